This is an optimization exercise on Yosys and OpenROAD, whose aim is a short achievable clock period and few clock cycles per item, not a production implementation. RTL that was checked went through simulation tests only; none was proved equivalent to the original. Order is by start time. A run may have started before the one above it ended, and the first run may already hold edits. Not every run is shown, and edits may drop behaviour that the tests do not exercise. The RTL of runs 1 and 4 was laid out without a check of its function. Power figures rest on the tool's default switching activity, not on a simulated workload.

## flow/run.sh

```bash
#!/bin/bash
# synth_recipe.tcl (not shown) runs the flow's synth.tcl, then flattens the netlist and writes it again
# the make line also repeats each setting of config.mk as NAME=value (left out here)
make -C /OpenROAD-flow-scripts/flow DESIGN_CONFIG=/design/flow/config.mk WORK_HOME=/design/flow/orfs CLKGATE_MAP_FILE= SYNTH_SCRIPT=/design/flow/synth_recipe.tcl finish
```

## flow/config.mk

```make
export PLATFORM = sky130hd
export DESIGN_NAME = rv_core
export DESIGN_NICKNAME = rv_core
export VERILOG_FILES = /design/flow/design.v
export SDC_FILE = /design/flow/constraint.sdc
export NUM_CORES = 4
export LEC_CHECK = 0
export ABC_CLOCK_PERIOD_IN_PS = 2800
export CAP_MARGIN = 20
export CORE_MARGIN = 2
export CORE_UTILIZATION = 40
export SETUP_SLACK_MARGIN = 4.0
export SLEW_MARGIN = 20
```

## flow/constraint.sdc

```tcl
create_clock -name core_clock -period 7.0 [get_ports {clk}]
set_input_delay 1.4000 -clock core_clock [delete_from_list [all_inputs] [get_ports {clk}]]
set_output_delay 1.4000 -clock core_clock [all_outputs]
set_load 0.01 [all_outputs]
```

## flow/design.v

```verilog
package rv_pkg;
	typedef enum logic [6:0] {
		OP_LOAD   = 7'b0000011,
		OP_STORE  = 7'b0100011,
		OP_OP     = 7'b0110011,
		OP_OP_IMM = 7'b0010011,
		OP_BRANCH = 7'b1100011,
		OP_JAL    = 7'b1101111
	} opcode_e;
	typedef enum logic [2:0] {
		ALU_ADD = 3'b000,
		ALU_SUB = 3'b001,
		ALU_AND = 3'b010,
		ALU_OR  = 3'b011,
		ALU_SLT = 3'b101  
	} alu_op_e;
	typedef enum logic [1:0] {IMM_I, IMM_S, IMM_B, IMM_J} imm_sel_e;
	typedef enum logic [1:0] {RES_ALU, RES_LOAD, RES_PC4} result_sel_e;
	typedef enum logic [1:0] {
		FWD_REG = 2'b00,
		FWD_WB  = 2'b01,
		FWD_MEM = 2'b10
	} fwd_sel_e;
	typedef struct packed {
		logic        reg_write;
		logic        mem_write;
		logic        branch;
		logic        jump;
		logic        alu_src;  
		result_sel_e result_sel;
		alu_op_e     alu_op;
	} ctrl_t;
endpackage
`timescale 1ns/1ps
module rv_core (
	input  logic clk,
	input  logic rst,
	output logic [31:0] imem_addr,
	input  logic [31:0] imem_data,
	output logic [31:0] dmem_addr,
	output logic [31:0] dmem_wdata,
	output logic dmem_we,
	input  logic [31:0] dmem_rdata
);
	localparam logic [6:0] OP_LOAD   = 7'b0000011;
	localparam logic [6:0] OP_STORE  = 7'b0100011;
	localparam logic [6:0] OP_OP     = 7'b0110011;
	localparam logic [6:0] OP_OP_IMM = 7'b0010011;
	localparam logic [6:0] OP_BRANCH = 7'b1100011;
	localparam logic [6:0] OP_JAL    = 7'b1101111;
	logic [31:0] pc_f;
	logic [4:0]  rs1_d, rs2_d, rd_d;
	logic [31:0] imm_d, target_d, link_d;
	logic [31:1] sel1_d, sel2_d;  
	logic        byp1_d, byp2_d;  
	logic        wr_d, ld_d, st_d, br_d, jal_d, use1_d, use2_d, useimm_d;
	logic        sub_d, slt_d, and_d, or_d;
	logic [31:0] a_e, b_e, bi_e, target_e, link_e;
	logic [4:0]  rd_e;
	logic        wr_e, ld_e, st_e, br_e, jal_e, fwd_a_e, fwd_b_e, fwd_bi_e;
	logic        sub_e, slt_e, and_e, or_e;
	logic [31:0] res_m, sd_m;
	logic [4:0]  rd_m;
	logic        wr_m, ld_m, we_m;
	logic [31:0] regs [1:31];
	logic stall_d, redirect_e;
	logic [31:0] ins;
	logic [6:0]  opc_f;
	logic [4:0]  rs1_f, rs2_f, rd_f;
	logic        ld_f, st_f, op_f, opi_f, br_f, jal_f, bra_f;
	logic [31:0] imm_i_f, imm_s_f, imm_b_f, imm_j_f;
	logic [31:0] pc4_f, tgt_b_f, tgt_j_f;
	assign imem_addr = pc_f;
	assign ins = imem_data;
	assign opc_f = ins[6:0];
	assign rs1_f = ins[19:15];
	assign rs2_f = ins[24:20];
	assign rd_f  = ins[11:7];
	assign ld_f  = (opc_f == OP_LOAD);
	assign st_f  = (opc_f == OP_STORE);
	assign op_f  = (opc_f == OP_OP);
	assign opi_f = (opc_f == OP_OP_IMM);
	assign br_f  = (opc_f == OP_BRANCH);
	assign jal_f = (opc_f == OP_JAL);
	assign bra_f = br_f && (rs1_f == rs2_f);
	assign imm_i_f = {{20{ins[31]}}, ins[31:20]};
	assign imm_s_f = {{20{ins[31]}}, ins[31:25], ins[11:7]};
	assign imm_b_f = {{20{ins[31]}}, ins[7], ins[30:25], ins[11:8], 1'b0};
	assign imm_j_f = {{12{ins[31]}}, ins[19:12], ins[20], ins[30:21], 1'b0};
	assign pc4_f = pc_f + 32'd4;
	assign tgt_b_f = pc_f + imm_b_f;
	assign tgt_j_f = pc_f + imm_j_f;
	always_ff @(posedge clk) begin
		if (rst)
			pc_f <= 32'h0000_0000;
		else if (redirect_e)
			pc_f <= target_e;
		else if (stall_d)
			pc_f <= pc_f;
		else if (jal_f)
			pc_f <= tgt_j_f;
		else if (bra_f)
			pc_f <= tgt_b_f;
		else
			pc_f <= pc4_f;
	end
	logic [4:0] rs1_n, rs2_n;
	assign rs1_n = stall_d ? rs1_d : rs1_f;
	assign rs2_n = stall_d ? rs2_d : rs2_f;
	always_ff @(posedge clk) begin
		if (rst || redirect_e) begin
			wr_d <= 1'b0;
			ld_d <= 1'b0;
			st_d <= 1'b0;
			br_d <= 1'b0;
			jal_d <= 1'b0;
			use1_d <= 1'b0;
			use2_d <= 1'b0;
		end else if (!stall_d) begin
			wr_d <= (ld_f || op_f || opi_f || jal_f) && (rd_f != 5'd0);
			ld_d <= ld_f;
			st_d <= st_f;
			br_d <= br_f && !bra_f;
			jal_d <= jal_f;
			use1_d <= ld_f || st_f || op_f || opi_f || (br_f && !bra_f);
			use2_d <= st_f || op_f || (br_f && !bra_f);
		end
		if (!stall_d) begin
			rs1_d <= rs1_f;
			rs2_d <= rs2_f;
			rd_d <= rd_f;
			useimm_d <= ld_f || st_f || opi_f;
			imm_d <= st_f ? imm_s_f : imm_i_f;
			target_d <= tgt_b_f;
			link_d <= pc4_f;
			sub_d <= op_f && ((ins[14:12] == 3'b000 && ins[30]) || ins[14:12] == 3'b010);
			slt_d <= op_f && ins[14:12] == 3'b010;
			and_d <= op_f && ins[14:12] == 3'b111;
			or_d  <= op_f && ins[14:12] == 3'b110;
			for (int i = 1; i < 32; i++) begin
				sel1_d[i] <= (rs1_f == 5'(i));
				sel2_d[i] <= (rs2_f == 5'(i));
			end
		end
		byp1_d <= wr_e && (rd_e == rs1_n);
		byp2_d <= wr_e && (rd_e == rs2_n);
	end
	logic [31:0] wd_m, rf1, rf2, rv1_d, rv2_d;
	assign wd_m = ld_m ? dmem_rdata : res_m;
	always_comb begin
		rf1 = 32'd0;
		rf2 = 32'd0;
		for (int i = 1; i < 32; i++) begin
			rf1 = rf1 | ({32{sel1_d[i]}} & regs[i]);
			rf2 = rf2 | ({32{sel2_d[i]}} & regs[i]);
		end
	end
	assign rv1_d = byp1_d ? wd_m : rf1;
	assign rv2_d = byp2_d ? wd_m : rf2;
	assign stall_d = ld_e && wr_e &&
		((use1_d && rs1_d == rd_e) || (use2_d && rs2_d == rd_e));
	always_ff @(posedge clk) begin
		if (rst || redirect_e || stall_d) begin
			wr_e <= 1'b0;
			ld_e <= 1'b0;
			st_e <= 1'b0;
			br_e <= 1'b0;
			jal_e <= 1'b0;
		end else begin
			wr_e <= wr_d;
			ld_e <= ld_d;
			st_e <= st_d;
			br_e <= br_d;
			jal_e <= jal_d;
		end
		a_e <= rv1_d;
		b_e <= rv2_d;
		bi_e <= useimm_d ? imm_d : rv2_d;
		target_e <= target_d;
		link_e <= link_d;
		rd_e <= rd_d;
		fwd_a_e <= wr_e && !ld_e && (rd_e == rs1_d);
		fwd_b_e <= wr_e && !ld_e && (rd_e == rs2_d);
		fwd_bi_e <= wr_e && !ld_e && (rd_e == rs2_d) && !useimm_d;
		sub_e <= sub_d;
		slt_e <= slt_d;
		and_e <= and_d;
		or_e  <= or_d;
	end
	logic [31:0] src_a, src_b, sd_e, sum_e, res_e;
	logic lt_e;
	assign src_a = fwd_a_e ? res_m : a_e;
	assign sd_e  = fwd_b_e ? res_m : b_e;
	assign src_b = fwd_bi_e ? res_m : bi_e;
	assign sum_e = src_a + (sub_e ? ~src_b : src_b) + {31'd0, sub_e};
	assign lt_e = (src_a[31] != src_b[31]) ? src_a[31] : sum_e[31];
	always_comb begin
		if (jal_e)
			res_e = link_e;
		else if (slt_e)
			res_e = {31'd0, lt_e};
		else if (and_e)
			res_e = src_a & src_b;
		else if (or_e)
			res_e = src_a | src_b;
		else
			res_e = sum_e;
	end
	assign redirect_e = br_e && (src_a == sd_e);
	always_ff @(posedge clk) begin
		if (rst) begin
			wr_m <= 1'b0;
			ld_m <= 1'b0;
			we_m <= 1'b0;
		end else begin
			wr_m <= wr_e;
			ld_m <= ld_e;
			we_m <= st_e;
		end
		res_m <= res_e;
		sd_m <= sd_e;
		rd_m <= rd_e;
	end
	assign dmem_addr = res_m;
	assign dmem_wdata = sd_m;
	assign dmem_we = we_m;
	always_ff @(posedge clk) begin
		for (int i = 1; i < 32; i++)
			if (wr_m && rd_m == 5'(i))
				regs[i] <= wd_m;
	end
endmodule
```

==> results of run 1 <==
path summary, 6_finish.rpt:
check | from | end | slack, ps | cells after the start
min | target_d[7]$_DFFE_PN_ | target_e[7]$_DFF_P_ | 330 | 0
max reg2reg | fwd_a_e$_DFF_P_ | res_m[0]$_DFF_P_ | 3380 | 16
min reg2reg | target_d[7]$_DFFE_PN_ | target_e[7]$_DFF_P_ | 330 | 0
max | fwd_a_e$_DFF_P_ | res_m[0]$_DFF_P_ | 3380 | 16
flip-flops by register name (all words and copies together) (netlist names), 5 cells and up:
name and count:
rd_m 5, bi_e 32, a_e 32, target_d 31
rd_d 5, target_e 31, sel2_d 31, res_m 32
b_e 32, link_d 32, regs 992, sd_m 32
rd_e 5, rs2_d 5, link_e 32, imm_d 12
sel1_d 31, pc_f 32, rs1_d 5
power by group:
part	switching, mW	total, mW	internal [mW]
registers	0.511	11.0	10.5
logic	2.64	3.93	1.30
clock network	3.54	8.16	4.62
total	6.69	23.1	16.4
routing by layer:
layer	vias to the layer above	global-route usage, %
li1	20300	-
met1	26400	47.3
met2	5782	48.5
met3	1251	14.8
met4	8	19.0
met5	-	0.327
cells in the final DEF (no fill, tap or decap), drive strengths merged, types with 133 or more instances in the layout:
master / n
nand4: 148
edfxtp: 1139
buf: 390
clkbuf: 207
a221oi: 334
inv: 133
nor2: 222
dfxtp: 299
a22o: 324
nand2: 172
a22oi: 332
a21oi: 234
layout make-up:
class	instances	area, sq um
antenna	10	25.0
timing repair inverter	8	58.8
sequential	1438	40400
clock buffer	205	4220
fill	13400	79100
inverter	132	544
clock inverter	68	698
timing repair buffer	538	5040
multi-input combinational	2928	23700
tap	2058	2570
synth_stat cells (7+ instances only):
| master | n | share of area (%) |
|---|---|---|
| dfxtp_1 | 299 | 9.5 |
| a32o_1 | 21 | 0.33 |
| o221ai_1 | 7 | 0.097 |
| a311oi_1 | 9 | 0.12 |
| a21o_1 | 42 | 0.50 |
| nand2b_1 | 28 | 0.28 |
| mux2i_1 | 114 | 1.8 |
| a211oi_1 | 11 | 0.13 |
| xnor2_1 | 124 | 1.7 |
| a21oi_1 | 231 | 1.8 |
| edfxtp_1 | 1139 | 54 |
| nand2_1 | 169 | 1.0 |
| a2111oi_2 | 15 | 0.36 |
| ha_1 | 76 | 1.5 |
| nor4_1 | 17 | 0.17 |
| nor2b_1 | 20 | 0.20 |
| mux2_2 | 40 | 0.71 |
| a221oi_1 | 333 | 4.6 |
| a31oi_1 | 34 | 0.34 |
| buf_2 | 18 | 0.14 |
| and2_1 | 17 | 0.17 |
| o21bai_1 | 10 | 0.12 |
| and3_1 | 16 | 0.16 |
| or2_2 | 9 | 0.089 |
| a22o_1 | 324 | 4.5 |
| a32oi_1 | 9 | 0.12 |
| a22oi_1 | 332 | 3.9 |
| nor3_1 | 110 | 0.87 |
| o21ai_0 | 103 | 0.82 |
| xor2_1 | 72 | 1.0 |
| buf_1 | 38 | 0.23 |
| inv_1 | 132 | 0.79 |
| a221o_1 | 8 | 0.13 |
| clkbuf_1 | 247 | 1.5 |
| nor2_1 | 220 | 1.3 |
| nand4_1 | 148 | 1.5 |
| o21a_1 | 14 | 0.17 |
| buf_6 | 8 | 0.14 |
| o211ai_1 | 11 | 0.13 |
| o22ai_1 | 7 | 0.069 |
| or3_1 | 10 | 0.099 |
| nand3_1 | 111 | 0.88 |
metrics by stage:
| stage | worst slack, ps | power, mW | hold WS, ps | cell area [sq um] | cells |
|---|---|---|---|---|---|
| 6_report | 3380 | 23.1 | 326 | 77300 | 7385 |
| 2_1_floorplan | 3240 | 12.7 | 323 | 63700 | 4811 |
| 3_5_place_dp | 1890 | 14.3 | 327 | 68000 | 6882 |
| 3_3_place_gp | 1920 | 14.3 | 323 | 68000 | 6882 |
| 4_1_cts | 3480 | 22.6 | 328 | 75900 | 7315 |
| 5_1_grt | 3290 | 23.5 | 345 | 77300 | 7376 |
timing repair:
| item | in CTS | in global routing |
|---|---|---|
| resized for setup | 640 | 180 |
| pin swaps | 130 | 93 |
| hold buffers | 0 | 0 |
| gates cloned | 9 | 8 |
| setup endpoints to repair | 573 | 367 |
| setup buffers | 151 | 52 |
cells by family after synthesis:
family                     synth area share [%]
buffers and inverters                      2.81
muxes                                      2.59
adders and majority gates                  1.60
xor gates and xnor gates                   2.72
DFF                                        63.7
AOI/OAI and AO/OA                          19.5
and+or+nand+nor                            7.11
==> qor.yml, run 1 <==
outcome:
  status: "finished clean"
timing:
  fin_worst_skew_ps: 41.2
  final.period_utilization_pct: 51.7
  slew_viol_final: 0
  slew_headroom_pct: 23.6
  finalHoldViolCount: 0
  tightest_slew_ps: 1150
  finalSetupViolCount: 0
  period_minus_slack_ps: 3620
  rsz0062_at_grt: "true"
  fmax_ghz: 0.276
  tns_ps: 0
global_route:
  track_usage_pct: 35.4
  grt_max_degree: 71
  grt_pass1_wl_um: 399000
  grt_pass1_vias: 50000
  antenna_found_initial: 15
  grt-ovfl-total: 0
layout:
  layout.nets: 5340
  synthToLayoutAreaGrowth_pct: 22.5
  finish.utilization_pct: 49.4
  drive_gt1_share_pct: 21.6
detailed_routing:
  met2_length_um: 119000
  wirelength_um: 298000
  met3_length_um: 52000
  top_layer: "met5"
  ant_nets: 0
  viasPerCell: 7.28
  drc: 0
  drt_iter0_drc: 12000
  vias: 53700
  drt-met1-wl_um: 107000
  drt-pass1-iter-count: 12
  wl_per_cell_um: 40.3
worst_setup_path:
  cp_common_cell: "buf_4"
  end_kind: "flop"
  path_buf_inv: 4
  path_cells: "buf_4 > mux2i_2 > inv_1 > ha_1 > a21oi_1 > o21ai_2 > a221oi_2 > o32a_1 > o21ai_4 > o41ai_4 > buf_4 > o211ai_4 > xnor2_2 > buf_4 > nand3_1 > nand3_1"
  max_stage_delay_ps: 430
  crit_path_max_fanout: 6
  critPathKind: "flop to flop"
  arrival_ps: 4300
  crit_path_start_kind: "flop"
  critPathSlowestCell: "dfxtp_4"
  cp_data_required_time_ps: 7680
  critPathTopFamily: "compound AO/OA/AOI/OAI gates"
place:
  dp_hpwl_um: 165000
  gp_congestion: 0.960
  port_buffers: 162
clock_network:
  clkLatencyLatePin_ps: 820
  htreeDepth: 4
  cts_buffers: 149
  clock-root-buffer: "clkbuf_16"
  cts.clk_slew.worst_paths_ps: 60
  cts_tree: "done"
  cts.sinks: 1438
  cts_buffer_depth: 3
power:
  p_leak_nw: 26.7
  powerDensity_nw_per_um2: 299
  peakVddDrop_uv: 266
floorplanning:
  pin_count: 163
  die_w_um: 401
  initial_core_util_pct: 40.4
  fp.dieH_um: 401
  rows: 145
  die-area_sq_um: 161000
  core_area_sq_um: 156000
synthesis:
  syn_inst: 4811
  syn_avg_cell_area_sq_um: 13.1
  synth_edf_count: 1139
  synth_ff_type: "edfxtp_1"
  synth_area_sq_um: 63100
  seq_area_frac_synth_pct: 63.7
  ys_types: 96
  ys_seq_elements: 1438
  yosysWarnings: 2
  synthArstFlopShare_pct: 0
flow_run:
  maxCapViolCount: 0
hold_path:
  hold_class: "flop to flop"
==> run 2: changes to the inputs <==
--- a/flow/design.v
+++ b/flow/design.v
@@ -58,5 +58,5 @@
 	logic [31:0] a_e, b_e, bi_e, target_e, link_e;
 	logic [4:0]  rd_e;
-	logic        wr_e, ld_e, st_e, br_e, jal_e, fwd_a_e, fwd_b_e, fwd_bi_e;
+	logic        wr_e, ld_e, st_e, br_e, jal_e;
 	logic        sub_e, slt_e, and_e, or_e;
 	logic [31:0] res_m, sd_m;
@@ -160,4 +160,8 @@
 	assign stall_d = ld_e && wr_e &&
 		((use1_d && rs1_d == rd_e) || (use2_d && rs2_d == rd_e));
+	logic fa_d, fb_d;
+	logic [31:0] res_e;
+	assign fa_d = wr_e && !ld_e && (rd_e == rs1_d);
+	assign fb_d = wr_e && !ld_e && (rd_e == rs2_d);
 	always_ff @(posedge clk) begin
 		if (rst || redirect_e || stall_d) begin
@@ -174,13 +178,10 @@
 			jal_e <= jal_d;
 		end
-		a_e <= rv1_d;
-		b_e <= rv2_d;
-		bi_e <= useimm_d ? imm_d : rv2_d;
+		a_e <= fa_d ? res_e : rv1_d;
+		b_e <= fb_d ? res_e : rv2_d;
+		bi_e <= useimm_d ? imm_d : fb_d ? res_e : rv2_d;
 		target_e <= target_d;
 		link_e <= link_d;
 		rd_e <= rd_d;
-		fwd_a_e <= wr_e && !ld_e && (rd_e == rs1_d);
-		fwd_b_e <= wr_e && !ld_e && (rd_e == rs2_d);
-		fwd_bi_e <= wr_e && !ld_e && (rd_e == rs2_d) && !useimm_d;
 		sub_e <= sub_d;
 		slt_e <= slt_d;
@@ -188,11 +189,8 @@
 		or_e  <= or_d;
 	end
-	logic [31:0] src_a, src_b, sd_e, sum_e, res_e;
+	logic [31:0] sum_e;
 	logic lt_e;
-	assign src_a = fwd_a_e ? res_m : a_e;
-	assign sd_e  = fwd_b_e ? res_m : b_e;
-	assign src_b = fwd_bi_e ? res_m : bi_e;
-	assign sum_e = src_a + (sub_e ? ~src_b : src_b) + {31'd0, sub_e};
-	assign lt_e = (src_a[31] != src_b[31]) ? src_a[31] : sum_e[31];
+	assign sum_e = a_e + (sub_e ? ~bi_e : bi_e) + {31'd0, sub_e};
+	assign lt_e = (a_e[31] != bi_e[31]) ? a_e[31] : sum_e[31];
 	always_comb begin
 		if (jal_e)
@@ -201,11 +199,11 @@
 			res_e = {31'd0, lt_e};
 		else if (and_e)
-			res_e = src_a & src_b;
+			res_e = a_e & bi_e;
 		else if (or_e)
-			res_e = src_a | src_b;
+			res_e = a_e | bi_e;
 		else
 			res_e = sum_e;
 	end
-	assign redirect_e = br_e && (src_a == sd_e);
+	assign redirect_e = br_e && (a_e == b_e);
 	always_ff @(posedge clk) begin
 		if (rst) begin
@@ -219,5 +217,5 @@
 		end
 		res_m <= res_e;
-		sd_m <= sd_e;
+		sd_m <= b_e;
 		rd_m <= rd_e;
 	end
--- a/flow/config.mk
+++ b/flow/config.mk
@@ -6,8 +6,8 @@
 export NUM_CORES = 4
 export LEC_CHECK = 0
-export ABC_CLOCK_PERIOD_IN_PS = 2800
+export ABC_CLOCK_PERIOD_IN_PS = 2500
 export CAP_MARGIN = 20
 export CORE_MARGIN = 2
-export CORE_UTILIZATION = 40
+export CORE_UTILIZATION = 30
 export SETUP_SLACK_MARGIN = 4.0
 export SLEW_MARGIN = 20
==> run 2 against run 1 <==
Net effect:
- still clean
- clock-buffer cell count shrank 16
- sequential cell count is 3 lower
- combinational power barely moved
- register-to-register slack improved by 220 ps
- critical path depth shrank 4
- clock power down 2%
- sequential power is essentially flat
- critical endpoint is now bi_e[0]$_DFF_P_
- synthesized cell count up 1.2%
- via count fell by 0.54%
- sequential share of layout area up 0.52 points
- clock skew shrank 2.2 ps
==> qor.yml, run 2 <==
global_route:
  track_usage_pct: 27.2  # -8.2 points
  antenna_found_initial: 12  # -3
  grt_pass1_wl_um: 403000  # +0.92%
  grt_max_degree: 100  # +41%
  grt-ovfl-total: 0  # unchanged
  grt_pass1_vias: 50200  # +0.48%
worst_setup_path:
  cp_data_required_time_ps: 7710  # +30 ps
  timing.rr.end: "bi_e[0]$_DFF_P_"
  end_kind: "flop"
  max_stage_delay_ps: 540  # +110 ps
  ff2ff_path_depth: 12  # -4
  path_cells: "buf_12 > buf_12 > xor2_4 > ha_4 > nand2_4 > or4_4 > o211ai_4 > a21oi_4 > nor3_4 > o31ai_4 > mux2_4 > mux2_4"
  arrival_ps: 4110  # -190 ps
  path_buf_inv: 2  # -2
  critPathKind: "flop to flop"
  critPathSlowestCell: "or4_4"
  crit_path_start_kind: "flop"
  r2r-start: "sub_e$_DFF_P_"
  ff2ff_setup_slack_ps: 3600  # +220 ps
  critPathTopFamily: "simple AND/OR/NAND/NOR gates"
  crit_path_max_fanout: 7  # +1
synthesis:
  synth_most_common_cell: "edfxtp_1"
  synthArstFlopShare_pct: 0  # unchanged
  synth_common_cells: "edfxtp_1 (1139), a22oi_1 (640), dfxtp_1 (296)"
  ys_types: 89  # -7.3%
  synth_ff_type: "edfxtp_1"
  synth_top_area_share_pct: 54.9  # +0.66 points
  seq_area_frac_synth_pct: 64.4  # +0.68 points
  syn_inst: 4870  # +1.2%
  synth_area_sq_um: 62300  # -1.2%
  yosysWarnings: 2  # unchanged
  ys_seq_elements: 1435  # -0.21%
  synth_top_cell_by_area: "edfxtp_1"
  synth_edf_count: 1139  # unchanged
  syn_avg_cell_area_sq_um: 12.8  # -2.4%
  synth_area_leaders: "edfxtp_1 (55%), dfxtp_1 (9.5%), a22oi_1 (7.7%)"
place:
  gp_congestion: 0.976  # +1.6%
  dp_hpwl_um: 171000  # +4.0%
  place_ws_ps: 2040  # +158 ps
  port_buffers: 162  # unchanged
layout:
  layout_common_cells: "edfxtp_1 (1139), a22oi_1 (640), buf_4 (307)"
  final_common_cell: "edfxtp_1"
  drive_gt1_share_pct: 19.3  # -2.3 points
  max_flop_register: "regs"
  synthToLayoutAreaGrowth_pct: 22.3
  largest_reg_flops: 992  # unchanged
  layout.nets: 5355  # +0.28%
  nFillCells: 19700  # +46%
  finish.utilization_pct: 36.9  # -13 points
timing:
  tightest_slew_ps: 1220  # +70.6 ps
  postLayoutSetupSlackWorst_ps: 3600  # +221 ps
  rsz0062_at_grt: "true"
  tns_ps: 0  # unchanged
  slew_viol_final: 0  # unchanged
  period_minus_slack_ps: 3400  # -221 ps
  slew_headroom_pct: 18.7  # -4.9 points
  fmax_ghz: 0.294  # +6.5%
  final.period_utilization_pct: 48.6  # -3.2 points
  finalSetupViolCount: 0  # unchanged
  finalHoldViolCount: 0  # unchanged
  fin_worst_skew_ps: 39.0  # -2.25 ps
floorplanning:
  rows: 167  # +15%
  fp.dieH_um: 460  # +15%
  core_area_sq_um: 207000  # +32%
  die-area_sq_um: 211000  # +31%
  die_w_um: 460  # +15%
  initial_core_util_pct: 30.1  # -10 points
  pin_count: 163  # unchanged
clock_network:
  clkLatencyLatePin_ps: 850  # +30 ps
  cts_tree: "done"
  cts_hold_buf: 0  # unchanged
  cts_buffer_depth: 3  # unchanged
  cts.sinks: 1435  # -0.21%
  cts.clk_slew.worst_paths_ps: 60  # about the same
  clock-root-buffer: "clkbuf_16"
  cts_buffers: 145  # -2.7%
  htreeDepth: 4  # unchanged
detailed_routing:
  wirelength_um: 299000  # +0.49%
  drt_iter0_drc: 12000  # -0.59%
  drt-pass1-iter-count: 9  # -3
  vias: 53400  # -0.54%
  wl_per_cell_um: 37.2  # -7.7%
  drc: 0  # unchanged
  ant_nets: 0  # unchanged
  viasPerCell: 6.65  # -8.7%
power:
  peakVddDrop_uv: 229  # -14%
  fin_total_pwr_mw: 22.6  # -2.0%
  p_leak_nw: 26.2  # -2.1%
  powerDensity_nw_per_um2: 297  # -0.64%
flow_run:
  maxCapViolCount: 0  # unchanged
hold_path:
  hold_path_depth: 0  # unchanged
  hold_class: "flop to flop"
  hold_path.startpoint: "target_d[2]$_DFFE_PN_"
  min_to: "target_e[2]$_DFF_P_"
outcome:
  status: "finished clean"
==> run 2: changes by cell type after synthesis, sizes merged, moves of 40 or more <==
cell    previous run  this run
o21a              14        54
a221oi           334       178
nor4              18        84
a22oi            332       640
xnor2            124        83
mux2i            115        39
nor3             112        68
nand3            111       165
nand2            171       213
a22o             324       165
==> run 2: kinds of logic (layout without fill, tap and decap cells) <==
| logic type | Yosys count | after routing | share of synthesized area [%] |
|---|---|---|---|
| AND/OR/NAND/NOR | 1014 | 1014 | 8.17 |
| AO/OA/AOI/OAI | 1662 | 1662 | 19.5 |
| buffers and inverters | 432 | 888 | 2.63 |
| flip-flops | 1435 | 1435 | 64.4 |
| other | 0 | 11 | 0 |
| XOR/XNOR | 170 | 170 | 2.39 |
| multiplexers | 76 | 76 | 1.29 |
| adder cells (fa/ha/maj) | 81 | 81 | 1.66 |
==> run 2: routing by layer <==
| layer | track usage [%] | share of wire, % | vias up |
|---|---|---|---|
| met4 | 16.7 | 7.9 | 15 |
| li1 | - | - | 20300 |
| met3 | 11.7 | 17 | 1347 |
| met1 | 35.9 | 36 | 26100 |
| met5 | 0.321 | 0.090 | - |
| met2 | 36.2 | 39 | 5685 |
==> run 2: worst max path at each step <==
stage                   from                      to  depth (start not counted)
2_1_floorplan  imem_data[27]  target_d[30]$_DFFE_PN_                         10
3_3_place_gp   imem_data[20]   pc_f[22]$_SDFFE_PP0P_                         11
3_5_place_dp   imem_data[20]   pc_f[22]$_SDFFE_PP0P_                         11
4_1_cts        sub_e$_DFF_P_        bi_e[26]$_DFF_P_                         13
5_1_grt        sub_e$_DFF_P_         bi_e[0]$_DFF_P_                         13
6_report       sub_e$_DFF_P_         bi_e[0]$_DFF_P_                         12
==> run 2: repair_timing <==
action / 4_1_cts / 5_1_grt
hold endpoints to repair: 0 / 0
pin swaps: 81 / 93
endpoints found under the setup margin: 648 / 246
resized for setup: 512 / 219
gates cloned: 3 / 3
setup buffers: 107 / 61
==> run 2: worst register-to-register path, delay by kind of cell (launching register included) <==
| kind | cells | cell delay (ps) |
|---|---|---|
| AOI/OAI and AO/OA | 3 | 610 |
| xor gates and xnor gates | 1 | 210 |
| adders and majority gates | 1 | 320 |
| buffers and inverters | 2 | 290 |
| DFF | 1 | 380 |
| muxes | 2 | 560 |
| and+or+nand+nor | 3 | 920 |
==> run 2: area by class of cell <==
type	count	area [sq um]	area share, %
Antenna cell	11	27.5	0.0361
Clock buffer	189	3950	5.18
Tap cell	2704	3380	4.44
Clock inverter	76	845	1.11
Sequential cell	1435	40300	52.8
Multi-Input combinational cell	3003	22800	29.9
Timing Repair inverter	4	31.3	0.0410
Inverter	106	444	0.583
Timing Repair Buffer	513	4470	5.86
==> run 2: report_power, final <==
| group | switching (mW) | internal [mW] |
|---|---|---|
| sequential | 0.300 | 10.4 |
| clock | 3.55 | 4.47 |
| combinational | 2.67 | 1.24 |
| total | 6.51 | 16.1 |
==> run 2: through the flow <==
stage | std cells | hold slack [ps] | area [sq um]
after floorplan | 4870 | 323 | 62900
after global placement | 7588 | 323 | 68100
after detailed placement | 7590 | 327 | 68200
after CTS | 7965 | 327 | 74800
after global routing | 8030 | 345 | 76200
final | 8041 | 327 | 76300
Testbench counts for the RTL of run 2, summed over its fixed seeds: cycles 122,086, programs 48.
==> run 3: changes to the inputs <==
--- a/flow/design.v
+++ b/flow/design.v
@@ -33,4 +33,15 @@
 endpackage
 `timescale 1ns/1ps
+module rv_add #(parameter int W = 32) (
+	input  logic [W-1:0] a,
+	input  logic [W-1:0] b,
+	input  logic ci,
+	output logic [W-1:0] y
+);
+	logic [W:0] s;
+	assign s = {a, 1'b1} + {b, ci};  
+	assign y = s[W:1];
+endmodule
+`timescale 1ns/1ps
 module rv_core (
 	input  logic clk,
@@ -59,5 +70,5 @@
 	logic [4:0]  rd_e;
 	logic        wr_e, ld_e, st_e, br_e, jal_e;
-	logic        sub_e, slt_e, and_e, or_e;
+	logic        sub_e, slt_e, and_e, or_e, arith_e;
 	logic [31:0] res_m, sd_m;
 	logic [4:0]  rd_m;
@@ -89,20 +100,15 @@
 	assign imm_j_f = {{12{ins[31]}}, ins[19:12], ins[20], ins[30:21], 1'b0};
 	assign pc4_f = pc_f + 32'd4;
-	assign tgt_b_f = pc_f + imm_b_f;
-	assign tgt_j_f = pc_f + imm_j_f;
-	always_ff @(posedge clk) begin
-		if (rst)
-			pc_f <= 32'h0000_0000;
-		else if (redirect_e)
-			pc_f <= target_e;
-		else if (stall_d)
-			pc_f <= pc_f;
-		else if (jal_f)
-			pc_f <= tgt_j_f;
-		else if (bra_f)
-			pc_f <= tgt_b_f;
-		else
-			pc_f <= pc4_f;
-	end
+	rv_add #(31) u_add_b (.a(pc_f[31:1]), .b(imm_b_f[31:1]), .ci(1'b0), .y(tgt_b_f[31:1]));
+	rv_add #(31) u_add_j (.a(pc_f[31:1]), .b(imm_j_f[31:1]), .ci(1'b0), .y(tgt_j_f[31:1]));
+	assign tgt_b_f[0] = pc_f[0];
+	assign tgt_j_f[0] = pc_f[0];
+	logic [31:0] pc_early;
+	logic take_j, take_b;
+	assign pc_early = rst ? 32'h0000_0000 : redirect_e ? target_e : stall_d ? link_d : pc4_f;
+	assign take_j = !rst && !redirect_e && !stall_d && jal_f;
+	assign take_b = !rst && !redirect_e && !stall_d && bra_f;
+	always_ff @(posedge clk)
+		pc_f <= take_j ? tgt_j_f : take_b ? tgt_b_f : pc_early;
 	logic [4:0] rs1_n, rs2_n;
 	assign rs1_n = stall_d ? rs1_d : rs1_f;
@@ -180,29 +186,34 @@
 		a_e <= fa_d ? res_e : rv1_d;
 		b_e <= fb_d ? res_e : rv2_d;
-		bi_e <= useimm_d ? imm_d : fb_d ? res_e : rv2_d;
+		bi_e <= (fb_d && !useimm_d) ? res_e : useimm_d ? imm_d : rv2_d;
 		target_e <= target_d;
 		link_e <= link_d;
 		rd_e <= rd_d;
 		sub_e <= sub_d;
-		slt_e <= slt_d;
-		and_e <= and_d;
-		or_e  <= or_d;
-	end
-	logic [31:0] sum_e;
+		slt_e <= !jal_d && slt_d;
+		and_e <= !jal_d && and_d;
+		or_e  <= !jal_d && or_d;
+		arith_e <= !jal_d && !slt_d && !and_d && !or_d;
+	end
+	logic [31:0] sum_e, oth_e;
 	logic lt_e;
-	assign sum_e = a_e + (sub_e ? ~bi_e : bi_e) + {31'd0, sub_e};
-	assign lt_e = (a_e[31] != bi_e[31]) ? a_e[31] : sum_e[31];
+	logic [31:0] add_e, dif_e;
+	rv_add #(32) u_add_e (.a(a_e), .b(bi_e), .ci(1'b0), .y(add_e));
+	logic [32:0] dif33_e;
+	rv_add #(33) u_sub_e (.a({a_e[31], a_e}), .b(~{bi_e[31], bi_e}), .ci(1'b1), .y(dif33_e));
+	assign dif_e = dif33_e[31:0];
+	assign lt_e = dif33_e[32];
+	assign sum_e = sub_e ? dif_e : add_e;
 	always_comb begin
-		if (jal_e)
-			res_e = link_e;
-		else if (slt_e)
-			res_e = {31'd0, lt_e};
+		if (slt_e)
+			oth_e = {31'd0, lt_e};
 		else if (and_e)
-			res_e = a_e & bi_e;
+			oth_e = a_e & bi_e;
 		else if (or_e)
-			res_e = a_e | bi_e;
+			oth_e = a_e | bi_e;
 		else
-			res_e = sum_e;
-	end
+			oth_e = link_e;
+	end
+	assign res_e = arith_e ? sum_e : oth_e;
 	assign redirect_e = br_e && (a_e == b_e);
 	always_ff @(posedge clk) begin
--- a/flow/config.mk
+++ b/flow/config.mk
@@ -6,5 +6,4 @@
 export NUM_CORES = 4
 export LEC_CHECK = 0
-export ABC_CLOCK_PERIOD_IN_PS = 2500
 export CAP_MARGIN = 20
 export CORE_MARGIN = 2
@@ -12,2 +11,4 @@
 export SETUP_SLACK_MARGIN = 4.0
 export SLEW_MARGIN = 20
+export SYNTH_HIERARCHICAL = 1
+export SYNTH_MINIMUM_KEEP_SIZE = 0
==> run 3 against run 2 <==
Net effect:
- clock power down 2%
- synthesized cell count increased by 7.0%
- register-to-register slack gained 120 ps
- combinational power grew 23%
- core utilization is 0.19 points lower
- clock skew increased by 9.7 ps
- sequential power hardly changed
- sequential share of layout area decreased by 1.7 points
- non-clock buffer count fell by 47
- clock-buffer cell count increased by 8
- first-iteration DRC count rose by 10%
- largest power group unchanged
==> qor.yml, run 3 <==
timing:
  tightest_slew_ps: 1250  # +28.7 ps
  whs_ps: 321  # -5.71 ps
  period_minus_slack_ps: 3280  # -117 ps
  fmax_ghz: 0.304  # +3.6%
  finalHoldViolCount: 0  # unchanged
  rsz0062_at_grt: "true"
  slew_headroom_pct: 16.7  # -1.9 points
  slew_viol_final: 0  # unchanged
  tns_ps: 0  # unchanged
  fin_worst_skew_ps: 48.6  # +9.67 ps
  finalSetupViolCount: 0  # unchanged
  final.period_utilization_pct: 46.9  # -1.7 points
floorplanning:
  die_w_um: 468  # +1.8%
  initial_core_util_pct: 30.1  # about the same
  core_area_sq_um: 214000  # +3.5%
  fp.dieH_um: 468  # +1.8%
  rows: 170  # +1.8%
  die-area_sq_um: 219000  # +3.5%
  pin_count: 163  # unchanged
worst_setup_path:
  cp_data_required_time_ps: 7660  # -50 ps
  path_cells: "buf_4 > a221oi_1 > nand3_1 > nor4_1 > a21oi_1 > nand2_1 > o21ai_2"
  critPathTopFamily: "simple AND/OR/NAND/NOR gates"
  ff2ff_path_depth: 7  # -5
  max_stage_delay_ps: 880  # +340 ps
  critPathSlowestCell: "nor4_1"
  path_buf_inv: 1  # -1
  crit_path_start_kind: "flop"
  crit_path_max_fanout: 26  # +19
  arrival_ps: 3950  # -160 ps
  ff2ff_setup_slack_ps: 3720  # +120 ps
  end_kind: "flop"
  timing.rr.end: "a_e[9]$_DFF_P_"
  critPathKind: "flop to flop"
  r2r-start: "sel1_d[22]$_DFFE_PN_"
layout:
  seq_area_sq_um: 40100  # -0.41%
  multi_input_area_sq_um: 25600  # +12%
  nFillCells: 20500  # +3.9%
  layout.nets: 5706  # +6.6%
  final_common_cell: "edfxtp_1"
  drive_gt1_share_pct: 19.2  # -0.049 points
  layout_common_cells: "edfxtp_1 (1109), a22oi_1 (718), buf_4 (269)"
  synthToLayoutAreaGrowth_pct: 21.6
  largest_reg_flops: 992  # unchanged
  max_flop_register: "regs"
global_route:
  grt_pass1_wl_um: 414000  # +2.7%
  antenna_found_initial: 18  # +6
  grt-ovfl-total: 0  # unchanged
  track_usage_pct: 26.9  # -0.28 points
  grt_pass1_vias: 52300  # +4.2%
  grt_max_degree: 65  # -35%
clock_network:
  cts_buffers: 145  # unchanged
  clock-root-buffer: "clkbuf_16"
  cts_buffer_depth: 3  # unchanged
  cts_hold_buf: 0  # unchanged
  cts.clk_slew.worst_paths_ps: 70  # about the same
  htreeDepth: 4  # unchanged
  cts_tree: "done"
  clkLatencyLatePin_ps: 830  # -20 ps
  cts.sinks: 1437  # +0.14%
detailed_routing:
  viasPerCell: 6.59  # -0.88%
  wirelength_um: 308000  # +2.8%
  top_layer: "met5"
  ant_nets: 0  # unchanged
  drt_iter0_drc: 13200  # +10%
  wl_per_cell_um: 36.3  # -2.6%
  met3_length_um: 52700  # +1.5%
  vias: 55900  # +4.6%
  drt-met1-wl_um: 114000  # +5.2%
  drc: 0  # unchanged
  met2_length_um: 121000  # +4.6%
  drt-pass1-iter-count: 7  # -2
power:
  p_leak_nw: 27.0  # +3.0%
  peakVddDrop_uv: 206  # -10%
  powerDensity_nw_per_um2: 298  # +0.32%
place:
  port_buffers: 162  # unchanged
  dp_hpwl_um: 172000  # +0.57%
  gp_congestion: 0.958  # -1.9%
flow_run:
  maxCapViolCount: 0  # unchanged
hold_path:
  hold_path.startpoint: "target_d[17]$_DFFE_PN_"
  hold_path_depth: 0  # unchanged
  min_to: "target_e[17]$_DFF_P_"
  hold_class: "flop to flop"
synthesis:
  synthArstFlopShare_pct: 0  # unchanged
  synth_area_sq_um: 64600  # +3.6%
  syn_avg_cell_area_sq_um: 12.4  # -3.2%
  seq_area_frac_synth_pct: 61.7  # -2.6 points
  synth_top_area_share_pct: 51.6  # -3.3 points
  synth_edf_count: 1109  # -2.6%
  synth_top_cell_by_area: "edfxtp_1"
  synth_ff_type: "edfxtp_1"
  ys_seq_elements: 1437  # +0.14%
  ys_types: 98  # +10%
  synth_area_leaders: "edfxtp_1 (52%), dfxtp_1 (10%), a22oi_1 (8.3%)"
  synth_most_common_cell: "edfxtp_1"
  synth_common_cells: "edfxtp_1 (1109), a22oi_1 (718), dfxtp_1 (328)"
  syn_inst: 5210  # +7.0%
  yosysWarnings: 8  # +6
outcome:
  status: "finished clean"
[run 3: changes by cell type in the layout (fill, tap and decap cells not counted), sizes merged, moves of 32 or more]
cell	change
inv	+37
dfxtp	+32
nand3	+54
a22o	-35
ha	+46
buf	-54
o21ai	+71
a22oi	+78
a21o	+35
[run 3: layout make-up]
| class | instances | area share (%) |
|---|---|---|
| Antenna cell | 15 | 0.0478 |
| Timing Repair inverter | 2 | 0.0223 |
| Multi-Input combinational cell | 3324 | 32.6 |
| Inverter | 136 | 0.696 |
| Timing Repair Buffer | 466 | 5.07 |
| Clock buffer | 197 | 5.19 |
| Tap cell | 2838 | 4.52 |
| Clock inverter | 69 | 0.787 |
| Sequential cell | 1437 | 51.1 |
[run 3: cell families (layout without fill, tap and decap cells)]
group	Yosys count	after routing	synth area share (%)
AOI/OAI and AO/OA	1781	1781	19.9
other	2	23	0.0116
and+or+nand+nor	1105	1106	8.72
DFF	1437	1437	61.7
buffers and inverters	456	870	2.75
adders and majority gates	128	128	2.53
xor gates and xnor gates	194	194	2.63
muxes	107	107	1.77
[run 3: timing repair]
| action | CTS | global route |
|---|---|---|
| setup buffers | 88 | 68 |
| gates resized for setup | 571 | 245 |
| pin swaps | 110 | 122 |
| gates cloned | 3 | 1 |
| endpoints found under the setup margin | 456 | 297 |
[run 3: worst register-to-register path, cell delays in order (launching register included)]
cell	delay [ps]
edfxtp_1	730
buf_4	540
a221oi_1	450
nand3_1	110
nor4_1	880
a21oi_1	210
nand2_1	160
o21ai_2	60
[run 3: stage by stage]
step / power [mW] / instances / instance area, sq um / util, % / setup slack, ps
floorplan: 12.9 / 5216 / 65200 / - / 3420
global route: 23.9 / 8471 / 78500 / 36.7 / 3700
CTS: 22.7 / 8398 / 77000 / 36.0 / 3790
detailed placement: 14.7 / 8041 / 70400 / 32.9 / 2070
finish: 23.4 / 8484 / 78500 / 36.7 / 3720
global placement: 14.6 / 8041 / 70400 / 32.9 / 1720
[run 3: layer usage]
metal	vias to the layer above	track usage, %
li1	21500	-
met1	27400	36.0
met2	5738	36.3
met3	1292	11.3
met4	8	14.9
met5	-	0.461
[run 3: worst max path at each step]
stage | startpoint | endpoint | depth (start not counted)
2_1_floorplan | imem_data[11] | pc_f[28]$_DFF_P_ | 10
3_3_place_gp | imem_data[31] | pc_f[28]$_DFF_P_ | 11
3_5_place_dp | imem_data[21] | pc_f[24]$_DFF_P_ | 11
4_1_cts | a_e[0]$_DFF_P_ | bi_e[25]$_DFF_P_ | 12
5_1_grt | a_e[0]$_DFF_P_ | bi_e[9]$_DFF_P_ | 14
6_report | sel1_d[22]$_DFFE_PN_ | a_e[9]$_DFF_P_ | 7
[run 3: report_power, final]
part	internal [mW]	switching (mW)
clock network	4.34	3.52
logic	1.65	3.17
registers	10.4	0.314
total	16.4	7.01
Testbench counts for the RTL of run 3, summed over its fixed seeds: cycles 122,086, programs 48.
==> run 4: changes to the inputs <==
--- a/flow/design.v
+++ b/flow/design.v
@@ -62,5 +62,5 @@
 	logic [31:0] pc_f;
 	logic [4:0]  rs1_d, rs2_d, rd_d;
-	logic [31:0] imm_d, target_d, link_d;
+	logic [31:0] imm_d, target_d, link_d, nxt_d;
 	logic [31:1] sel1_d, sel2_d;  
 	logic        byp1_d, byp2_d;  
@@ -104,11 +104,51 @@
 	assign tgt_b_f[0] = pc_f[0];
 	assign tgt_j_f[0] = pc_f[0];
-	logic [31:0] pc_early;
-	logic take_j, take_b;
-	assign pc_early = rst ? 32'h0000_0000 : redirect_e ? target_e : stall_d ? link_d : pc4_f;
+	localparam int FN = 16;
+	logic [31:0] fj_tgt [FN];
+	logic [31:6] fj_tag [FN];
+	logic [FN-1:0] fj_v, fj_m;
+	logic fj_f, fj_hq, seq_q;
+	logic [31:0] fj_t, fj_tq;
+	always_comb begin
+		fj_t = 32'd0;
+		for (int i = 0; i < FN; i++) begin
+			fj_m[i] = fj_v[i] && (pc_f[5:2] == 4'(i)) && (fj_tag[i] == pc_f[31:6]);
+			fj_t = fj_t | ({32{fj_m[i]}} & fj_tgt[i]);
+		end
+	end
+	assign fj_f = (jal_f && rd_f == 5'd0) || bra_f;
+	logic lr_v, lr_j;
+	logic [31:0] lr_a, lr_tj, lr_tb, lr_t;
+	assign lr_t = lr_j ? lr_tj : lr_tb;
+	always_ff @(posedge clk) begin
+		lr_v <= !rst && fj_f;
+		lr_j <= ins[3];  
+		lr_a <= pc_f - 32'd8;
+		lr_tj <= tgt_j_f;
+		lr_tb <= tgt_b_f;
+		for (int i = 0; i < FN; i++) begin
+			if (rst)
+				fj_v[i] <= 1'b0;
+			else if (lr_v && lr_a[5:2] == 4'(i)) begin
+				fj_v[i] <= 1'b1;
+				fj_tag[i] <= lr_a[31:6];
+				fj_tgt[i] <= lr_t;
+			end
+		end
+	end
+	logic [31:0] pc_early, nxt_f;
+	logic take_j, take_b, fold_f, seq_n;
+	assign fold_f = seq_q && fj_hq;
+	assign nxt_f = fold_f ? fj_tq : pc4_f;
+	assign pc_early = rst ? 32'h0000_0000 : redirect_e ? target_e : stall_d ? nxt_d : nxt_f;
 	assign take_j = !rst && !redirect_e && !stall_d && jal_f;
 	assign take_b = !rst && !redirect_e && !stall_d && bra_f;
-	always_ff @(posedge clk)
+	assign seq_n = !rst && !redirect_e && !stall_d && !jal_f && !bra_f && !fold_f;
+	always_ff @(posedge clk) begin
 		pc_f <= take_j ? tgt_j_f : take_b ? tgt_b_f : pc_early;
+		seq_q <= seq_n;
+		fj_hq <= |fj_m;
+		fj_tq <= fj_t;
+	end
 	logic [4:0] rs1_n, rs2_n;
 	assign rs1_n = stall_d ? rs1_d : rs1_f;
@@ -140,4 +180,5 @@
 			target_d <= tgt_b_f;
 			link_d <= pc4_f;
+			nxt_d <= nxt_f;
 			sub_d <= op_f && ((ins[14:12] == 3'b000 && ins[30]) || ins[14:12] == 3'b010);
 			slt_d <= op_f && ins[14:12] == 3'b010;
==> run 4 against run 3 <==
Net effect:
- still clean
- critical path depth increased by 8
- clock skew increased by 59 ps
- first-iteration DRC count is 19% higher
- routed wire length increased by 53%
- power up 61%
- critical endpoint is now bi_e[31]$_DFF_P_
- largest cell class unchanged
- largest power group unchanged
==> qor.yml, run 4 <==
synthesis:
  synthMuxAreaShare_pct: 1.50  # -0.27 points
  ys_seq_elements: 2540  # +77%
  synth_area_sq_um: 106000  # +64%
  syn_inst: 7566  # +45%
  synth_common_cells: "edfxtp_1 (2068), a22oi_1 (751), dfxtp_1 (472)"
  synth_area_leaders: "edfxtp_1 (59%), dfxtp_1 (8.9%), a22oi_1 (5.3%)"
  ys_types: 101  # +3.1%
  synth_top_area_share_pct: 58.8  # +7.2 points
  synth_comb_area_leader: "compound AO/OA/AOI/OAI gates"
  synth-simple-area-share_pct: 7.08  # -1.6 points
  synth-compound-area-share_pct: 14.6  # -5.3 points
  yosysWarnings: 10  # +2
  seq_area_frac_synth_pct: 67.7  # +6.0 points
  synth_ff_type: "edfxtp_1"
  synth_edf_count: 2068  # +86%
  syn_avg_cell_area_sq_um: 14.0  # +13%
  synth_most_common_cell: "edfxtp_1"
  synthArstFlopShare_pct: 0  # unchanged
  synth_xor_area_share_pct: 5.18  # +2.6 points
  synth_top_cell_by_area: "edfxtp_1"
  synthAdderAreaFrac_pct: 1.60  # -0.92 points
place:
  dp_hpwl_um: 243000  # +41%
  place_ws_ps: 2060  # -9.15 ps
  port_buffers: 162  # unchanged
  gp_congestion: 0.946  # -1.2%
clock_network:
  clkLatencyLatePin_ps: 980  # +150 ps
  clock-root-buffer: "clkbuf_16"
  htreeDepth: 4  # unchanged
  cts_buffer_depth: 4  # +1
  cts.clk_slew.worst_paths_ps: 70  # about the same
  cts_buffers: 247  # +70%
  cts_hold_buf: 0  # unchanged
  cts.sinks: 2540  # +77%
  cts_tree: "done"
power:
  p_leak_nw: 45.1  # +67%
  powerDensity_nw_per_um2: 291  # -2.1%
  fin_total_pwr_mw: 37.7  # +61%
  peakVddDrop_uv: 257  # +25%
hold_path:
  hold_path_depth: 0  # unchanged
  hold_path.startpoint: "target_d[19]$_DFFE_PN_"
  hold_class: "flop to flop"
  min_to: "target_e[19]$_DFF_P_"
floorplanning:
  pin_count: 163  # unchanged
  die_w_um: 597  # +28%
  rows: 217  # +28%
  initial_core_util_pct: 30.2  # +0.031 points
  die-area_sq_um: 357000  # +63%
  fp.dieH_um: 597  # +28%
  core_area_sq_um: 350000  # +63%
worst_setup_path:
  ff2ff_setup_slack_ps: 3680  # -30 ps
  cp_data_required_time_ps: 7780  # +120 ps
  arrival_ps: 4100  # +150 ps
  path_cells: "inv_1 > ha_4 > and3_4 > a221oi_4 > buf_4 > buf_6 > o31ai_4 > a21boi_4 > o41ai_4 > and4_1 > nor3_2 > mux2_4 > a22oi_2 > o21ai_2 > o21a_1"
  critPathSlowestCell: "o41ai_4"
  end_kind: "flop"
  max_stage_delay_ps: 440  # -440 ps
  r2r-start: "bi_e[2]$_DFF_P_"
  crit_path_max_fanout: 4  # -85%
  critPathKind: "flop to flop"
  timing.rr.end: "bi_e[31]$_DFF_P_"
  ff2ff_path_depth: 15  # +8
  crit_path_start_kind: "flop"
timing:
  tns_ps: 0  # unchanged
  fin_worst_skew_ps: 108  # +59.5 ps
  finalSetupViolCount: 0  # unchanged
  period_minus_slack_ps: 3320  # +32.7 ps
  rsz0062_at_grt: "true"
  fmax_ghz: 0.301  # -0.99%
  slew_headroom_pct: 18.8  # +2.1 points
  tightest_slew_ps: 1220  # -30.2 ps
  postLayoutSetupSlackWorst_ps: 3680  # -32.7 ps
  final.period_utilization_pct: 47.4  # +0.47 points
  slew_viol_final: 0  # unchanged
  finalHoldViolCount: 0  # unchanged
layout:
  synthToLayoutAreaGrowth_pct: 22.6
  finish.utilization_pct: 37.0  # +0.34 points
  layout_common_cells: "edfxtp_1 (2068), a22oi_1 (726), buf_4 (441)"
  reg_top3: "regs x992, fj_tgt x512, fj_tag x416"
  drive_gt1_share_pct: 20.7  # +1.4 points
  largest_reg_flops: 992  # unchanged
  max_flop_register: "regs"
  final_common_cell: "edfxtp_1"
  layout.nets: 8361  # +47%
global_route:
  track_usage_pct: 25.0  # -1.9 points
  grt_pass1_wl_um: 623000  # +51%
  antenna_found_initial: 41  # +23
  grt_pass1_vias: 76200  # +46%
  grt_max_degree: 65  # unchanged
  grt-ovfl-total: 0  # unchanged
detailed_routing:
  vias: 81200  # +45%
  wirelength_um: 472000  # +53%
  ant_nets: 0  # unchanged
  wl_per_cell_um: 36.3  # +0.13%
  drt-pass1-iter-count: 10  # +3
  viasPerCell: 6.25  # -5.1%
  drc: 0  # unchanged
  drt_iter0_drc: 15700  # +19%
outcome:
  status: "finished clean"
flow_run:
  maxCapViolCount: 0  # unchanged
==> run 4: cell count changes in the layout (fill, tap and decap cells not counted), moves of 111 or more <==
cell | before | now
clkbuf_16 | 153 | 264
buf_4 | 269 | 441
xnor2_1 | 85 | 217
dfxtp_1 | 234 | 388
edfxtp_1 | 1109 | 2068
xor2_1 | 99 | 382
a22o_1 | 130 | 258
==> run 4: metrics by stage <==
step | hold slack [ps] | cells | cell area, sq um
after floorplan | 323 | 7572 | 106000
after global placement | 324 | 12100 | 114000
after detailed placement | 327 | 12100 | 114000
after CTS | 306 | 12800 | 127000
after global routing | 319 | 13000 | 129000
final | 315 | 13000 | 130000
==> run 4: routing by layer <==
metal  share of wire [%]  global-route usage [%]  wire, um  vias up
li1                    -                       -         -    31300
met1                  34                    30.5    160000    40100
met2                  42                    37.4    200000     7757
met3                  15                    8.15     69700     2066
met4                 8.7                    17.3     41000       26
met5               0.069                   0.122       326        -
==> run 4: critical path, delay by kind of cell (launching register included) <==
| family | cells | cell delay [ps] |
|---|---|---|
| buffers and inverters | 3 | 320 |
| multiplexers | 1 | 280 |
| AO/OA/AOI/OAI | 7 | 1410 |
| AND/OR/NAND/NOR | 3 | 530 |
| flip-flops | 1 | 340 |
| adder cells (fa/ha/maj) | 1 | 290 |
==> run 4: cell type report <==
type	instances	area, sq um
antenna	26	65.1
sequential	2540	71800
fill	32700	220000
multi-input combinational	4432	34800
tap	4599	5750
timing repair buffer	784	8240
inverter	154	636
clock inverter	129	1390
clock buffer	327	6890
timing repair inverter	3	17.5
==> run 4: how the worst max path moves through the flow <==
stage                                 from                       to  cells after the start
after CTS                 pc_f[16]$_DFF_P_            imem_addr[16]                      2
after global placement       imem_data[20]         pc_f[30]$_DFF_P_                     11
after global routing        a_e[1]$_DFF_P_         bi_e[31]$_DFF_P_                     14
final                      bi_e[2]$_DFF_P_         bi_e[31]$_DFF_P_                     15
after detailed placement     imem_data[21]         pc_f[28]$_DFF_P_                     10
after floorplan                        rst  fj_tag[0][10]$_DFFE_PP_                      5
==> run 4: cell families after synthesis <==
| group | after synthesis |
|---|---|
| other | 2 |
| AND/OR/NAND/NOR | 1432 |
| adder cells (fa/ha/maj) | 133 |
| flip-flops | 2540 |
| XOR/XNOR | 625 |
| AO/OA/AOI/OAI | 2081 |
| buffers and inverters | 606 |
| multiplexers | 147 |
==> run 4: report_power, final <==
group,leakage (nW),switching (mW),internal [mW],total (mW)
clock,4.05,5.95,7.95,13.9
sequential,22.9,0.488,17.8,18.3
combinational,18.2,3.80,1.77,5.57
==> run 4: timing repair <==
item | 4_1_cts | 5_1_grt
gates resized for setup | 868 | 284
endpoints found under the setup margin | 1362 | 494
endpoints found under the hold margin | 0 | 0
pin swaps | 122 | 154
setup buffers | 254 | 111
gates cloned | 27 | 15
==> run 5: changes to the inputs <==
--- a/flow/design.v
+++ b/flow/design.v
@@ -70,5 +70,5 @@
 	logic [4:0]  rd_e;
 	logic        wr_e, ld_e, st_e, br_e, jal_e;
-	logic        sub_e, slt_e, and_e, or_e, arith_e;
+	logic        slt_e, and_e, or_e, s_add_e, s_sub_e, s_oth_e;
 	logic [31:0] res_m, sd_m;
 	logic [4:0]  rd_m;
@@ -82,5 +82,6 @@
 	logic [31:0] imm_i_f, imm_s_f, imm_b_f, imm_j_f;
 	logic [31:0] pc4_f, tgt_b_f, tgt_j_f;
-	assign imem_addr = pc_f;
+	logic [31:0] pc_out;
+	assign imem_addr = pc_out;
 	assign ins = imem_data;
 	assign opc_f = ins[6:0];
@@ -147,4 +148,5 @@
 	always_ff @(posedge clk) begin
 		pc_f <= take_j ? tgt_j_f : take_b ? tgt_b_f : pc_early;
+		pc_out <= take_b ? tgt_b_f : take_j ? tgt_j_f : pc_early;
 		seq_q <= seq_n;
 		fj_hq <= |fj_m;
@@ -225,17 +227,18 @@
 			jal_e <= jal_d;
 		end
-		a_e <= fa_d ? res_e : rv1_d;
-		b_e <= fb_d ? res_e : rv2_d;
-		bi_e <= (fb_d && !useimm_d) ? res_e : useimm_d ? imm_d : rv2_d;
+		a_e <= fwd_sel(fa_d, rv1_d);
+		b_e <= fwd_sel(fb_d, rv2_d);
+		bi_e <= fwd_sel(fb_d && !useimm_d, useimm_d ? imm_d : rv2_d);
 		target_e <= target_d;
 		link_e <= link_d;
 		rd_e <= rd_d;
-		sub_e <= sub_d;
 		slt_e <= !jal_d && slt_d;
 		and_e <= !jal_d && and_d;
 		or_e  <= !jal_d && or_d;
-		arith_e <= !jal_d && !slt_d && !and_d && !or_d;
-	end
-	logic [31:0] sum_e, oth_e;
+		s_add_e <= !jal_d && !slt_d && !and_d && !or_d && !sub_d;
+		s_sub_e <= !jal_d && !slt_d && !and_d && !or_d && sub_d;
+		s_oth_e <= jal_d || slt_d || and_d || or_d;
+	end
+	logic [31:0] oth_e;
 	logic lt_e;
 	logic [31:0] add_e, dif_e;
@@ -245,5 +248,4 @@
 	assign dif_e = dif33_e[31:0];
 	assign lt_e = dif33_e[32];
-	assign sum_e = sub_e ? dif_e : add_e;
 	always_comb begin
 		if (slt_e)
@@ -256,5 +258,9 @@
 			oth_e = link_e;
 	end
-	assign res_e = arith_e ? sum_e : oth_e;
+	assign res_e = ({32{s_add_e}} & add_e) | ({32{s_sub_e}} & dif_e) | ({32{s_oth_e}} & oth_e);
+	function automatic logic [31:0] fwd_sel(input logic f, input logic [31:0] d);
+		fwd_sel = ({32{f && s_add_e}} & add_e) | ({32{f && s_sub_e}} & dif_e) |
+			({32{f && s_oth_e}} & oth_e) | ({32{!f}} & d);
+	endfunction
 	assign redirect_e = br_e && (a_e == b_e);
 	always_ff @(posedge clk) begin
==> run 5 against run 4 <==
Net effect:
- power rose by 4.2%
- critical endpoint is now a_e[29]$_DFF_P_
- via count fell by 2.0%
- largest power group unchanged
- clock-buffer cell count rose by 31
- cell area barely moved
- area after synthesis rose by 0.91%
- sequential cell count rose by 33
- sequential share of layout area rose by 0.59 points
- clock power rose by 7%
- clock skew fell by 24 ps
- die area rose by 0.90%
==> qor.yml, run 5 <==
synthesis:
  synth_area_leaders: "edfxtp_1 (58%), dfxtp_1 (9.5%), a22oi_1 (3.7%)"
  ys_seq_elements: 2573  # +1.3%
  synth_common_cells: "edfxtp_1 (2068), a22oi_1 (522), dfxtp_1 (505)"
  synth_top_area_share_pct: 58.3  # -0.53 points
  seq_area_frac_synth_pct: 67.7  # about the same
  synth_top_cell_by_area: "edfxtp_1"
  synth_edf_count: 2068  # unchanged
  synthArstFlopShare_pct: 0  # unchanged
  synth_most_common_cell: "edfxtp_1"
  synth_ff_type: "edfxtp_1"
  syn_avg_cell_area_sq_um: 14.1  # +0.91%
  ys_types: 103  # +2.0%
  synth_area_sq_um: 107000  # +0.91%
  yosysWarnings: 10  # unchanged
  syn_inst: 7566  # unchanged
place:
  postPlaceCellArea_sq_um: 115000  # +0.60%
  gp_congestion: 0.952  # +0.58%
  port_buffers: 162  # unchanged
  dp_hpwl_um: 269000  # +11%
timing:
  fin_worst_skew_ps: 84.6  # -23.5 ps
  tightest_slew_ps: 1180  # -36.5 ps
  fmax_ghz: 0.305  # +1.1%
  finalHoldViolCount: 0  # unchanged
  period_minus_slack_ps: 3280  # -36.6 ps
  final.period_utilization_pct: 46.9  # -0.52 points
  finalSetupViolCount: 0  # unchanged
  rsz0062_at_grt: "true"
  whs_ps: 322  # +7.31 ps
  tns_ps: 0  # unchanged
  slew_viol_final: 0  # unchanged
  slew_headroom_pct: 21.4  # +2.5 points
global_route:
  track_usage_pct: 24.8  # -0.16 points
  grt-ovfl-total: 0  # unchanged
  antenna_found_initial: 36  # -12%
  grt_pass1_wl_um: 624000  # +0.11%
  grt_pass1_vias: 75700  # -0.64%
  grt_max_degree: 65  # unchanged
power:
  sw_frac_of_total_pct: 28.2  # +1.1 points
  peakVddDrop_uv: 200  # -22%
  p_sw_mw: 11.1  # +8.3%
  fin_total_pwr_mw: 39.3  # +4.2%
  p_int_mw: 28.3  # +2.7%
  combinationalPowerShare_pct: 14.7  # about the same
  powerDensity_nw_per_um2: 304  # +4.2%
  p_leak_nw: 44.5  # -1.4%
  clock_power_share_pct: 37.9  # +1.1 points
  seq_power_share_pct: 47.4  # -1.0 points
clock_network:
  cts.clk_slew.worst_paths_ps: 60  # about the same
  cts_buffer_depth: 4  # unchanged
  clkLatencyLatePin_ps: 950  # -30 ps
  cts_buffers: 280  # +13%
  cts_tree: "done"
  cts.sinks: 2573  # +1.3%
  clock-root-buffer: "clkbuf_16"
  htreeDepth: 5  # +1
  cts_hold_buf: 0  # unchanged
layout:
  reg_top3: "regs x992, fj_tgt x512, fj_tag x416"
  largest_reg_flops: 992  # unchanged
  nFillCells: 33100  # +1.2%
  synthToLayoutAreaGrowth_pct: 21.5
  final_common_cell: "edfxtp_1"
  multi_input_area_sq_um: 35100  # +0.84%
  max_flop_register: "regs"
  drive_gt1_share_pct: 19.8  # -0.82 points
  seq_area_sq_um: 72500  # +1.0%
  layout.nets: 8253  # -1.3%
  layout_common_cells: "edfxtp_1 (2068), a22oi_1 (517), buf_4 (380)"
  final_area_sq_um: 130000  # about the same
floorplanning:
  core_area_sq_um: 353000  # +0.93%
  fp.dieH_um: 600  # +0.45%
  die_w_um: 600  # +0.45%
  die-area_sq_um: 360000  # +0.90%
  pin_count: 163  # unchanged
  initial_core_util_pct: 30.2  # about the same
  rows: 218  # +0.46%
hold_path:
  hold_class: "flop to flop"
flow_run:
  maxCapViolCount: 0  # unchanged
worst_setup_path:
  crit_path_max_fanout: 23  # +19
  cp_data_required_time_ps: 7790  # about the same
  critPathKind: "flop to flop"
  arrival_ps: 4070  # -30 ps
  crit_path_start_kind: "flop"
  end_kind: "flop"
detailed_routing:
  drt_iter0_drc: 14800  # -5.6%
  drc: 0  # unchanged
  vias: 79600  # -2.0%
  wirelength_um: 466000  # -1.3%
  drt-pass1-iter-count: 8  # -2
  ant_nets: 0  # unchanged
  wl_per_cell_um: 35.7  # -1.7%
  viasPerCell: 6.10  # -2.4%
outcome:
  status: "finished clean"
[run 5: cell types whose count changed in the layout (fill, tap and decap cells not counted), moves of 44 or more]
cell | before | now
a211oi_1 | 10 | 58
a21oi_1 | 291 | 206
a221o_1 | 5 | 50
a221oi_1 | 256 | 358
a22o_1 | 258 | 355
a22oi_1 | 726 | 517
buf_12 | 73 | 29
buf_4 | 441 | 380
nand2_1 | 259 | 309
nand3_1 | 232 | 169
[run 5: area by class of cell]
class                      count  area share, %
sequential                  2573           56.0
tap                         4730           4.57
antenna                       36         0.0696
clock inverter               150           1.26
inverter                     168          0.528
timing repair inverter         1        0.00676
clock buffer                 358           5.81
multi-input combinational   4379           27.1
timing repair buffer         651           4.70
[run 5: critical path, stage by stage, from the launching register on]
cell and delay [ps]:
edfxtp_1 1100, buf_4 700, a22oi_1 190, nand3_1 140, nor4_1 90, a21oi_1 630
nand2_1 170, o21ai_1 130
[run 5: final timing paths]
path                              from                  to  slack [ps]  cells past startpoint
setup reg to reg   sel1_d[9]$_DFFE_PN_     a_e[29]$_DFF_P_        3720                      7
setup / recovery   sel1_d[9]$_DFFE_PN_     a_e[29]$_DFF_P_        3720                      7
hold / removal    link_d[14]$_DFFE_PN_  link_e[14]$_DFF_P_         320                      0
hold reg to reg   link_d[14]$_DFFE_PN_  link_e[14]$_DFF_P_         320                      0
[run 5: what timing repair did]
action,4_1_cts,5_1_grt
setup buffers,140,85
cloned,10,4
pin swaps,146,101
setup endpoints to repair,1631,813
gates resized for setup,897,257
[run 5: cells by family (layout without fill, tap and decap cells)]
logic type	after synthesis	count (layout)	synth area share [%]
mux	121	121	1.21
other cells	2	44	0.00705
fa+ha+maj	133	133	1.59
flops	2573	2573	67.7
simple gates	1371	1374	6.71
xor+xnor	623	623	5.12
compound gates	2119	2120	15.2
buf+inv	624	1328	2.41
[run 5: metal layers]
metal / share of wire [%] / GRT usage (%)
met4: 9.6 / 18.6
met5: 0.024 / 0.0936
met3: 13 / 7.45
met1: 33 / 28.4
met2: 45 / 39.2
[run 5: power groups by stage]
| stage | combinational (mW) | sequential (mW) | clock (mW) |
|---|---|---|---|
| after floorplan | 2.30 | 18.6 | 0 |
| after global placement | 4.57 | 18.9 | 0 |
| after detailed placement | 4.69 | 18.9 | 0 |
| after CTS | 5.26 | 18.6 | 15.0 |
| after global routing | 5.95 | 18.6 | 15.6 |
| final | 5.78 | 18.6 | 14.9 |
[run 5: metrics by stage]
step                cells  worst slack (ps)  util, %
floorplan            7572              2880        -
global route        13000              3650     36.7
CTS                 12900              3800     36.1
finish              13000              3720     36.7
global placement    12300              1540     32.5
detailed placement  12300              1640     32.5
Testbench counts for the RTL of run 5, summed over its fixed seeds: cycles 114,065, programs 48.
==> run 6: changes to the inputs <==
--- a/flow/design.v
+++ b/flow/design.v
@@ -43,4 +43,11 @@
 	assign y = s[W:1];
 endmodule
+module rv_add2 #(parameter int W = 32) (
+	input  logic [W-1:0] a,
+	input  logic [W-1:0] b,
+	output logic [W-1:0] y
+);
+	assign y = a + b;
+endmodule
 `timescale 1ns/1ps
 module rv_core (
@@ -69,5 +76,5 @@
 	logic [31:0] a_e, b_e, bi_e, target_e, link_e;
 	logic [4:0]  rd_e;
-	logic        wr_e, ld_e, st_e, br_e, jal_e;
+	logic        wr_e, ld_e, st_e, br_e, jal_e, zr_e;
 	logic        slt_e, and_e, or_e, s_add_e, s_sub_e, s_oth_e;
 	logic [31:0] res_m, sd_m;
@@ -75,5 +82,5 @@
 	logic        wr_m, ld_m, we_m;
 	logic [31:0] regs [1:31];
-	logic stall_d, redirect_e;
+	logic stall_d, redirect_e, redirect_d, zt_d, zero_e;
 	logic [31:0] ins;
 	logic [6:0]  opc_f;
@@ -101,6 +108,6 @@
 	assign imm_j_f = {{12{ins[31]}}, ins[19:12], ins[20], ins[30:21], 1'b0};
 	assign pc4_f = pc_f + 32'd4;
-	rv_add #(31) u_add_b (.a(pc_f[31:1]), .b(imm_b_f[31:1]), .ci(1'b0), .y(tgt_b_f[31:1]));
-	rv_add #(31) u_add_j (.a(pc_f[31:1]), .b(imm_j_f[31:1]), .ci(1'b0), .y(tgt_j_f[31:1]));
+	rv_add2 #(31) u_add_b (.a(pc_f[31:1]), .b(imm_b_f[31:1]), .y(tgt_b_f[31:1]));
+	rv_add2 #(31) u_add_j (.a(pc_f[31:1]), .b(imm_j_f[31:1]), .y(tgt_j_f[31:1]));
 	assign tgt_b_f[0] = pc_f[0];
 	assign tgt_j_f[0] = pc_f[0];
@@ -138,12 +145,48 @@
 		end
 	end
+	localparam int PH = 5;
+	logic [1:0] cnt [128];
+	logic [PH-1:0] ghist, gh_d, gh_e;
+	logic [6:0] bi0, bi1, bidx_q, bidx_d, bidx_e;
+	logic bp_q, pv_d, pv_e, pred_d, pred_e, brc_f, ptk_f;
+	assign brc_f = br_f && !bra_f;
+	assign ptk_f = brc_f && seq_q && bp_q;
+	assign bi0 = pc_f[8:2] ^ 7'(ghist);
+	assign bi1 = pc_f[8:2] ^ 7'({ghist[PH-2:0], 1'b0});
+	always_ff @(posedge clk) begin
+		bp_q <= brc_f ? cnt[bi1][1] : cnt[bi0][1];
+		bidx_q <= brc_f ? bi1 : bi0;
+		if (rst)
+			ghist <= '0;
+		else if (redirect_e)
+			ghist <= {gh_e[PH-2:0], !pred_e};
+		else if (redirect_d)
+			ghist <= {gh_d[PH-2:0], !pred_d};
+		else if (!stall_d && brc_f)
+			ghist <= {ghist[PH-2:0], ptk_f};
+	end
+	logic taken_e;
+	always_ff @(posedge clk) begin
+		for (int i = 0; i < 128; i++) begin
+			if (rst)
+				cnt[i] <= 2'b01;
+			else if (br_e && pv_e && bidx_e == 7'(i)) begin
+				if (taken_e && cnt[i] != 2'b11)
+					cnt[i] <= cnt[i] + 2'b01;
+				else if (!taken_e && cnt[i] != 2'b00)
+					cnt[i] <= cnt[i] - 2'b01;
+			end
+		end
+	end
 	logic [31:0] pc_early, nxt_f;
 	logic take_j, take_b, fold_f, seq_n;
 	assign fold_f = seq_q && fj_hq;
 	assign nxt_f = fold_f ? fj_tq : pc4_f;
-	assign pc_early = rst ? 32'h0000_0000 : redirect_e ? target_e : stall_d ? nxt_d : nxt_f;
-	assign take_j = !rst && !redirect_e && !stall_d && jal_f;
-	assign take_b = !rst && !redirect_e && !stall_d && bra_f;
-	assign seq_n = !rst && !redirect_e && !stall_d && !jal_f && !bra_f && !fold_f;
+	assign pc_early = rst ? 32'h0000_0000 : redirect_e ? target_e : redirect_d ? target_d :
+		stall_d ? nxt_d : nxt_f;
+	assign take_j = !rst && !redirect_e && !redirect_d && !stall_d && jal_f;
+	assign take_b = !rst && !redirect_e && !redirect_d && !stall_d && (bra_f || ptk_f);
+	assign seq_n = !rst && !redirect_e && !redirect_d && !stall_d && !jal_f && !bra_f &&
+		!ptk_f && !fold_f;
 	always_ff @(posedge clk) begin
 		pc_f <= take_j ? tgt_j_f : take_b ? tgt_b_f : pc_early;
@@ -157,5 +200,5 @@
 	assign rs2_n = stall_d ? rs2_d : rs2_f;
 	always_ff @(posedge clk) begin
-		if (rst || redirect_e) begin
+		if (rst || redirect_e || redirect_d) begin
 			wr_d <= 1'b0;
 			ld_d <= 1'b0;
@@ -180,7 +223,11 @@
 			useimm_d <= ld_f || st_f || opi_f;
 			imm_d <= st_f ? imm_s_f : imm_i_f;
-			target_d <= tgt_b_f;
+			target_d <= ptk_f ? pc4_f : tgt_b_f;
+			pred_d <= ptk_f;
+			pv_d <= seq_q;
+			bidx_d <= bidx_q;
+			gh_d <= ghist;
 			link_d <= pc4_f;
-			nxt_d <= nxt_f;
+			nxt_d <= ptk_f ? tgt_b_f : nxt_f;
 			sub_d <= op_f && ((ins[14:12] == 3'b000 && ins[30]) || ins[14:12] == 3'b010);
 			slt_d <= op_f && ins[14:12] == 3'b010;
@@ -213,4 +260,8 @@
 	assign fa_d = wr_e && !ld_e && (rd_e == rs1_d);
 	assign fb_d = wr_e && !ld_e && (rd_e == rs2_d);
+	assign zt_d = br_d && (s_add_e || s_sub_e) &&
+		((rs2_d == 5'd0 && fa_d) || (rs1_d == 5'd0 && fb_d));
+	assign zero_e = s_add_e ? ((a_e ^ bi_e) == {a_e[30:0] | bi_e[30:0], 1'b0}) : (a_e == bi_e);
+	assign redirect_d = zt_d && (zero_e != pred_d) && !stall_d && !redirect_e;
 	always_ff @(posedge clk) begin
 		if (rst || redirect_e || stall_d) begin
@@ -225,4 +276,5 @@
 			st_e <= st_d;
 			br_e <= br_d;
+			zr_e <= zt_d;
 			jal_e <= jal_d;
 		end
@@ -231,4 +283,8 @@
 		bi_e <= fwd_sel(fb_d && !useimm_d, useimm_d ? imm_d : rv2_d);
 		target_e <= target_d;
+		pred_e <= pred_d;
+		pv_e <= pv_d;
+		bidx_e <= bidx_d;
+		gh_e <= gh_d;
 		link_e <= link_d;
 		rd_e <= rd_d;
@@ -243,5 +299,5 @@
 	logic lt_e;
 	logic [31:0] add_e, dif_e;
-	rv_add #(32) u_add_e (.a(a_e), .b(bi_e), .ci(1'b0), .y(add_e));
+	rv_add2 #(32) u_add_e (.a(a_e), .b(bi_e), .y(add_e));
 	logic [32:0] dif33_e;
 	rv_add #(33) u_sub_e (.a({a_e[31], a_e}), .b(~{bi_e[31], bi_e}), .ci(1'b1), .y(dif33_e));
@@ -263,5 +319,6 @@
 			({32{f && s_oth_e}} & oth_e) | ({32{!f}} & d);
 	endfunction
-	assign redirect_e = br_e && (a_e == b_e);
+	assign taken_e = (a_e == b_e);
+	assign redirect_e = br_e && !zr_e && (taken_e != pred_e);
 	always_ff @(posedge clk) begin
 		if (rst) begin
==> run 6 against run 5 <==
Net effect:
- cell area rose by 19%
- non-clock buffer count rose by 284
- final cell count rose by 27%
- sequential power rose by 11%
- sequential share of layout area fell by 4.8 points
- routed wire length rose by 18%
- maximum frequency fell by 4.4%
- via count rose by 27%
- global-route usage fell by 0.30 points
- largest power group unchanged
==> qor.yml, run 6 <==
outcome:
  status: "finished clean"
timing:
  finalHoldViolCount: 0  # unchanged
  fin_worst_skew_ps: 84.3  # -0.302 ps
  period_minus_slack_ps: 3430  # +153 ps
  slew_viol_final: 0  # unchanged
  slew_headroom_pct: 21.1  # -0.33 points
  whs_ps: 339  # +16.1 ps
  final.period_utilization_pct: 49.0  # +2.2 points
  tns_ps: 0  # unchanged
  finalSetupViolCount: 0  # unchanged
  tightest_slew_ps: 1180  # +4.94 ps
  fmax_ghz: 0.291  # -4.4%
  rsz0062_at_grt: "true"
worst_setup_path:
  timing.rr.end: "bi_e[18]$_DFF_P_"
  ff2ff_path_depth: 14  # +7
  crit_path_start_kind: "flop"
  cp_data_required_time_ps: 7790  # about the same
  r2r-start: "bi_e[0]$_DFF_P_"
  crit_path_max_fanout: 4  # -83%
  critPathKind: "flop to flop"
  end_kind: "flop"
  cp-startpoint: "bi_e[0]$_DFF_P_"
  arrival_ps: 4220  # +150 ps
  ff2ff_setup_slack_ps: 3570  # -150 ps
synthesis:
  synthArstFlopShare_pct: 0  # unchanged
  yosysWarnings: 11  # +1
  synth_top_cell_by_area: "edfxtp_1"
  syn_inst: 10200  # +35%
  synth_area_leaders: "edfxtp_1 (51%), dfxtp_1 (12%), a22oi_1 (4.4%)"
  synth_xor_area_share_pct: 4.80  # -0.32 points
  synth-simple-area-share_pct: 9.06  # +2.4 points
  synth_comb_area_leader: "compound AO/OA/AOI/OAI gates"
  syn_avg_cell_area_sq_um: 12.2  # -13%
  synthAdderAreaFrac_pct: 2.00  # +0.42 points
  ys_types: 115  # +12%
  synthMuxAreaShare_pct: 1.42  # +0.21 points
  synth_edf_count: 2114  # +2.2%
  synth_top_area_share_pct: 51.0  # -7.3 points
  synth_most_common_cell: "edfxtp_1"
  synth_area_sq_um: 124000  # +17%
  synth_ff_type: "edfxtp_1"
  ys_seq_elements: 2869  # +12%
  synth_common_cells: "edfxtp_1 (2114), dfxtp_1 (755), nand2_1 (746)"
  seq_area_frac_synth_pct: 63.2  # -4.6 points
  synth-compound-area-share_pct: 16.9  # +1.7 points
clock_network:
  htreeDepth: 5  # unchanged
  cts_buffers: 312  # +11%
  cts.sinks: 2869  # +12%
  cts_buffer_depth: 4  # unchanged
  cts_tree: "done"
  clkLatencyLatePin_ps: 970  # +20 ps
  clock-root-buffer: "clkbuf_16"
  cts_hold_buf: 0  # unchanged
  cts.clk_slew.worst_paths_ps: 60  # about the same
detailed_routing:
  wl_per_cell_um: 33.1  # -7.3%
  wirelength_um: 549000  # +18%
  ant_nets: 0  # unchanged
  viasPerCell: 6.09  # -0.16%
  drc: 0  # unchanged
  drt-pass1-iter-count: 13  # +5
  vias: 101000  # +27%
  drt_iter0_drc: 18300  # +23%
global_route:
  grt-ovfl-total: 0  # unchanged
  antenna_found_initial: 49  # +36%
  grt_max_degree: 114  # +75%
  track_usage_pct: 24.5  # -0.30 points
  grt_pass1_vias: 92500  # +22%
  grt_pass1_wl_um: 732000  # +17%
layout:
  layout.nets: 11100  # +34%
  seq_area_sq_um: 79100  # +9.0%
  stdcell_count: 16600  # +27%
  layout_common_cells: "edfxtp_1 (2114), nand2_1 (726), a22oi_1 (723)"
  max_flop_register: "regs"
  reg_top3: "regs x992, fj_tgt x512, fj_tag x416"
  largest_reg_flops: 992  # unchanged
  synthToLayoutAreaGrowth_pct: 24.1
  drive_gt1_share_pct: 20.5  # +0.67 points
  multi_input_area_sq_um: 47900  # +37%
  nFillCells: 38900  # +18%
  final_common_cell: "edfxtp_1"
hold_path:
  hold_path.startpoint: "rd_d[1]$_DFFE_PN_"
  hold_class: "flop to flop"
  min_to: "rd_e[1]$_DFF_P_"
  hold_path_depth: 0  # unchanged
floorplanning:
  die_w_um: 648  # +8.0%
  initial_core_util_pct: 30.1  # -0.049 points
  die-area_sq_um: 420000  # +17%
  fp.dieH_um: 648  # +8.0%
  core_area_sq_um: 413000  # +17%
  rows: 236  # +8.3%
  pin_count: 163  # unchanged
power:
  peakVddDrop_uv: 208  # +3.8%
  p_leak_nw: 52.5  # +18%
  powerDensity_nw_per_um2: 283  # -6.7%
place:
  port_buffers: 162  # unchanged
  gp_congestion: 0.965  # +1.4%
  placedCellCount: 15500  # +26%
  dp_hpwl_um: 313000  # +17%
flow_run:
  maxCapViolCount: 0  # unchanged
==> run 6: layer usage <==
layer / track usage, % / routed length [um] / vias up
met5: 0.0116 / 43 / -
met2: 36.0 / 232000 / 8439
li1: - / - / 40900
met4: 16.3 / 45900 / 6
met1: 31.4 / 197000 / 49800
met3: 7.01 / 74000 / 2027
==> run 6: final cells by class <==
class / count / area share [%]
clock buffers: 445 / 5.77
well taps: 5474 / 4.43
inverters: 191 / 0.511
multi-input cells: 6508 / 31.0
flip-flops and latches: 2869 / 51.2
repair buffers: 935 / 6.13
repair inverters: 3 / 0.0162
clock inverters: 128 / 0.856
diodes: 50 / 0.0810
==> run 6: repair_timing <==
item	CTS	global route
setup endpoints to repair	1490	850
resized for setup	1242	483
setup buffers	228	196
pin swaps	202	181
gates cloned	34	25
==> run 6: cell families (layout without fill, tap and decap cells) <==
family                     after synthesis  after routing
and+or+nand+nor                       2381           2392
muxes                                  158            158
DFF                                   2869           2869
buffers and inverters                  828           1702
AOI/OAI and AO/OA                     3067           3078
xor gates and xnor gates               681            681
adders and majority gates              197            197
other                                    1             52
==> run 6: critical path, stage by stage (launching register included) <==
cell	delay, ps
dfxtp_4	370
ha_4	170
fa_2	230
a21o_1	180
a31o_4	200
nand4_1	280
buf_4	260
a21oi_4	190
nand3_2	110
a311oi_2	280
xor2_1	120
a222oi_1	410
buf_4	220
o21ai_2	60
o21ba_2	220
==> run 6: per-stage QoR <==
| stage | util [%] | instance area (sq um) | setup slack (ps) | power, mW |
|---|---|---|---|---|
| after global routing | 37.4 | 154000 | 3550 | 44.7 |
| after global placement | 32.4 | 134000 | 1150 | 25.8 |
| final | 37.4 | 154000 | 3570 | 43.8 |
| after floorplan | - | 125000 | 3100 | 23.2 |
| after CTS | 36.3 | 150000 | 3760 | 43.0 |
| after detailed placement | 32.4 | 134000 | 1220 | 25.9 |
==> run 6: worst max path at each step <==
stage,endpoint,depth (start not counted)
finish,bi_e[18]$_DFF_P_,14
detailed placement,pc_out[23]$_DFF_P_,13
floorplan,fj_tag[8][10]$_DFFE_PP_,4
global route,bi_e[18]$_DFF_P_,14
global placement,pc_f[23]$_DFF_P_,13
CTS,bi_e[31]$_DFF_P_,13
==> run 6: power by group <==
group / internal (mW) / switching [mW]
clock: 9.61 / 7.13
sequential: 19.8 / 0.845
combinational: 2.20 / 4.16
total: 31.6 / 12.1
Testbench counts for the RTL of run 6, summed over its fixed seeds: cycles 108,932, programs 48.
==> run 7: changes to the inputs <==
--- a/flow/design.v
+++ b/flow/design.v
@@ -114,5 +114,5 @@
 	localparam int FN = 16;
 	logic [31:0] fj_tgt [FN];
-	logic [31:6] fj_tag [FN];
+	logic [31:0] fj_tag [FN];  
 	logic [FN-1:0] fj_v, fj_m;
 	logic fj_f, fj_hq, seq_q;
@@ -121,5 +121,6 @@
 		fj_t = 32'd0;
 		for (int i = 0; i < FN; i++) begin
-			fj_m[i] = fj_v[i] && (pc_f[5:2] == 4'(i)) && (fj_tag[i] == pc_f[31:6]);
+			fj_m[i] = fj_v[i] && (pc_f[5:2] == 4'(i)) && (fj_tag[i][31:6] == pc_f[31:6]) &&
+				(fj_tag[i][1:0] == pc_f[1:0]);
 			fj_t = fj_t | ({32{fj_m[i]}} & fj_tgt[i]);
 		end
@@ -138,7 +139,8 @@
 			if (rst)
 				fj_v[i] <= 1'b0;
-			else if (lr_v && lr_a[5:2] == 4'(i)) begin
+			else if (lr_v && lr_a[5:2] == 4'(i))
 				fj_v[i] <= 1'b1;
-				fj_tag[i] <= lr_a[31:6];
+			if (lr_v && lr_a[5:2] == 4'(i)) begin
+				fj_tag[i] <= lr_a;
 				fj_tgt[i] <= lr_t;
 			end
@@ -189,7 +191,9 @@
 	assign seq_n = !rst && !redirect_e && !redirect_d && !stall_d && !jal_f && !bra_f &&
 		!ptk_f && !fold_f;
+	logic sel_early;
+	assign sel_early = !take_j && !take_b;
 	always_ff @(posedge clk) begin
-		pc_f <= take_j ? tgt_j_f : take_b ? tgt_b_f : pc_early;
-		pc_out <= take_b ? tgt_b_f : take_j ? tgt_j_f : pc_early;
+		pc_f <= ({32{take_j}} & tgt_j_f) | ({32{take_b}} & tgt_b_f) | ({32{sel_early}} & pc_early);
+		pc_out <= ({32{sel_early}} & pc_early) | (({32{take_b}} & tgt_b_f) | ({32{take_j}} & tgt_j_f));
 		seq_q <= seq_n;
 		fj_hq <= |fj_m;
@@ -294,5 +298,5 @@
 		s_add_e <= !jal_d && !slt_d && !and_d && !or_d && !sub_d;
 		s_sub_e <= !jal_d && !slt_d && !and_d && !or_d && sub_d;
-		s_oth_e <= jal_d || slt_d || and_d || or_d;
+		s_oth_e <= jal_d || and_d || or_d;
 	end
 	logic [31:0] oth_e;
@@ -305,7 +309,5 @@
 	assign lt_e = dif33_e[32];
 	always_comb begin
-		if (slt_e)
-			oth_e = {31'd0, lt_e};
-		else if (and_e)
+		if (and_e)
 			oth_e = a_e & bi_e;
 		else if (or_e)
@@ -314,8 +316,9 @@
 			oth_e = link_e;
 	end
-	assign res_e = ({32{s_add_e}} & add_e) | ({32{s_sub_e}} & dif_e) | ({32{s_oth_e}} & oth_e);
+	assign res_e = ({32{s_add_e}} & add_e) | ({32{s_sub_e}} & dif_e) | ({32{s_oth_e}} & oth_e) |
+		{31'd0, slt_e & lt_e};
 	function automatic logic [31:0] fwd_sel(input logic f, input logic [31:0] d);
 		fwd_sel = ({32{f && s_add_e}} & add_e) | ({32{f && s_sub_e}} & dif_e) |
-			({32{f && s_oth_e}} & oth_e) | ({32{!f}} & d);
+			({32{f && s_oth_e}} & oth_e) | {31'd0, f && slt_e && lt_e} | ({32{!f}} & d);
 	endfunction
 	assign taken_e = (a_e == b_e);
--- a/flow/config.mk
+++ b/flow/config.mk
@@ -8,5 +8,5 @@
 export CAP_MARGIN = 20
 export CORE_MARGIN = 2
-export CORE_UTILIZATION = 30
+export CORE_UTILIZATION = 45
 export SETUP_SLACK_MARGIN = 4.0
 export SLEW_MARGIN = 20
==> run 7 against run 6 <==
Net effect:
- worst hold slack worse by 7.7 ps
- largest power group unchanged
- sequential power about the same
- power decreased by 0.20%
- sequential share of layout area increased by 1.0 points
- still clean
- highest routed layer unchanged
- largest cell class unchanged
==> qor.yml, run 7 <==
outcome:
  status: "finished clean"
synthesis:
  ys_types: 118  # +2.6%
  syn_avg_cell_area_sq_um: 12.3  # +0.44%
  synth_xor_area_share_pct: 4.98  # +0.18 points
  synth-compound-area-share_pct: 16.4  # -0.52 points
  yosysWarnings: 11  # unchanged
  synthMuxAreaShare_pct: 1.67  # +0.25 points
  synth-simple-area-share_pct: 9.39  # +0.33 points
  synth_area_sq_um: 126000  # +1.0%
  synth_comb_area_leader: "compound AO/OA/AOI/OAI gates"
  synth_common_cells: "edfxtp_1 (2145), nand2_1 (783), a22oi_1 (761)"
  synth_top_area_share_pct: 51.2  # +0.22 points
  synthArstFlopShare_pct: 0  # unchanged
  syn_inst: 10200  # +0.60%
  seq_area_frac_synth_pct: 62.8  # -0.39 points
  synth_edf_count: 2145  # +1.5%
  synth_top_cell_by_area: "edfxtp_1"
  synth_most_common_cell: "edfxtp_1"
  synth_area_leaders: "edfxtp_1 (51%), dfxtp_1 (12%), a22oi_1 (4.5%)"
  ys_seq_elements: 2870  # +0.035%
  synthAdderAreaFrac_pct: 1.98  # -0.021 points
  synth_ff_type: "edfxtp_1"
timing:
  slew_headroom_pct: 18.6  # -2.5 points
  tightest_slew_ps: 1220  # +35.2 ps
  slew_viol_final: 0  # unchanged
  period_minus_slack_ps: 3350  # -83.9 ps
  rsz0062_at_grt: "true"
  fin_worst_skew_ps: 62.2  # -22.0 ps
  finalSetupViolCount: 0  # unchanged
  whs_ps: 331  # -7.70 ps
  tns_ps: 0  # unchanged
  finalHoldViolCount: 0  # unchanged
  final.period_utilization_pct: 47.8  # -1.2 points
  fmax_ghz: 0.299  # +2.5%
worst_setup_path:
  critPathSlowestCell: "a222oi_1"
  critPathKind: "flop to flop"
  ff2ff_setup_slack_ps: 3650  # +80 ps
  r2r-start: "a_e[0]$_DFF_P_"
  path_cells: "fa_2 > a21o_1 > a221oi_4 > o22ai_2 > o21ai_2 > nand2_2 > a211oi_4 > xnor2_2 > a222oi_1 > o21ai_1 > o21ba_2"
  cp-startpoint: "a_e[0]$_DFF_P_"
  crit_path_max_fanout: 6  # +2
  arrival_ps: 4150  # -70 ps
  end_kind: "flop"
  max_stage_delay_ps: 450  # +40 ps
  crit_path_start_kind: "flop"
  cp_data_required_time_ps: 7800  # about the same
detailed_routing:
  vias: 103000  # +2.0%
  wirelength_um: 565000  # +2.8%
  drc: 0  # unchanged
  ant_nets: 0  # unchanged
  wl_per_cell_um: 38.1  # +15%
  viasPerCell: 6.97  # +14%
  drt_iter0_drc: 19300  # +5.5%
  drt-pass1-iter-count: 13  # unchanged
power:
  p_int_mw: 31.4  # -0.79%
  clock_power_share_pct: 37.8  # -0.5 points
  p_sw_mw: 12.3  # +1.3%
  sw_frac_of_total_pct: 28.2  # +0.42 points
  peakVddDrop_uv: 251  # +21%
  combinationalPowerShare_pct: 15.1  # +0.6 points
  p_leak_nw: 52.0  # -1.0%
  powerDensity_nw_per_um2: 288  # +1.6%
  seq_power_share_pct: 47.1  # about the same
layout:
  layout_common_cells: "edfxtp_1 (2145), nand2_1 (759), a22oi_1 (737)"
  final_common_cell: "edfxtp_1"
  largest_reg_flops: 992  # unchanged
  drive_gt1_share_pct: 19.5  # -1.0 points
  seq_area_sq_um: 79200  # +0.22%
  reg_top3: "regs x992, fj_tgt x512, fj_tag x448"
  layout.nets: 11100  # -0.20%
  max_flop_register: "regs"
  multi_input_area_sq_um: 47700  # -0.48%
  synthToLayoutAreaGrowth_pct: 20.7
  nFillCells: 23200  # -40%
global_route:
  antenna_found_initial: 50  # +2.0%
  gr-max-usage-layer: "met2"
  grt_pass1_wl_um: 754000  # +2.9%
  grt-ovfl-total: 0  # unchanged
  grtUsageMet3_pct: 11.7  # +4.7 points
  grt_max_degree: 120  # +5.3%
  track_usage_pct: 37.6  # +13 points
  grtUsageMet2_pct: 54.4  # +18 points
  gr-usage-met1_pct: 49.5  # +18 points
  grt_pass1_vias: 95100  # +2.8%
floorplanning:
  pin_count: 163  # unchanged
  core_area_sq_um: 279000  # -33%
  fp.dieH_um: 533  # -18%
  rows: 194  # -18%
  die-area_sq_um: 284000  # -32%
  initial_core_util_pct: 45.1  # +15 points
  die_w_um: 533  # -18%
clock_network:
  cts_buffer_depth: 4  # unchanged
  cts.sinks: 2870  # +0.035%
  cts.clk_slew.worst_paths_ps: 60  # about the same
  clkLatencyLatePin_ps: 950  # -20 ps
  cts_tree: "done"
  htreeDepth: 5  # unchanged
  cts_hold_buf: 0  # unchanged
  cts_buffers: 311  # -0.32%
  clock-root-buffer: "clkbuf_16"
place:
  gp_congestion: 1.00  # +3.8%
  dp_hpwl_um: 319000  # +1.9%
  port_buffers: 162  # unchanged
flow_run:
  maxCapViolCount: 0  # unchanged
hold_path:
  hold_class: "flop to flop"
  hold_path.startpoint: "bidx_d[3]$_DFFE_PN_"
-- run 7: cell types whose count changed after synthesis, sizes merged, moves of 31 or more --
cell    delta
a21oi     -68
a22oi     +31
buf       +42
clkbuf    -31
edfxtp    +31
nand2     +36
nor2      -54
xnor2     +50
-- run 7: timing repair --
action,4_1_cts,5_1_grt
setup endpoints to repair,852,687
gates resized for setup,1005,468
setup buffers,229,112
pin swaps,133,191
cloned,26,17
-- run 7: metrics by stage --
stage / utilization, % / worst slack [ps] / cells / power, mW / cell area, sq um
5_1_grt: 54.4 / 3590 / 14800 / 44.5 / 152000
3_3_place_gp: 47.6 / 2190 / 13800 / 25.9 / 133000
4_1_cts: 53.2 / 3700 / 14600 / 42.9 / 148000
6_report: 54.5 / 3650 / 14800 / 43.7 / 152000
2_1_floorplan: - / 3110 / 10200 / 23.2 / 126000
3_5_place_dp: 47.7 / 2200 / 13800 / 26.0 / 133000
-- run 7: critical path, delay by kind of cell, from the launching register on --
family                   cells  cell delay [ps]
XOR/XNOR                     1              140
AO/OA/AOI/OAI                8             2100
adder cells (fa/ha/maj)      1              430
AND/OR/NAND/NOR              1              170
flip-flops                   1              380
-- run 7: layout make-up --
type / count / share of cell area, %
Sequential cell: 2870 / 52.2
Multi-Input combinational cell: 6544 / 31.4
Timing Repair Buffer: 884 / 6.16
Clock buffer: 421 / 5.71
Tap cell: 3724 / 3.07
Clock inverter: 140 / 0.896
Inverter: 186 / 0.491
Antenna cell: 38 / 0.0627
Timing Repair inverter: 1 / 0.00577
-- run 7: power by group through the flow --
stage                     Sequential (mW)  Clock [mW]  Combinational, mW
after global placement               20.8           0               5.13
after detailed placement             20.8           0               5.20
after global routing                 20.6        17.1               6.78
final                                20.6        16.5               6.59
after floorplan                      20.5           0               2.72
after CTS                            20.5        16.5               5.83
-- run 7: logic make-up after synthesis --
group / Yosys count
muxes: 186
DFF: 2870
other: 1
and+or+nand+nor: 2442
adders and majority gates: 197
buffers and inverters: 834
xor gates and xnor gates: 710
AOI/OAI and AO/OA: 3003
-- run 7: routing by layer --
layer  wire length (um)  up-vias  part of all wire, %
li1                   -    40800                    -
met3              81500     2155                   14
met1             205000    50900                   36
met2             236000     9226                   42
met4              42000       18                  7.4
met5                158        -                0.028
-- run 7: worst paths after layout --
| path | end | depth (start not counted) |
|---|---|---|
| worst max-delay path | bi_e[25]$_DFF_P_ | 11 |
| worst min-delay path | bidx_e[3]$_DFF_P_ | 0 |
| worst max register to register | bi_e[25]$_DFF_P_ | 11 |
| worst min register to register | bidx_e[3]$_DFF_P_ | 0 |
Testbench counts for the RTL of run 7, summed over its fixed seeds: cycles 108,932, programs 48.
==> run 8: changes to the inputs <==
--- a/flow/design.v
+++ b/flow/design.v
@@ -77,6 +77,6 @@
 	logic [4:0]  rd_e;
 	logic        wr_e, ld_e, st_e, br_e, jal_e, zr_e;
-	logic        slt_e, and_e, or_e, s_add_e, s_sub_e, s_oth_e;
-	logic [31:0] res_m, sd_m;
+	logic        slt_e, and_e, or_e, sub_e, s_add_e, s_sub_e, s_ar_e, s_oth_e;
+	logic [31:0] res_m, sd_m, addr_m;
 	logic [4:0]  rd_m;
 	logic        wr_m, ld_m, we_m;
@@ -266,5 +266,5 @@
 	assign zt_d = br_d && (s_add_e || s_sub_e) &&
 		((rs2_d == 5'd0 && fa_d) || (rs1_d == 5'd0 && fb_d));
-	assign zero_e = s_add_e ? ((a_e ^ bi_e) == {a_e[30:0] | bi_e[30:0], 1'b0}) : (a_e == bi_e);
+	assign zero_e = s_add_e ? ((a_e ^ bi_e) == {a_e[30:0] | bi_e[30:0], 1'b0}) : ((a_e ^ bi_e) == '1);
 	assign redirect_d = zt_d && (zero_e != pred_d) && !stall_d && !redirect_e;
 	always_ff @(posedge clk) begin
@@ -285,5 +285,5 @@
 		a_e <= fwd_sel(fa_d, rv1_d);
 		b_e <= fwd_sel(fb_d, rv2_d);
-		bi_e <= fwd_sel(fb_d && !useimm_d, useimm_d ? imm_d : rv2_d);
+		bi_e <= {32{sub_d}} ^ fwd_sel(fb_d && !useimm_d, useimm_d ? imm_d : rv2_d);
 		target_e <= target_d;
 		pred_e <= pred_d;
@@ -296,16 +296,17 @@
 		and_e <= !jal_d && and_d;
 		or_e  <= !jal_d && or_d;
+		sub_e <= sub_d;
 		s_add_e <= !jal_d && !slt_d && !and_d && !or_d && !sub_d;
 		s_sub_e <= !jal_d && !slt_d && !and_d && !or_d && sub_d;
+		s_ar_e <= !jal_d && !slt_d && !and_d && !or_d;
 		s_oth_e <= jal_d || and_d || or_d;
 	end
 	logic [31:0] oth_e;
 	logic lt_e;
-	logic [31:0] add_e, dif_e;
-	rv_add2 #(32) u_add_e (.a(a_e), .b(bi_e), .y(add_e));
-	logic [32:0] dif33_e;
-	rv_add #(33) u_sub_e (.a({a_e[31], a_e}), .b(~{bi_e[31], bi_e}), .ci(1'b1), .y(dif33_e));
-	assign dif_e = dif33_e[31:0];
-	assign lt_e = dif33_e[32];
+	logic [31:0] sum_e;
+	logic [32:0] sum33_e;
+	rv_add #(33) u_add_e (.a({a_e[31], a_e}), .b({bi_e[31], bi_e}), .ci(sub_e), .y(sum33_e));
+	assign sum_e = sum33_e[31:0];
+	assign lt_e = sum33_e[32];
 	always_comb begin
 		if (and_e)
@@ -316,9 +317,8 @@
 			oth_e = link_e;
 	end
-	assign res_e = ({32{s_add_e}} & add_e) | ({32{s_sub_e}} & dif_e) | ({32{s_oth_e}} & oth_e) |
-		{31'd0, slt_e & lt_e};
+	assign res_e = ({32{s_ar_e}} & sum_e) | ({32{s_oth_e}} & oth_e) | {31'd0, slt_e & lt_e};
 	function automatic logic [31:0] fwd_sel(input logic f, input logic [31:0] d);
-		fwd_sel = ({32{f && s_add_e}} & add_e) | ({32{f && s_sub_e}} & dif_e) |
-			({32{f && s_oth_e}} & oth_e) | {31'd0, f && slt_e && lt_e} | ({32{!f}} & d);
+		fwd_sel = ({32{f && s_ar_e}} & sum_e) | ({32{f && s_oth_e}} & oth_e) |
+			{31'd0, f && slt_e && lt_e} | ({32{!f}} & d);
 	endfunction
 	assign taken_e = (a_e == b_e);
@@ -335,8 +335,9 @@
 		end
 		res_m <= res_e;
+		addr_m <= sum_e;
 		sd_m <= b_e;
 		rd_m <= rd_e;
 	end
-	assign dmem_addr = res_m;
+	assign dmem_addr = addr_m;
 	assign dmem_wdata = sd_m;
 	assign dmem_we = we_m;
==> run 8 against run 7 <==
Net effect:
- critical path type unchanged
- first-iteration DRC count up 3.8%
- largest power group unchanged
- routed wire length down 0.44%
- combinational power decreased by 15%
- sequential share of layout area up 0.20 points
- critical path depth rose by 2
- power is 1.0% lower
- highest routed layer unchanged
- worst hold slack better by 9.2 ps
- clock-buffer cell count decreased by 3
- largest cell class unchanged
==> qor.yml, run 8 <==
hold_path:
  hold_class: "flop to flop"
floorplanning:
  initial_core_util_pct: 45.1  # about the same
  die_w_um: 530  # -0.46%
  die-area_sq_um: 281000  # -0.91%
  fp.dieH_um: 530  # -0.46%
  rows: 193  # -0.52%
  pin_count: 163  # unchanged
  core_area_sq_um: 276000  # -0.95%
detailed_routing:
  drt-met1-wl_um: 203000  # -1.0%
  drc: 0  # unchanged
  top_layer: "met5"
  wl_per_cell_um: 38.5  # +0.92%
  met2_length_um: 230000  # -2.5%
  wirelength_um: 562000  # -0.44%
  drt_iter0_drc: 20000  # +3.8%
  viasPerCell: 6.96  # about the same
  vias: 102000  # -1.4%
  met3_length_um: 85200  # +4.4%
  drt-pass1-iter-count: 13  # unchanged
  ant_nets: 0  # unchanged
timing:
  slew_viol_final: 0  # unchanged
  period_minus_slack_ps: 3300  # -49.4 ps
  fin_worst_skew_ps: 117  # +54.3 ps
  tightest_slew_ps: 1230  # +9.75 ps
  finalHoldViolCount: 0  # unchanged
  whs_ps: 340  # +9.18 ps
  tns_ps: 0  # unchanged
  final.period_utilization_pct: 47.1  # -0.71 points
  fmax_ghz: 0.303  # +1.5%
  rsz0062_at_grt: "true"
  finalSetupViolCount: 0  # unchanged
  slew_headroom_pct: 17.9  # -0.65 points
power:
  fin_total_pwr_mw: 43.2  # -1.0%
  p_leak_nw: 52.0  # about the same
  powerDensity_nw_per_um2: 283  # -1.5%
  peakVddDrop_uv: 235  # -6.2%
worst_setup_path:
  max_stage_delay_ps: 380  # -70 ps
  critPathKind: "flop to flop"
  end_kind: "flop"
  arrival_ps: 4070  # -80 ps
  path_cells: "inv_1 > ha_2 > xnor2_1 > o31ai_1 > a32oi_1 > a211oi_2 > nand4_2 > buf_8 > mux2i_4 > buf_12 > mux2_4 > a22o_1 > a221o_1"
  crit_path_max_fanout: 7  # +1
  crit_path_start_kind: "flop"
  critPathSlowestCell: "dfxtp_2"
  cp_data_required_time_ps: 7780  # -20 ps
global_route:
  track_usage_pct: 37.9  # +0.31 points
  grt_pass1_vias: 94000  # -1.1%
  antenna_found_initial: 47  # -6.0%
  grt_pass1_wl_um: 745000  # -1.1%
  grt-ovfl-total: 0  # unchanged
  grt_max_degree: 236  # +97%
synthesis:
  ys_types: 112  # -5.1%
  synth-simple-area-share_pct: 8.78  # -0.61 points
  synth_xor_area_share_pct: 4.95  # -0.026 points
  synth_edf_count: 2145  # unchanged
  ys_seq_elements: 2904  # +1.2%
  synth_top_cell_by_area: "edfxtp_1"
  yosysWarnings: 11  # unchanged
  synth_comb_area_leader: "compound AO/OA/AOI/OAI gates"
  synthAdderAreaFrac_pct: 1.68  # -0.31 points
  synth_most_common_cell: "edfxtp_1"
  synthMuxAreaShare_pct: 2.01  # +0.34 points
  synth_top_area_share_pct: 51.7  # +0.48 points
  syn_avg_cell_area_sq_um: 12.5  # +1.5%
  syn_inst: 9998  # -2.4%
  synth_ff_type: "edfxtp_1"
  synth_area_sq_um: 125000  # -0.92%
  seq_area_frac_synth_pct: 63.9  # +1.1 points
  synth_common_cells: "edfxtp_1 (2145), dfxtp_1 (759), a22oi_1 (751)"
  synth-compound-area-share_pct: 16.1  # -0.32 points
  synthArstFlopShare_pct: 0  # unchanged
  synth_area_leaders: "edfxtp_1 (52%), dfxtp_1 (12%), a22oi_1 (4.5%)"
layout:
  max_flop_register: "regs"
  layout_common_cells: "edfxtp_1 (2145), a22oi_1 (730), dfxtp_1 (640)"
  layout.nets: 10900  # -1.9%
  synthToLayoutAreaGrowth_pct: 22.4
  finish.utilization_pct: 55.3  # +0.80 points
  drive_gt1_share_pct: 20.1  # +0.65 points
  largest_reg_flops: 992  # unchanged
  reg_top3: "regs x992, fj_tgt x512, fj_tag x448"
  final_common_cell: "edfxtp_1"
  nFillCells: 22500  # -3.1%
clock_network:
  cts.clk_slew.worst_paths_ps: 70  # about the same
  cts_buffers: 311  # unchanged
  clock-root-buffer: "clkbuf_16"
  cts_tree: "done"
  clkLatencyLatePin_ps: 990  # +40 ps
  cts_buffer_depth: 4  # unchanged
  htreeDepth: 5  # unchanged
  cts.sinks: 2904  # +1.2%
place:
  gp_congestion: 0.987  # -1.4%
  dp_hpwl_um: 303000  # -5.0%
  port_buffers: 162  # unchanged
outcome:
  status: "finished clean"
flow_run:
  maxCapViolCount: 0  # unchanged
==> run 8: cell count changes after synthesis, sizes merged, moves of 24 or more <==
| cell | previous run | this run |
|---|---|---|
| nand2 | 783 | 658 |
| nor2 | 566 | 590 |
| mux2i | 83 | 115 |
| xnor2 | 466 | 520 |
| xor2 | 244 | 181 |
| o21ai | 669 | 704 |
| buf | 208 | 178 |
| dfxtp | 725 | 759 |
| ha | 193 | 162 |
==> run 8: cell families after synthesis <==
| kind of cell | after synthesis |
|---|---|
| mux | 227 |
| flops | 2904 |
| buf+inv | 797 |
| xor+xnor | 701 |
| fa+ha+maj | 165 |
| simple gates | 2259 |
| compound gates | 2945 |
==> run 8: layout make-up <==
type | count | area, sq um | area share, %
diodes | 20 | 50.0 | 0.0328
clock buffers | 418 | 8490 | 5.57
clock inverters | 156 | 1710 | 1.12
inverters | 177 | 724 | 0.475
multi-input cells | 6301 | 46600 | 30.5
flip-flops and latches | 2904 | 79900 | 52.4
well taps | 3705 | 4640 | 3.04
repair buffers | 926 | 10400 | 6.82
repair inverters | 2 | 16.3 | 0.0107
==> run 8: worst paths after layout <==
path,start,end,slack [ps],cells after the start
worst max register to register,a_e[22]$_DFF_P_,pc_out[24]$_DFF_P_,3700,13
worst min register to register,bidx_d[3]$_DFFE_PN_,bidx_e[3]$_DFF_P_,340,0
worst min-delay path,bidx_d[3]$_DFFE_PN_,bidx_e[3]$_DFF_P_,340,0
worst max-delay path,a_e[22]$_DFF_P_,pc_out[24]$_DFF_P_,3700,13
==> run 8: through the flow <==
stage                     setup slack, ps  cell area (sq um)  instances
final                                3700             153000      14600
after global routing                 3630             152000      14600
after CTS                            3760             148000      14400
after detailed placement             2060             131000      13500
after global placement               2120             131000      13500
after floorplan                      3110             125000       9998
==> run 8: routing by layer <==
metal | GRT usage [%] | vias up
met2 | 54.2 | 9164
met3 | 11.8 | 2125
li1 | - | 40000
met5 | 0.0855 | -
met1 | 50.8 | 50300
met4 | 21.5 | 26
==> run 8: power breakdown <==
group,switching (mW),leakage (nW),internal (mW)
Sequential,0.794,26.1,20.1
Combinational,3.72,20.9,1.87
Clock,7.27,4.93,9.51
==> run 8: timing repair <==
item                                     CTS  global route
pin swaps                                148           236
hold buffers                               0             0
gates resized for setup                 1050           538
cloned                                    47            34
setup buffers                            255           143
endpoints found under the setup margin  1024           669
==> run 8: worst max-delay path: cells and delay by family (launching register included) <==
family / cells / cell delay [ps]
AOI/OAI and AO/OA: 5 / 1060
muxes: 2 / 680
buffers and inverters: 3 / 420
DFF: 1 / 380
adders and majority gates: 1 / 320
and+or+nand+nor: 1 / 150
xor gates and xnor gates: 1 / 140
Testbench counts for the RTL of run 8, summed over its fixed seeds: cycles 108,932, programs 48.
==> run 9: changes to the inputs <==
--- a/flow/design.v
+++ b/flow/design.v
@@ -69,5 +69,6 @@
 	logic [31:0] pc_f;
 	logic [4:0]  rs1_d, rs2_d, rd_d;
-	logic [31:0] imm_d, target_d, link_d, nxt_d;
+	logic [31:0] imm_d, target_d, link_d, nxt_d, lk_d;
+	logic        lh_d;
 	logic [31:1] sel1_d, sel2_d;  
 	logic        byp1_d, byp2_d;  
@@ -153,5 +154,5 @@
 	logic bp_q, pv_d, pv_e, pred_d, pred_e, brc_f, ptk_f;
 	assign brc_f = br_f && !bra_f;
-	assign ptk_f = brc_f && seq_q && bp_q;
+	assign ptk_f = brc_f && seq_q && (lp_hq ? lp_tq : bp_q);
 	assign bi0 = pc_f[8:2] ^ 7'(ghist);
 	assign bi1 = pc_f[8:2] ^ 7'({ghist[PH-2:0], 1'b0});
@@ -181,4 +182,50 @@
 		end
 	end
+	localparam int LN = 8;
+	logic [31:0] lp_key [LN];
+	logic [3:0] lp_trip [LN], lp_cur [LN];
+	logic [LN-1:0] lp_v, lp_conf, lp_m;
+	logic lp_h, lp_k, lp_t, lp_hq, lp_kq, lp_tq;
+	always_comb begin
+		lp_h = 1'b0;
+		lp_k = 1'b0;
+		lp_t = 1'b0;
+		for (int i = 0; i < LN; i++) begin
+			lp_m[i] = lp_v[i] && (pc_f[4:2] == 3'(i)) &&
+				(lp_key[i][31:5] == pc_f[31:5]) && (lp_key[i][1:0] == pc_f[1:0]);
+			lp_k = lp_k | lp_m[i];
+			lp_h = lp_h | (lp_m[i] && lp_conf[i]);
+			lp_t = lp_t | (lp_m[i] && lp_conf[i] && lp_cur[i] == lp_trip[i]);
+		end
+	end
+	logic lu_v;
+	logic [2:0] lu_i;
+	assign lu_v = zt_d && !stall_d && !redirect_e;
+	assign lu_i = lk_d[4:2];
+	always_ff @(posedge clk) begin
+		lp_hq <= lp_h;
+		lp_kq <= lp_k;
+		lp_tq <= lp_t;
+		for (int i = 0; i < LN; i++) begin
+			if (rst)
+				lp_v[i] <= 1'b0;
+			else if (lu_v && lu_i == 3'(i))
+				lp_v[i] <= 1'b1;
+			if (lu_v && lu_i == 3'(i)) begin
+				if (!lh_d) begin
+					lp_key[i] <= lk_d;
+					lp_conf[i] <= 1'b0;
+					lp_cur[i] <= zero_e ? 4'd0 : 4'd1;
+				end else if (!zero_e) begin
+					if (lp_cur[i] != 4'd15)
+						lp_cur[i] <= lp_cur[i] + 4'd1;
+				end else begin
+					lp_conf[i] <= 1'b1;
+					lp_trip[i] <= lp_cur[i];
+					lp_cur[i] <= 4'd0;
+				end
+			end
+		end
+	end
 	logic [31:0] pc_early, nxt_f;
 	logic take_j, take_b, fold_f, seq_n;
@@ -229,4 +276,6 @@
 			target_d <= ptk_f ? pc4_f : tgt_b_f;
 			pred_d <= ptk_f;
+			lk_d <= pc_f - 32'd4;
+			lh_d <= seq_q && lp_kq;
 			pv_d <= seq_q;
 			bidx_d <= bidx_q;
==> run 9 against run 8 <==
Net effect:
- still clean on timing, DRC and antenna
- sequential share of layout area up 0.35 points
- core utilization up 0.25 points
- power up 11%
- clock-buffer cell count up 43
- synthesized cell count up 9.8%
- via count up 8.7%
- sequential power up 12%
- die area up 11%
- critical path depth down 9
- non-clock buffer count up 142
- worst setup slack worse by 110 ps
- critical endpoint is now fj_tgt[1][3]$_DFFE_PP_
- largest cell class unchanged
==> qor.yml, run 9 <==
layout:
  drive_gt1_share_pct: 20.6  # +0.48 points
  finish.utilization_pct: 55.5  # +0.25 points
  final_common_cell: "edfxtp_1"
  layout_common_cells: "edfxtp_1 (2479), a22oi_1 (831), dfxtp_1 (640)"
  reg_top3: "regs x992, fj_tgt x512, fj_tag x448"
  layout.nets: 12000  # +10%
  largest_reg_flops: 992  # unchanged
  final_area_sq_um: 171000  # +12%
  max_flop_register: "regs"
  stdcell_count: 16200  # +11%
  synthToLayoutAreaGrowth_pct: 23.0
detailed_routing:
  vias: 111000  # +8.7%
  wirelength_um: 612000  # +8.8%
  viasPerCell: 6.82  # -2.0%
  wl_per_cell_um: 37.8  # -1.9%
  drc: 0  # unchanged
  ant_nets: 0  # unchanged
  drt-pass1-iter-count: 10  # -3
  drt_iter0_drc: 20000  # -0.22%
timing:
  slew_viol_final: 0  # unchanged
  slew_headroom_pct: 18.7  # +0.74 points
  final.period_utilization_pct: 48.6  # +1.5 points
  rsz0062_at_grt: "true"
  finalSetupViolCount: 0  # unchanged
  tns_ps: 0  # unchanged
  fin_worst_skew_ps: 98.4  # -18.1 ps
  fmax_ghz: 0.294  # -3.1%
  period_minus_slack_ps: 3400  # +105 ps
  finalHoldViolCount: 0  # unchanged
  whs_ps: 325  # -15.1 ps
  postLayoutSetupSlackWorst_ps: 3600  # -105 ps
  tightest_slew_ps: 1220  # -11.1 ps
clock_network:
  cts.sinks: 3249  # +12%
  cts_buffer_depth: 4  # unchanged
  htreeDepth: 5  # unchanged
  cts.clk_slew.worst_paths_ps: 60  # about the same
  cts_tree: "done"
  clock-root-buffer: "clkbuf_16"
  cts_buffers: 346  # +11%
  clkLatencyLatePin_ps: 990  # about the same
hold_path:
  hold_class: "flop to flop"
  hold_path_depth: 0  # unchanged
  min_to: "bidx_e[5]$_DFF_P_"
  hold_path.startpoint: "bidx_d[5]$_DFFE_PN_"
global_route:
  grt_pass1_vias: 103000  # +9.6%
  grt-ovfl-total: 0  # unchanged
  track_usage_pct: 36.7  # -1.2 points
  grt_pass1_wl_um: 812000  # +8.9%
  grt_max_degree: 228  # -3.4%
  antenna_found_initial: 33  # -30%
synthesis:
  synth_edf_count: 2479  # +16%
  syn_inst: 11000  # +9.8%
  synth_ff_type: "edfxtp_1"
  yosysWarnings: 14  # +3
  ys_seq_elements: 3249  # +12%
  seq_area_frac_synth_pct: 64.6  # +0.75 points
  synth_most_common_cell: "edfxtp_1"
  synth_area_leaders: "edfxtp_1 (54%), dfxtp_1 (11%), a22oi_1 (4.7%)"
  synth_top_area_share_pct: 53.6  # +1.9 points
  synth_top_cell_by_area: "edfxtp_1"
  syn_avg_cell_area_sq_um: 12.7  # +1.6%
  synth_area_sq_um: 139000  # +12%
  ys_types: 108  # -3.6%
  synthArstFlopShare_pct: 0  # unchanged
  synth_common_cells: "edfxtp_1 (2479), a22oi_1 (865), dfxtp_1 (770)"
worst_setup_path:
  crit_path_start_kind: "flop"
  critPathKind: "flop to flop"
  cp_data_required_time_ps: 7530  # -250 ps
  ff2ff_path_depth: 4  # -9
  end_kind: "flop"
  r2r-start: "lr_v$_DFF_P_"
  crit_path_max_fanout: 42  # +35
  timing.rr.end: "fj_tgt[1][3]$_DFFE_PP_"
  ff2ff_setup_slack_ps: 3600  # -110 ps
  arrival_ps: 3940  # -130 ps
floorplanning:
  rows: 204  # +5.7%
  fp.dieH_um: 560  # +5.6%
  core_area_sq_um: 308000  # +12%
  die-area_sq_um: 313000  # +11%
  die_w_um: 560  # +5.6%
  initial_core_util_pct: 45.1  # about the same
  pin_count: 163  # unchanged
place:
  place_ws_ps: 1730  # -327 ps
  port_buffers: 162  # unchanged
  gp_congestion: 0.967  # -2.1%
  postPlaceCellArea_sq_um: 147000  # +12%
  dp_hpwl_um: 339000  # +12%
  placedCellCount: 14900  # +10%
power:
  p_leak_nw: 58.6  # +13%
  peakVddDrop_uv: 238  # +1.0%
  fin_total_pwr_mw: 47.9  # +11%
  powerDensity_nw_per_um2: 280  # -1.1%
flow_run:
  maxCapViolCount: 0  # unchanged
outcome:
  status: "finished clean"
[run 9: cell count changes in the layout (fill, tap and decap cells not counted), moves of 40 or more]
cell      before   now
edfxtp_1    2145  2479
nor4_1        82   134
xor2_1       159   420
a22oi_1      730   831
buf_4        485   555
buf_6        101   141
buf_12        95   141
a22o_1       272   213
nor2_1       518   587
o311ai_0      45     2
a21oi_1      495   561
o21ai_0      635   568
[run 9: cell type report]
class / count / area, sq um
timing repair inverter: 1 / 7.51
clock buffer: 461 / 9630
clock inverter: 185 / 1810
sequential: 3249 / 90200
timing repair buffer: 1068 / 11900
inverter: 202 / 805
multi-input combinational: 6882 / 51400
antenna: 31 / 77.6
tap: 4120 / 5150
fill: 25100 / 137000
[run 9: cell families (layout without fill, tap and decap cells)]
group | Yosys count | in the layout | synth area share (%)
other | 0 | 31 | 0
XOR/XNOR | 996 | 996 | 6.29
buffers and inverters | 866 | 1917 | 2.53
AO/OA/AOI/OAI | 3010 | 3013 | 14.7
adder cells (fa/ha/maj) | 177 | 177 | 1.61
flip-flops | 3249 | 3249 | 64.6
multiplexers | 203 | 203 | 1.62
AND/OR/NAND/NOR | 2481 | 2493 | 8.64
[run 9: timing repair]
| action | 4_1_cts | 5_1_grt |
|---|---|---|
| gates resized for setup | 1234 | 513 |
| endpoints found under the setup margin | 1398 | 858 |
| pin swaps | 150 | 205 |
| cloned | 40 | 32 |
| hold buffers | 0 | 0 |
| setup buffers | 360 | 186 |
[run 9: power by group]
group          internal (mW)  leakage [nW]  total [mW]  switching [mW]
clock                   10.7          5.60        18.7            8.03
sequential              22.5          29.4        23.4           0.867
combinational           1.89          23.6        5.82            3.94
[run 9: layer usage]
layer / vias to the layer above / wire, um / track usage (%)
met4: 18 / 48800 / 22.6
met5: - / 120 / 0.122
met1: 54800 / 219000 / 48.0
li1: 44000 / - / -
met3: 2283 / 86100 / 10.9
met2: 9427 / 257000 / 53.5
[run 9: worst max path at each step]
| stage | end | slack (ps) | depth (start not counted) | start |
|---|---|---|---|---|
| global route | pc_out[3]$_DFF_P_ | 3610 | 15 | s_add_e$_DFF_P_ |
| detailed placement | pc_out[25]$_DFF_P_ | 1730 | 9 | imem_data[15] |
| global placement | pc_out[25]$_DFF_P_ | 1780 | 9 | imem_data[15] |
| floorplan | pc_out[22]$_DFF_P_ | 1880 | 11 | rd_e[4]$_DFF_P_ |
| CTS | bi_e[31]$_DFF_P_ | 3740 | 16 | a_e[3]$_DFF_P_ |
| finish | fj_tgt[1][3]$_DFFE_PP_ | 3600 | 4 | lr_v$_DFF_P_ |
[run 9: critical path, stage by stage (launching register included)]
cell      delay [ps]
dfxtp_1          450
nand3b_1         640
nor3_4           560
buf_4            470
buf_4            750
Testbench counts for the RTL of run 9, summed over its fixed seeds: cycles 107,787, programs 48.
==> run 10: changes to the inputs <==
--- a/flow/design.v
+++ b/flow/design.v
@@ -128,11 +128,14 @@
 	end
 	assign fj_f = (jal_f && rd_f == 5'd0) || bra_f;
-	logic lr_v, lr_j;
-	logic [31:0] lr_a, lr_tj, lr_tb, lr_t;
+	logic lr_j;
+	logic [FN-1:0] lr_we;  
+	logic [31:0] lr_a, lr_tj, lr_tb, lr_t, lr_an;
 	assign lr_t = lr_j ? lr_tj : lr_tb;
+	assign lr_an = pc_f - 32'd8;
 	always_ff @(posedge clk) begin
-		lr_v <= !rst && fj_f;
+		for (int i = 0; i < FN; i++)
+			lr_we[i] <= !rst && fj_f && lr_an[5:2] == 4'(i);
 		lr_j <= ins[3];  
-		lr_a <= pc_f - 32'd8;
+		lr_a <= lr_an;
 		lr_tj <= tgt_j_f;
 		lr_tb <= tgt_b_f;
@@ -140,7 +143,7 @@
 			if (rst)
 				fj_v[i] <= 1'b0;
-			else if (lr_v && lr_a[5:2] == 4'(i))
+			else if (lr_we[i])
 				fj_v[i] <= 1'b1;
-			if (lr_v && lr_a[5:2] == 4'(i)) begin
+			if (lr_we[i]) begin
 				fj_tag[i] <= lr_a;
 				fj_tgt[i] <= lr_t;
@@ -201,5 +204,5 @@
 	logic lu_v;
 	logic [2:0] lu_i;
-	assign lu_v = zt_d && !stall_d && !redirect_e;
+	assign lu_v = zt_d;
 	assign lu_i = lk_d[4:2];
 	always_ff @(posedge clk) begin
@@ -232,15 +235,17 @@
 	assign fold_f = seq_q && fj_hq;
 	assign nxt_f = fold_f ? fj_tq : pc4_f;
-	assign pc_early = rst ? 32'h0000_0000 : redirect_e ? target_e : redirect_d ? target_d :
-		stall_d ? nxt_d : nxt_f;
-	assign take_j = !rst && !redirect_e && !redirect_d && !stall_d && jal_f;
-	assign take_b = !rst && !redirect_e && !redirect_d && !stall_d && (bra_f || ptk_f);
+	assign pc_early = rst ? 32'h0000_0000 : redirect_e ? target_e : stall_d ? nxt_d : nxt_f;
+	assign take_j = !rst && !redirect_e && !stall_d && jal_f;
+	assign take_b = !rst && !redirect_e && !stall_d && (bra_f || ptk_f);
 	assign seq_n = !rst && !redirect_e && !redirect_d && !stall_d && !jal_f && !bra_f &&
 		!ptk_f && !fold_f;
-	logic sel_early;
+	logic sel_early, rd_sel;
 	assign sel_early = !take_j && !take_b;
+	assign rd_sel = redirect_d && !rst;
 	always_ff @(posedge clk) begin
-		pc_f <= ({32{take_j}} & tgt_j_f) | ({32{take_b}} & tgt_b_f) | ({32{sel_early}} & pc_early);
-		pc_out <= ({32{sel_early}} & pc_early) | (({32{take_b}} & tgt_b_f) | ({32{take_j}} & tgt_j_f));
+		pc_f <= rd_sel ? target_d :
+			({32{take_j}} & tgt_j_f) | ({32{take_b}} & tgt_b_f) | ({32{sel_early}} & pc_early);
+		pc_out <= rd_sel ? target_d :
+			({32{sel_early}} & pc_early) | (({32{take_b}} & tgt_b_f) | ({32{take_j}} & tgt_j_f));
 		seq_q <= seq_n;
 		fj_hq <= |fj_m;
@@ -316,5 +321,5 @@
 		((rs2_d == 5'd0 && fa_d) || (rs1_d == 5'd0 && fb_d));
 	assign zero_e = s_add_e ? ((a_e ^ bi_e) == {a_e[30:0] | bi_e[30:0], 1'b0}) : ((a_e ^ bi_e) == '1);
-	assign redirect_d = zt_d && (zero_e != pred_d) && !stall_d && !redirect_e;
+	assign redirect_d = zt_d && (zero_e != pred_d);
 	always_ff @(posedge clk) begin
 		if (rst || redirect_e || stall_d) begin
==> run 10 against run 9 <==
Net effect:
- critical path depth is 9 higher
- largest cell class unchanged
- final cell count decreased by 0.58%
- maximum frequency is 2.4% lower
- critical path type unchanged
==> qor.yml, run 10 <==
timing:
  tns_ps: 0  # unchanged
  fin_worst_skew_ps: 90.6  # -7.80 ps
  slew_headroom_pct: 17.4  # -1.3 points
  period_minus_slack_ps: 3490  # +84.9 ps
  final.period_utilization_pct: 49.9  # +1.2 points
  tightest_slew_ps: 1240  # +19.7 ps
  slew_viol_final: 0  # unchanged
  fmax_ghz: 0.287  # -2.4%
  rsz0062_at_grt: "true"
  finalSetupViolCount: 0  # unchanged
  finalHoldViolCount: 0  # unchanged
worst_setup_path:
  ff2ff_setup_slack_ps: 3510  # -80 ps
  end_kind: "flop"
  ff2ff_path_depth: 13  # +9
  path_cells: "ha_4 > nand4_1 > or3_4 > o22ai_4 > o21ai_4 > buf_4 > a21oi_4 > nor3_1 > nand4b_1 > a22o_1 > mux2_4 > o21ai_2 > xnor2_1"
  r2r-start: "a_e[12]$_DFF_P_"
  critPathTopFamily: "compound AO/OA/AOI/OAI gates"
  max_stage_delay_ps: 380  # -370 ps
  arrival_ps: 4230  # +290 ps
  critPathKind: "flop to flop"
  cp_data_required_time_ps: 7740  # +210 ps
  crit_path_max_fanout: 6  # -86%
  crit_path_start_kind: "flop"
  timing.rr.end: "bi_e[29]$_DFF_P_"
  critPathSlowestCell: "or3_4"
  path_buf_inv: 1  # -1
global_route:
  grt_pass1_wl_um: 817000  # +0.57%
  grt_max_degree: 184  # -19%
  grt-ovfl-total: 0  # unchanged
  track_usage_pct: 37.0  # +0.34 points
  antenna_found_initial: 50  # +52%
  grt_pass1_vias: 102000  # -0.74%
power:
  fin_total_pwr_mw: 47.9  # about the same
  p_int_mw: 35.1  # about the same
  clock_power_share_pct: 39.2  # about the same
  sw_frac_of_total_pct: 26.7  # -0.061 points
  combinationalPowerShare_pct: 12.0  # about the same
  powerDensity_nw_per_um2: 283  # +0.81%
  p_leak_nw: 58.1  # -0.85%
  peakVddDrop_uv: 224  # -5.6%
  p_sw_mw: 12.8  # -0.28%
  seq_power_share_pct: 48.8  # about the same
layout:
  stdcell_count: 16100  # -0.58%
  final_common_cell: "edfxtp_1"
  layout.nets: 11900  # -0.75%
  layout_common_cells: "edfxtp_1 (2479), a22oi_1 (825), dfxtp_1 (650)"
  drive_gt1_share_pct: 19.1  # -1.5 points
  nFillCells: 25200  # +0.31%
  synthToLayoutAreaGrowth_pct: 21.9
  max_flop_register: "regs"
  largest_reg_flops: 992  # unchanged
  reg_top3: "regs x992, fj_tgt x512, fj_tag x448"
detailed_routing:
  wirelength_um: 617000  # +0.89%
  drt-pass1-iter-count: 13  # +3
  drt_iter0_drc: 20400  # +2.1%
  drc: 0  # unchanged
  vias: 110000  # -0.31%
  viasPerCell: 6.84  # +0.27%
  ant_nets: 0  # unchanged
  wl_per_cell_um: 38.3  # +1.5%
floorplanning:
  fp.dieH_um: 560  # about the same
  rows: 204  # unchanged
  die_w_um: 560  # about the same
  initial_core_util_pct: 45.1  # about the same
  die-area_sq_um: 314000  # about the same
  pin_count: 163  # unchanged
  core_area_sq_um: 308000  # about the same
place:
  placedCellCount: 14900  # +0.067%
  port_buffers: 162  # unchanged
  gp_congestion: 0.973  # +0.63%
  dp_hpwl_um: 333000  # -1.7%
clock_network:
  cts_hold_buf: 0  # unchanged
  cts.clk_slew.worst_paths_ps: 70  # about the same
  clock-root-buffer: "clkbuf_16"
  clkLatencyLatePin_ps: 970  # -20 ps
  cts_tree: "done"
  cts.sinks: 3260  # +0.34%
  htreeDepth: 5  # unchanged
  cts_buffers: 347  # +0.29%
  cts_buffer_depth: 4  # unchanged
flow_run:
  maxCapViolCount: 0  # unchanged
synthesis:
  synth_area_leaders: "edfxtp_1 (54%), dfxtp_1 (11%), a22oi_1 (4.5%)"
  synth_edf_count: 2479  # unchanged
  ys_seq_elements: 3260  # +0.34%
  synth_most_common_cell: "edfxtp_1"
  syn_avg_cell_area_sq_um: 12.7  # +0.10%
  seq_area_frac_synth_pct: 64.7  # +0.10 points
  ys_types: 108  # unchanged
  yosysWarnings: 14  # unchanged
  synth_top_area_share_pct: 53.5  # about the same
  synth_ff_type: "edfxtp_1"
  syn_inst: 11000  # -0.0091%
  synthArstFlopShare_pct: 0  # unchanged
  synth_top_cell_by_area: "edfxtp_1"
  synth_area_sq_um: 139000  # about the same
  synth_common_cells: "edfxtp_1 (2479), a22oi_1 (830), dfxtp_1 (781)"
hold_path:
  hold_path_depth: 0  # unchanged
  hold_path.startpoint: "rd_d[2]$_DFFE_PN_"
  hold_class: "flop to flop"
  min_to: "rd_e[2]$_DFF_P_"
outcome:
  status: "finished clean"
==> run 10: cell count changes in the layout (fill, tap and decap cells not counted), sizes merged, moves of 21 or more <==
| cell | change |
|---|---|
| a21o | -33 |
| a21oi | +53 |
| a22oi | -35 |
| buf | -94 |
| clkdlybuf4s15 | -27 |
| dlygate4sd2 | +28 |
| mux2 | +34 |
| nand2 | +25 |
| nor3 | -33 |
| o211ai | +26 |
| o21ai | -27 |
| o31ai | -21 |
==> run 10: cell type report <==
| type | count | area [sq um] | area share [%] |
|---|---|---|---|
| antenna | 41 | 103 | 0.0605 |
| clock buffer | 467 | 9680 | 5.71 |
| clock inverter | 166 | 1780 | 1.05 |
| inverter | 194 | 778 | 0.459 |
| multi-input combinational | 6884 | 50500 | 29.8 |
| sequential | 3260 | 90400 | 53.3 |
| tap | 4120 | 5150 | 3.04 |
| timing repair buffer | 970 | 11100 | 6.55 |
| timing repair inverter | 3 | 27.5 | 0.0162 |
==> run 10: logic make-up (layout without fill, tap and decap cells) <==
kind of cell,count (synthesis),in the layout,synth area share [%]
compound gates,2970,2971,14.4
xor+xnor,1005,1005,6.35
buf+inv,851,1800,2.45
mux,240,240,1.91
flops,3260,3260,64.7
fa+ha+maj,178,178,1.62
other cells,0,41,0
simple gates,2477,2490,8.53
==> run 10: timing repair <==
item                                     CTS  global route
setup buffers                            310           125
endpoints found under the setup margin  1382           809
pin swaps                                157           131
gates cloned                              58            24
resized for setup                       1123           403
==> run 10: power groups by stage <==
stage	clock network (mW)	logic [mW]	registers (mW)
after CTS	18.8	5.24	23.3
final	18.8	5.74	23.4
after global placement	0	4.62	23.7
after global routing	19.6	5.90	23.4
after detailed placement	0	4.69	23.7
after floorplan	0	2.37	23.3
==> run 10: per-layer routing <==
| layer | part of all wire, % | GRT usage [%] | up-vias | wire length [um] |
|---|---|---|---|---|
| li1 | - | - | 43700 | - |
| met1 | 36 | 48.6 | 54500 | 220000 |
| met2 | 41 | 53.4 | 9706 | 256000 |
| met3 | 14 | 11.3 | 2319 | 88800 |
| met4 | 8.5 | 23.3 | 18 | 52600 |
| met5 | 0.026 | 0.0762 | - | 159 |
==> run 10: how the worst max path moves through the flow <==
stage | end | cells after the start | slack [ps] | from
3_5_place_dp | pc_out[15]$_DFF_P_ | 12 | 1480 | imem_data[5]
3_3_place_gp | pc_out[21]$_DFF_P_ | 12 | 1190 | imem_data[20]
5_1_grt | bi_e[29]$_DFF_P_ | 13 | 3550 | sub_e$_DFF_P_
6_report | bi_e[29]$_DFF_P_ | 13 | 3510 | a_e[12]$_DFF_P_
2_1_floorplan | pc_out[23]$_DFF_P_ | 10 | 3480 | imem_data[30]
4_1_cts | bi_e[29]$_DFF_P_ | 13 | 3650 | sub_e$_DFF_P_
==> run 10: stage by stage <==
| step | hold slack [ps] | worst slack, ps | utilization, % | cell area, sq um |
|---|---|---|---|---|
| after floorplan | 323 | 3480 | - | 140000 |
| after global placement | 326 | 1190 | 47.6 | 147000 |
| after detailed placement | 327 | 1480 | 47.6 | 147000 |
| after CTS | 340 | 3650 | 53.9 | 166000 |
| after global routing | 326 | 3550 | 55.0 | 169000 |
| final | 325 | 3510 | 55.0 | 170000 |
Testbench counts for the RTL of run 10, summed over its fixed seeds: cycles 107,787, programs 48.
==> run 11: changes to the inputs <==
--- a/flow/design.v
+++ b/flow/design.v
@@ -113,5 +113,5 @@
 	assign tgt_b_f[0] = pc_f[0];
 	assign tgt_j_f[0] = pc_f[0];
-	localparam int FN = 16;
+	localparam int FN = 32;
 	logic [31:0] fj_tgt [FN];
 	logic [31:0] fj_tag [FN];  
@@ -122,5 +122,5 @@
 		fj_t = 32'd0;
 		for (int i = 0; i < FN; i++) begin
-			fj_m[i] = fj_v[i] && (pc_f[5:2] == 4'(i)) && (fj_tag[i][31:6] == pc_f[31:6]) &&
+			fj_m[i] = fj_v[i] && (pc_f[6:2] == 5'(i)) && (fj_tag[i][31:7] == pc_f[31:7]) &&
 				(fj_tag[i][1:0] == pc_f[1:0]);
 			fj_t = fj_t | ({32{fj_m[i]}} & fj_tgt[i]);
@@ -135,5 +135,5 @@
 	always_ff @(posedge clk) begin
 		for (int i = 0; i < FN; i++)
-			lr_we[i] <= !rst && fj_f && lr_an[5:2] == 4'(i);
+			lr_we[i] <= !rst && fj_f && lr_an[6:2] == 5'(i);
 		lr_j <= ins[3];  
 		lr_a <= lr_an;
@@ -185,5 +185,5 @@
 		end
 	end
-	localparam int LN = 8;
+	localparam int LN = 16;
 	logic [31:0] lp_key [LN];
 	logic [3:0] lp_trip [LN], lp_cur [LN];
@@ -195,6 +195,6 @@
 		lp_t = 1'b0;
 		for (int i = 0; i < LN; i++) begin
-			lp_m[i] = lp_v[i] && (pc_f[4:2] == 3'(i)) &&
-				(lp_key[i][31:5] == pc_f[31:5]) && (lp_key[i][1:0] == pc_f[1:0]);
+			lp_m[i] = lp_v[i] && (pc_f[5:2] == 4'(i)) &&
+				(lp_key[i][31:6] == pc_f[31:6]) && (lp_key[i][1:0] == pc_f[1:0]);
 			lp_k = lp_k | lp_m[i];
 			lp_h = lp_h | (lp_m[i] && lp_conf[i]);
@@ -203,7 +203,7 @@
 	end
 	logic lu_v;
-	logic [2:0] lu_i;
+	logic [3:0] lu_i;
 	assign lu_v = zt_d;
-	assign lu_i = lk_d[4:2];
+	assign lu_i = lk_d[5:2];
 	always_ff @(posedge clk) begin
 		lp_hq <= lp_h;
@@ -213,7 +213,7 @@
 			if (rst)
 				lp_v[i] <= 1'b0;
-			else if (lu_v && lu_i == 3'(i))
+			else if (lu_v && lu_i == 4'(i))
 				lp_v[i] <= 1'b1;
-			if (lu_v && lu_i == 3'(i)) begin
+			if (lu_v && lu_i == 4'(i)) begin
 				if (!lh_d) begin
 					lp_key[i] <= lk_d;
==> run 11 against run 10 <==
Net effect:
- critical path depth unchanged
- via count up 30%
- area after synthesis up 35%
- first-iteration DRC count up 33%
- sequential cell count up 1255
- non-clock buffer count up 480
- critical endpoint is now lp_cur[0][3]$_SDFFCE_PP0P_
- highest routed layer unchanged
==> qor.yml, run 11 <==
timing:
  finalSetupViolCount: 0  # unchanged
  postLayoutSetupSlackWorst_ps: 3610  # +97.9 ps
  period_minus_slack_ps: 3390  # -97.9 ps
  slew_viol_final: 0  # unchanged
  rsz0062_at_grt: "true"
  finalHoldViolCount: 0  # unchanged
  whs_ps: 257  # -68.4 ps
  tightest_slew_ps: 1410  # +172 ps
  fin_worst_skew_ps: 161  # +70.5 ps
  slew_headroom_pct: 5.82  # -12 points
  tns_ps: 0  # unchanged
  fmax_ghz: 0.295  # +2.9%
  final.period_utilization_pct: 48.5  # -1.4 points
worst_setup_path:
  crit_path_start_kind: "flop"
  arrival_ps: 4080  # -150 ps
  critPathSlowestCell: "nor4_2"
  cp_data_required_time_ps: 7680  # -60 ps
  crit_path_max_fanout: 7  # +1
  cp_common_cell: "buf_12"
  end_kind: "flop"
  path_cells: "inv_2 > ha_4 > o22ai_2 > nor4_2 > nand4_1 > nor4_2 > and4_4 > buf_12 > buf_12 > nor2b_4 > buf_12 > buf_12 > a41oi_4"
  max_stage_delay_ps: 410  # +30 ps
  critPathKind: "flop to flop"
detailed_routing:
  drc: 0  # unchanged
  wirelength_um: 834000  # +35%
  vias: 144000  # +30%
  ant_nets: 0  # unchanged
  drt_iter0_drc: 27200  # +33%
  viasPerCell: 6.85  # +0.11%
  wl_per_cell_um: 39.8  # +3.8%
  drt-pass1-iter-count: 19  # +6
layout:
  nFillCells: 33100  # +31%
  synthToLayoutAreaGrowth_pct: 23.8
  finish.utilization_pct: 56.0  # +0.98 points
  stdcell_count: 21000  # +30%
  final_common_cell: "edfxtp_1"
  reg_top3: "fj_tgt x1024, regs x992, fj_tag x864"
  largest_reg_flops: 1024  # +3.2%
  layout_common_cells: "edfxtp_1 (3695), xnor2_1 (1005), a22oi_1 (971)"
  seq_area_sq_um: 128000  # +41%
  layout.nets: 15300  # +28%
  drive_gt1_share_pct: 21.6  # +2.5 points
  max_flop_register: "fj_tgt"
  multi_input_area_sq_um: 64000  # +27%
place:
  dp_hpwl_um: 425000  # +27%
  placedCellCount: 19200  # +29%
  place_ws_ps: 1800  # +313 ps
  gp_congestion: 0.972  # -0.11%
  port_buffers: 162  # unchanged
global_route:
  antenna_found_initial: 79  # +58%
  grt_pass1_wl_um: 1100000  # +35%
  grt_max_degree: 118  # -36%
  track_usage_pct: 37.6  # +0.54 points
  grt-ovfl-total: 0  # unchanged
  grt_pass1_vias: 130000  # +27%
clock_network:
  clock-root-buffer: "clkbuf_16"
  cts_buffers: 454  # +31%
  cts_tree: "done"
  cts_hold_buf: 0  # unchanged
  clkLatencyLatePin_ps: 1120  # +150 ps
  cts.sinks: 4515  # +38%
  cts.clk_slew.worst_paths_ps: 60  # about the same
  htreeDepth: 5  # unchanged
  cts_buffer_depth: 4  # unchanged
floorplanning:
  initial_core_util_pct: 45.2  # +0.083 points
  fp.dieH_um: 651  # +16%
  pin_count: 163  # unchanged
  rows: 237  # +16%
  die-area_sq_um: 424000  # +35%
  core_area_sq_um: 417000  # +35%
  die_w_um: 651  # +16%
synthesis:
  synth_edf_count: 3695  # +49%
  synth_top_area_share_pct: 58.9  # +5.4 points
  seq_area_frac_synth_pct: 67.6  # +2.8 points
  synth_area_sq_um: 188000  # +35%
  syn_inst: 13900  # +27%
  synthArstFlopShare_pct: 0  # unchanged
  synth_area_leaders: "edfxtp_1 (59%), dfxtp_1 (8.7%), xnor2_1 (4.9%)"
  synth_common_cells: "edfxtp_1 (3695), xnor2_1 (1055), a22oi_1 (996)"
  synth_ff_type: "edfxtp_1"
  ys_seq_elements: 4515  # +38%
  ys_types: 109  # +0.93%
  syn_avg_cell_area_sq_um: 13.5  # +6.9%
  synth_most_common_cell: "edfxtp_1"
  synth_top_cell_by_area: "edfxtp_1"
  yosysWarnings: 14  # unchanged
flow_run:
  maxCapViolCount: 0  # unchanged
outcome:
  status: "finished clean"
hold_path:
  hold_class: "flop to flop"
power:
  peakVddDrop_uv: 255  # +14%
  p_leak_nw: 79.1  # +36%
  powerDensity_nw_per_um2: 274  # -3.1%
-- run 11: per-stage QoR --
stage	total power, mW	instance area, sq um
6_report	63.9	233000
5_1_grt	65.0	233000
4_1_cts	62.9	228000
3_5_place_dp	37.9	198000
3_3_place_gp	37.8	198000
2_1_floorplan	34.6	189000
-- run 11: cell type report --
class,instances,area share (%)
timing repair buffer,1450,7.94
timing repair inverter,1,0.00375
multi-input combinational,8415,27.4
clock inverter,207,0.941
tap,5497,2.95
sequential,4515,54.8
clock buffer,644,5.52
inverter,206,0.364
antenna,44,0.0472
-- run 11: path summary, 6_finish.rpt --
check / startpoint / end / slack, ps / depth (start not counted)
setup / recovery: a_e[17]$_DFF_P_ / lp_cur[0][3]$_SDFFCE_PP0P_ / 3610 / 13
hold / removal: rd_d[1]$_DFFE_PN_ / rd_e[1]$_DFF_P_ / 260 / 0
setup reg to reg: a_e[17]$_DFF_P_ / lp_cur[0][3]$_SDFFCE_PP0P_ / 3610 / 13
hold reg to reg: rd_d[1]$_DFFE_PN_ / rd_e[1]$_DFF_P_ / 260 / 0
-- run 11: logic make-up (layout without fill, tap and decap cells) --
family,after synthesis,in the layout,share of synthesized area [%]
flip-flops,4515,4515,67.6
AO/OA/AOI/OAI,3282,3282,11.9
AND/OR/NAND/NOR,3018,3044,7.95
XOR/XNOR,1682,1682,7.82
buffers and inverters,1009,2508,2.28
multiplexers,220,222,1.26
adder cells (fa/ha/maj),185,185,1.24
other,0,44,0
-- run 11: worst max-delay path, delay by kind of cell (launching register included) --
| kind | cells | cell delay, ps |
|---|---|---|
| and+or+nand+nor | 5 | 1340 |
| buffers and inverters | 5 | 550 |
| DFF | 1 | 390 |
| AOI/OAI and AO/OA | 2 | 370 |
| adders and majority gates | 1 | 290 |
-- run 11: timing repair --
action / in CTS / in global routing
cloned: 108 / 32
setup endpoints to repair: 1387 / 1186
resized for setup: 1831 / 642
hold endpoints to repair: 0 / 0
pin swaps: 261 / 295
setup buffers: 543 / 229
-- run 11: metal layers --
layer	track usage [%]	routed length, um	vias up
met4	25.8	74800	62
met2	53.9	345000	13000
li1	-	-	56000
met3	12.3	125000	3377
met1	48.2	289000	71200
met5	0.0905	598	-
-- run 11: where the power goes --
group / total [mW] / leakage (nW) / internal, mW / switching [mW]
combinational: 7.03 / 30.6 / 2.12 / 4.91
clock: 24.9 / 7.35 / 14.0 / 10.9
sequential: 31.9 / 41.1 / 31.1 / 0.878
total: 63.9 / 79.1 / 47.2 / 16.7
Testbench counts for the RTL of run 11, summed over its fixed seeds: cycles 107,373, programs 48.
==> run 12: changes to the inputs <==
--- a/flow/design.v
+++ b/flow/design.v
@@ -69,6 +69,5 @@
 	logic [31:0] pc_f;
 	logic [4:0]  rs1_d, rs2_d, rd_d;
-	logic [31:0] imm_d, target_d, link_d, nxt_d, lk_d;
-	logic        lh_d;
+	logic [31:0] imm_d, target_d, link_d, nxt_d;
 	logic [31:1] sel1_d, sel2_d;  
 	logic        byp1_d, byp2_d;  
@@ -113,5 +112,5 @@
 	assign tgt_b_f[0] = pc_f[0];
 	assign tgt_j_f[0] = pc_f[0];
-	localparam int FN = 32;
+	localparam int FN = 16;
 	logic [31:0] fj_tgt [FN];
 	logic [31:0] fj_tag [FN];  
@@ -122,5 +121,5 @@
 		fj_t = 32'd0;
 		for (int i = 0; i < FN; i++) begin
-			fj_m[i] = fj_v[i] && (pc_f[6:2] == 5'(i)) && (fj_tag[i][31:7] == pc_f[31:7]) &&
+			fj_m[i] = fj_v[i] && (pc_f[5:2] == 4'(i)) && (fj_tag[i][31:6] == pc_f[31:6]) &&
 				(fj_tag[i][1:0] == pc_f[1:0]);
 			fj_t = fj_t | ({32{fj_m[i]}} & fj_tgt[i]);
@@ -135,5 +134,5 @@
 	always_ff @(posedge clk) begin
 		for (int i = 0; i < FN; i++)
-			lr_we[i] <= !rst && fj_f && lr_an[6:2] == 5'(i);
+			lr_we[i] <= !rst && fj_f && lr_an[5:2] == 4'(i);
 		lr_j <= ins[3];  
 		lr_a <= lr_an;
@@ -157,5 +156,5 @@
 	logic bp_q, pv_d, pv_e, pred_d, pred_e, brc_f, ptk_f;
 	assign brc_f = br_f && !bra_f;
-	assign ptk_f = brc_f && seq_q && (lp_hq ? lp_tq : bp_q);
+	assign ptk_f = brc_f && seq_q && bp_q;
 	assign bi0 = pc_f[8:2] ^ 7'(ghist);
 	assign bi1 = pc_f[8:2] ^ 7'({ghist[PH-2:0], 1'b0});
@@ -185,50 +184,4 @@
 		end
 	end
-	localparam int LN = 16;
-	logic [31:0] lp_key [LN];
-	logic [3:0] lp_trip [LN], lp_cur [LN];
-	logic [LN-1:0] lp_v, lp_conf, lp_m;
-	logic lp_h, lp_k, lp_t, lp_hq, lp_kq, lp_tq;
-	always_comb begin
-		lp_h = 1'b0;
-		lp_k = 1'b0;
-		lp_t = 1'b0;
-		for (int i = 0; i < LN; i++) begin
-			lp_m[i] = lp_v[i] && (pc_f[5:2] == 4'(i)) &&
-				(lp_key[i][31:6] == pc_f[31:6]) && (lp_key[i][1:0] == pc_f[1:0]);
-			lp_k = lp_k | lp_m[i];
-			lp_h = lp_h | (lp_m[i] && lp_conf[i]);
-			lp_t = lp_t | (lp_m[i] && lp_conf[i] && lp_cur[i] == lp_trip[i]);
-		end
-	end
-	logic lu_v;
-	logic [3:0] lu_i;
-	assign lu_v = zt_d;
-	assign lu_i = lk_d[5:2];
-	always_ff @(posedge clk) begin
-		lp_hq <= lp_h;
-		lp_kq <= lp_k;
-		lp_tq <= lp_t;
-		for (int i = 0; i < LN; i++) begin
-			if (rst)
-				lp_v[i] <= 1'b0;
-			else if (lu_v && lu_i == 4'(i))
-				lp_v[i] <= 1'b1;
-			if (lu_v && lu_i == 4'(i)) begin
-				if (!lh_d) begin
-					lp_key[i] <= lk_d;
-					lp_conf[i] <= 1'b0;
-					lp_cur[i] <= zero_e ? 4'd0 : 4'd1;
-				end else if (!zero_e) begin
-					if (lp_cur[i] != 4'd15)
-						lp_cur[i] <= lp_cur[i] + 4'd1;
-				end else begin
-					lp_conf[i] <= 1'b1;
-					lp_trip[i] <= lp_cur[i];
-					lp_cur[i] <= 4'd0;
-				end
-			end
-		end
-	end
 	logic [31:0] pc_early, nxt_f;
 	logic take_j, take_b, fold_f, seq_n;
@@ -281,6 +234,4 @@
 			target_d <= ptk_f ? pc4_f : tgt_b_f;
 			pred_d <= ptk_f;
-			lk_d <= pc_f - 32'd4;
-			lh_d <= seq_q && lp_kq;
 			pv_d <= seq_q;
 			bidx_d <= bidx_q;
==> run 12 against run 11 <==
Net effect:
- still clean
- combinational power is about 20% lower
- clock skew down 110 ps
- worst hold slack improved by 77 ps
- clock power shrank 31%
- routed wire length decreased by 31%
- power down 31%
- non-clock buffer count decreased by 600
- critical path type unchanged
- largest cell class unchanged
==> qor.yml, run 12 <==
layout:
  seq_area_sq_um: 80200  # -37%
  multi_input_area_sq_um: 46900  # -27%
  synthToLayoutAreaGrowth_pct: 22.2
  drive_gt1_share_pct: 20.5  # -1.1 points
  max_flop_register: "regs"
  layout_common_cells: "edfxtp_1 (2145), a22oi_1 (809), dfxtp_1 (634)"
  largest_reg_flops: 992  # -3.1%
  nFillCells: 22400  # -32%
  layout.nets: 10800  # -30%
  final_common_cell: "edfxtp_1"
  reg_top3: "regs x992, fj_tgt x512, fj_tag x448"
worst_setup_path:
  end_kind: "flop"
  ff2ff_setup_slack_ps: 3670  # +60 ps
  cp_data_required_time_ps: 7870  # +190 ps
  critPathKind: "flop to flop"
  crit_path_start_kind: "flop"
  crit_path_max_fanout: 24  # +17
  r2r-start: "sel1_d[10]$_DFFE_PN_"
  arrival_ps: 4200  # +120 ps
  ff2ff_path_depth: 8  # -5
  timing.rr.end: "a_e[29]$_DFF_P_"
synthesis:
  synth_ff_type: "edfxtp_1"
  synth_area_sq_um: 125000  # -34%
  syn_avg_cell_area_sq_um: 12.5  # -7.8%
  syn_inst: 10000  # -28%
  synth_top_area_share_pct: 51.5  # -7.4 points
  synth_common_cells: "edfxtp_1 (2145), a22oi_1 (830), dfxtp_1 (770)"
  ys_types: 103  # -5.5%
  synth_area_leaders: "edfxtp_1 (52%), dfxtp_1 (12%), a22oi_1 (5.0%)"
  synthArstFlopShare_pct: 0  # unchanged
  synth_edf_count: 2145  # -42%
  ys_seq_elements: 2915  # -35%
  yosysWarnings: 11  # -3
  synth_top_cell_by_area: "edfxtp_1"
  synth_most_common_cell: "edfxtp_1"
  seq_area_frac_synth_pct: 63.8  # -3.7 points
timing:
  finalHoldViolCount: 0  # unchanged
  fin_worst_skew_ps: 47.5  # -114 ps
  slew_headroom_pct: 18.3  # +13 points
  rsz0062_at_grt: "true"
  tns_ps: 0  # unchanged
  period_minus_slack_ps: 3330  # -61.7 ps
  fmax_ghz: 0.300  # +1.9%
  tightest_slew_ps: 1220  # -186 ps
  slew_viol_final: 0  # unchanged
  finalSetupViolCount: 0  # unchanged
  final.period_utilization_pct: 47.6  # -0.88 points
power:
  seq_power_share_pct: 47.8  # -2.2 points
  p_leak_nw: 52.1  # -34%
  combinationalPowerShare_pct: 12.8  # +1.8 points
  fin_total_pwr_mw: 43.8  # -31%
  clock_power_share_pct: 39.4  # +0.4 points
  peakVddDrop_uv: 203  # -20%
  p_int_mw: 32.1  # -32%
  powerDensity_nw_per_um2: 287  # +4.8%
  p_sw_mw: 11.8  # -29%
  sw_frac_of_total_pct: 26.9  # +0.77 points
hold_path:
  hold_path_depth: 0  # unchanged
  min_to: "link_e[24]$_DFF_P_"
  hold_path.startpoint: "link_d[24]$_DFFE_PN_"
  hold_class: "flop to flop"
detailed_routing:
  drt-pass1-iter-count: 10  # -9
  ant_nets: 0  # unchanged
  wirelength_um: 577000  # -31%
  drc: 0  # unchanged
  vias: 102000  # -29%
  wl_per_cell_um: 39.7  # -0.32%
  viasPerCell: 7.02  # +2.6%
  drt_iter0_drc: 19400  # -29%
clock_network:
  clkLatencyLatePin_ps: 960  # -160 ps
  cts.clk_slew.worst_paths_ps: 60  # about the same
  htreeDepth: 5  # unchanged
  cts_hold_buf: 0  # unchanged
  cts_buffer_depth: 4  # unchanged
  clock-root-buffer: "clkbuf_16"
  cts_tree: "done"
  cts.sinks: 2915  # -35%
  cts_buffers: 312  # -31%
floorplanning:
  die_w_um: 531  # -18%
  pin_count: 163  # unchanged
  rows: 193  # -19%
  die-area_sq_um: 282000  # -33%
  core_area_sq_um: 276000  # -34%
  fp.dieH_um: 531  # -18%
  initial_core_util_pct: 45.2  # about the same
global_route:
  grt_pass1_wl_um: 769000  # -30%
  grt-ovfl-total: 0  # unchanged
  grt_max_degree: 195  # +65%
  antenna_found_initial: 62  # -22%
  grt_pass1_vias: 95200  # -27%
  track_usage_pct: 39.2  # +1.6 points
place:
  dp_hpwl_um: 316000  # -26%
  port_buffers: 162  # unchanged
  gp_congestion: 0.987  # +1.6%
flow_run:
  maxCapViolCount: 0  # unchanged
outcome:
  status: "finished clean"
run 12: metal layers:
layer	wire length (um)	vias up	global-route usage, %
met2	240000	9156	56.7
met1	203000	50500	50.1
met4	49800	48	25.9
met5	312	-	0
met3	82800	2551	12.8
li1	-	39900	-
run 12: worst max path at each step:
stage                                     from                  to  slack, ps  cells after the start
after floorplan                  imem_data[30]  pc_out[23]$_DFF_P_       3400                     11
after global placement           imem_data[20]  pc_out[10]$_DFF_P_       1950                     10
after detailed placement         imem_data[20]  pc_out[27]$_DFF_P_       1940                     11
after CTS                 sel2_d[27]$_DFFE_PN_    bi_e[11]$_DFF_P_       3740                     11
after global routing            a_e[9]$_DFF_P_    bi_e[28]$_DFF_P_       3670                     13
final                     sel1_d[10]$_DFFE_PN_     a_e[29]$_DFF_P_       3670                      8
run 12: power groups by stage:
stage	logic (mW)	clock network (mW)	registers, mW
floorplan	2.33	0	20.8
global placement	4.42	0	21.3
detailed placement	4.49	0	21.3
CTS	5.03	17.3	20.9
global route	5.76	17.9	21.0
finish	5.60	17.3	21.0
run 12: critical path: stages, from the launching register on:
cell,delay (ps)
edfxtp_1,930
buf_4,720
a22o_1,260
a221oi_1,50
nand3_1,110
nor4_1,70
buf_4,160
a21oi_1,610
mux2_2,300
run 12: cell families (layout without fill, tap and decap cells):
family | count (synthesis) | in the layout | synth area share (%)
AOI/OAI and AO/OA | 2900 | 2900 | 15.9
xor gates and xnor gates | 696 | 696 | 4.88
adders and majority gates | 165 | 165 | 1.67
buffers and inverters | 813 | 1599 | 2.62
DFF | 2915 | 2915 | 63.8
muxes | 262 | 262 | 2.33
other | 0 | 37 | 0
and+or+nand+nor | 2260 | 2261 | 8.77
run 12: layout make-up:
type / instances / share of cell area (%)
Antenna cell: 37 / 0.0606
Clock buffer: 428 / 5.84
Clock inverter: 139 / 1.07
Inverter: 180 / 0.462
Multi-Input combinational cell: 6284 / 30.7
Sequential cell: 2915 / 52.5
Tap cell: 3705 / 3.03
Timing Repair Buffer: 850 / 6.32
Timing Repair inverter: 2 / 0.00983
run 12: timing repair:
action,4_1_cts,5_1_grt
setup endpoints to repair,817,386
setup buffers,253,75
gates resized for setup,1122,386
pin swaps,169,140
cloned,41,19
run 12: through the flow:
step / setup WS, ps / hold WS (ps) / std cells / area (sq um) / util (%)
floorplan: 3400 / 323 / 10000 / 126000 / -
global placement: 1950 / 324 / 13500 / 132000 / 47.9
detailed placement: 1940 / 327 / 13500 / 132000 / 47.9
CTS: 3740 / 328 / 14400 / 150000 / 54.2
global route: 3670 / 344 / 14500 / 153000 / 55.2
finish: 3670 / 334 / 14500 / 153000 / 55.2
Testbench counts for the RTL of run 12, summed over its fixed seeds: cycles 108,932, programs 48.

afterwards: timing with drivers on the ports:
In the flow no input, the clock included, has a driving cell. The finished layouts below were timed again as built, in two steps. Step 1 (the two cells are an assumption about what drives the block):
set clk [get_ports {clk}]
set_driving_cell -lib_cell sky130_fd_sc_hd__clkbuf_16 $clk
set_driving_cell -lib_cell sky130_fd_sc_hd__buf_2 [delete_from_list [all_inputs] $clk]
Step 2 times the ports against the registers' clock, not the clock port: input delays grow and output delays shrink by t, the midpoint of the rising clock arrivals with the driver on. Three values: no drivers, after step 1, after step 2; two values: the first two.
run | shift t [ns] | slack for setup (ns) | worst hold slack (ns) | worst setup path after step 2 | worst register clock-pin slew, ns
run 1 | 0.882 | 3.378 / 3.378 / 2.882 | 0.326 / 0.326 / 0.326 | input to register | 0.07 / 0.07
run 2 | 0.899 | 3.599 / 3.599 / 2.943 | 0.327 / 0.327 / 0.327 | input to register | 0.07 / 0.07
run 3 | 0.883 | 3.716 / 3.716 / 3.018 | 0.321 / 0.321 / 0.321 | input to register | 0.08 / 0.08
run 4 | 1.010 | 3.683 / 3.683 / 2.760 | 0.315 / 0.315 / 0.315 | input to register | 0.07 / 0.07
run 5 | 0.991 | 3.720 / 3.720 / 2.892 | 0.322 / 0.322 / 0.322 | input to register | 0.07 / 0.07
run 6 | 1.047 | 3.567 / 3.567 / 2.545 | 0.339 / 0.339 / 0.339 | input to register | 0.07 / 0.07
run 7 | 1.034 | 3.651 / 3.651 / 2.655 | 0.331 / 0.331 / 0.331 | input to register | 0.07 / 0.07
run 8 | 1.034 | 3.700 / 3.700 / 2.870 | 0.340 / 0.340 / 0.340 | input to register | 0.07 / 0.07
run 9 | 1.054 | 3.595 / 3.595 / 2.777 | 0.325 / 0.325 / 0.325 | input to register | 0.07 / 0.07
run 10 | 1.036 | 3.510 / 3.510 / 2.698 | 0.325 / 0.325 / 0.325 | input to register | 0.07 / 0.07
run 11 | 1.164 | 3.608 / 3.576 / 2.678 | 0.257 / 0.257 / 0.257 | input to register | 0.08 / 0.08
run 12 | 1.030 | 3.670 / 3.670 / 2.701 | 0.334 / 0.334 / 0.334 | input to register | 0.07 / 0.07
After both steps setup and hold are still met in every run listed. For run 6, which loses most, drivers alone change the setup slack by 0.000 ns; drivers and shift together by -1.022 ns.
